This design comes from an exercise in tuning for small area, a short achievable clock period and few clock cycles per item on the open sky130 flow, not from production work.
RTL that was checked went through simulation tests only; none was proved equivalent to the original.
The runs stand in the order in which they began. Some may have run side by side, so a run need not build on the results above it, and the first need not be the original design.
Not every run is shown, and edits may drop behaviour that the tests do not exercise.
No functional check of the RTL was part of runs 2 to 4 and 6 to 8.

===== constraint.sdc =====
create_clock -name core_clock -period 14.0 [get_ports {clk}]
set_input_delay 2.8000 -clock core_clock [delete_from_list [all_inputs] [get_ports {clk}]]
set_output_delay 2.8000 -clock core_clock [all_outputs]
set_load 0.01 [all_outputs]

===== design.v =====
package samplerz_pkg;
  typedef logic signed [31:0] mu_t;      
  typedef logic        [15:0] scale_t;   
  typedef logic        [15:0] frac_t;    
  typedef logic signed [15:0] z_t;       
  typedef logic signed [31:0] fix_t;     
  typedef logic        [71:0] rand72_t;  
  typedef logic        [7:0]  rand8_t;   
  typedef struct packed {
    rand72_t rand72;
    rand8_t  rand8;
    logic    b;        
  } lane_rand_t;
  typedef struct packed {
    logic accept;
    z_t   z;           
  } lane_result_t;
  typedef enum logic [1:0] {
    IDLE,
    WAIT_RAND,         
    RUN                
  } ctrl_state_t;
  localparam int CDT_LEN = 18;
  localparam int EXP_LEN = 16;
  function automatic rand72_t CDT_TABLE(input int i);
    case (i)
      0: CDT_TABLE = 72'd3024686241123004913666;
      1: CDT_TABLE = 72'd1564742784480091954050;
      2: CDT_TABLE = 72'd636254429462080897535;
      3: CDT_TABLE = 72'd199560484645026482916;
      4: CDT_TABLE = 72'd47667343854657281903;
      5: CDT_TABLE = 72'd8595902006365044063;
      6: CDT_TABLE = 72'd1163297957344668388;
      7: CDT_TABLE = 72'd117656387352093658;
      8: CDT_TABLE = 72'd8867391802663976;
      9: CDT_TABLE = 72'd496969357462633;
      10: CDT_TABLE = 72'd20680885154299;
      11: CDT_TABLE = 72'd638331848991;
      12: CDT_TABLE = 72'd14602316184;
      13: CDT_TABLE = 72'd247426747;
      14: CDT_TABLE = 72'd3104126;
      15: CDT_TABLE = 72'd28824;
      16: CDT_TABLE = 72'd198;
      17: CDT_TABLE = 72'd1;
      default: CDT_TABLE = '0;
    endcase
  endfunction
  function automatic rand8_t EXP_TABLE(input logic [3:0] i);
    case (i)
      4'd0: EXP_TABLE = 8'd255;
      4'd1: EXP_TABLE = 8'd199;
      4'd2: EXP_TABLE = 8'd155;
      4'd3: EXP_TABLE = 8'd121;
      4'd4: EXP_TABLE = 8'd94;
      4'd5: EXP_TABLE = 8'd73;
      4'd6: EXP_TABLE = 8'd57;
      4'd7: EXP_TABLE = 8'd44;
      4'd8: EXP_TABLE = 8'd35;
      4'd9: EXP_TABLE = 8'd27;
      4'd10: EXP_TABLE = 8'd21;
      4'd11: EXP_TABLE = 8'd16;
      4'd12: EXP_TABLE = 8'd13;
      4'd13: EXP_TABLE = 8'd10;
      4'd14: EXP_TABLE = 8'd8;
      4'd15: EXP_TABLE = 8'd6;
      default: EXP_TABLE = '0;
    endcase
  endfunction
  localparam scale_t INV_SIGMA_MAX_SQR_DIV_2 = 16'd9887;
  localparam int EXP_INDEX_SHIFT = 14;
endpackage
`timescale 1ns/1ns
module base_sampler (
  input  logic                  clk,
  input  samplerz_pkg::rand72_t rand72_i,
  output samplerz_pkg::z_t      z0_o
);
  samplerz_pkg::z_t cnt;   
  always_comb begin
    cnt = '0;
    for (int i = 0; i < samplerz_pkg::CDT_LEN; i++) begin
      if (rand72_i < samplerz_pkg::CDT_TABLE(i)) begin
        cnt = cnt + 16'sd1;
      end
    end
  end
  always_ff @(posedge clk) begin
    z0_o <= cnt;   
  end
endmodule
`timescale 1ns/1ns
module ber_exp (
  input  logic                 clk,
  input  samplerz_pkg::fix_t   x_i,       
  input  samplerz_pkg::rand8_t rand8_i,
  output logic                 accept_o
);
  samplerz_pkg::fix_t x_steps;   
  logic [3:0]         k;         
  assign x_steps = x_i >>> samplerz_pkg::EXP_INDEX_SHIFT;
  always_comb begin
    if (x_steps < 0) begin
      k = 4'd0;                  
    end else if (x_steps > 15) begin
      k = 4'd15;                 
    end else begin
      k = x_steps[3:0];
    end
  end
  always_ff @(posedge clk) begin
    accept_o <= (rand8_i < samplerz_pkg::EXP_TABLE(k));
  end
endmodule
`timescale 1ns/1ns
module sampling_lane (
  input  logic                       clk,
  input  logic                       rst_i,
  input  logic                       start_i,
  input  samplerz_pkg::lane_rand_t   lane_rand_i,   
  input  samplerz_pkg::frac_t        r_i,
  input  samplerz_pkg::scale_t       inv_s_i,
  output logic                       res_val_o,
  output samplerz_pkg::lane_result_t res_o
);
  logic [7:1]               vld_sr;         
  samplerz_pkg::z_t         z0_q;           
  samplerz_pkg::z_t         z_sr [2:7];     
  samplerz_pkg::fix_t       z0_sqr_q;       
  samplerz_pkg::fix_t       z0_sqr_d3;
  samplerz_pkg::fix_t       z0_sqr_d4;
  samplerz_pkg::fix_t       d_q;            
  samplerz_pkg::fix_t       d_sqr_q;        
  logic signed [63:0]       d_sqr_full;
  logic        [63:0]       part1_full;
  samplerz_pkg::fix_t       part1_q;        
  samplerz_pkg::fix_t       part2_q;        
  samplerz_pkg::fix_t       x_q;            
  logic                     accept;         
  always_ff @(posedge clk) begin
    if (rst_i) begin
      vld_sr <= '0;
    end else begin
      vld_sr <= {vld_sr[6:1], start_i};
    end
  end
  base_sampler i_base_sampler (
    .clk      (clk),
    .rand72_i (lane_rand_i.rand72),
    .z0_o     (z0_q)
  );
  assign d_sqr_full = 64'(d_q) * 64'(d_q);            
  assign part1_full = 64'(d_sqr_q) * 64'(inv_s_i);    
  always_ff @(posedge clk) begin
    z_sr[2]   <= lane_rand_i.b ? z0_q + 16'sd1 : -z0_q;
    z0_sqr_q  <= samplerz_pkg::fix_t'(z0_q) * samplerz_pkg::fix_t'(z0_q);
    d_q       <= samplerz_pkg::fix_t'({z_sr[2], 16'h0000})
               - samplerz_pkg::fix_t'({16'h0000, r_i});   
    z0_sqr_d3 <= z0_sqr_q;
    d_sqr_q   <= d_sqr_full[47:16];    
    z0_sqr_d4 <= z0_sqr_d3;
    part1_q   <= part1_full[47:16];
    part2_q   <= z0_sqr_d4 *
                 samplerz_pkg::fix_t'({16'h0000, samplerz_pkg::INV_SIGMA_MAX_SQR_DIV_2});
    x_q       <= (part1_q < part2_q) ? '0 : part1_q - part2_q;
  end
  always_ff @(posedge clk) begin
    for (int k = 3; k <= 7; k++) begin
      z_sr[k] <= z_sr[k-1];
    end
  end
  ber_exp i_ber_exp (
    .clk      (clk),
    .x_i      (x_q),
    .rand8_i  (lane_rand_i.rand8),
    .accept_o (accept)
  );
  assign res_val_o  = vld_sr[7];
  assign res_o      = {accept, z_sr[7]};
endmodule
`timescale 1ns/1ns
module lane_select #(
  parameter int NUM_LANES = 2
) (
  input  logic                       clk,
  input  logic                       rst_i,
  input  logic [NUM_LANES-1:0]       res_val_i,
  input  logic [NUM_LANES*17-1:0]     res_i,        
  input  samplerz_pkg::z_t           floor_mu_i,
  output logic                       dout_val_o,
  output samplerz_pkg::z_t           w_o,
  output logic                       all_reject_o
);
  logic             any_val;   
  logic             hit;       
  samplerz_pkg::z_t win_z;
  assign any_val = |res_val_i;
  always_comb begin
    hit   = 1'b0;
    win_z = '0;
    for (int i = NUM_LANES - 1; i >= 0; i--) begin
      if (res_val_i[i] && res_i[i*17+16]) begin
        hit   = 1'b1;
        win_z = res_i[i*17 +: 16];
      end
    end
  end
  always_ff @(posedge clk) begin
    if (rst_i) begin
      dout_val_o   <= 1'b0;
      all_reject_o <= 1'b0;
    end else begin
      dout_val_o   <= any_val & hit;
      all_reject_o <= any_val & ~hit;   
    end
  end
  always_ff @(posedge clk) begin
    if (any_val && hit) begin
      w_o <= win_z + floor_mu_i;
    end
  end
endmodule
`timescale 1ns/1ns
module samplerz_ctrl #(
  parameter int NUM_LANES = 2
) (
  input  logic                     clk,
  input  logic                     rst_i,
  input  logic                     din_val_i,
  input  samplerz_pkg::mu_t        mu_i,
  input  samplerz_pkg::scale_t     inv_sigma_sqr_div_2_i,
  input  logic                     rand_val_i,
  input  logic [NUM_LANES*81-1:0]  rand_i,         
  input  logic                     all_reject_i,
  input  logic                     dout_val_i,
  output logic                     ready_o,
  output logic                     request_rand_o,
  output logic                     start_o,
  output logic [NUM_LANES*81-1:0]  lane_rand_o,
  output samplerz_pkg::frac_t      r_o,
  output samplerz_pkg::scale_t     inv_s_o,
  output samplerz_pkg::z_t         floor_mu_o
);
  samplerz_pkg::ctrl_state_t state_q;
  samplerz_pkg::mu_t         mu_q;
  logic                      din_acc;    
  logic                      rand_acc;   
  assign ready_o  = (state_q == samplerz_pkg::IDLE);
  assign din_acc  = din_val_i & ready_o;
  assign rand_acc = rand_val_i & (state_q == samplerz_pkg::WAIT_RAND);
  always_ff @(posedge clk) begin
    if (rst_i) begin
      state_q        <= samplerz_pkg::IDLE;
      request_rand_o <= 1'b0;
      start_o        <= 1'b0;
    end else begin
      request_rand_o <= 1'b0;   
      start_o        <= 1'b0;
      case (state_q)
        samplerz_pkg::IDLE: begin
          if (din_acc) begin
            state_q        <= samplerz_pkg::WAIT_RAND;
            request_rand_o <= 1'b1;
          end
        end
        samplerz_pkg::WAIT_RAND: begin
          if (rand_acc) begin
            state_q <= samplerz_pkg::RUN;
            start_o <= 1'b1;   
          end
        end
        samplerz_pkg::RUN: begin
          if (dout_val_i) begin
            state_q <= samplerz_pkg::IDLE;
          end else if (all_reject_i) begin
            state_q        <= samplerz_pkg::WAIT_RAND;   
            request_rand_o <= 1'b1;
          end
        end
        default: state_q <= samplerz_pkg::IDLE;
      endcase
    end
  end
  always_ff @(posedge clk) begin
    if (din_acc) begin
      mu_q    <= mu_i;
      inv_s_o <= inv_sigma_sqr_div_2_i;
    end
  end
  always_ff @(posedge clk) begin
    if (rand_acc) begin
      lane_rand_o <= rand_i;
    end
  end
  assign floor_mu_o = mu_q[31:16];
  assign r_o        = mu_q[15:0];
endmodule
`timescale 1ns/1ns
module samplerz_top #(
  parameter int NUM_LANES = 2
) (
  input  logic                     clk,
  input  logic                     rst_i,
  input  logic                     din_val_i,
  input  logic [31:0]              mu_i,         
  input  logic [15:0]              inv_sigma_sqr_div_2_i,
  input  logic                     rand_val_i,
  input  logic [NUM_LANES*81-1:0]  rand_i,       
  output logic                     ready_o,
  output logic                     request_rand_o,
  output logic                     dout_val_o,
  output logic [15:0]              w_o
);
  logic                       start;
  logic [NUM_LANES*81-1:0]    lane_rand;
  samplerz_pkg::frac_t        r;
  samplerz_pkg::scale_t       inv_s;
  samplerz_pkg::z_t           floor_mu;
  logic [NUM_LANES-1:0]       res_val;
  logic [NUM_LANES*17-1:0]    res;
  logic                       all_reject;
  samplerz_ctrl #(
    .NUM_LANES (NUM_LANES)
  ) i_samplerz_ctrl (
    .clk                   (clk),
    .rst_i                 (rst_i),
    .din_val_i             (din_val_i),
    .mu_i                  (mu_i),
    .inv_sigma_sqr_div_2_i (inv_sigma_sqr_div_2_i),
    .rand_val_i            (rand_val_i),
    .rand_i                (rand_i),
    .all_reject_i          (all_reject),
    .dout_val_i            (dout_val_o),
    .ready_o               (ready_o),
    .request_rand_o        (request_rand_o),
    .start_o               (start),
    .lane_rand_o           (lane_rand),
    .r_o                   (r),
    .inv_s_o               (inv_s),
    .floor_mu_o            (floor_mu)
  );
  for (genvar g = 0; g < NUM_LANES; g++) begin : g_lane
    sampling_lane i_sampling_lane (
      .clk         (clk),
      .rst_i       (rst_i),
      .start_i     (start),
      .lane_rand_i (lane_rand[g*81 +: 81]),
      .r_i         (r),
      .inv_s_i     (inv_s),
      .res_val_o   (res_val[g]),
      .res_o       (res[g*17 +: 17])
    );
  end
  lane_select #(
    .NUM_LANES (NUM_LANES)
  ) i_lane_select (
    .clk          (clk),
    .rst_i        (rst_i),
    .res_val_i    (res_val),
    .res_i        (res),
    .floor_mu_i   (floor_mu),
    .dout_val_o   (dout_val_o),
    .w_o          (w_o),
    .all_reject_o (all_reject)
  );
endmodule

===== config.mk =====
export PLATFORM = sky130hd
export DESIGN_NAME = samplerz_top
export DESIGN_NICKNAME = samplerz_top
export VERILOG_FILES = /design/flow/design.v
export SDC_FILE = /design/flow/constraint.sdc
export NUM_CORES = 4
export LEC_CHECK = 0
export CAP_MARGIN = 20
export CORE_MARGIN = 2
export CORE_UTILIZATION = 40
export SLEW_MARGIN = 20

===== run.sh =====
#!/bin/bash
# synth_recipe.tcl (not shown) runs the flow's synth.tcl, then flattens the netlist and writes it again
# the make line also repeats each setting of config.mk as NAME=value (left out here)
make -C /OpenROAD-flow-scripts/flow DESIGN_CONFIG=/design/flow/config.mk WORK_HOME=/design/flow/orfs CLKGATE_MAP_FILE= SYNTH_SCRIPT=/design/flow/synth_recipe.tcl finish

==> summary.md, run 1 <==
| Metric | Value |
|---|---|
| Status | `finished clean` |
| Via count | `94900` |
| #FFs+latches synth | `between 900 and 1000` |
| CORE AREA | `0.359 mm²` |
| Iteration-0 DRC Markers | `4789` |
| Most common cell after layout, fill and taps aside | `inv_1` |
| First-pass GRT wire length | `between 500000 and 600000 µm` |
| RD Place Congestion | `0.884` |
| Clock latency (worst-skew pair) | `0.87 ns` |
| CP required | `14.75 ns` |
| Final Hold Viols | `0` |
| CP endpoint kind | `flip-flop` |
| Full die area | `0.365 mm²` |
| Vias/cell | `4.85` |
| Adder-Cell Fraction of Synth Area | `0.532` |
| Residual overflow from global routing | `0` |
| Post-DRT Antenna Nets | `0` |
| Critical path startpoint | `i_samplerz_ctrl.lane_rand_o[11]` |
| Depth of the CTS H-tree | `3` |
| Die H | `604 µm` |
| CTS Hold Bufs | `0` |
| Largest net degree at the start of global routing | `72` |
| CTS clk-pin slew, worst paths | `0.06 ns` |
| CTS tree | `done` |
| Worst Hold Class | `reg -> reg` |
| HPWL Detailed | `slightly below 300000 µm` |
| Combinational family with the most area after synthesis | `adder cells` |
| Post-route insts no fill | `between 15000 and 20000` |
| Mapped Area | `0.144 mm²` |
| DRC Markers | `0` |
| Area grow syn2layout | `8.30%` |
| Starting Density | `0.401` |
| Ys async rst share | `0` |
| Fmax | `0.0761 GHz` |
| Register Area | `around 0.021 mm²` |
| R2R setup slack | `0.86 ns` |
| Post-synthesis xor/xnor area fraction | `0.0355` |
| R2r worst-path depth | `70` |
| WP data arrival | `13.89 ns` |
| Total Wirelength | `351000 µm` |
| CTS Sinks | `925` |
| Hold Path Origin | `g_lane[0].i_sampling_lane.z0_sqr_d3[13]` |
| CP endpoint | `g_lane[0].i_sampling_lane.i_base_sampler.z0_o[6]` |
| Worst clock skew | `0.0706 ns` |
| Crit Path Max Fanout | `7` |
| Worst-Margin Slew | `1.14 ns` |
| Crit path time final | `13.14 ns` |
| Number of synthesized flops with an enable pin | `between 200 and 250` |
| Post-Synthesis Cells | `14600` |
| Post-synth top flop | `dfxtp_1` |
| Fraction of the mapped netlist area in simple logic gates | `0.125` |
| RR Endpoint | `g_lane[0].i_sampling_lane.i_base_sampler.z0_o[6]` |
| Fin util | `0.435` |
| Most frequent cells in the layout | `inv_1 (3702), fa_1 (3198), nand2_1 (1367), ha_1 (999), and2_1 (856)` |
| Nets | `19100` |
| Fillcell total | `34700` |
| Syn avg cell area | `9.83 µm²` |
| Crit path largest cell delay | `between 0.5 and 0.6 ns` |
| Clk root buf | `clkbuf_16` |
| Final Setup Violations | `0` |
| CP Launch Type | `flip-flop` |
| Yosys warnings | `6` |
| Slowest CP cell | `or4_1` |
| Share of cells above drive strength 1 | `0.0388` |
| Mux contribution to synthesized area | `0.00186` |
| Library cells used by synthesis | `121` |
| DR pass1 iterations | `6` |
| Vias in the first global route | `approximately 100k` |
| Sequential element share of the synthesized area | `0.144` |
| Maxcap violations | `0` |
| Std cell rows | `220` |
| Tcrit/Tclk final | `0.938` |
| I/O Pins | `~230` |
| Compound-Gate Fraction of Synth Area | `0.0512` |
| Slew headroom | `0.232` |
| All-Layer GR Usage | `0.200` |
| Max Transition Viols Final | `0` |
| Initial antenna violation count | `17` |
| Port-buffer cells | `232` |
| Number of buffers created by CTS | `117` |
| Placed Cells | `19300` |
| WS Path Type | `reg -> reg` |
| WL/cell | `18.0 µm` |
| Max Root-Sink Buffers | `4` |
| Area occupied by multi-input gates | `0.108 mm²` |
| Top cell by count, worst path | `ha_1` |
| Reg2reg start | `i_samplerz_ctrl.lane_rand_o[11]` |
| Post-route setup TNS | `0 ns` |
| Width of the die | `604 µm` |
[flip-flops by register name, summed over array words and instances (netlist names), 32 cells and up]
signal,cells
g_lane.i_sampling_lane.z_sr,192
g_lane.i_sampling_lane.part2_q,62
g_lane.i_sampling_lane.z0_sqr_q,62
g_lane.i_sampling_lane.z0_sqr_d3,62
g_lane.i_sampling_lane.part1_q,64
g_lane.i_sampling_lane.z0_sqr_d4,62
g_lane.i_sampling_lane.d_q,48
i_samplerz_ctrl.mu_q,32
g_lane.i_sampling_lane.d_sqr_q,64
g_lane.i_sampling_lane.i_base_sampler.z0_o,32
g_lane.i_sampling_lane.x_q,36
i_samplerz_ctrl.lane_rand_o,162
[worst max-delay path: cells and delay by family (launching register included)]
family,cells,cell delay [ns]
AO/OA/AOI/OAI,20,3.13
flip-flops,1,0.44
buffers and inverters,6,0.44
XOR/XNOR,1,0.15
AND/OR/NAND/NOR,22,3.05
multiplexers,5,1.21
adder cells (fa/ha/maj),16,4.56
[Yosys cell counts, types with 101 or more instances]
master | instances | area share
nand2_1 | 1367 | 0.036
nand3_1 | 127 | 0.0044
a21oi_1 | 281 | 0.0098
edfxtp_1 | 226 | 0.047
inv_1 | 3702 | 0.097
xor2_1 | 137 | 0.0083
fa_1 | 3198 | 0.44
and2_1 | 857 | 0.037
xnor2_1 | 382 | 0.023
ha_1 | 1001 | 0.087
nor2_1 | 536 | 0.014
dfxtp_1 | 699 | 0.097
o21ai_0 | 201 | 0.0070
clkbuf_1 | 487 | 0.013
a21o_1 | 101 | 0.0053
nor3_1 | 154 | 0.0054
[cell type report]
class / count / area share
antenna: 7 / 0.000112
clock buffer: 138 / 0.0202
inverter: 3715 / 0.0894
timing repair buffer: 415 / 0.0239
multi-input combinational: 9514 / 0.690
sequential: 925 / 0.133
tap: 4773 / 0.0383
clock inverter: 70 / 0.00502
[worst min path at each step]
stage | cells after the start | endpoint | slack (ns)
6_report | 0 | g_lane[0].i_sampling_lane.z0_sqr_d4[13] | 0.29
5_1_grt | 0 | g_lane[0].i_sampling_lane.z0_sqr_d4[13] | 0.28
4_1_cts | 0 | g_lane[0].i_sampling_lane.z0_sqr_d4[13] | 0.28
3_5_place_dp | 0 | g_lane[0].i_sampling_lane.z0_sqr_d4[21] | 0.31
3_3_place_gp | 0 | g_lane[0].i_sampling_lane.z0_sqr_d4[13] | 0.31
2_1_floorplan | 0 | g_lane[0].i_sampling_lane.z0_sqr_d3[0] | 0.31
[per-stage QoR]
stage / worst slack, ns / hold WS, ns / instance area (µm²)
6_report: 0.864 / 0.292 / 156000
5_1_grt: -0.0596 / 0.285 / 156000
4_1_cts: 0.588 / 0.282 / 156000
3_5_place_dp: 0.645 / 0.312 / 152000
3_3_place_gp: 0.547 / 0.309 / 152000
2_1_floorplan: 1.69 / 0.310 / 144000
[repair_timing]
| item | 4_1_cts | 5_1_grt |
|---|---|---|
| resized for setup | 0 | 20 |
| setup endpoints to repair | 0 | 10 |
| setup buffers | 0 | 22 |
[kinds of logic after synthesis]
logic type / after synthesis
other: 2
adder cells (fa/ha/maj): 4199
multiplexers: 25
flip-flops: 925
buffers and inverters: 4224
XOR/XNOR: 547
AND/OR/NAND/NOR: 3617
AO/OA/AOI/OAI: 1098
[metal layers]
layer  GRT usage  wire length [µm]  vias to the layer above  part of all wire
met5           0                95                        -           0.00027
met4      0.0496              9660                       14             0.027
met3      0.0235             15300                      434             0.044
met2       0.354            180000                     1783              0.51
met1       0.259            147000                    48800              0.42
li1            -                 -                    43900                 -
Testbench counts, summed over its fixed seeds: cycles 167,704, samples 12,000.
Power of run 1 is left out: the tool's default activity adds up to more than one toggle a clock period on the data nets, which glitch-free logic cannot reach.
==> run 2, diff against run 1 <==
==> design.v (replaced) <==
package samplerz_pkg;
  typedef logic signed [31:0] mu_t;      
  typedef logic        [15:0] scale_t;   
  typedef logic        [15:0] frac_t;    
  typedef logic signed [15:0] z_t;       
  typedef logic signed [31:0] fix_t;     
  typedef logic        [71:0] rand72_t;  
  typedef logic        [7:0]  rand8_t;   
  typedef struct packed {
    rand72_t rand72;
    rand8_t  rand8;
    logic    b;        
  } lane_rand_t;
  typedef struct packed {
    logic accept;
    z_t   z;           
  } lane_result_t;
  typedef enum logic [1:0] {
    IDLE,
    WAIT_RAND,         
    RUN                
  } ctrl_state_t;
  localparam int CDT_LEN = 18;
  localparam int EXP_LEN = 16;
  function automatic rand72_t CDT_TABLE(input int i);
    case (i)
      0: CDT_TABLE = 72'd3024686241123004913666;
      1: CDT_TABLE = 72'd1564742784480091954050;
      2: CDT_TABLE = 72'd636254429462080897535;
      3: CDT_TABLE = 72'd199560484645026482916;
      4: CDT_TABLE = 72'd47667343854657281903;
      5: CDT_TABLE = 72'd8595902006365044063;
      6: CDT_TABLE = 72'd1163297957344668388;
      7: CDT_TABLE = 72'd117656387352093658;
      8: CDT_TABLE = 72'd8867391802663976;
      9: CDT_TABLE = 72'd496969357462633;
      10: CDT_TABLE = 72'd20680885154299;
      11: CDT_TABLE = 72'd638331848991;
      12: CDT_TABLE = 72'd14602316184;
      13: CDT_TABLE = 72'd247426747;
      14: CDT_TABLE = 72'd3104126;
      15: CDT_TABLE = 72'd28824;
      16: CDT_TABLE = 72'd198;
      17: CDT_TABLE = 72'd1;
      default: CDT_TABLE = '0;
    endcase
  endfunction
  function automatic rand8_t EXP_TABLE(input logic [3:0] i);
    case (i)
      4'd0: EXP_TABLE = 8'd255;
      4'd1: EXP_TABLE = 8'd199;
      4'd2: EXP_TABLE = 8'd155;
      4'd3: EXP_TABLE = 8'd121;
      4'd4: EXP_TABLE = 8'd94;
      4'd5: EXP_TABLE = 8'd73;
      4'd6: EXP_TABLE = 8'd57;
      4'd7: EXP_TABLE = 8'd44;
      4'd8: EXP_TABLE = 8'd35;
      4'd9: EXP_TABLE = 8'd27;
      4'd10: EXP_TABLE = 8'd21;
      4'd11: EXP_TABLE = 8'd16;
      4'd12: EXP_TABLE = 8'd13;
      4'd13: EXP_TABLE = 8'd10;
      4'd14: EXP_TABLE = 8'd8;
      4'd15: EXP_TABLE = 8'd6;
      default: EXP_TABLE = '0;
    endcase
  endfunction
  localparam scale_t INV_SIGMA_MAX_SQR_DIV_2 = 16'd9887;
  function automatic logic [21:0] PART2_TABLE(input logic [4:0] z0);
    case (z0)
      5'd0: PART2_TABLE = 22'd0;
      5'd1: PART2_TABLE = 22'd9887;
      5'd2: PART2_TABLE = 22'd39548;
      5'd3: PART2_TABLE = 22'd88983;
      5'd4: PART2_TABLE = 22'd158192;
      5'd5: PART2_TABLE = 22'd247175;
      5'd6: PART2_TABLE = 22'd355932;
      5'd7: PART2_TABLE = 22'd484463;
      5'd8: PART2_TABLE = 22'd632768;
      5'd9: PART2_TABLE = 22'd800847;
      5'd10: PART2_TABLE = 22'd988700;
      5'd11: PART2_TABLE = 22'd1196327;
      5'd12: PART2_TABLE = 22'd1423728;
      5'd13: PART2_TABLE = 22'd1670903;
      5'd14: PART2_TABLE = 22'd1937852;
      5'd15: PART2_TABLE = 22'd2224575;
      5'd16: PART2_TABLE = 22'd2531072;
      5'd17: PART2_TABLE = 22'd2857343;
      5'd18: PART2_TABLE = 22'd3203388;
      default: PART2_TABLE = 22'd0;
    endcase
  endfunction
  function automatic logic [8:0] ZSQ_TABLE(input logic [5:0] bz0);
    case (bz0)
      6'd0: ZSQ_TABLE = 9'd0;
      6'd1: ZSQ_TABLE = 9'd1;
      6'd2: ZSQ_TABLE = 9'd4;
      6'd3: ZSQ_TABLE = 9'd9;
      6'd4: ZSQ_TABLE = 9'd16;
      6'd5: ZSQ_TABLE = 9'd25;
      6'd6: ZSQ_TABLE = 9'd36;
      6'd7: ZSQ_TABLE = 9'd49;
      6'd8: ZSQ_TABLE = 9'd64;
      6'd9: ZSQ_TABLE = 9'd81;
      6'd10: ZSQ_TABLE = 9'd100;
      6'd11: ZSQ_TABLE = 9'd121;
      6'd12: ZSQ_TABLE = 9'd144;
      6'd13: ZSQ_TABLE = 9'd169;
      6'd14: ZSQ_TABLE = 9'd196;
      6'd15: ZSQ_TABLE = 9'd225;
      6'd16: ZSQ_TABLE = 9'd256;
      6'd17: ZSQ_TABLE = 9'd289;
      6'd18: ZSQ_TABLE = 9'd324;
      6'd32: ZSQ_TABLE = 9'd1;
      6'd33: ZSQ_TABLE = 9'd4;
      6'd34: ZSQ_TABLE = 9'd9;
      6'd35: ZSQ_TABLE = 9'd16;
      6'd36: ZSQ_TABLE = 9'd25;
      6'd37: ZSQ_TABLE = 9'd36;
      6'd38: ZSQ_TABLE = 9'd49;
      6'd39: ZSQ_TABLE = 9'd64;
      6'd40: ZSQ_TABLE = 9'd81;
      6'd41: ZSQ_TABLE = 9'd100;
      6'd42: ZSQ_TABLE = 9'd121;
      6'd43: ZSQ_TABLE = 9'd144;
      6'd44: ZSQ_TABLE = 9'd169;
      6'd45: ZSQ_TABLE = 9'd196;
      6'd46: ZSQ_TABLE = 9'd225;
      6'd47: ZSQ_TABLE = 9'd256;
      6'd48: ZSQ_TABLE = 9'd289;
      6'd49: ZSQ_TABLE = 9'd324;
      6'd50: ZSQ_TABLE = 9'd361;
      default: ZSQ_TABLE = 9'd0;
    endcase
  endfunction
  localparam int EXP_INDEX_SHIFT = 14;
endpackage
`timescale 1ns/1ns
module base_sampler (
  input  samplerz_pkg::rand72_t rand72_i,
  output logic [4:0]            z0_o       
);
  logic [samplerz_pkg::CDT_LEN-1:0] above;    
  logic [samplerz_pkg::CDT_LEN:0]   is_cnt;   
  always_comb begin
    for (int i = 0; i < samplerz_pkg::CDT_LEN; i++) begin
      above[i] = (rand72_i < samplerz_pkg::CDT_TABLE(i));
    end
  end
  always_comb begin
    is_cnt[0] = ~above[0];
    for (int j = 1; j < samplerz_pkg::CDT_LEN; j++) begin
      is_cnt[j] = above[j-1] & ~above[j];
    end
    is_cnt[samplerz_pkg::CDT_LEN] = above[samplerz_pkg::CDT_LEN-1];
  end
  always_comb begin
    z0_o = '0;
    for (int j = 1; j <= samplerz_pkg::CDT_LEN; j++) begin
      if (is_cnt[j]) z0_o = z0_o | 5'(j);
    end
  end
endmodule
`timescale 1ns/1ns
module ber_exp (
  input  samplerz_pkg::rand8_t rand8_i,
  output logic [4:0]           cnt_o
);
  logic [samplerz_pkg::EXP_LEN-1:0] above;    
  logic [samplerz_pkg::EXP_LEN:0]   is_cnt;
  always_comb begin
    for (int j = 0; j < samplerz_pkg::EXP_LEN; j++) begin
      above[j] = (rand8_i < samplerz_pkg::EXP_TABLE(4'(j)));
    end
  end
  always_comb begin
    is_cnt[0] = ~above[0];
    for (int j = 1; j < samplerz_pkg::EXP_LEN; j++) begin
      is_cnt[j] = above[j-1] & ~above[j];
    end
    is_cnt[samplerz_pkg::EXP_LEN] = above[samplerz_pkg::EXP_LEN-1];
  end
  always_comb begin
    cnt_o = '0;
    for (int j = 1; j <= samplerz_pkg::EXP_LEN; j++) begin
      if (is_cnt[j]) cnt_o = cnt_o | 5'(j);
    end
  end
endmodule
`timescale 1ns/1ns
module sampling_lane (
  input  logic [4:0]           z0_i,
  input  logic                 b_i,
  input  logic [4:0]           cnt_i,     
  input  samplerz_pkg::scale_t inv_s_i,
  input  logic [31:0]          sr_i,      
  input  logic [31:0]          sr2_i,     
  output logic                 accept_o,
  output logic [5:0]           nz_o       
);
  logic [8:0]  usq;      
  logic [5:0]  nz;       
  logic [10:0] usq_ext;
  logic [6:0]  nz_ext;
  logic [4:0]  a_neg, a_one, a_two;
  logic [2:0]  b_neg, b_one, b_two;
  assign usq     = samplerz_pkg::ZSQ_TABLE({b_i, z0_i});
  assign nz      = {b_i, z0_i ^ {5{b_i}}};
  assign usq_ext = {1'b0, usq, 1'b0};
  assign nz_ext  = {nz, 1'b0};
  always_comb begin
    for (int i = 0; i < 5; i++) begin
      a_neg[i] = usq_ext[2*i+2];
      a_one[i] = usq_ext[2*i+1] ^ usq_ext[2*i];
      a_two[i] = (usq_ext[2*i+2] & ~usq_ext[2*i+1] & ~usq_ext[2*i])
               | (~usq_ext[2*i+2] & usq_ext[2*i+1] & usq_ext[2*i]);
    end
    for (int j = 0; j < 3; j++) begin
      b_neg[j] = nz_ext[2*j+2];
      b_one[j] = nz_ext[2*j+1] ^ nz_ext[2*j];
      b_two[j] = (nz_ext[2*j+2] & ~nz_ext[2*j+1] & ~nz_ext[2*j])
               | (~nz_ext[2*j+2] & nz_ext[2*j+1] & nz_ext[2*j]);
    end
  end
  localparam logic [42:0] ROW_K = 43'(
      - ((64'd1 << 33) + (64'd1 << 35) + (64'd1 << 37) + (64'd1 << 39) + (64'd1 << 41))
      - ((64'd1 << 34) + (64'd1 << 36) + (64'd1 << 38))
      + (64'd1 << 16) - (64'd1 << 38)
      + (64'd1 << 30) - (64'd1 << 34));
  logic [16:0] a_mag [5];    
  logic [33:0] b_mag [3];    
  logic [21:0] part2;
  logic [42:0] neg_row;      
  logic [13*43-1:0] rows;
  logic [42:0] sum_s, sum_c, sum;
  assign part2 = samplerz_pkg::PART2_TABLE(z0_i);
  always_comb begin
    for (int i = 0; i < 5; i++) begin
      a_mag[i] = a_one[i] ? {1'b0, inv_s_i} : a_two[i] ? {inv_s_i, 1'b0} : 17'd0;
    end
    for (int j = 0; j < 3; j++) begin
      b_mag[j] = b_one[j] ? {1'b0, sr_i, 1'b0} : b_two[j] ? {sr_i, 2'b00} : 34'd0;
    end
  end
  always_comb begin
    neg_row = '0;
    for (int i = 0; i < 5; i++) neg_row[16 + 2 * i] = a_neg[i];
    for (int j = 0; j < 3; j++) neg_row[2 * j] = b_neg[j];
  end
  always_comb begin
    rows[0*43 +: 43] = ROW_K;
    rows[1*43 +: 43] = {11'd0, sr2_i};
    rows[2*43 +: 43] = {5'd0, ~part2, 16'd0};
    rows[3*43 +: 43] = {9'd0, ~cnt_i[3:0], 30'd0};
    rows[4*43 +: 43] = neg_row;
    for (int i = 0; i < 5; i++) begin
      rows[(5+i)*43 +: 43] = 43'({~a_neg[i], a_mag[i] ^ {17{a_neg[i]}}}) << (16 + 2 * i);
    end
    for (int j = 0; j < 3; j++) begin
      rows[(10+j)*43 +: 43] = 43'({~b_neg[j], b_mag[j] ^ {34{b_neg[j]}}}) << (2 * j);
    end
  end
  csa_tree #(
    .N (13),
    .W (43)
  ) i_csa_tree (
    .rows_i  (rows),
    .sum_o   (sum_s),
    .carry_o (sum_c)
  );
  assign sum = sum_s + sum_c;
  assign accept_o = cnt_i[4] | ((cnt_i[3:0] != 4'd0) & sum[42]);
  assign nz_o     = nz;
endmodule
module csa_tree #(
  parameter int N = 3,
  parameter int W = 8
) (
  input  logic [N*W-1:0] rows_i,
  output logic [W-1:0]   sum_o,
  output logic [W-1:0]   carry_o
);
  if (N == 1) begin : g_one
    assign sum_o   = rows_i;
    assign carry_o = '0;
  end else if (N == 2) begin : g_two
    assign sum_o   = rows_i[W-1:0];
    assign carry_o = rows_i[2*W-1:W];
  end else begin : g_level
    localparam int G = N / 3;           
    localparam int R = N - 3 * G;       
    localparam int M = 2 * G + R;       
    logic [M*W-1:0] next;
    for (genvar g = 0; g < G; g++) begin : g_fa
      logic [W-1:0] a, b, c, maj;
      assign a   = rows_i[(3*g)*W   +: W];
      assign b   = rows_i[(3*g+1)*W +: W];
      assign c   = rows_i[(3*g+2)*W +: W];
      assign maj = (a & b) | (a & c) | (b & c);
      assign next[(2*g)*W   +: W] = a ^ b ^ c;
      assign next[(2*g+1)*W +: W] = {maj[W-2:0], 1'b0};
    end
    if (R > 0) begin : g_pass
      assign next[2*G*W +: R*W] = rows_i[3*G*W +: R*W];
    end
    csa_tree #(
      .N (M),
      .W (W)
    ) i_csa_tree (
      .rows_i  (next),
      .sum_o   (sum_o),
      .carry_o (carry_o)
    );
  end
endmodule
`timescale 1ns/1ns
module lane_select (
  input  logic [5:0]       nz_i,
  input  samplerz_pkg::z_t floor_mu_i,
  output samplerz_pkg::z_t w_o
);
  assign w_o = floor_mu_i - 16'($signed(nz_i));
endmodule
`timescale 1ns/1ns
module samplerz_ctrl (
  input  logic             clk,
  input  logic             rst_i,
  input  logic             din_val_i,
  input  logic             rand_val_i,
  input  logic             accept_i,    
  input  samplerz_pkg::z_t w_i,         
  output logic             ready_o,
  output logic             request_rand_o,
  output logic             dout_val_o,
  output samplerz_pkg::z_t w_o,
  output logic             din_acc_o,
  output logic             deliv_o,     
  output logic             pre1_o,
  output logic             pre2_o,
  output logic             lane1_o      
);
  logic busy_q;    
  logic open_q;    
  logic pend_q;    
  logic lane1_q;   
  logic pre1_q, pre2_q;
  logic lane0;     
  logic done;      
  logic retry;     
  assign ready_o   = ~busy_q;
  assign din_acc_o = din_val_i & ~busy_q;
  assign deliv_o   = rand_val_i & open_q;
  assign lane0     = pend_q & ~pre1_q & ~pre2_q;
  assign done      = (lane0 | lane1_q) & accept_i;
  assign retry     = lane1_q & ~accept_i;
  assign pre1_o    = pre1_q;
  assign pre2_o    = pre2_q;
  assign lane1_o   = lane1_q;
  always_ff @(posedge clk) begin
    if (rst_i) begin
      busy_q         <= 1'b0;
      open_q         <= 1'b0;
      pend_q         <= 1'b0;
      lane1_q        <= 1'b0;
      pre1_q         <= 1'b0;
      pre2_q         <= 1'b0;
      request_rand_o <= 1'b0;
      dout_val_o     <= 1'b0;
    end else begin
      pre1_q         <= din_acc_o;
      pre2_q         <= pre1_q;
      lane1_q        <= lane0 & ~accept_i;
      request_rand_o <= din_acc_o | retry;
      dout_val_o     <= done;
      if (din_acc_o | retry) begin
        open_q <= 1'b1;
      end else if (deliv_o) begin
        open_q <= 1'b0;
      end
      if (deliv_o) begin
        pend_q <= 1'b1;
      end else if (lane0) begin
        pend_q <= 1'b0;
      end
      if (din_acc_o) begin
        busy_q <= 1'b1;
      end else if (dout_val_o) begin
        busy_q <= 1'b0;
      end
    end
  end
  always_ff @(posedge clk) begin
    w_o <= w_i;
  end
endmodule
`timescale 1ns/1ns
module samplerz_top (
  input  logic          clk,
  input  logic          rst_i,
  input  logic          din_val_i,
  input  logic [31:0]   mu_i,         
  input  logic [15:0]   inv_sigma_sqr_div_2_i,
  input  logic          rand_val_i,
  input  logic [161:0]  rand_i,       
  output logic          ready_o,
  output logic          request_rand_o,
  output logic          dout_val_o,
  output logic [15:0]   w_o
);
  logic din_acc, deliv, pre1, pre2, lane1;
  samplerz_pkg::frac_t  r_q;
  samplerz_pkg::scale_t inv_s_q;
  samplerz_pkg::z_t     floor_mu_q;
  always_ff @(posedge clk) begin
    if (din_acc) begin
      floor_mu_q <= mu_i[31:16];
      r_q        <= mu_i[15:0];
      inv_s_q    <= inv_sigma_sqr_div_2_i;
    end
  end
  logic [15:0] r2;
  logic [15:0] r2_q;
  logic [31:0] prod;
  logic [31:0] sr_q, sr2_q;
  samplerz_sqr i_samplerz_sqr (
    .r_i  (r_q),
    .r2_o (r2)
  );
  always_ff @(posedge clk) begin
    r2_q <= r2;
  end
  samplerz_mul i_samplerz_mul (
    .s_i (inv_s_q),
    .m_i (pre1 ? r_q : r2_q),
    .p_o (prod)
  );
  always_ff @(posedge clk) begin
    if (pre1) sr_q  <= prod;
    if (pre2) sr2_q <= prod;
  end
  logic [4:0] z0_c [2];
  logic [4:0] cnt_c [2];
  for (genvar g = 0; g < 2; g++) begin : g_lane
    base_sampler i_base_sampler (
      .rand72_i (rand_i[g*81+9 +: 72]),
      .z0_o     (z0_c[g])
    );
    ber_exp i_ber_exp (
      .rand8_i (rand_i[g*81+1 +: 8]),
      .cnt_o   (cnt_c[g])
    );
  end
  logic [4:0] z0_0_q, z0_1_q;
  logic [4:0] cnt_0_q, cnt_1_q;
  logic       b_0_q, b_1_q;
  always_ff @(posedge clk) begin
    if (deliv) begin
      z0_0_q  <= z0_c[0];
      cnt_0_q <= cnt_c[0];
      b_0_q   <= rand_i[0];
      z0_1_q  <= z0_c[1];
      cnt_1_q <= cnt_c[1];
      b_1_q   <= rand_i[81];
    end
  end
  logic             accept;
  logic [5:0]       nz;
  samplerz_pkg::z_t w;
  sampling_lane i_sampling_lane (
    .z0_i     (lane1 ? z0_1_q  : z0_0_q),
    .b_i      (lane1 ? b_1_q   : b_0_q),
    .cnt_i    (lane1 ? cnt_1_q : cnt_0_q),
    .inv_s_i  (inv_s_q),
    .sr_i     (sr_q),
    .sr2_i    (sr2_q),
    .accept_o (accept),
    .nz_o     (nz)
  );
  lane_select i_lane_select (
    .nz_i       (nz),
    .floor_mu_i (floor_mu_q),
    .w_o        (w)
  );
  samplerz_ctrl i_samplerz_ctrl (
    .clk            (clk),
    .rst_i          (rst_i),
    .din_val_i      (din_val_i),
    .rand_val_i     (rand_val_i),
    .accept_i       (accept),
    .w_i            (w),
    .ready_o        (ready_o),
    .request_rand_o (request_rand_o),
    .dout_val_o     (dout_val_o),
    .w_o            (w_o),
    .din_acc_o      (din_acc),
    .deliv_o        (deliv),
    .pre1_o         (pre1),
    .pre2_o         (pre2),
    .lane1_o        (lane1)
  );
endmodule
module samplerz_sqr (
  input  logic [15:0] r_i,
  output logic [15:0] r2_o
);
  logic [16*32-1:0] rows;
  logic [31:0]      sum_s, sum_c, sq;
  always_comb begin
    for (int i = 0; i < 16; i++) begin
      rows[i*32 +: 32] = r_i[i] ? ((32'd1 << (2 * i)) | (32'(r_i >> (i + 1)) << (2 * i + 2))) : 32'd0;
    end
  end
  csa_tree #(
    .N (16),
    .W (32)
  ) i_csa_tree (
    .rows_i  (rows),
    .sum_o   (sum_s),
    .carry_o (sum_c)
  );
  assign sq   = sum_s + sum_c;
  assign r2_o = sq[31:16];
endmodule
module samplerz_mul (
  input  samplerz_pkg::scale_t s_i,
  input  logic [15:0]          m_i,
  output logic [31:0]          p_o
);
  logic [16*32-1:0] rows;
  logic [31:0]      sum_s, sum_c;
  always_comb begin
    for (int i = 0; i < 16; i++) begin
      rows[i*32 +: 32] = s_i[i] ? (32'(m_i) << i) : 32'd0;
    end
  end
  csa_tree #(
    .N (16),
    .W (32)
  ) i_csa_tree (
    .rows_i  (rows),
    .sum_o   (sum_s),
    .carry_o (sum_c)
  );
  assign p_o = sum_s + sum_c;
endmodule
==> run 2 against run 1 <==
  * Still clean
  * Synthesized area is 75% lower
  * Design area shrank 74%
  * Cell count decreased by 72%
  * Via count down 67%
  * Count of clock-buffer cells in the layout fell by 119
  * Non-clock buffer count fell by 137
  * Sequential share of layout area is 1.4 points lower
  * Critical endpoint is now i_samplerz_ctrl.open_q
  * Largest cell class unchanged
==> summary.md, run 2 <==
| Metric | Value |
|---|---|
| Final Setup Violations | `0` |
| CTS Hold Bufs | `0` |
| Top-count cell post-synth | `inv_1` |
| Via count | `around 31000` |
| Tcrit/Tclk final | `0.679` |
| Slowest CP cell | `nor3_2` |
| Leading area contributor after synthesis | `fa_1` |
| Initial antenna violation count | `8` |
| Nets | `5326` |
| Status | `finished clean` |
| Clock latency (worst-skew pair) | `about 0.5 ns` |
| CTS clk-pin slew, worst paths | `0.07 ns` |
| Starting Density | `0.402` |
| RD Place Congestion | `0.935` |
| Std cell rows | `around 110` |
| Top flop regs | `sr2_q x32, sr_q x32` |
| Crit path largest cell delay | `0.90 ns` |
| Vias/cell | `roughly 5.6` |
| Post-Route M1 WL | `46700 µm` |
| Total Wirelength | `106000 µm` |
| Max Root-Sink Buffers | `2` |
| First-pass GRT wire length | `roughly 170000 µm` |
| Worst-Margin Slew | `1.09 ns` |
| All-Layer GR Usage | `0.228` |
| Post-Route Hold Slack | `~0.46 ns` |
| Post-CTS Setup Inserts | `0` |
| WP buf/inv | `3` |
| DRC Markers | `0` |
| CTS tree | `done` |
| Syn avg cell area | `between 8 and 9 µm²` |
| Number of buffers created by CTS | `17` |
| Sequential element share of the synthesized area | `0.132` |
| WL met2 | `50700 µm` |
| CORE AREA | `0.0912 mm²` |
| Post-Synthesis Cells | `4270` |
| CP required | `14.34 ns` |
| Width of the die | `307 µm` |
| Port-buffer cells | `232` |
| Worst Hold Class | `reg -> reg` |
| Share of cells above drive strength 1 | `0.0355` |
| Full die area | `between 0.09 and 0.1 mm²` |
| Commonest cells post-synth | `inv_1 (597), fa_1 (459), ha_1 (360)` |
| Met3 wire length | `5920 µm` |
| Area grow syn2layout | `10.4%` |
| CTS Sinks | `174` |
| Library cells used by synthesis | `90` |
| Most common cell after layout, fill and taps aside | `inv_1` |
| Top cell type's share of synthesized area | `0.250` |
| Post-DRT Antenna Nets | `0` |
| Ys async rst share | `0` |
| Iteration-0 DRC Markers | `2677` |
| Die H | `307 µm` |
| Maxcap violations | `0` |
| Worst clock skew | `0.0203 ns` |
| WL/cell | `roughly 19 µm` |
| Fmax | `0.105 GHz` |
| Post-CTS sizing | `0` |
| Yosys warnings | `11` |
| Synth area leaders | `fa_1 (25%), ha_1 (12%), edfxtp_1 (11%), inv_1 (6.1%), and2_1 (4.2%)` |
| I/O Pins | `233` |
| Slew headroom | `0.271` |
| WS Path Type | `reg -> reg` |
| Depth of the CTS H-tree | `4` |
| Number of synthesized flops with an enable pin | `~130` |
| CP delay by family, top | `adder cells` |
| Vias in the first global route | `31400` |
| Mapped Area | `approximately 0.037 mm²` |
| Post-route setup TNS | `0 ns` |
| WP data arrival | `9.84 ns` |
| Largest net degree at the start of global routing | `50` |
| HPWL Detailed | `81500 µm` |
| CP endpoint kind | `flip-flop` |
| Residual overflow from global routing | `0` |
| DR pass1 iterations | `8` |
| Most frequent cells in the layout | `inv_1 (595), fa_1 (459), ha_1 (360), nand2_1 (313), and2_1 (249)` |
| Post-synth top flop | `edfxtp_1` |
| Max Transition Viols Final | `0` |
| Final Hold Viols | `0` |
| CP Launch Type | `flip-flop` |
| #FFs+latches synth | `around 170` |
| Top cell by count, worst path | `fa_1` |
| Clk root buf | `clkbuf_16` |
| Highest metal used | `met5` |
| RSZ-0062 raised after global routing | `no` |
| Crit Path Max Fanout | `16` |
| Crit path time final | `9.50 ns` |
-- run 2: changes by cell type after synthesis, sizes merged, moves of 608 or more --
cell	before	now
fa	3198	459
ha	1001	360
inv	3706	598
nand2	1368	313
and2	859	251
dfxtp	699	40
-- run 2: cell type report --
class                   count  area [µm²]
fillers                  8920       50800
clock buffers              19         454
clock inverters            13         150
well taps                1186        1480
repair buffers            278        2670
diodes                      1        2.50
multi-input cells        3223       28700
flip-flops and latches    174        4830
inverters                 599        2250
-- run 2: tightest hold or removal path: stages (launching register included) --
cell and delay [ns]:
dfxtp_1 0.33, nand2_1 0.06, nor3_1 0.04
-- run 2: metrics by stage --
stage | area, µm² | util | instances | worst slack (ns)
final | 40500 | 0.444 | 5493 | 4.50
after global routing | 40500 | 0.444 | 5492 | 3.94
after floorplan | 36700 | - | 4270 | 6.01
after detailed placement | 39900 | 0.437 | 5460 | 4.55
after global placement | 39900 | 0.437 | 5460 | 4.76
after CTS | 40500 | 0.444 | 5492 | 4.56
-- run 2: kinds of logic after synthesis --
kind of cell | after synthesis | share of synthesized area
compound gates | 833 | 0.152
flops | 174 | 0.132
buf+inv | 873 | 0.0905
xor+xnor | 131 | 0.0313
mux | 83 | 0.0233
fa+ha+maj | 820 | 0.373
simple gates | 1356 | 0.198
-- run 2: final timing paths --
path | startpoint | end | slack [ns] | cells past startpoint
setup / recovery | i_samplerz_ctrl.lane1_q | i_samplerz_ctrl.open_q | 4.50 | 28
hold / removal | i_samplerz_ctrl.pend_q | i_samplerz_ctrl.lane1_q | 0.46 | 2
setup reg to reg | i_samplerz_ctrl.lane1_q | i_samplerz_ctrl.open_q | 4.50 | 28
hold reg to reg | i_samplerz_ctrl.pend_q | i_samplerz_ctrl.lane1_q | 0.46 | 2
-- run 2: layer usage --
| layer | track usage | vias to the layer above |
|---|---|---|
| met5 | 0 | - |
| met1 | 0.307 | 15300 |
| li1 | - | 14600 |
| met3 | 0.0315 | 141 |
| met2 | 0.386 | 969 |
| met4 | 0.0570 | 14 |
Power of run 2 is left out for the same reason.
==> run 3, diff against run 2 <==
--- a/design.v
+++ b/design.v
@@ -68,71 +68,29 @@
   endfunction
   localparam scale_t INV_SIGMA_MAX_SQR_DIV_2 = 16'd9887;
   function automatic logic [21:0] PART2_TABLE(input logic [4:0] z0);
-    case (z0)
-      5'd0: PART2_TABLE = 22'd0;
-      5'd1: PART2_TABLE = 22'd9887;
-      5'd2: PART2_TABLE = 22'd39548;
-      5'd3: PART2_TABLE = 22'd88983;
-      5'd4: PART2_TABLE = 22'd158192;
-      5'd5: PART2_TABLE = 22'd247175;
-      5'd6: PART2_TABLE = 22'd355932;
-      5'd7: PART2_TABLE = 22'd484463;
-      5'd8: PART2_TABLE = 22'd632768;
-      5'd9: PART2_TABLE = 22'd800847;
-      5'd10: PART2_TABLE = 22'd988700;
-      5'd11: PART2_TABLE = 22'd1196327;
-      5'd12: PART2_TABLE = 22'd1423728;
-      5'd13: PART2_TABLE = 22'd1670903;
-      5'd14: PART2_TABLE = 22'd1937852;
-      5'd15: PART2_TABLE = 22'd2224575;
-      5'd16: PART2_TABLE = 22'd2531072;
-      5'd17: PART2_TABLE = 22'd2857343;
-      5'd18: PART2_TABLE = 22'd3203388;
-      default: PART2_TABLE = 22'd0;
-    endcase
+    PART2_TABLE = '0;
+    for (int j = 1; j < 19; j++) begin
+      if (z0 == 5'(j)) PART2_TABLE = PART2_TABLE | 22'(j * j * 9887);
+    end
   endfunction
   function automatic logic [8:0] ZSQ_TABLE(input logic [5:0] bz0);
-    case (bz0)
-      6'd0: ZSQ_TABLE = 9'd0;
-      6'd1: ZSQ_TABLE = 9'd1;
-      6'd2: ZSQ_TABLE = 9'd4;
-      6'd3: ZSQ_TABLE = 9'd9;
-      6'd4: ZSQ_TABLE = 9'd16;
-      6'd5: ZSQ_TABLE = 9'd25;
-      6'd6: ZSQ_TABLE = 9'd36;
-      6'd7: ZSQ_TABLE = 9'd49;
-      6'd8: ZSQ_TABLE = 9'd64;
-      6'd9: ZSQ_TABLE = 9'd81;
-      6'd10: ZSQ_TABLE = 9'd100;
-      6'd11: ZSQ_TABLE = 9'd121;
-      6'd12: ZSQ_TABLE = 9'd144;
-      6'd13: ZSQ_TABLE = 9'd169;
-      6'd14: ZSQ_TABLE = 9'd196;
-      6'd15: ZSQ_TABLE = 9'd225;
-      6'd16: ZSQ_TABLE = 9'd256;
-      6'd17: ZSQ_TABLE = 9'd289;
-      6'd18: ZSQ_TABLE = 9'd324;
-      6'd32: ZSQ_TABLE = 9'd1;
-      6'd33: ZSQ_TABLE = 9'd4;
-      6'd34: ZSQ_TABLE = 9'd9;
-      6'd35: ZSQ_TABLE = 9'd16;
-      6'd36: ZSQ_TABLE = 9'd25;
-      6'd37: ZSQ_TABLE = 9'd36;
-      6'd38: ZSQ_TABLE = 9'd49;
-      6'd39: ZSQ_TABLE = 9'd64;
-      6'd40: ZSQ_TABLE = 9'd81;
-      6'd41: ZSQ_TABLE = 9'd100;
-      6'd42: ZSQ_TABLE = 9'd121;
-      6'd43: ZSQ_TABLE = 9'd144;
-      6'd44: ZSQ_TABLE = 9'd169;
-      6'd45: ZSQ_TABLE = 9'd196;
-      6'd46: ZSQ_TABLE = 9'd225;
-      6'd47: ZSQ_TABLE = 9'd256;
-      6'd48: ZSQ_TABLE = 9'd289;
-      6'd49: ZSQ_TABLE = 9'd324;
-      6'd50: ZSQ_TABLE = 9'd361;
-      default: ZSQ_TABLE = 9'd0;
-    endcase
+    ZSQ_TABLE = '0;
+    for (int j = 0; j < 19; j++) begin
+      if (bz0 == {1'b0, 5'(j)}) ZSQ_TABLE = ZSQ_TABLE | 9'(j * j);
+      if (bz0 == {1'b1, 5'(j)}) ZSQ_TABLE = ZSQ_TABLE | 9'((j + 1) * (j + 1));
+    end
+  endfunction
+  function automatic int CSA_ROWS(input int n0, input int lvl);
+    CSA_ROWS = n0;
+    for (int i = 0; i < 32; i++) begin
+      if (i < lvl && CSA_ROWS > 2) CSA_ROWS = 2 * (CSA_ROWS / 3) + CSA_ROWS % 3;
+    end
+  endfunction
+  function automatic int CSA_LEVELS(input int n0);
+    CSA_LEVELS = 0;
+    for (int i = 0; i < 32; i++) begin
+      if (CSA_ROWS(n0, i) > 2) CSA_LEVELS = i + 1;
+    end
   endfunction
   localparam int EXP_INDEX_SHIFT = 14;
 endpackage
@@ -261,58 +219,37 @@
       rows[(10+j)*43 +: 43] = 43'({~b_neg[j], b_mag[j] ^ {34{b_neg[j]}}}) << (2 * j);
     end
   end
-  csa_tree #(
-    .N (13),
-    .W (43)
-  ) i_csa_tree (
-    .rows_i  (rows),
-    .sum_o   (sum_s),
-    .carry_o (sum_c)
-  );
-  assign sum = sum_s + sum_c;
-  assign accept_o = cnt_i[4] | ((cnt_i[3:0] != 4'd0) & sum[42]);
-  assign nz_o     = nz;
-endmodule
-module csa_tree #(
-  parameter int N = 3,
-  parameter int W = 8
-) (
-  input  logic [N*W-1:0] rows_i,
-  output logic [W-1:0]   sum_o,
-  output logic [W-1:0]   carry_o
-);
-  if (N == 1) begin : g_one
-    assign sum_o   = rows_i;
-    assign carry_o = '0;
-  end else if (N == 2) begin : g_two
-    assign sum_o   = rows_i[W-1:0];
-    assign carry_o = rows_i[2*W-1:W];
-  end else begin : g_level
-    localparam int G = N / 3;           
-    localparam int R = N - 3 * G;       
-    localparam int M = 2 * G + R;       
-    logic [M*W-1:0] next;
+  localparam int CSA_N  = 13;
+  localparam int CSA_W  = 43;
+  localparam int CSA_LV = samplerz_pkg::CSA_LEVELS(CSA_N);
+  logic [(CSA_LV+1)*CSA_N*CSA_W-1:0] csa_lv;
+  assign csa_lv[0 +: CSA_N*CSA_W] = rows;
+  for (genvar l = 0; l < CSA_LV; l++) begin : g_csa_lv
+    localparam int NR = samplerz_pkg::CSA_ROWS(CSA_N, l);
+    localparam int G  = NR / 3;
+    localparam int IB = l * CSA_N * CSA_W;         
+    localparam int OB = (l + 1) * CSA_N * CSA_W;   
     for (genvar g = 0; g < G; g++) begin : g_fa
-      logic [W-1:0] a, b, c, maj;
-      assign a   = rows_i[(3*g)*W   +: W];
-      assign b   = rows_i[(3*g+1)*W +: W];
-      assign c   = rows_i[(3*g+2)*W +: W];
+      logic [CSA_W-1:0] a, b, c, maj;
+      assign a   = csa_lv[IB + (3*g)*CSA_W   +: CSA_W];
+      assign b   = csa_lv[IB + (3*g+1)*CSA_W +: CSA_W];
+      assign c   = csa_lv[IB + (3*g+2)*CSA_W +: CSA_W];
       assign maj = (a & b) | (a & c) | (b & c);
-      assign next[(2*g)*W   +: W] = a ^ b ^ c;
-      assign next[(2*g+1)*W +: W] = {maj[W-2:0], 1'b0};
+      assign csa_lv[OB + (2*g)*CSA_W   +: CSA_W] = a ^ b ^ c;
+      assign csa_lv[OB + (2*g+1)*CSA_W +: CSA_W] = {maj[CSA_W-2:0], 1'b0};
     end
-    if (R > 0) begin : g_pass
-      assign next[2*G*W +: R*W] = rows_i[3*G*W +: R*W];
+    for (genvar p = 3 * G; p < CSA_N; p++) begin : g_pass
+      assign csa_lv[OB + (p-G)*CSA_W +: CSA_W] = (p < NR) ? csa_lv[IB + p*CSA_W +: CSA_W] : '0;
+    end
+    for (genvar p = CSA_N - G; p < CSA_N; p++) begin : g_zero
+      assign csa_lv[OB + p*CSA_W +: CSA_W] = '0;
     end
-    csa_tree #(
-      .N (M),
-      .W (W)
-    ) i_csa_tree (
-      .rows_i  (next),
-      .sum_o   (sum_o),
-      .carry_o (carry_o)
-    );
   end
+  assign sum_s = csa_lv[CSA_LV*CSA_N*CSA_W +: CSA_W];
+  assign sum_c = csa_lv[CSA_LV*CSA_N*CSA_W + CSA_W +: CSA_W];
+  assign sum = sum_s + sum_c;
+  assign accept_o = cnt_i[4] | ((cnt_i[3:0] != 4'd0) & sum[42]);
+  assign nz_o     = nz;
 endmodule
 `timescale 1ns/1ns
 module lane_select (
@@ -338,25 +275,27 @@
   output logic             deliv_o,     
   output logic             pre1_o,
   output logic             pre2_o,
-  output logic             lane1_o      
+  output logic             pre3_o,
+  output logic             shift_o      
 );
   logic busy_q;    
   logic open_q;    
   logic pend_q;    
   logic lane1_q;   
-  logic pre1_q, pre2_q;
+  logic pre1_q, pre2_q, pre3_q;
   logic lane0;     
   logic done;      
   logic retry;     
   assign ready_o   = ~busy_q;
   assign din_acc_o = din_val_i & ~busy_q;
   assign deliv_o   = rand_val_i & open_q;
-  assign lane0     = pend_q & ~pre1_q & ~pre2_q;
+  assign lane0     = pend_q & ~pre1_q & ~pre2_q & ~pre3_q;
   assign done      = (lane0 | lane1_q) & accept_i;
   assign retry     = lane1_q & ~accept_i;
   assign pre1_o    = pre1_q;
   assign pre2_o    = pre2_q;
-  assign lane1_o   = lane1_q;
+  assign pre3_o    = pre3_q;
+  assign shift_o   = lane0;
   always_ff @(posedge clk) begin
     if (rst_i) begin
       busy_q         <= 1'b0;
@@ -365,11 +304,13 @@
       lane1_q        <= 1'b0;
       pre1_q         <= 1'b0;
       pre2_q         <= 1'b0;
+      pre3_q         <= 1'b0;
       request_rand_o <= 1'b0;
       dout_val_o     <= 1'b0;
     end else begin
       pre1_q         <= din_acc_o;
       pre2_q         <= pre1_q;
+      pre3_q         <= pre2_q;
       lane1_q        <= lane0 & ~accept_i;
       request_rand_o <= din_acc_o | retry;
       dout_val_o     <= done;
@@ -408,7 +349,7 @@
   output logic          dout_val_o,
   output logic [15:0]   w_o
 );
-  logic din_acc, deliv, pre1, pre2, lane1;
+  logic din_acc, deliv, pre1, pre2, pre3, shift;
   samplerz_pkg::frac_t  r_q;
   samplerz_pkg::scale_t inv_s_q;
   samplerz_pkg::z_t     floor_mu_q;
@@ -419,25 +360,20 @@
       inv_s_q    <= inv_sigma_sqr_div_2_i;
     end
   end
-  logic [15:0] r2;
   logic [15:0] r2_q;
   logic [31:0] prod;
   logic [31:0] sr_q, sr2_q;
-  samplerz_sqr i_samplerz_sqr (
-    .r_i  (r_q),
-    .r2_o (r2)
-  );
-  always_ff @(posedge clk) begin
-    r2_q <= r2;
-  end
   samplerz_mul i_samplerz_mul (
-    .s_i (inv_s_q),
-    .m_i (pre1 ? r_q : r2_q),
+    .a_i (pre1 ? r_q  : inv_s_q),
+    .b_i (pre2 ? r2_q : r_q),
     .p_o (prod)
   );
   always_ff @(posedge clk) begin
-    if (pre1) sr_q  <= prod;
+    r2_q <= prod[31:16];
+  end
+  always_ff @(posedge clk) begin
     if (pre2) sr2_q <= prod;
+    if (pre3) sr_q  <= prod;
   end
   logic [4:0] z0_c [2];
   logic [4:0] cnt_c [2];
@@ -459,6 +395,14 @@
       z0_0_q  <= z0_c[0];
       cnt_0_q <= cnt_c[0];
       b_0_q   <= rand_i[0];
+    end else if (shift) begin
+      z0_0_q  <= z0_1_q;
+      cnt_0_q <= cnt_1_q;
+      b_0_q   <= b_1_q;
+    end
+  end
+  always_ff @(posedge clk) begin
+    if (deliv) begin
       z0_1_q  <= z0_c[1];
       cnt_1_q <= cnt_c[1];
       b_1_q   <= rand_i[81];
@@ -468,9 +412,9 @@
   logic [5:0]       nz;
   samplerz_pkg::z_t w;
   sampling_lane i_sampling_lane (
-    .z0_i     (lane1 ? z0_1_q  : z0_0_q),
-    .b_i      (lane1 ? b_1_q   : b_0_q),
-    .cnt_i    (lane1 ? cnt_1_q : cnt_0_q),
+    .z0_i     (z0_0_q),
+    .b_i      (b_0_q),
+    .cnt_i    (cnt_0_q),
     .inv_s_i  (inv_s_q),
     .sr_i     (sr_q),
     .sr2_i    (sr2_q),
@@ -497,50 +441,49 @@
     .deliv_o        (deliv),
     .pre1_o         (pre1),
     .pre2_o         (pre2),
-    .lane1_o        (lane1)
-  );
-endmodule
-module samplerz_sqr (
-  input  logic [15:0] r_i,
-  output logic [15:0] r2_o
-);
-  logic [16*32-1:0] rows;
-  logic [31:0]      sum_s, sum_c, sq;
-  always_comb begin
-    for (int i = 0; i < 16; i++) begin
-      rows[i*32 +: 32] = r_i[i] ? ((32'd1 << (2 * i)) | (32'(r_i >> (i + 1)) << (2 * i + 2))) : 32'd0;
-    end
-  end
-  csa_tree #(
-    .N (16),
-    .W (32)
-  ) i_csa_tree (
-    .rows_i  (rows),
-    .sum_o   (sum_s),
-    .carry_o (sum_c)
+    .pre3_o         (pre3),
+    .shift_o        (shift)
   );
-  assign sq   = sum_s + sum_c;
-  assign r2_o = sq[31:16];
 endmodule
 module samplerz_mul (
-  input  samplerz_pkg::scale_t s_i,
-  input  logic [15:0]          m_i,
-  output logic [31:0]          p_o
+  input  logic [15:0] a_i,
+  input  logic [15:0] b_i,
+  output logic [31:0] p_o
 );
   logic [16*32-1:0] rows;
   logic [31:0]      sum_s, sum_c;
   always_comb begin
     for (int i = 0; i < 16; i++) begin
-      rows[i*32 +: 32] = s_i[i] ? (32'(m_i) << i) : 32'd0;
+      rows[i*32 +: 32] = a_i[i] ? (32'(b_i) << i) : 32'd0;
     end
   end
-  csa_tree #(
-    .N (16),
-    .W (32)
-  ) i_csa_tree (
-    .rows_i  (rows),
-    .sum_o   (sum_s),
-    .carry_o (sum_c)
-  );
+  localparam int CSA_N  = 16;
+  localparam int CSA_W  = 32;
+  localparam int CSA_LV = samplerz_pkg::CSA_LEVELS(CSA_N);
+  logic [(CSA_LV+1)*CSA_N*CSA_W-1:0] csa_lv;
+  assign csa_lv[0 +: CSA_N*CSA_W] = rows;
+  for (genvar l = 0; l < CSA_LV; l++) begin : g_csa_lv
+    localparam int NR = samplerz_pkg::CSA_ROWS(CSA_N, l);
+    localparam int G  = NR / 3;
+    localparam int IB = l * CSA_N * CSA_W;         
+    localparam int OB = (l + 1) * CSA_N * CSA_W;   
+    for (genvar g = 0; g < G; g++) begin : g_fa
+      logic [CSA_W-1:0] a, b, c, maj;
+      assign a   = csa_lv[IB + (3*g)*CSA_W   +: CSA_W];
+      assign b   = csa_lv[IB + (3*g+1)*CSA_W +: CSA_W];
+      assign c   = csa_lv[IB + (3*g+2)*CSA_W +: CSA_W];
+      assign maj = (a & b) | (a & c) | (b & c);
+      assign csa_lv[OB + (2*g)*CSA_W   +: CSA_W] = a ^ b ^ c;
+      assign csa_lv[OB + (2*g+1)*CSA_W +: CSA_W] = {maj[CSA_W-2:0], 1'b0};
+    end
+    for (genvar p = 3 * G; p < CSA_N; p++) begin : g_pass
+      assign csa_lv[OB + (p-G)*CSA_W +: CSA_W] = (p < NR) ? csa_lv[IB + p*CSA_W +: CSA_W] : '0;
+    end
+    for (genvar p = CSA_N - G; p < CSA_N; p++) begin : g_zero
+      assign csa_lv[OB + p*CSA_W +: CSA_W] = '0;
+    end
+  end
+  assign sum_s = csa_lv[CSA_LV*CSA_N*CSA_W +: CSA_W];
+  assign sum_c = csa_lv[CSA_LV*CSA_N*CSA_W + CSA_W +: CSA_W];
   assign p_o = sum_s + sum_c;
 endmodule
==> run 3 against run 2 <==
  * Still clean on timing, DRC and antenna
  * Non-clock buffer count increased by 10
  * Hold slack improved by 0.026 ns
  * Synthesized cell count decreased by 7.2%
  * Cell count decreased by 8.0%
  * Critical endpoint unchanged
  * Highest routed layer unchanged
==> summary.md, run 3 <==
| Metric | Value |
|---|---|
| Mapped Area | `0.0329 mm²` |
| Ys async rst share | `0` |
| Post-CTS sizing | `0` |
| Leading area contributor after synthesis | `fa_1` |
| WL/cell | `21.0 µm` |
| Number of buffers created by CTS | `17` |
| Critical path startpoint | `b_0_q` |
| Final Setup Violations | `0` |
| Maxcap violations | `0` |
| CORE AREA | `0.0818 mm²` |
| Std cell rows | `105` |
| Post-route setup TNS | `0 ns` |
| Slew headroom | `0.229` |
| Full die area | `0.0846 mm²` |
| Post-Synthesis Cells | `a little under 4000` |
| DR pass1 iterations | `7` |
| Via count | `29800` |
| Max Root-Sink Buffers | `2` |
| RSZ-0062 raised after global routing | `no` |
| Sequential element share of the synthesized area | `0.147` |
| Die H | `291 µm` |
| RD Place Congestion | `0.992` |
| Largest net degree at the start of global routing | `82` |
| Yosys warnings | `10` |
| Iteration-0 DRC Markers | `about 3200` |
| Post-DRT Antenna Nets | `0` |
| CP required | `14.41 ns` |
| Placed instance area | `0.0359 mm²` |
| Post-CTS Setup Inserts | `0` |
| Slowest CP cell | `nor3b_2` |
| Worst Hold Class | `reg -> reg` |
| WP data arrival | `9.55 ns` |
| Depth of the CTS H-tree | `4` |
| Port-buffer cells | `around 230` |
| Final std cell area, no fill | `0.0365 mm²` |
| Top flop regs | `sr2_q x32, sr_q x32` |
| Hold Path Origin | `i_samplerz_ctrl.busy_q` |
| Post-synth top flop | `edfxtp_1` |
| Library cells used by synthesis | `101` |
| Most frequent cells in the layout | `inv_1 (504), nor2_1 (442), fa_1 (382), ha_1 (251), clkdlybuf4s50_1 (232)` |
| CTS tree | `done` |
| First-pass GRT wire length | `168000 µm` |
| Share of cells above drive strength 1 | `0.0420` |
| Starting Density | `0.402` |
| Top-count cell post-synth | `inv_1` |
| Crit Path Max Fanout | `28` |
| #FFs+latches synth | `175` |
| All-Layer GR Usage | `0.251` |
| Width of the die | `291 µm` |
| DRC Markers | `0` |
| CTS Hold Bufs | `0` |
| HPWL Detailed | `83500 µm` |
| Total Wirelength | `106000 µm` |
| Worst clock skew | `0.0366 ns` |
| Top cell by count, worst path | `fa_1` |
| Number of synthesized flops with an enable pin | `134` |
| I/O Pins | `233` |
| Tcrit/Tclk final | `0.653` |
| Crit path time final | `9.14 ns` |
| Area grow syn2layout | `10.7%` |
| Top cell type's share of synthesized area | `0.232` |
| Vias/cell | `5.90` |
| Vias in the first global route | `~29000` |
| CP delay by family, top | `adder cells` |
| Residual overflow from global routing | `0` |
| WS Path Type | `reg -> reg` |
| Post-Route Hold Slack | `0.483 ns` |
| Nets | `4814` |
| Crit path largest cell delay | `0.92 ns` |
| WP buf/inv | `5` |
| Worst-Margin Slew | `1.13 ns` |
| Fmax | `0.109 GHz` |
| Commonest cells post-synth | `inv_1 (505), nor2_1 (444), fa_1 (382)` |
| CTS clk-pin slew, worst paths | `0.08 ns` |
| Status | `finished clean` |
| Reg2reg start | `b_0_q` |
| Syn avg cell area | `approximately 8.3 µm²` |
| Most common cell after layout, fill and taps aside | `inv_1` |
| CP endpoint kind | `flip-flop` |
| Clk root buf | `clkbuf_16` |
| CP Launch Type | `flip-flop` |
| Final Hold Viols | `0` |
| Synth area leaders | `fa_1 (23%), edfxtp_1 (12%), ha_1 (9.5%), inv_1 (5.8%), nor2_1 (5.1%)` |
| CTS Sinks | `around 180` |
| Initial antenna violation count | `12` |
| Max Transition Viols Final | `0` |
| Clock latency (worst-skew pair) | `around 0.50 ns` |
-- run 3: cell count changes after synthesis, sizes merged, moves of 28 or more --
cell / delta
inv: -92
fa: -77
and2: -230
o21ai: -39
a22o: -28
a22oi: -29
nor2: +245
ha: -109
nand2: -86
o22ai: +67
nor2b: -87
-- run 3: through the flow --
stage	setup slack (ns)	util	std cells
3_3_place_gp	5.16	0.438	5018
3_5_place_dp	4.95	0.438	5018
2_1_floorplan	6.34	-	3963
6_report	4.86	0.446	5056
5_1_grt	4.22	0.445	5052
4_1_cts	4.91	0.445	5050
-- run 3: metal layers --
layer	global-route usage	part of all wire
met1	0.351	0.44
met2	0.396	0.46
met3	0.0463	0.074
met4	0.0685	0.026
met5	0	0.0010
-- run 3: final timing paths --
check,end,slack (ns),cells after the start
worst max-delay path,i_samplerz_ctrl.open_q,4.86,27
worst min-delay path,i_samplerz_ctrl.busy_q,0.48,1
worst max register to register,i_samplerz_ctrl.open_q,4.86,27
worst min register to register,i_samplerz_ctrl.busy_q,0.48,1
-- run 3: logic make-up after synthesis --
group	after synthesis	share of synthesized area
simple gates	1233	0.186
compound gates	894	0.184
buf+inv	811	0.0937
fa+ha+maj	633	0.328
flops	175	0.147
xor+xnor	144	0.0389
mux	73	0.0229
-- run 3: area by class of cell --
class / count / area (µm²)
sequential: 175 / 4850
timing repair buffer: 288 / 2740
clock buffer: 18 / 439
clock inverter: 14 / 144
inverter: 508 / 1910
multi-input combinational: 2977 / 25000
fill: 8139 / 45400
tap: 1070 / 1340
antenna: 6 / 15.0
Power of run 3 is not shown: the default activity estimate is doubtful for this run.
==> run 4, diff against run 3 <==
--- a/config.mk
+++ b/config.mk
@@ -5,7 +5,8 @@
 export SDC_FILE = /design/flow/constraint.sdc
 export NUM_CORES = 4
 export LEC_CHECK = 0
-export CAP_MARGIN = 20
+export CAP_MARGIN = 40
 export CORE_MARGIN = 2
 export CORE_UTILIZATION = 40
-export SLEW_MARGIN = 20
+export SETUP_SLACK_MARGIN = 5
+export SLEW_MARGIN = 60
==> run 4 against run 3 <==
  * Still clean
  * Critical path depth grew 3
  * Register-to-register slack gained 0.70 ns
  * Routed wire length grew 0.26%
  * Die area is the same
  * Non-clock buffer count grew 32
  * Clock skew shrank 0.0092 ns
  * Synthesized area is the same
  * First-iteration DRC count shrank 2.0%
  * Synthesized cell count is the same
  * Via count grew 0.33%
  * Hold slack lost 0.0085 ns
  * Largest cell class unchanged
==> summary.md, run 4 <==
| Metric | Value |
|---|---|
| Slowest CP cell | `fa_1` |
| Full die area | `0.0846 mm²` |
| Total Wirelength | `106000 µm` |
| Depth of the CTS H-tree | `4` |
| Vias in the first global route | `about 29000` |
| Top-count cell post-synth | `inv_1` |
| Die H | `~290 µm` |
| Mapped Area | `0.0329 mm²` |
| WL/cell | `20.9 µm` |
| Post-synth top flop | `edfxtp_1` |
| #FFs+latches synth | `175` |
| CTS clk-pin slew, worst paths | `roughly 0.08 ns` |
| Top cell by count, worst path | `fa_1` |
| All-Layer GR Usage | `0.250` |
| Clock latency (worst-skew pair) | `0.50 ns` |
| Sequential element share of the synthesized area | `0.147` |
| Synth area leaders | `fa_1 (23%), edfxtp_1 (12%), ha_1 (9.5%), inv_1 (5.8%), nor2_1 (5.1%)` |
| Post-CTS Setup Inserts | `0` |
| Slew headroom | `0.534` |
| DR pass1 iterations | `6` |
| Post-DRT Antenna Nets | `0` |
| Library cells used by synthesis | `101` |
| Max Root-Sink Buffers | `2` |
| Most common cell after layout, fill and taps aside | `inv_1` |
| Top flop regs | `sr2_q x32, sr_q x32` |
| CP delay by family, top | `adder cells` |
| WP buf/inv | `7` |
| CP endpoint kind | `flip-flop` |
| Ys async rst share | `0` |
| CORE AREA | `0.0818 mm²` |
| DRC Markers | `0` |
| RD Place Congestion | `0.992` |
| Post-Synthesis Cells | `3963` |
| Max Transition Viols Final | `0` |
| Post-route setup TNS | `0 ns` |
| Worst clock skew | `0.0274 ns` |
| CP Launch Type | `flip-flop` |
| WS Path Type | `reg -> reg` |
| Share of cells above drive strength 1 | `0.0638` |
| Largest net degree at the start of global routing | `82` |
| Worst Hold Class | `reg -> reg` |
| Fillcell total | `8116` |
| Maxcap violations | `0` |
| I/O Pins | `roughly 230` |
| Starting Density | `0.402` |
| CTS Hold Bufs | `0` |
| Leading area contributor after synthesis | `fa_1` |
| HPWL Detailed | `84500 µm` |
| Area occupied by multi-input gates | `0.0253 mm²` |
| Vias/cell | `5.88` |
| CTS tree | `done` |
| Commonest cells post-synth | `inv_1 (505), nor2_1 (444), fa_1 (382)` |
| CTS Sinks | `175` |
| Yosys warnings | `10` |
| First-pass GRT wire length | `around 170000 µm` |
| Top cell type's share of synthesized area | `0.232` |
| Crit Path Max Fanout | `28` |
| Std cell rows | `105` |
| Number of buffers created by CTS | `17` |
| Number of synthesized flops with an enable pin | `134` |
| Worst-Margin Slew | `0.681 ns` |
| Crit path largest cell delay | `0.55 ns` |
| Register Area | `a little under 0.005 mm²` |
| Tcrit/Tclk final | `0.603` |
| CP required | `approximately 14 ns` |
| Width of the die | `291 µm` |
| Crit path time final | `8.44 ns` |
| Iteration-0 DRC Markers | `3166` |
| Initial antenna violation count | `12` |
| Fmax | `0.118 GHz` |
| Final Hold Viols | `0` |
| Clk root buf | `clkbuf_16` |
| WP data arrival | `8.87 ns` |
| Most frequent cells in the layout | `inv_1 (502), nor2_1 (441), fa_1 (382), ha_1 (251), nand2_1 (222)` |
| Nets | `4846` |
| RSZ-0062 raised after global routing | `no` |
| Status | `finished clean` |
| Syn avg cell area | `8.31 µm²` |
| Area grow syn2layout | `12.0%` |
| Port-buffer cells | `232` |
| Residual overflow from global routing | `0` |
| Final Setup Violations | `0` |
| Post-CTS sizing | `0` |
| Via count | `29900` |
run 4: cell counts after synthesis:
No cell type changed its count.
run 4: area by class of cell:
class                      count  area share
sequential                   175       0.131
tap                         1070      0.0363
timing repair buffer         320      0.0789
clock inverter                15     0.00495
multi-input combinational   2977       0.685
inverter                     508      0.0517
antenna                        4    0.000271
clock buffer                  17      0.0115
run 4: kinds of logic after synthesis:
group           after synthesis  share of synthesized area
simple gates               1233                      0.186
flops                       175                      0.147
xor+xnor                    144                     0.0389
compound gates              894                      0.184
buf+inv                     811                     0.0937
fa+ha+maj                   633                      0.328
mux                          73                     0.0229
run 4: stage by stage:
step | instances | utilization | hold WS [ns] | area, µm² | worst slack [ns]
global placement | 5018 | 0.438 | 0.449 | 35900 | 5.16
CTS | 5079 | 0.450 | 0.474 | 36800 | 5.63
finish | 5086 | 0.451 | 0.475 | 36900 | 5.56
detailed placement | 5047 | 0.443 | 0.461 | 36200 | 5.64
global route | 5084 | 0.451 | 0.521 | 36900 | 5.09
floorplan | 3963 | - | 0.432 | 32900 | 6.34
run 4: metal layers:
layer,share of wire,up-vias,GRT usage
met5,0.00094,-,0
met2,0.45,1260,0.389
li1,-,13900,-
met3,0.079,204,0.0512
met4,0.031,16,0.0808
met1,0.44,14600,0.347
run 4: worst paths after layout:
path                                               end  slack [ns]  depth (start not counted)              startpoint
worst max-delay path            i_samplerz_ctrl.open_q        5.56                         30                   b_0_q
worst max register to register  i_samplerz_ctrl.open_q        5.56                         30                   b_0_q
worst min-delay path            i_samplerz_ctrl.busy_q        0.47                          1  i_samplerz_ctrl.busy_q
worst min register to register  i_samplerz_ctrl.busy_q        0.47                          1  i_samplerz_ctrl.busy_q
Power of run 4 is not shown: the default activity estimate is doubtful for this run.
==> run 5, diff against run 4 <==
--- a/design.v
+++ b/design.v
@@ -257,7 +257,7 @@
   input  samplerz_pkg::z_t floor_mu_i,
   output samplerz_pkg::z_t w_o
 );
-  assign w_o = floor_mu_i - 16'($signed(nz_i));
+  assign w_o = floor_mu_i - {{10{nz_i[5]}}, nz_i};
 endmodule
 `timescale 1ns/1ns
 module samplerz_ctrl (
==> run 5 against run 4 <==
  * Global-route usage stayed put
  * Count of clock-buffer cells in the layout stayed put
  * Die area stayed put
  * Worst setup slack stayed put
  * Sequential share of layout area stayed put
  * Maximum frequency stayed put
  * Critical endpoint unchanged
==> summary.md, run 5 <==
| Metric | Value |
|---|---|
| Status | `finished clean` |
| Hold Path Origin | `i_samplerz_ctrl.busy_q` |
| Die H | `slightly below 300 µm` |
| Starting Density | `0.402` |
| Nets | `4846` |
| Post-CTS sizing | `0` |
| Clock latency (worst-skew pair) | `0.50 ns` |
| Ys async rst share | `0` |
| Vias in the first global route | `28800` |
| Slew headroom | `0.534` |
| WP data arrival | `8.87 ns` |
| Worst Hold Class | `reg -> reg` |
| Mapped Area | `0.0329 mm²` |
| Sequential element share of the synthesized area | `0.147` |
| Initial antenna violation count | `12` |
| Fmax | `0.118 GHz` |
| Min-Delay Endpoint | `i_samplerz_ctrl.busy_q` |
| I/O Pins | `233` |
| Post-synth top flop | `edfxtp_1` |
| Total Wirelength | `106000 µm` |
| Slowest CP cell | `fa_1` |
| Final Hold Viols | `0` |
| CORE AREA | `0.0818 mm²` |
| Vias/cell | `5.88` |
| Reg2reg start | `b_0_q` |
| Most frequent cells in the layout | `inv_1 (502), nor2_1 (441), fa_1 (382), ha_1 (251), nand2_1 (222)` |
| Final Setup Violations | `0` |
| Residual overflow from global routing | `0` |
| Syn avg cell area | `8.31 µm²` |
| Leading area contributor after synthesis | `fa_1` |
| Post-route setup TNS | `0 ns` |
| Area grow syn2layout | `12.0%` |
| Share of cells above drive strength 1 | `0.0638` |
| Commonest cells post-synth | `inv_1 (505), nor2_1 (444), fa_1 (382)` |
| WL/cell | `20.9 µm` |
| Depth of the CTS H-tree | `4` |
| Number of buffers created by CTS | `17` |
| Width of the die | `291 µm` |
| Crit path largest cell delay | `0.55 ns` |
| Full die area | `0.0846 mm²` |
| CP required | `roughly 14 ns` |
| WS Path Type | `reg -> reg` |
| RR Endpoint | `i_samplerz_ctrl.open_q` |
| Number of synthesized flops with an enable pin | `approximately 130` |
| Port-buffer cells | `~230` |
| Max Transition Viols Final | `0` |
| Top cell by count, worst path | `fa_1` |
| HPWL Detailed | `about 84000 µm` |
| Top cell type's share of synthesized area | `0.232` |
| RSZ-0062 raised after global routing | `no` |
| CP Launch Type | `flip-flop` |
| Maxcap violations | `0` |
| Top-count cell post-synth | `inv_1` |
| Largest net degree at the start of global routing | `82` |
| CTS clk-pin slew, worst paths | `approximately 0.08 ns` |
| Post-DRT Antenna Nets | `0` |
| Tcrit/Tclk final | `0.603` |
| R2R setup slack | `5.56 ns` |
| Iteration-0 DRC Markers | `3166` |
| Most common cell after layout, fill and taps aside | `inv_1` |
| Post-CTS Setup Inserts | `0` |
| CP endpoint kind | `flip-flop` |
| CTS Sinks | `175` |
| DR pass1 iterations | `6` |
| Library cells used by synthesis | `about 100` |
| Crit Path Max Fanout | `28` |
| Post-Synthesis Cells | `3963` |
| Std cell rows | `105` |
| First-pass GRT wire length | `roughly 170000 µm` |
| Worst clock skew | `0.0274 ns` |
| #FFs+latches synth | `175` |
| RD Place Congestion | `slightly below 1` |
| R2r worst-path depth | `30` |
| CTS Hold Bufs | `0` |
| DRC Markers | `0` |
| Synth area leaders | `fa_1 (23%), edfxtp_1 (12%), ha_1 (9.5%), inv_1 (5.8%), nor2_1 (5.1%)` |
| CTS tree | `done` |
| Yosys warnings | `10` |
| Crit path time final | `8.44 ns` |
| Clk root buf | `clkbuf_16` |
| Worst-Margin Slew | `slightly below 0.7 ns` |
| Hold depth | `1` |
| All-Layer GR Usage | `0.250` |
| Via count | `29900` |
| Top flop regs | `sr2_q x32, sr_q x32` |
| Max Root-Sink Buffers | `2` |
[run 5: cell counts after synthesis]
Identical to the previous run, type by type.
[run 5: worst max-delay path by stage]
stage	start	to	slack (ns)	cells after the start
2_1_floorplan	i_samplerz_ctrl.pre2_q	sr2_q[26]	6.34	21
3_3_place_gp	b_0_q	i_samplerz_ctrl.open_q	5.16	27
3_5_place_dp	b_0_q	i_samplerz_ctrl.open_q	5.64	30
4_1_cts	b_0_q	i_samplerz_ctrl.open_q	5.63	30
5_1_grt	b_0_q	i_samplerz_ctrl.open_q	5.09	28
6_report	b_0_q	i_samplerz_ctrl.open_q	5.56	30
[run 5: kinds of logic after synthesis]
| family | synth area share |
|---|---|
| compound gates | 0.184 |
| xor+xnor | 0.0389 |
| fa+ha+maj | 0.328 |
| buf+inv | 0.0937 |
| flops | 0.147 |
| mux | 0.0229 |
| simple gates | 0.186 |
[run 5: critical path: cells and delay by family, from the launching register on]
family                   cells  cell delay, ns
flip-flops                   1            0.32
buffers and inverters        7            1.52
adder cells (fa/ha/maj)      7            2.93
multiplexers                 1            0.36
AND/OR/NAND/NOR              6            1.29
AO/OA/AOI/OAI                9            1.95
[run 5: area by class of cell]
class / instances / area, µm²
Antenna cell: 4 / 10.0
Clock buffer: 17 / 425
Clock inverter: 15 / 183
Fill cell: 8116 / 45000
Inverter: 508 / 1910
Multi-Input combinational cell: 2977 / 25300
Sequential cell: 175 / 4850
Tap cell: 1070 / 1340
Timing Repair Buffer: 320 / 2910
[run 5: per-stage QoR]
step | setup slack, ns | area, µm² | utilization | instances | hold WS, ns
finish | 5.56 | 36900 | 0.451 | 5086 | 0.475
global route | 5.09 | 36900 | 0.451 | 5084 | 0.521
CTS | 5.63 | 36800 | 0.450 | 5079 | 0.474
detailed placement | 5.64 | 36200 | 0.443 | 5047 | 0.461
global placement | 5.16 | 35900 | 0.438 | 5018 | 0.449
floorplan | 6.34 | 32900 | - | 3963 | 0.432
[run 5: per-layer routing]
metal  GRT usage  up-vias  part of all wire
met5           0        -           0.00094
met4      0.0808       16             0.031
met3      0.0512      204             0.079
met2       0.389     1260              0.45
met1       0.347    14600              0.44
li1            -    13900                 -
Testbench counts for the RTL of run 5, summed over its fixed seeds: cycles 83,315, samples 12,000.
Power of run 5 is not shown: the default activity estimate is doubtful for this run.
==> run 6, diff against run 5 <==
--- a/design.v
+++ b/design.v
@@ -148,8 +148,8 @@
 endmodule
 `timescale 1ns/1ns
 module sampling_lane (
-  input  logic [4:0]           z0_i,
-  input  logic                 b_i,
+  input  logic [8:0]           usq_i,     
+  input  logic [5:0]           nz_i,      
   input  logic [4:0]           cnt_i,     
   input  samplerz_pkg::scale_t inv_s_i,
   input  logic [31:0]          sr_i,      
@@ -159,12 +159,14 @@
 );
   logic [8:0]  usq;      
   logic [5:0]  nz;       
+  logic [4:0]  z0;
   logic [10:0] usq_ext;
   logic [6:0]  nz_ext;
   logic [4:0]  a_neg, a_one, a_two;
   logic [2:0]  b_neg, b_one, b_two;
-  assign usq     = samplerz_pkg::ZSQ_TABLE({b_i, z0_i});
-  assign nz      = {b_i, z0_i ^ {5{b_i}}};
+  assign usq     = usq_i;
+  assign nz      = nz_i;
+  assign z0      = nz_i[4:0] ^ {5{nz_i[5]}};
   assign usq_ext = {1'b0, usq, 1'b0};
   assign nz_ext  = {nz, 1'b0};
   always_comb begin
@@ -192,7 +194,7 @@
   logic [42:0] neg_row;      
   logic [13*43-1:0] rows;
   logic [42:0] sum_s, sum_c, sum;
-  assign part2 = samplerz_pkg::PART2_TABLE(z0_i);
+  assign part2 = samplerz_pkg::PART2_TABLE(z0);
   always_comb begin
     for (int i = 0; i < 5; i++) begin
       a_mag[i] = a_one[i] ? {1'b0, inv_s_i} : a_two[i] ? {inv_s_i, 1'b0} : 17'd0;
@@ -360,18 +362,19 @@
       inv_s_q    <= inv_sigma_sqr_div_2_i;
     end
   end
-  logic [15:0] r2_q;
+  logic [15:0] opa_q, opb_q;
   logic [31:0] prod;
   logic [31:0] sr_q, sr2_q;
+  always_ff @(posedge clk) begin
+    opa_q <= din_acc ? mu_i[15:0] : inv_s_q;
+    opb_q <= din_acc ? mu_i[15:0] : pre1 ? prod[31:16] : r_q;
+  end
   samplerz_mul i_samplerz_mul (
-    .a_i (pre1 ? r_q  : inv_s_q),
-    .b_i (pre2 ? r2_q : r_q),
+    .a_i (opa_q),
+    .b_i (opb_q),
     .p_o (prod)
   );
   always_ff @(posedge clk) begin
-    r2_q <= prod[31:16];
-  end
-  always_ff @(posedge clk) begin
     if (pre2) sr2_q <= prod;
     if (pre3) sr_q  <= prod;
   end
@@ -387,33 +390,39 @@
       .cnt_o   (cnt_c[g])
     );
   end
-  logic [4:0] z0_0_q, z0_1_q;
+  logic [8:0] usq_c [2];
+  logic [5:0] nz_c [2];
+  for (genvar g = 0; g < 2; g++) begin : g_lane_val
+    assign usq_c[g] = samplerz_pkg::ZSQ_TABLE({rand_i[g*81], z0_c[g]});
+    assign nz_c[g]  = {rand_i[g*81], z0_c[g] ^ {5{rand_i[g*81]}}};   
+  end
+  logic [8:0] usq_0_q, usq_1_q;
+  logic [5:0] nz_0_q, nz_1_q;
   logic [4:0] cnt_0_q, cnt_1_q;
-  logic       b_0_q, b_1_q;
   always_ff @(posedge clk) begin
     if (deliv) begin
-      z0_0_q  <= z0_c[0];
+      usq_0_q <= usq_c[0];
+      nz_0_q  <= nz_c[0];
       cnt_0_q <= cnt_c[0];
-      b_0_q   <= rand_i[0];
     end else if (shift) begin
-      z0_0_q  <= z0_1_q;
+      usq_0_q <= usq_1_q;
+      nz_0_q  <= nz_1_q;
       cnt_0_q <= cnt_1_q;
-      b_0_q   <= b_1_q;
     end
   end
   always_ff @(posedge clk) begin
     if (deliv) begin
-      z0_1_q  <= z0_c[1];
+      usq_1_q <= usq_c[1];
+      nz_1_q  <= nz_c[1];
       cnt_1_q <= cnt_c[1];
-      b_1_q   <= rand_i[81];
     end
   end
   logic             accept;
   logic [5:0]       nz;
   samplerz_pkg::z_t w;
   sampling_lane i_sampling_lane (
-    .z0_i     (z0_0_q),
-    .b_i      (b_0_q),
+    .usq_i    (usq_0_q),
+    .nz_i     (nz_0_q),
     .cnt_i    (cnt_0_q),
     .inv_s_i  (inv_s_q),
     .sr_i     (sr_q),
==> run 6 against run 5 <==
  * Design area is 8.1% higher
  * Clock skew down 0.015 ns
  * Synthesized cell count rose by 10%
  * Maximum frequency grew 16%
  * Sequential share of layout area rose by 1.1 points
  * Worst setup slack improved by 1.2 ns
  * Cell count is 9.6% higher
  * Largest cell class unchanged
==> summary.md, run 6 <==
| Metric | Value |
|---|---|
| Library cells used by synthesis | `97` |
| Std cell rows | `109` |
| Post-Synthesis Cells | `4362` |
| Yosys warnings | `14` |
| Post-DRT Antenna Nets | `0` |
| CTS tree | `done` |
| First-pass GRT wire length | `roughly 180000 µm` |
| Crit path largest cell delay | `0.62 ns` |
| Post-CTS sizing | `0` |
| WP buf/inv | `4` |
| CTS Sinks | `between 200 and 250` |
| Number of buffers created by CTS | `26` |
| Clock latency (worst-skew pair) | `around 0.57 ns` |
| Sequential element share of the synthesized area | `0.158` |
| Full die area | `0.0915 mm²` |
| CP delay by family, top | `adder cells` |
| Leading area contributor after synthesis | `fa_1` |
| DR pass1 iterations | `8` |
| Area occupied by multi-input gates | `0.0272 mm²` |
| HPWL Detailed | `87000 µm` |
| Vias in the first global route | `around 32000` |
| Commonest cells post-synth | `inv_1 (513), nand2_1 (424), fa_1 (382)` |
| Width of the die | `a little over 300 µm` |
| Area grow syn2layout | `11.8%` |
| Maxcap violations | `0` |
| Largest net degree at the start of global routing | `81` |
| Slowest CP cell | `dfxtp_1` |
| CP required | `between 10 and 15 ns` |
| #FFs+latches synth | `207` |
| Crit Path Max Fanout | `16` |
| Cells along the critical path | `and2_1, fa_1, fa_1, inv_1, fa_1, inv_1, fa_1, fa_1, ha_1, ha_1, and3_1, a221oi_1, buf_1, a21oi_1, clkbuf_2, a22o_1, o41ai_2, o21ai_0, o41ai_1, o21ai_0, xor2_1, mux2i_1, a21oi_1` |
| Total Wirelength | `111000 µm` |
| Mapped Area | `0.0357 mm²` |
| Via count | `~33000` |
| Top-count cell post-synth | `inv_1` |
| Slew headroom | `0.623` |
| Post-CTS Setup Inserts | `0` |
| Share of cells above drive strength 1 | `0.0547` |
| Top cell by count, worst path | `fa_1` |
| Ys async rst share | `0` |
| WL/cell | `20.0 µm` |
| RSZ-0062 raised after global routing | `no` |
| CTS Hold Bufs | `0` |
| All-Layer GR Usage | `0.242` |
| Starting Density | `0.403` |
| Final Hold Viols | `0` |
| CTS clk-pin slew, worst paths | `0.06 ns` |
| Worst-Margin Slew | `0.551 ns` |
| Die H | `roughly 300 µm` |
| WP data arrival | `7.76 ns` |
| CORE AREA | `0.0884 mm²` |
| Max Root-Sink Buffers | `3` |
| Synth area leaders | `fa_1 (21%), edfxtp_1 (13%), ha_1 (8.9%), inv_1 (5.4%), nand2_1 (4.5%)` |
| Port-buffer cells | `about 230` |
| Hold depth | `1` |
| Post-route setup TNS | `0 ns` |
| RD Place Congestion | `0.957` |
| Iteration-0 DRC Markers | `2704` |
| CP endpoint kind | `flip-flop` |
| Syn avg cell area | `8.17 µm²` |
| Initial antenna violation count | `4` |
| I/O Pins | `233` |
| Fillcell total | `8890` |
| Vias/cell | `5.84` |
| Most frequent cells in the layout | `inv_1 (511), nand2_1 (419), fa_1 (382), nor2_1 (296), ha_1 (252)` |
| WP depth | `23` |
| Top cell type's share of synthesized area | `0.215` |
| Clk root buf | `clkbuf_16` |
| R2r worst-path depth | `23` |
| Residual overflow from global routing | `0` |
| Max Transition Viols Final | `0` |
| Crit path time final | `roughly 7.3 ns` |
| Number of synthesized flops with an enable pin | `150` |
| Most common cell after layout, fill and taps aside | `inv_1` |
| # diodes | `0` |
| Tcrit/Tclk final | `0.518` |
| Post-synth top flop | `edfxtp_1` |
| Depth of the CTS H-tree | `1` |
| Post-Route Hold Slack | `approximately 0.47 ns` |
| DRC Markers | `0` |
| Top flop regs | `sr2_q x32, sr_q x32` |
| Status | `finished clean` |
| Register Area | `0.00567 mm²` |
| Nets | `5239` |
| Final Setup Violations | `0` |
| Worst Hold Class | `reg -> reg` |
| WS Path Type | `reg -> reg` |
| Worst clock skew | `between 0.01 and 0.015 ns` |
| CP Launch Type | `flip-flop` |
| Fmax | `roughly 0.14 GHz` |
==> run 6: logic make-up (layout without fill, tap and decap cells) <==
| family | Yosys count | after routing | synth area share |
|---|---|---|---|
| multiplexers | 39 | 39 | 0.0111 |
| AO/OA/AOI/OAI | 1006 | 1006 | 0.184 |
| buffers and inverters | 817 | 864 | 0.0861 |
| adder cells (fa/ha/maj) | 668 | 668 | 0.313 |
| flip-flops | 207 | 207 | 0.158 |
| XOR/XNOR | 85 | 85 | 0.0209 |
| AND/OR/NAND/NOR | 1540 | 1540 | 0.227 |
==> run 6: area by class of cell <==
class                      instances  share of cell area
multi-input combinational       3338               0.681
sequential                       207               0.142
timing repair buffer             300              0.0687
inverter                         516              0.0487
tap                             1165              0.0366
clock buffer                      37              0.0189
clock inverter                    11             0.00336
==> run 6: path summary, 6_finish.rpt <==
| check | start | slack [ns] | end |
|---|---|---|---|
| max | opb_q[2] | 6.74 | opb_q[15] |
| min | i_samplerz_ctrl.busy_q | 0.47 | i_samplerz_ctrl.busy_q |
| max reg2reg | opb_q[2] | 6.74 | opb_q[15] |
| min reg2reg | i_samplerz_ctrl.busy_q | 0.47 | i_samplerz_ctrl.busy_q |
==> run 6: through the flow <==
stage / instance area [µm²] / worst slack (ns) / cells / util
finish: 39900 / 6.74 / 5574 / 0.451
floorplan: 35700 / 7.46 / 4362 / -
detailed placement: 39000 / 6.69 / 5523 / 0.441
global placement: 38600 / 6.51 / 5497 / 0.437
global route: 39900 / 6.31 / 5574 / 0.451
CTS: 39800 / 6.69 / 5571 / 0.451
==> run 6: layer usage <==
metal | part of all wire | track usage | up-vias
met2 | 0.49 | 0.415 | 1181
li1 | - | - | 15300
met1 | 0.42 | 0.320 | 15900
met3 | 0.056 | 0.0226 | 221
met5 | 0.00041 | 0 | -
met4 | 0.036 | 0.0808 | 8
Power of run 6 is not shown: default switching activity piles up to over one toggle a cycle in this logic, so the estimate is an artifact.
==> run 7, diff against run 6 <==
==> config.mk (replaced) <==
export PLATFORM = sky130hd
export DESIGN_NAME = samplerz_top
export DESIGN_NICKNAME = samplerz_top
export VERILOG_FILES = /design/flow/design.v
export SDC_FILE = /design/flow/constraint.sdc
export NUM_CORES = 4
export LEC_CHECK = 0
export CAP_MARGIN = 20
export CORE_MARGIN = 2
export CORE_UTILIZATION = 65
export PLACE_DENSITY = 0.75
export SLEW_MARGIN = 20
==> run 7 against run 6 <==
  * Routed wire length fell by 7.8%
  * Cell count fell by 9.0%
  * Count of clock-buffer cells in the layout fell by 3
  * Maximum frequency fell by 5.3%
  * Critical path depth rose by 1
  * Worst setup slack got worse by 0.41 ns
  * Utilization rose by 27 points
  * Highest routed layer unchanged
  * First-iteration DRC count rose by 28%
  * Still clean on timing, DRC and antenna
  * Via count rose by 1.2%
==> summary.md, run 7 <==
| Metric | Value |
|---|---|
| RD Place Congestion | `1.02` |
| Mapped Area | `0.0357 mm²` |
| Starting Density | `0.660` |
| CP Launch Type | `flip-flop` |
| Ys async rst share | `0` |
| Worst Hold Class | `reg -> reg` |
| Fmax | `0.130 GHz` |
| Std cell rows | `85` |
| Post-route setup TNS | `0 ns` |
| DR pass1 iterations | `7` |
| CP endpoint kind | `flip-flop` |
| Crit path time final | `about 7.7 ns` |
| Vias in the first global route | `~32000` |
| Crit Path Max Fanout | `64` |
| Area grow syn2layout | `8.91%` |
| Slew headroom | `0.276` |
| #FFs+latches synth | `207` |
| Cells along the critical path | `buf_4, clkinv_1, nor2_1, nand2_1, a21oi_1, o221ai_1, ha_1, inv_1, fa_1, inv_1, fa_1, fa_1, inv_1, fa_1, inv_1, ha_1, a21o_1, a21o_1, a21oi_1, nor2_1, a221o_1, o311ai_0, nor2_1, a21o_1` |
| CP required | `14.45 ns` |
| Library cells used by synthesis | `97` |
| CTS Sinks | `207` |
| Leading area contributor after synthesis | `fa_1` |
| Tcrit/Tclk final | `0.548` |
| Depth of the CTS H-tree | `1` |
| Post-Synthesis Cells | `about 4400` |
| CORE AREA | `0.0540 mm²` |
| Post-CTS sizing | `0` |
| Top cell type's share of synthesized area | `0.215` |
| Initial antenna violation count | `7` |
| CTS clk-pin slew, worst paths | `0.06 ns` |
| Final Hold Viols | `0` |
| Residual overflow from global routing | `0` |
| WL/cell | `20.2 µm` |
| Sequential element share of the synthesized area | `0.158` |
| Top-count cell post-synth | `inv_1` |
| I/O Pins | `233` |
| Post-CTS Setup Inserts | `0` |
| WP data arrival | `8.12 ns` |
| Full die area | `0.0567 mm²` |
| Most frequent cells in the layout | `inv_1 (511), nand2_1 (424), fa_1 (382), nor2_1 (298), ha_1 (254)` |
| Clock latency (worst-skew pair) | `0.57 ns` |
| First-pass GRT wire length | `165000 µm` |
| CTS tree | `done` |
| Post-route insts no fill | `between 5000 and 6000` |
| Slowest CP cell | `clkinv_1` |
| Max Root-Sink Buffers | `3` |
| Port-buffer cells | `232` |
| R2R setup slack | `between 6 and 7 ns` |
| Commonest cells post-synth | `inv_1 (513), nand2_1 (424), fa_1 (382)` |
| Largest net degree at the start of global routing | `79` |
| Max Transition Viols Final | `0` |
| Post-synth top flop | `edfxtp_1` |
| HPWL Detailed | `78400 µm` |
| Final Setup Violations | `0` |
| Number of synthesized flops with an enable pin | `150` |
| Vias/cell | `around 6.5` |
| Most common cell after layout, fill and taps aside | `inv_1` |
| Placed Cells | `5024` |
| Top flop regs | `sr2_q x32, sr_q x32` |
| Crit path largest cell delay | `0.79 ns` |
| WP buf/inv | `6` |
| Clk root buf | `clkbuf_16` |
| Worst clock skew | `0.0180 ns` |
| Syn avg cell area | `8.17 µm²` |
| DRC Markers | `0` |
| WS Path Type | `reg -> reg` |
| Die H | `238 µm` |
| Share of cells above drive strength 1 | `0.0286` |
| Hold depth | `1` |
| Post-DRT Antenna Nets | `0` |
| Width of the die | `238 µm` |
| Total Wirelength | `103000 µm` |
| CTS Hold Bufs | `0` |
| WP depth | `24` |
| R2r worst-path depth | `24` |
| Nets | `around 5200` |
| Yosys warnings | `14` |
| CP delay by family, top | `adder cells` |
| Status | `finished clean` |
| Number of buffers created by CTS | `25` |
| All-Layer GR Usage | `0.359` |
| Synth area leaders | `fa_1 (21%), edfxtp_1 (13%), ha_1 (8.9%), inv_1 (5.4%), nand2_1 (4.5%)` |
| RSZ-0062 raised after global routing | `no` |
| Maxcap violations | `0` |
| Iteration-0 DRC Markers | `3467` |
| Worst-Margin Slew | `between 1 and 1.5 ns` |
| Via count | `32900` |
-- run 7: cell families (layout without fill, tap and decap cells) --
kind of cell               count (synthesis)  after routing  share of synthesized area
xor gates and xnor gates                  85             85                     0.0209
DFF                                      207            207                      0.158
buffers and inverters                    817            829                     0.0861
muxes                                     39             39                     0.0111
and+or+nand+nor                         1540           1540                      0.227
AOI/OAI and AO/OA                       1006           1006                      0.184
other                                      0              2                          0
adders and majority gates                668            668                      0.313
-- run 7: worst paths after layout --
kind,start,endpoint
max,nz_0_q[2],i_samplerz_ctrl.request_rand_o
min,i_samplerz_ctrl.busy_q,i_samplerz_ctrl.busy_q
max reg2reg,nz_0_q[2],i_samplerz_ctrl.request_rand_o
min reg2reg,i_samplerz_ctrl.busy_q,i_samplerz_ctrl.busy_q
-- run 7: stage by stage --
stage	area [µm²]	hold WS (ns)	util	setup WS, ns
2_1_floorplan	35700	0.426	-	7.46
3_3_place_gp	38000	0.446	0.703	6.55
3_5_place_dp	38000	0.456	0.703	6.47
4_1_cts	38800	0.467	0.719	6.44
5_1_grt	38800	0.512	0.719	5.95
6_report	38800	0.463	0.719	6.33
-- run 7: area by class of cell --
type | instances | area (µm²)
inverters | 516 | 1940
clock inverters | 12 | 159
well taps | 696 | 871
multi-input cells | 3338 | 26900
flip-flops and latches | 207 | 5650
diodes | 2 | 5.00
fillers | 4326 | 15200
clock buffers | 34 | 679
repair buffers | 267 | 2580
-- run 7: worst register-to-register path, delay by kind of cell, from the launching register on --
family / cells / cell delay (ns)
adders and majority gates: 6 / 2.61
AOI/OAI and AO/OA: 8 / 2.25
buffers and inverters: 6 / 1.55
and+or+nand+nor: 4 / 0.83
DFF: 1 / 0.33
-- run 7: layer usage --
metal  global-route usage  vias to the layer above  part of all wire
li1                     -                    15200                 -
met3               0.0492                      327             0.079
met5                    0                        -           0.00083
met1                0.463                    15700              0.39
met4                0.171                       12             0.053
met2                0.600                     1683              0.48
Power of run 7 is left out for the same reason.
==> run 8, diff against run 7 <==
--- a/config.mk
+++ b/config.mk
@@ -7,6 +7,5 @@
 export LEC_CHECK = 0
 export CAP_MARGIN = 20
 export CORE_MARGIN = 2
-export CORE_UTILIZATION = 65
-export PLACE_DENSITY = 0.75
+export CORE_UTILIZATION = 40
 export SLEW_MARGIN = 20
==> run 8 against run 7 <==
  * Still clean
  * Utilization is 27 points lower
  * Flip-flop and latch count stayed put
  * Worst setup slack worse by 0.026 ns
  * Sequential share of layout area is 0.26 points lower
  * Design area is 1.8% higher
  * Count of clock-buffer cells in the layout stayed put
  * Largest cell class unchanged
==> summary.md, run 8 <==
| Metric | Value |
|---|---|
| Crit path time final | `7.69 ns` |
| Post-CTS sizing | `0` |
| Top flop regs | `sr2_q x32, sr_q x32` |
| Mapped Area | `0.0357 mm²` |
| Ys async rst share | `0` |
| Syn avg cell area | `8.17 µm²` |
| Tcrit/Tclk final | `0.549` |
| CTS Hold Bufs | `0` |
| Post-synth top flop | `edfxtp_1` |
| Reg2reg start | `nz_0_q[3]` |
| Post-route setup TNS | `0 ns` |
| CTS clk-pin slew, worst paths | `~0.060 ns` |
| Final Setup Violations | `0` |
| Commonest cells post-synth | `inv_1 (513), nand2_1 (424), fa_1 (382)` |
| Fraction of the mapped netlist area in simple logic gates | `0.227` |
| Worst-Margin Slew | `about 1.2 ns` |
| Worst clock skew | `0.0162 ns` |
| Mux contribution to synthesized area | `0.0111` |
| Register Area | `between 0.005 and 0.006 mm²` |
| Area grow syn2layout | `10.9%` |
| Total Wirelength | `111000 µm` |
| WS Path Type | `reg -> reg` |
| R2r worst-path depth | `23` |
| Post-CTS Setup Inserts | `0` |
| Crit Path Max Fanout | `80` |
| Iteration-0 DRC Markers | `2662` |
| First-pass GRT wire length | `~180000 µm` |
| DR pass1 iterations | `6` |
| Full die area | `about 0.092 mm²` |
| Vias in the first global route | `31600` |
| Final Hold Viols | `0` |
| Maxcap violations | `0` |
| Share of cells above drive strength 1 | `0.0310` |
| Residual overflow from global routing | `0` |
| Post-synthesis xor/xnor area fraction | `0.0209` |
| Compound-Gate Fraction of Synth Area | `0.184` |
| CP endpoint | `i_samplerz_ctrl.open_q` |
| Std cell rows | `109` |
| CTS Sinks | `207` |
| WP data arrival | `8.17 ns` |
| Width of the die | `a little over 300 µm` |
| CP endpoint kind | `flip-flop` |
| Number of synthesized flops with an enable pin | `150` |
| Max Root-Sink Buffers | `3` |
| RR Endpoint | `i_samplerz_ctrl.open_q` |
| Most frequent cells in the layout | `inv_1 (512), nand2_1 (424), fa_1 (382), nor2_1 (296), ha_1 (254)` |
| Critical path startpoint | `nz_0_q[3]` |
| Clock latency (worst-skew pair) | `0.58 ns` |
| Fillcell total | `between 8000 and 9000` |
| RD Place Congestion | `between 0.9 and 1` |
| CP required | `14.48 ns` |
| Library cells used by synthesis | `between 90 and 100` |
| Fmax | `0.130 GHz` |
| CTS tree | `done` |
| Yosys warnings | `14` |
| Largest net degree at the start of global routing | `81` |
| Adder-Cell Fraction of Synth Area | `0.313` |
| CORE AREA | `0.0884 mm²` |
| Top cell type's share of synthesized area | `0.215` |
| Depth of the CTS H-tree | `1` |
| All-Layer GR Usage | `0.242` |
| Post-Synthesis Cells | `4362` |
| Status | `finished clean` |
| Synth area leaders | `fa_1 (21%), edfxtp_1 (13%), ha_1 (8.9%), inv_1 (5.4%), nand2_1 (4.5%)` |
| # diodes | `0` |
| Slew headroom | `0.203` |
| Initial antenna violation count | `3` |
| Leading area contributor after synthesis | `fa_1` |
| Starting Density | `0.403` |
| Post-DRT Antenna Nets | `0` |
| Die H | `around 300 µm` |
| R2R setup slack | `6.31 ns` |
| Worst Hold Class | `reg -> reg` |
| Area occupied by multi-input gates | `0.0269 mm²` |
| Via count | `32300` |
| Port-buffer cells | `232` |
| Max Transition Viols Final | `0` |
| Sequential element share of the synthesized area | `0.158` |
| HPWL Detailed | `86200 µm` |
| Top-count cell post-synth | `inv_1` |
| RSZ-0062 raised after global routing | `no` |
| I/O Pins | `233` |
| Nets | `5211` |
| Combinational family with the most area after synthesis | `adder cells` |
| Most common cell after layout, fill and taps aside | `inv_1` |
| Number of buffers created by CTS | `27` |
| CP Launch Type | `flip-flop` |
| #FFs+latches synth | `just over 200` |
| Clk root buf | `clkbuf_16` |
| Vias/cell | `between 5 and 6` |
| WL/cell | `20.0 µm` |
| DRC Markers | `0` |
## run 8: cell counts after synthesis
No cell type changed its count.
## run 8: logic make-up (layout without fill, tap and decap cells)
kind of cell	count (synthesis)	in the layout
adder cells (fa/ha/maj)	668	668
AO/OA/AOI/OAI	1006	1006
multiplexers	39	39
XOR/XNOR	85	85
AND/OR/NAND/NOR	1540	1540
flip-flops	207	207
buffers and inverters	817	837
## run 8: final cells by class
type	count	share of cell area
Clock buffer	34	0.0193
Multi-Input combinational cell	3338	0.682
Tap cell	1165	0.0369
Inverter	516	0.0490
Sequential cell	207	0.143
Timing Repair Buffer	271	0.0661
Clock inverter	16	0.00440
## run 8: worst max-delay path, cell delays in order, from the launching register on
cell and delay, ns:
edfxtp_1 0.32, buf_4 0.43, buf_4 0.75, nand2_1 0.39, a21oi_1 0.23, nor2_1 0.05
a311oi_1 0.25, a31oi_1 0.11, ha_1 0.35, inv_1 0.05, fa_1 0.53, inv_1 0.05
fa_1 0.50, fa_1 0.54, inv_1 0.05, fa_1 0.47, ha_1 0.29, nand4_1 0.15
nor4_1 0.59, nand2_1 0.22, nor4_1 0.20, a221o_1 0.38, o311ai_0 0.33, o31ai_1 0.29
## run 8: worst min-delay path by stage
stage | startpoint | to | slack [ns] | cells past startpoint
after floorplan | i_samplerz_ctrl.lane1_q | i_samplerz_ctrl.request_rand_o | 0.43 | 1
after global placement | i_samplerz_ctrl.busy_q | i_samplerz_ctrl.busy_q | 0.45 | 1
after detailed placement | i_samplerz_ctrl.lane1_q | i_samplerz_ctrl.request_rand_o | 0.45 | 1
after CTS | i_samplerz_ctrl.busy_q | i_samplerz_ctrl.busy_q | 0.47 | 1
after global routing | i_samplerz_ctrl.lane1_q | i_samplerz_ctrl.request_rand_o | 0.49 | 1
final | i_samplerz_ctrl.busy_q | i_samplerz_ctrl.busy_q | 0.47 | 1
## run 8: stage by stage
| step | instance area (µm²) | cells | utilization | setup WS (ns) | hold WS (ns) |
|---|---|---|---|---|---|
| 6_report | 39500 | 5547 | 0.447 | 6.31 | 0.471 |
| 5_1_grt | 39500 | 5547 | 0.447 | 5.83 | 0.493 |
| 4_1_cts | 39500 | 5547 | 0.447 | 6.37 | 0.475 |
| 3_5_place_dp | 38600 | 5497 | 0.437 | 6.40 | 0.446 |
| 3_3_place_gp | 38600 | 5497 | 0.437 | 6.51 | 0.451 |
| 2_1_floorplan | 35700 | 4362 | - | 7.46 | 0.426 |
## run 8: metal layers
metal | up-vias | GRT usage | part of all wire | routed length [µm]
li1 | 15200 | - | - | -
met1 | 15700 | 0.320 | 0.42 | 46900
met2 | 1181 | 0.414 | 0.49 | 54000
met3 | 215 | 0.0223 | 0.053 | 5870
met4 | 6 | 0.0806 | 0.037 | 4110
met5 | - | 0 | 0.00038 | 42
Power of run 8 is left out for the same reason.
==> run 9, diff against run 8 <==
--- a/design.v
+++ b/design.v
@@ -80,6 +80,25 @@
       if (bz0 == {1'b1, 5'(j)}) ZSQ_TABLE = ZSQ_TABLE | 9'((j + 1) * (j + 1));
     end
   endfunction
+  function automatic logic [23:0] LANE_DIGITS(input logic [8:0] usq, input logic [5:0] nz);
+    logic [10:0] ue;
+    logic [6:0]  ne;
+    logic [4:0]  a_neg, a_one, a_two;
+    logic [2:0]  b_neg, b_one, b_two;
+    ue = {1'b0, usq, 1'b0};
+    ne = {nz, 1'b0};
+    for (int i = 0; i < 5; i++) begin
+      a_neg[i] = ue[2*i+2];
+      a_one[i] = ue[2*i+1] ^ ue[2*i];
+      a_two[i] = (ue[2*i+2] & ~ue[2*i+1] & ~ue[2*i]) | (~ue[2*i+2] & ue[2*i+1] & ue[2*i]);
+    end
+    for (int j = 0; j < 3; j++) begin
+      b_neg[j] = ne[2*j+2];
+      b_one[j] = ne[2*j+1] ^ ne[2*j];
+      b_two[j] = (ne[2*j+2] & ~ne[2*j+1] & ~ne[2*j]) | (~ne[2*j+2] & ne[2*j+1] & ne[2*j]);
+    end
+    LANE_DIGITS = {a_neg, a_one, a_two, b_neg, b_one, b_two};
+  endfunction
   function automatic int CSA_ROWS(input int n0, input int lvl);
     CSA_ROWS = n0;
     for (int i = 0; i < 32; i++) begin
@@ -148,7 +167,7 @@
 endmodule
 `timescale 1ns/1ns
 module sampling_lane (
-  input  logic [8:0]           usq_i,     
+  input  logic [23:0]          dig_i,     
   input  logic [5:0]           nz_i,      
   input  logic [4:0]           cnt_i,     
   input  samplerz_pkg::scale_t inv_s_i,
@@ -157,32 +176,13 @@
   output logic                 accept_o,
   output logic [5:0]           nz_o       
 );
-  logic [8:0]  usq;      
   logic [5:0]  nz;       
   logic [4:0]  z0;
-  logic [10:0] usq_ext;
-  logic [6:0]  nz_ext;
   logic [4:0]  a_neg, a_one, a_two;
   logic [2:0]  b_neg, b_one, b_two;
-  assign usq     = usq_i;
-  assign nz      = nz_i;
-  assign z0      = nz_i[4:0] ^ {5{nz_i[5]}};
-  assign usq_ext = {1'b0, usq, 1'b0};
-  assign nz_ext  = {nz, 1'b0};
-  always_comb begin
-    for (int i = 0; i < 5; i++) begin
-      a_neg[i] = usq_ext[2*i+2];
-      a_one[i] = usq_ext[2*i+1] ^ usq_ext[2*i];
-      a_two[i] = (usq_ext[2*i+2] & ~usq_ext[2*i+1] & ~usq_ext[2*i])
-               | (~usq_ext[2*i+2] & usq_ext[2*i+1] & usq_ext[2*i]);
-    end
-    for (int j = 0; j < 3; j++) begin
-      b_neg[j] = nz_ext[2*j+2];
-      b_one[j] = nz_ext[2*j+1] ^ nz_ext[2*j];
-      b_two[j] = (nz_ext[2*j+2] & ~nz_ext[2*j+1] & ~nz_ext[2*j])
-               | (~nz_ext[2*j+2] & nz_ext[2*j+1] & nz_ext[2*j]);
-    end
-  end
+  assign nz = nz_i;
+  assign z0 = nz_i[4:0] ^ {5{nz_i[5]}};
+  assign {a_neg, a_one, a_two, b_neg, b_one, b_two} = dig_i;
   localparam logic [42:0] ROW_K = 43'(
       - ((64'd1 << 33) + (64'd1 << 35) + (64'd1 << 37) + (64'd1 << 39) + (64'd1 << 41))
       - ((64'd1 << 34) + (64'd1 << 36) + (64'd1 << 38))
@@ -211,15 +211,15 @@
   always_comb begin
     rows[0*43 +: 43] = ROW_K;
     rows[1*43 +: 43] = {11'd0, sr2_i};
-    rows[2*43 +: 43] = {5'd0, ~part2, 16'd0};
-    rows[3*43 +: 43] = {9'd0, ~cnt_i[3:0], 30'd0};
-    rows[4*43 +: 43] = neg_row;
+    rows[2*43 +: 43] = {9'd0, ~cnt_i[3:0], 30'd0};
+    rows[3*43 +: 43] = neg_row;
     for (int i = 0; i < 5; i++) begin
-      rows[(5+i)*43 +: 43] = 43'({~a_neg[i], a_mag[i] ^ {17{a_neg[i]}}}) << (16 + 2 * i);
+      rows[(4+i)*43 +: 43] = 43'({~a_neg[i], a_mag[i] ^ {17{a_neg[i]}}}) << (16 + 2 * i);
     end
     for (int j = 0; j < 3; j++) begin
-      rows[(10+j)*43 +: 43] = 43'({~b_neg[j], b_mag[j] ^ {34{b_neg[j]}}}) << (2 * j);
+      rows[(9+j)*43 +: 43] = 43'({~b_neg[j], b_mag[j] ^ {34{b_neg[j]}}}) << (2 * j);
     end
+    rows[12*43 +: 43] = {5'd0, ~part2, 16'd0};
   end
   localparam int CSA_N  = 13;
   localparam int CSA_W  = 43;
@@ -390,29 +390,31 @@
       .cnt_o   (cnt_c[g])
     );
   end
-  logic [8:0] usq_c [2];
-  logic [5:0] nz_c [2];
+  logic [8:0]  usq_c [2];
+  logic [5:0]  nz_c [2];
+  logic [23:0] dig_c [2];
   for (genvar g = 0; g < 2; g++) begin : g_lane_val
     assign usq_c[g] = samplerz_pkg::ZSQ_TABLE({rand_i[g*81], z0_c[g]});
     assign nz_c[g]  = {rand_i[g*81], z0_c[g] ^ {5{rand_i[g*81]}}};   
+    assign dig_c[g] = samplerz_pkg::LANE_DIGITS(usq_c[g], nz_c[g]);
   end
-  logic [8:0] usq_0_q, usq_1_q;
+  logic [23:0] dig_0_q, dig_1_q;
   logic [5:0] nz_0_q, nz_1_q;
   logic [4:0] cnt_0_q, cnt_1_q;
   always_ff @(posedge clk) begin
     if (deliv) begin
-      usq_0_q <= usq_c[0];
+      dig_0_q <= dig_c[0];
       nz_0_q  <= nz_c[0];
       cnt_0_q <= cnt_c[0];
     end else if (shift) begin
-      usq_0_q <= usq_1_q;
+      dig_0_q <= dig_1_q;
       nz_0_q  <= nz_1_q;
       cnt_0_q <= cnt_1_q;
     end
   end
   always_ff @(posedge clk) begin
     if (deliv) begin
-      usq_1_q <= usq_c[1];
+      dig_1_q <= dig_c[1];
       nz_1_q  <= nz_c[1];
       cnt_1_q <= cnt_c[1];
     end
@@ -421,7 +423,7 @@
   logic [5:0]       nz;
   samplerz_pkg::z_t w;
   sampling_lane i_sampling_lane (
-    .usq_i    (usq_0_q),
+    .dig_i    (dig_0_q),
     .nz_i     (nz_0_q),
     .cnt_i    (cnt_0_q),
     .inv_s_i  (inv_s_q),
--- a/config.mk
+++ b/config.mk
@@ -5,7 +5,8 @@
 export SDC_FILE = /design/flow/constraint.sdc
 export NUM_CORES = 4
 export LEC_CHECK = 0
-export CAP_MARGIN = 20
+export CAP_MARGIN = 40
 export CORE_MARGIN = 2
 export CORE_UTILIZATION = 40
-export SLEW_MARGIN = 20
+export SETUP_SLACK_MARGIN = 5
+export SLEW_MARGIN = 60
==> run 9 against run 8 <==
  * Worst setup slack improved by 0.30 ns
  * Hold slack got worse by 0.014 ns
  * Critical endpoint is now opb_q[15]
  * Utilization increased by 0.15 points
  * Count of clock-buffer cells in the layout increased by 3
  * Still clean
  * Global-route usage decreased by 1.3 points
  * Critical path depth unchanged
  * Non-clock buffer count decreased by 3
==> summary.md, run 9 <==
| Metric | Value |
|---|---|
| WS Path Type | `reg -> reg` |
| Slowest CP cell | `dfxtp_1` |
| Cells along the critical path | `nand2_1, fa_1, fa_1, fa_1, inv_1, fa_1, inv_1, fa_1, inv_1, ha_1, ha_1, o21a_1, o21a_1, nand3_1, nand2b_1, a311oi_1, a41o_1, o41a_1, a41oi_1, a211o_1, o21ai_0, xor2_1, a31o_2` |
| Nets | `5154` |
| Status | `finished clean` |
| Top cell by count, worst path | `fa_1` |
| CP required | `14.55 ns` |
| Worst Hold Class | `reg -> reg` |
| Most common cell after layout, fill and taps aside | `inv_1` |
| Top-count cell post-synth | `inv_1` |
| DR pass1 iterations | `6` |
| Die H | `305 µm` |
| Post-route setup TNS | `0 ns` |
| Share of cells above drive strength 1 | `0.0655` |
| Crit path largest cell delay | `0.66 ns` |
| Syn avg cell area | `8.39 µm²` |
| Std cell rows | `110` |
| CTS Sinks | `roughly 230` |
| Initial antenna violation count | `3` |
| CP Launch Type | `flip-flop` |
| Library cells used by synthesis | `117` |
| Full die area | `0.0927 mm²` |
| HPWL Detailed | `between 80000 and 90000 µm` |
| Crit Path Max Fanout | `16` |
| Post-CTS Setup Inserts | `0` |
| Number of synthesized flops with an enable pin | `168` |
| CP delay by family, top | `adder cells` |
| Clock latency (worst-skew pair) | `0.60 ns` |
| CTS Hold Bufs | `0` |
| Fmax | `approximately 0.14 GHz` |
| Area occupied by multi-input gates | `~0.027 mm²` |
| I/O Pins | `approximately 230` |
| CP endpoint kind | `flip-flop` |
| RSZ-0062 raised after global routing | `no` |
| Final Hold Viols | `0` |
| Slew headroom | `0.601` |
| Commonest cells post-synth | `inv_1 (542), nand2_1 (452), fa_1 (379)` |
| DRC Markers | `0` |
| Vias/cell | `~5.7` |
| Top cell type's share of synthesized area | `0.210` |
| Crit path time final | `about 7.4 ns` |
| Register Area | `0.00622 mm²` |
| Final Setup Violations | `0` |
| First-pass GRT wire length | `173000 µm` |
| Starting Density | `0.403` |
| Via count | `between 30000 and 40000` |
| CTS tree | `done` |
| Ys async rst share | `0` |
| Width of the die | `305 µm` |
| Maxcap violations | `0` |
| Post-CTS sizing | `0` |
| Synth area leaders | `fa_1 (21%), edfxtp_1 (14%), ha_1 (8.6%), inv_1 (5.6%), nand2_1 (4.7%)` |
| Iteration-0 DRC Markers | `between 2000 and 2500` |
| WL/cell | `19.6 µm` |
| RD Place Congestion | `0.940` |
| Vias in the first global route | `slightly above 30000` |
| CTS clk-pin slew, worst paths | `0.06 ns` |
| Area grow syn2layout | `11.5%` |
| Top flop regs | `sr2_q x32, sr_q x32` |
| Worst-Margin Slew | `a little under 0.6 ns` |
| Fillcell total | `slightly below 9000` |
| Number of buffers created by CTS | `31` |
| CORE AREA | `between 0.08 and 0.09 mm²` |
| Depth of the CTS H-tree | `1` |
| Post-Synthesis Cells | `4306` |
| Residual overflow from global routing | `0` |
| Max Transition Viols Final | `0` |
| Leading area contributor after synthesis | `fa_1` |
| Post-DRT Antenna Nets | `0` |
| Sequential element share of the synthesized area | `0.171` |
| Yosys warnings | `16` |
| Largest net degree at the start of global routing | `80` |
| WP data arrival | `roughly 8 ns` |
| Most frequent cells in the layout | `inv_1 (538), nand2_1 (452), fa_1 (379), and2_1 (253), ha_1 (248)` |
| Max Root-Sink Buffers | `3` |
| Port-buffer cells | `232` |
| #FFs+latches synth | `225` |
| WP buf/inv | `3` |
| Worst clock skew | `0.0153 ns` |
| Clk root buf | `clkbuf_16` |
| Total Wirelength | `108000 µm` |
| Tcrit/Tclk final | `0.528` |
| Post-synth top flop | `edfxtp_1` |
| Mapped Area | `0.0361 mm²` |
| All-Layer GR Usage | `0.229` |
==> run 9: cell count changes after synthesis, sizes merged, moves of 28 or more <==
cell   previous run  this run
a21oi           247       168
a31oi            80        48
inv             514       548
maj3             32         1
nand2           425       453
nor2            300       210
o22ai            45        13
xnor2            72       180
==> run 9: per-stage QoR <==
| stage | area (µm²) | setup slack, ns | hold WS [ns] | instances | utilization |
|---|---|---|---|---|---|
| 3_3_place_gp | 38900 | 6.13 | 0.452 | 5445 | 0.434 |
| 2_1_floorplan | 36100 | 7.54 | 0.436 | 4306 | - |
| 3_5_place_dp | 39100 | 6.38 | 0.449 | 5453 | 0.436 |
| 4_1_cts | 40200 | 6.52 | 0.462 | 5511 | 0.448 |
| 6_report | 40300 | 6.61 | 0.457 | 5516 | 0.449 |
| 5_1_grt | 40300 | 6.28 | 0.496 | 5515 | 0.449 |
==> run 9: cell families (layout without fill, tap and decap cells) <==
kind of cell	count (synthesis)	count (layout)	share of synthesized area
compound gates	893	893	0.166
fa+ha+maj	628	628	0.296
flops	225	225	0.171
mux	25	25	0.00707
simple gates	1500	1500	0.223
buf+inv	842	874	0.0898
xor+xnor	193	193	0.0468
other cells	0	2	0
==> run 9: layer usage <==
| layer | GRT usage | share of wire |
|---|---|---|
| met2 | 0.405 | 0.50 |
| met1 | 0.300 | 0.42 |
| met4 | 0.0594 | 0.028 |
| met5 | 0 | 0.000074 |
| met3 | 0.0181 | 0.046 |
==> run 9: final cells by class <==
type	instances	area share
multi-input cells	3239	0.669
well taps	1176	0.0365
clock buffers	37	0.0214
inverters	548	0.0511
clock inverters	21	0.00602
flip-flops and latches	225	0.154
diodes	2	0.000124
repair buffers	268	0.0619
==> run 9: worst paths after layout <==
path | start | end | slack, ns | cells past startpoint
worst max-delay path | opa_q[0] | opb_q[15] | 6.61 | 23
worst min register to register | i_samplerz_ctrl.dout_val_o | i_samplerz_ctrl.busy_q | 0.46 | 1
worst min-delay path | i_samplerz_ctrl.dout_val_o | i_samplerz_ctrl.busy_q | 0.46 | 1
worst max register to register | opa_q[0] | opb_q[15] | 6.61 | 23
==> run 9: worst reg2reg max path, stage by stage (launching register included) <==
cell	delay (ns)
dfxtp_1	0.66
nand2_1	0.17
fa_1	0.53
fa_1	0.53
fa_1	0.55
inv_1	0.06
fa_1	0.53
inv_1	0.05
fa_1	0.53
inv_1	0.04
ha_1	0.28
ha_1	0.34
o21a_1	0.16
o21a_1	0.16
nand3_1	0.12
nand2b_1	0.20
a311oi_1	0.52
a41o_1	0.31
o41a_1	0.18
a41oi_1	0.17
a211o_1	0.34
o21ai_0	0.25
xor2_1	0.44
a31o_2	0.23
Testbench counts for the RTL of run 9, summed over its fixed seeds: cycles 83,315, samples 12,000.
Power of run 9 is left out for the same reason.
==> run 10, diff against run 9 <==
==> flow/run.sh (new file) <==
#!/bin/bash
set -euo pipefail
bash standard.sh SETUP_SLACK_MARGIN=8 finish > flow_make.log 2>&1
==> standard.sh (new file) <==
#!/bin/bash
# synth_recipe.tcl (not shown) runs the flow's synth.tcl, then flattens the netlist and writes it again
# the make line also repeats each setting of config.mk as NAME=value (left out here)
make -C /OpenROAD-flow-scripts/flow DESIGN_CONFIG=/design/flow/config.mk WORK_HOME=/design/flow/orfs CLKGATE_MAP_FILE= SYNTH_SCRIPT=/design/flow/synth_recipe.tcl "${@:-finish}"
removed: run.sh
==> run 10 against run 9 <==
  * Design area grew 8.8%
  * Routed wire length grew 6.6%
  * Die area is the same
  * Non-clock buffer count grew 175
  * Global-route usage grew 1.0 points
  * Register-to-register slack gained 0.94 ns
  * Via count grew 3.5%
  * Sequential share of layout area shrank 1.1 points
  * Critical endpoint unchanged
==> summary.md, run 10 <==
| Metric | Value |
|---|---|
| Status | `finished clean` |
| CP endpoint kind | `flip-flop` |
| Die H | `305 µm` |
| Post-route setup TNS | `0 ns` |
| Register Area | `~0.0063 mm²` |
| Hold depth | `2` |
| R2R setup slack | `approximately 7.5 ns` |
| Post-synth top flop | `edfxtp_1` |
| Share of cells above drive strength 1 | `0.178` |
| Post-synthesis xor/xnor area fraction | `0.0468` |
| Most frequent cells in the layout | `inv_1 (510), nand2_1 (447), fa_1 (359), and2_1 (246), ha_1 (214)` |
| Top flop regs | `sr2_q x32, sr_q x32` |
| Port-buffer cells | `around 230` |
| WP buf/inv | `4` |
| Combinational family with the most area after synthesis | `adder cells` |
| WP data arrival | `6.91 ns` |
| Initial antenna violation count | `2` |
| I/O Pins | `233` |
| Worst-Margin Slew | `0.649 ns` |
| Largest net degree at the start of global routing | `between 50 and 60` |
| Ys async rst share | `0` |
| WP depth | `22` |
| Critical path startpoint | `opb_q[6]` |
| Slowest CP cell | `fa_1` |
| Mapped Area | `roughly 0.036 mm²` |
| WL/cell | `a little over 20 µm` |
| Number of synthesized flops with an enable pin | `168` |
| Adder-Cell Fraction of Synth Area | `0.296` |
| CTS Sinks | `225` |
| CTS clk-pin slew, worst paths | `0.06 ns` |
| Vias/cell | `5.73` |
| Syn avg cell area | `roughly 8.4 µm²` |
| GR Util met3 | `0.0231` |
| Max Transition Viols Final | `0` |
| Post-Synthesis Cells | `4306` |
| Fin util | `0.488` |
| Top cell by count, worst path | `fa_1` |
| Crit Path Max Fanout | `5` |
| Worst clock skew | `0.0257 ns` |
| CP endpoint | `opb_q[15]` |
| Library cells used by synthesis | `117` |
| CP Launch Type | `flip-flop` |
| Slew headroom | `0.563` |
| Vias in the first global route | `32300` |
| Leading area contributor after synthesis | `fa_1` |
| CP required | `roughly 14 ns` |
| Top-count cell post-synth | `inv_1` |
| RR Endpoint | `opb_q[15]` |
| Nets | `5326` |
| Crit path largest cell delay | `0.55 ns` |
| DRC Markers | `0` |
| HPWL Detailed | `83500 µm` |
| Reg2reg start | `opb_q[6]` |
| GR Util met1 | `0.309` |
| Fmax | `0.155 GHz` |
| Residual overflow from global routing | `0` |
| Compound-Gate Fraction of Synth Area | `0.166` |
| Via count | `32600` |
| CTS Hold Bufs | `0` |
| WS Path Type | `reg -> reg` |
| All-Layer GR Usage | `0.239` |
| Commonest cells post-synth | `inv_1 (542), nand2_1 (452), fa_1 (379)` |
| Sequential element share of the synthesized area | `0.171` |
| Met2 usage | `0.425` |
| Max Root-Sink Buffers | `3` |
| DR pass1 iterations | `6` |
| #FFs+latches synth | `~230` |
| Starting Density | `0.403` |
| Std cell rows | `110` |
| Clock latency (worst-skew pair) | `approximately 0.58 ns` |
| Full die area | `roughly 0.093 mm²` |
| Number of buffers created by CTS | `28` |
| Synth area leaders | `fa_1 (21%), edfxtp_1 (14%), ha_1 (8.6%), inv_1 (5.6%), nand2_1 (4.7%)` |
| Yosys warnings | `16` |
| Clk root buf | `clkbuf_16` |
| Setup WS post-layout | `7.55 ns` |
| RSZ-0062 raised after global routing | `yes` |
| Fraction of the mapped netlist area in simple logic gates | `0.223` |
| CORE AREA | `0.0897 mm²` |
| Pre-CTS WS | `roughly 6.3 ns` |
| Top cell type's share of synthesized area | `0.210` |
| CP delay by family, top | `adder cells` |
| Maxcap violations | `0` |
| Mux contribution to synthesized area | `0.00707` |
| Width of the die | `305 µm` |
| RD Place Congestion | `slightly above 0.9` |
| Post-DRT Antenna Nets | `0` |
| Most common cell after layout, fill and taps aside | `inv_1` |
| Cells along the critical path | `buf_8, and2_4, fa_1, inv_2, fa_1, fa_1, fa_1, fa_1, fa_1, inv_2, ha_4, a21o_1, a21oi_4, a311oi_4, a41o_1, o41a_1, a41oi_2, a211o_4, o21ai_4, xor2_2, buf_4, a31o_2` |
| Fillcell total | `8608` |
| Crit path time final | `6.45 ns` |
| Iteration-0 DRC Markers | `2389` |
| First-pass GRT wire length | `180000 µm` |
| Area grow syn2layout | `21.3%` |
| Area occupied by multi-input gates | `0.0288 mm²` |
| CTS tree | `done` |
| R2r worst-path depth | `22` |
| Final Setup Violations | `0` |
| Busiest layer in global routing | `met2` |
| Tcrit/Tclk final | `0.461` |
| Total Wirelength | `115000 µm` |
| Depth of the CTS H-tree | `1` |
| Worst Hold Class | `reg -> reg` |
| Final Hold Viols | `0` |
[run 10: changes by cell type in the layout (fill, tap and decap cells not counted), sizes merged]
cell,before,now
clkbuf,37,80
clkdlybuf4s15,0,9
clkdlybuf4s18,0,4
clkdlybuf4s50,203,88
dlygate4sd2,0,30
buf,64,252
inv,553,547
clkinvlp,2,5
clkinv,10,8
bufbuf,0,7
bufinv,4,5
dlymetal6s2s,1,8
[run 10: per-layer routing]
layer,part of all wire,vias up
met4,0.028,2
met2,0.50,1079
met5,0.000078,-
met1,0.41,16100
met3,0.056,178
li1,-,15200
[run 10: layout make-up]
class | count | share of cell area
multi-input cells | 3239 | 0.657
flip-flops and latches | 225 | 0.143
repair buffers | 443 | 0.0942
inverters | 548 | 0.0474
well taps | 1176 | 0.0336
clock buffers | 35 | 0.0188
clock inverters | 17 | 0.00537
diodes | 2 | 0.000114
[run 10: through the flow]
| step | cells | instance area (µm²) | hold WS (ns) |
|---|---|---|---|
| floorplan | 4306 | 36400 | 0.436 |
| global placement | 5447 | 39200 | 0.455 |
| detailed placement | 5452 | 39300 | 0.462 |
| CTS | 5620 | 42600 | 0.475 |
| global route | 5684 | 43800 | 0.511 |
| finish | 5685 | 43800 | 0.475 |
[run 10: how the worst min path moves through the flow]
stage / to / slack [ns] / startpoint
finish: i_samplerz_ctrl.pend_q / 0.47 / i_samplerz_ctrl.pend_q
global route: i_samplerz_ctrl.busy_q / 0.51 / i_samplerz_ctrl.dout_val_o
CTS: i_samplerz_ctrl.busy_q / 0.48 / i_samplerz_ctrl.busy_q
detailed placement: i_samplerz_ctrl.busy_q / 0.46 / i_samplerz_ctrl.busy_q
global placement: i_samplerz_ctrl.busy_q / 0.45 / i_samplerz_ctrl.busy_q
floorplan: i_samplerz_ctrl.busy_q / 0.44 / i_samplerz_ctrl.busy_q
[run 10: kinds of logic after synthesis]
family | after synthesis
flip-flops | 225
AO/OA/AOI/OAI | 893
buffers and inverters | 842
XOR/XNOR | 193
adder cells (fa/ha/maj) | 628
multiplexers | 25
AND/OR/NAND/NOR | 1500
[run 10: worst register-to-register path, cell delays in order, from the launching register on]
cell	delay, ns
dfxtp_4	0.36
buf_8	0.14
and2_4	0.14
fa_1	0.55
inv_2	0.04
fa_1	0.54
fa_1	0.44
fa_1	0.55
fa_1	0.52
fa_1	0.52
inv_2	0.05
ha_4	0.27
a21o_1	0.15
a21oi_4	0.08
a311oi_4	0.34
a41o_1	0.28
o41a_1	0.20
a41oi_2	0.15
a211o_4	0.38
o21ai_4	0.18
xor2_2	0.09
buf_4	0.14
a31o_2	0.22
[run 10: what timing repair did]
item                       in CTS  in global routing
setup endpoints to repair      77                 57
setup buffers                 105                 56
cloned                         11                  2
gates resized for setup       518                367
pin swaps                     155                160
Power of run 10 is left out for the same reason.
==> run 11, diff against run 10 <==
==> flow/run.sh (replaced) <==
#!/bin/bash
set -euo pipefail
bash standard.sh SETUP_SLACK_MARGIN=10 finish > flow_make.log 2>&1
==> run 11 against run 10 <==
  * Global-route usage is 0.93 points higher
  * Die area did not move
  * Critical path depth is 1 higher
  * Critical path type unchanged
  * Still clean on timing, DRC and antenna
  * Clock skew fell by 0.0066 ns
  * Routed wire length increased by 3.0%
==> summary.md, run 11 <==
| Metric | Value |
|---|---|
| Post-route setup TNS | `0 ns` |
| CP required | `around 14 ns` |
| Via count | `about 33000` |
| Vias/cell | `5.75` |
| Post-synth top flop | `edfxtp_1` |
| Post-Synthesis Cells | `4306` |
| Slew headroom | `0.546` |
| First-pass GRT wire length | `186000 µm` |
| Placed Cells | `5451` |
| Crit path time final | `6.28 ns` |
| RSZ-0062 raised after global routing | `yes` |
| Clock latency (worst-skew pair) | `0.60 ns` |
| Sequential element share of the synthesized area | `0.171` |
| Top flop regs | `sr2_q x32, sr_q x32` |
| Crit path largest cell delay | `roughly 0.59 ns` |
| RD Place Congestion | `~0.90` |
| Initial antenna violation count | `6` |
| Synth area leaders | `fa_1 (21%), edfxtp_1 (14%), ha_1 (8.6%), inv_1 (5.6%), nand2_1 (4.7%)` |
| Library cells used by synthesis | `117` |
| Commonest cells post-synth | `inv_1 (542), nand2_1 (452), fa_1 (379)` |
| CP endpoint kind | `flip-flop` |
| Clk root buf | `clkbuf_16` |
| Area grow syn2layout | `27.1%` |
| Syn avg cell area | `between 8 and 9 µm²` |
| DR pass1 iterations | `7` |
| Full die area | `a little over 0.09 mm²` |
| Share of cells above drive strength 1 | `0.238` |
| Worst clock skew | `roughly 0.019 ns` |
| R2R setup slack | `7.72 ns` |
| Max Root-Sink Buffers | `3` |
| CORE AREA | `0.0897 mm²` |
| Most frequent cells in the layout | `inv_1 (508), nand2_1 (438), fa_1 (360), buf_4 (234)` |
| All-Layer GR Usage | `0.248` |
| Status | `finished clean` |
| Post-route insts no fill | `about 5800` |
| Final Hold Viols | `0` |
| Mapped Area | `0.0361 mm²` |
| Number of synthesized flops with an enable pin | `roughly 170` |
| #FFs+latches synth | `225` |
| Top-count cell post-synth | `inv_1` |
| WL/cell | `20.5 µm` |
| Depth of the CTS H-tree | `1` |
| Residual overflow from global routing | `0` |
| Yosys warnings | `16` |
| Worst-Margin Slew | `0.680 ns` |
| Post-DRT Antenna Nets | `0` |
| Starting Density | `0.403` |
| Fmax | `0.159 GHz` |
| Slowest CP cell | `fa_2` |
| Critical path startpoint | `opb_q[7]` |
| Most common cell after layout, fill and taps aside | `inv_1` |
| Placed instance area | `0.0402 mm²` |
| Total Wirelength | `119000 µm` |
| Maxcap violations | `0` |
| HPWL Detailed | `85000 µm` |
| CTS Sinks | `225` |
| DRC Markers | `0` |
| CTS Hold Bufs | `0` |
| Pre-CTS WS | `6.33 ns` |
| Final std cell area, no fill | `0.0459 mm²` |
| Ys async rst share | `0` |
| Tcrit/Tclk final | `0.449` |
| Width of the die | `around 300 µm` |
| Nets | `between 5000 and 6000` |
| Number of buffers created by CTS | `30` |
| Max Transition Viols Final | `0` |
| CP Launch Type | `flip-flop` |
| Final Setup Violations | `0` |
| Iteration-0 DRC Markers | `2684` |
| I/O Pins | `233` |
| Largest net degree at the start of global routing | `80` |
| WS Path Type | `reg -> reg` |
| Die H | `305 µm` |
| Worst Hold Class | `reg -> reg` |
| Hold Path Origin | `i_samplerz_ctrl.busy_q` |
| Vias in the first global route | `approximately 33000` |
| Std cell rows | `110` |
| Top cell type's share of synthesized area | `0.210` |
| Port-buffer cells | `around 230` |
| Cells along the critical path | `buf_4, and2_1, fa_1, inv_1, fa_2, fa_1, inv_2, fa_1, fa_2, ha_4, ha_4, o21a_1, o21a_2, nand3_2, nand2b_4, a311oi_4, a41o_1, o41a_1, a41oi_2, a211o_1, o21ai_2, xor2_2, buf_4` |
| WP data arrival | `6.63 ns` |
| Top cell by count, worst path | `fa_1` |
| Reg2reg start | `opb_q[7]` |
| Setup WS post-layout | `7.72 ns` |
| Leading area contributor after synthesis | `fa_1` |
| CTS clk-pin slew, worst paths | `0.06 ns` |
| CTS tree | `done` |
| Crit Path Max Fanout | `7` |
==> run 11: cell counts after synthesis <==
Identical to the previous run, type by type.
==> run 11: layout make-up <==
| cell class | count | area, µm² |
|---|---|---|
| Multi-Input combinational cell | 3239 | 30000 |
| Clock inverter | 19 | 178 |
| Sequential cell | 225 | 6310 |
| Clock buffer | 37 | 850 |
| Timing Repair inverter | 1 | 11.3 |
| Timing Repair Buffer | 535 | 5010 |
| Tap cell | 1176 | 1470 |
| Inverter | 548 | 2150 |
| Antenna cell | 3 | 7.51 |
| Fill cell | 8345 | 43800 |
==> run 11: final timing paths <==
kind,end,cells past startpoint
worst min-delay path,i_samplerz_ctrl.busy_q,1
worst max register to register,sr_q[31],23
worst max-delay path,sr_q[31],23
worst min register to register,i_samplerz_ctrl.busy_q,1
==> run 11: layer usage <==
metal,global-route usage,part of all wire,vias up,wire length (µm)
met3,0.0242,0.055,209,6560
met4,0.0579,0.029,6,3390
met2,0.438,0.50,1136,59300
met1,0.327,0.42,16500,49300
met5,0,0.00091,-,108
li1,-,-,15400,-
==> run 11: repair_timing <==
item                                     CTS  global route
hold endpoints to repair                   0             0
pin swaps                                191           138
setup buffers                            189            73
cloned                                     7             2
gates resized for setup                 1078           258
endpoints found under the setup margin   155           130
==> run 11: stage by stage <==
stage                      util  hold slack [ns]
final                     0.512            0.453
after global routing      0.512            0.465
after CTS                 0.498            0.445
after detailed placement  0.448            0.453
after global placement    0.445            0.450
after floorplan               -            0.436
==> run 11: cells by family (layout without fill, tap and decap cells) <==
family / count (synthesis) / after routing / synth area share
other cells: 0 / 3 / 0
buf+inv: 842 / 1140 / 0.0898
simple gates: 1500 / 1500 / 0.223
mux: 25 / 25 / 0.00707
compound gates: 893 / 893 / 0.166
flops: 225 / 225 / 0.171
fa+ha+maj: 628 / 628 / 0.296
xor+xnor: 193 / 193 / 0.0468
==> run 11: worst max-delay path: cells and delay by family, from the launching register on <==
kind                       cells  cell delay [ns]
and+or+nand+nor                3             0.41
buffers and inverters          4             0.41
adders and majority gates      7             2.99
DFF                            1             0.39
xor gates and xnor gates       1             0.10
AOI/OAI and AO/OA              8             1.71
Power of run 11 is left out for the same reason.
==> run 12, diff against run 11 <==
==> flow/run.sh (replaced) <==
#!/bin/bash
set -euo pipefail
bash standard.sh SETUP_SLACK_MARGIN=7 finish > flow_make.log 2>&1
==> run 12 against run 11 <==
  * Still clean on timing, DRC and antenna
  * Cell count decreased by 4.6%
  * Critical path depth fell by 10
  * Utilization shrank 6.0 points
  * Synthesized cell count unchanged
  * Sequential share of layout area increased by 1.7 points
  * Highest routed layer unchanged
==> summary.md, run 12 <==
| Metric | Value |
|---|---|
| Status | `finished clean` |
| Hold Path Origin | `i_samplerz_ctrl.dout_val_o` |
| Final std cell area, no fill | `0.0405 mm²` |
| CTS tree | `done` |
| Nets | `5157` |
| Syn avg cell area | `8.39 µm²` |
| Reg2reg start | `opa_q[3]` |
| Most frequent cells in the layout | `inv_1 (537), nand2_1 (451), fa_1 (379), and2_1 (253), ha_1 (247)` |
| Yosys warnings | `16` |
| Number of synthesized flops with an enable pin | `168` |
| Synth area leaders | `fa_1 (21%), edfxtp_1 (14%), ha_1 (8.6%), inv_1 (5.6%), nand2_1 (4.7%)` |
| HPWL Detailed | `84400 µm` |
| Mapped Area | `0.0361 mm²` |
| Vias in the first global route | `31000` |
| Worst-Margin Slew | `0.604 ns` |
| Leading area contributor after synthesis | `fa_1` |
| Slew headroom | `0.595` |
| Top-count cell post-synth | `inv_1` |
| CTS Hold Bufs | `0` |
| Sequential element share of the synthesized area | `0.171` |
| First-pass GRT wire length | `173000 µm` |
| Port-buffer cells | `232` |
| Width of the die | `305 µm` |
| RSZ-0062 raised after global routing | `yes` |
| Post-synth top flop | `edfxtp_1` |
| Depth of the CTS H-tree | `1` |
| Placed instance area | `between 0.03 and 0.04 mm²` |
| Final Setup Violations | `0` |
| DR pass1 iterations | `6` |
| WP depth | `13` |
| Library cells used by synthesis | `117` |
| Max Root-Sink Buffers | `3` |
| Via count | `31400` |
| CP endpoint kind | `flip-flop` |
| All-Layer GR Usage | `0.229` |
| Initial antenna violation count | `3` |
| Max Transition Viols Final | `0` |
| CORE AREA | `between 0.08 and 0.09 mm²` |
| CP required | `14.32 ns` |
| Min-Delay Endpoint | `i_samplerz_ctrl.busy_q` |
| Die H | `305 µm` |
| RR Endpoint | `sr_q[31]` |
| Number of buffers created by CTS | `31` |
| WP data arrival | `7.15 ns` |
| R2R setup slack | `slightly above 7 ns` |
| Cells along the critical path | `clkdlybuf4s50_1, or3_1, nor4_1, a221oi_1, o41ai_2, a31o_2, a21oi_1, and4b_2, nor3_2, a221o_2, or4_4, o211ai_1, a31oi_1` |
| Maxcap violations | `0` |
| Residual overflow from global routing | `0` |
| I/O Pins | `about 230` |
| Top cell type's share of synthesized area | `0.210` |
| Tcrit/Tclk final | `0.488` |
| Post-route setup TNS | `0 ns` |
| CP Launch Type | `primary input` |
| Worst Hold Class | `reg -> reg` |
| Post-Synthesis Cells | `4306` |
| Slowest CP cell | `clkdlybuf4s50_1` |
| CTS Sinks | `roughly 230` |
| CP delay by family, top | `simple AND/OR/NAND/NOR gates` |
| Commonest cells post-synth | `inv_1 (542), nand2_1 (452), fa_1 (379)` |
| Largest net degree at the start of global routing | `80` |
| R2r worst-path depth | `24` |
| Hold depth | `1` |
| Iteration-0 DRC Markers | `2246` |
| WL/cell | `just under 20 µm` |
| WS Path Type | `in -> reg` |
| Crit path largest cell delay | `0.68 ns` |
| Crit Path Max Fanout | `13` |
| Final Hold Viols | `0` |
| WP buf/inv | `1` |
| Vias/cell | `5.69` |
| Clk root buf | `clkbuf_16` |
| CTS clk-pin slew, worst paths | `approximately 0.06 ns` |
| Worst clock skew | `0.0158 ns` |
| #FFs+latches synth | `225` |
| Area grow syn2layout | `12.2%` |
| Fmax | `roughly 0.15 GHz` |
| Std cell rows | `110` |
| Post-DRT Antenna Nets | `0` |
| RD Place Congestion | `0.940` |
| Total Wirelength | `109000 µm` |
| Starting Density | `0.403` |
| Top flop regs | `sr2_q x32, sr_q x32` |
| Share of cells above drive strength 1 | `0.0714` |
| Ys async rst share | `0` |
| Clock latency (worst-skew pair) | `0.60 ns` |
| DRC Markers | `0` |
| Full die area | `just over 0.09 mm²` |
| Crit path time final | `6.84 ns` |
| Most common cell after layout, fill and taps aside | `inv_1` |
run 12: cell counts after synthesis:
No cell type changed its count.
run 12: per-layer routing:
metal | part of all wire | wire [µm] | up-vias | global-route usage
li1 | - | - | 14800 | -
met1 | 0.42 | 45900 | 15500 | 0.301
met2 | 0.51 | 54900 | 907 | 0.405
met3 | 0.045 | 4860 | 160 | 0.0181
met5 | 0.00020 | 22 | - | 0
met4 | 0.027 | 2900 | 4 | 0.0594
run 12: worst max-delay path by stage:
stage | from | end | slack [ns]
2_1_floorplan | rand_i[58] | dig_0_q[12] | 7.54
3_3_place_gp | rand_i[44] | dig_0_q[12] | 6.13
5_1_grt | dig_0_q[4] | i_samplerz_ctrl.request_rand_o | 6.99
3_5_place_dp | rand_i[129] | dig_1_q[12] | 6.38
4_1_cts | opb_q[7] | opb_q[15] | 7.01
6_report | rand_i[26] | dig_0_q[12] | 7.16
run 12: cells by family after synthesis:
family | share of synthesized area
XOR/XNOR | 0.0468
flip-flops | 0.171
adder cells (fa/ha/maj) | 0.296
multiplexers | 0.00707
buffers and inverters | 0.0898
AND/OR/NAND/NOR | 0.223
AO/OA/AOI/OAI | 0.166
run 12: layout make-up:
cell class                 instances  area (µm²)
inverter                         548        2060
sequential                       225        6240
multi-input combinational       3239       27100
clock buffer                      37         861
fill                            8827       49200
clock inverter                    21         243
timing repair buffer             271        2550
antenna                            1        2.50
tap                             1176        1470
run 12: through the flow:
step                      worst slack, ns   util  hold slack, ns  cells
final                                7.16  0.452           0.457   5518
after global routing                 6.99  0.452           0.496   5518
after floorplan                      7.54      -           0.436   4306
after CTS                            7.01  0.449           0.462   5511
after global placement               6.13  0.434           0.452   5445
after detailed placement             6.38  0.436           0.449   5453
run 12: what timing repair did:
| item | in CTS | in global routing |
|---|---|---|
| endpoints found under the setup margin | 14 | 24 |
| pin swaps | 0 | 8 |
| resized for setup | 23 | 42 |
| setup buffers | 0 | 3 |
Power of run 12 is left out for the same reason.
==> run 13, diff against run 12 <==
==> flow/run.sh (replaced) <==
#!/bin/bash
set -euo pipefail
bash standard.sh SETUP_SLACK_MARGIN=8 finish > flow_make.log 2>&1
--- a/config.mk
+++ b/config.mk
@@ -5,8 +5,8 @@
 export SDC_FILE = /design/flow/constraint.sdc
 export NUM_CORES = 4
 export LEC_CHECK = 0
-export CAP_MARGIN = 40
+export CAP_MARGIN = 20
 export CORE_MARGIN = 2
 export CORE_UTILIZATION = 40
 export SETUP_SLACK_MARGIN = 5
-export SLEW_MARGIN = 60
+export SLEW_MARGIN = 20
==> run 13 against run 12 <==
  * Hold slack improved by 0.017 ns
  * Synthesized area did not move
  * Clock skew fell by 0.0074 ns
  * Cell count rose by 3.2%
  * Sequential share of layout area fell by 1.0 points
  * Still clean on timing, DRC and antenna
  * Largest cell class unchanged
  * Count of clock-buffer cells in the layout fell by 7
  * Design area rose by 8.0%
  * Worst setup slack improved by 0.43 ns
  * Via count rose by 4.3%
==> summary.md, run 13 <==
| Metric | Value |
|---|---|
| Crit Path Max Fanout | `8` |
| Tcrit/Tclk final | `0.458` |
| Fillcell total | `~8700` |
| Commonest cells post-synth | `inv_1 (542), nand2_1 (452), fa_1 (379)` |
| Width of the die | `305 µm` |
| Setup WS post-layout | `7.59 ns` |
| CP endpoint | `sr_q[29]` |
| Leading area contributor after synthesis | `fa_1` |
| Post-route setup TNS | `0 ns` |
| Most common cell after layout, fill and taps aside | `inv_1` |
| CP Launch Type | `flip-flop` |
| Max Transition Viols Final | `0` |
| Post-Synthesis Cells | `approximately 4300` |
| Via count | `approximately 33000` |
| HPWL Detailed | `roughly 83000 µm` |
| Starting Density | `0.403` |
| Vias/cell | `5.75` |
| Worst-Margin Slew | `0.804 ns` |
| Post-DRT Antenna Nets | `0` |
| Port-buffer cells | `between 200 and 250` |
| Number of synthesized flops with an enable pin | `168` |
| Top cell by count, worst path | `fa_1` |
| Nets | `~5300` |
| Final Setup Violations | `0` |
| Top flop regs | `sr2_q x32, sr_q x32` |
| All-Layer GR Usage | `0.240` |
| Placed instance area | `just under 0.04 mm²` |
| CP required | `14.32 ns` |
| Clk root buf | `clkbuf_16` |
| RR Endpoint | `sr_q[29]` |
| Post-synth top flop | `edfxtp_1` |
| CORE AREA | `0.0897 mm²` |
| Iteration-0 DRC Markers | `2343` |
| WP data arrival | `~6.7 ns` |
| Top-count cell post-synth | `inv_1` |
| Sequential element share of the synthesized area | `0.171` |
| Full die area | `between 0.09 and 0.1 mm²` |
| Vias in the first global route | `32100` |
| Slowest CP cell | `fa_1` |
| Fmax | `0.156 GHz` |
| RD Place Congestion | `0.935` |
| Crit path time final | `6.41 ns` |
| DRC Markers | `0` |
| Pre-CTS WS | `roughly 6.3 ns` |
| Depth of the CTS H-tree | `1` |
| Total Wirelength | `115000 µm` |
| Status | `finished clean` |
| Ys async rst share | `0` |
| R2R setup slack | `7.59 ns` |
| Reg2reg start | `opb_q[6]` |
| RSZ-0062 raised after global routing | `yes` |
| CTS tree | `done` |
| Slew headroom | `0.459` |
| Share of cells above drive strength 1 | `0.174` |
| Clock latency (worst-skew pair) | `0.57 ns` |
| Critical path startpoint | `opb_q[6]` |
| Synth area leaders | `fa_1 (21%), edfxtp_1 (14%), ha_1 (8.6%), inv_1 (5.6%), nand2_1 (4.7%)` |
| Most frequent cells in the layout | `inv_1 (516), nand2_1 (447), fa_1 (357), and2_1 (242), ha_1 (213)` |
| Worst clock skew | `0.00844 ns` |
| CTS clk-pin slew, worst paths | `roughly 0.070 ns` |
| CTS Sinks | `225` |
| Yosys warnings | `16` |
| Cells along the critical path | `buf_8, and2_4, fa_1, inv_2, fa_1, fa_1, fa_1, fa_1, fa_1, inv_2, ha_4, a21o_1, a21oi_4, a311oi_4, a41o_1, o41a_1, a41oi_2, a211o_1, buf_6, buf_6, xnor2_4, buf_6` |
| Final Hold Viols | `0` |
| Final std cell area, no fill | `0.0438 mm²` |
| Largest net degree at the start of global routing | `59` |
| Die H | `305 µm` |
| Crit path largest cell delay | `0.61 ns` |
| CP endpoint kind | `flip-flop` |
| Number of buffers created by CTS | `27` |
| First-pass GRT wire length | `180000 µm` |
| Area grow syn2layout | `21.1%` |
| R2r worst-path depth | `22` |
| I/O Pins | `around 230` |
| Maxcap violations | `0` |
| #FFs+latches synth | `225` |
| Residual overflow from global routing | `0` |
| Initial antenna violation count | `5` |
| WS Path Type | `reg -> reg` |
| DR pass1 iterations | `8` |
| WL/cell | `a little over 20 µm` |
| Fin util | `0.488` |
| Library cells used by synthesis | `117` |
| Top cell type's share of synthesized area | `0.210` |
| Worst Hold Class | `reg -> reg` |
| Max Root-Sink Buffers | `3` |
| Syn avg cell area | `8.39 µm²` |
| Std cell rows | `110` |
| Mapped Area | `0.0361 mm²` |
## run 13: final cells by class
type                            instances  area, µm²  area share
Tap cell                             1176       1470      0.0336
Antenna cell                            2       5.00    0.000114
Clock buffer                           30        751      0.0172
Sequential cell                       225       6290       0.144
Inverter                              548       2070      0.0473
Clock inverter                         20        183     0.00418
Multi-Input combinational cell       3239      28700       0.655
Timing Repair Buffer                  455       4320      0.0988
## run 13: kinds of logic after synthesis
group	after synthesis	synth area share
multiplexers	25	0.00707
AO/OA/AOI/OAI	893	0.166
adder cells (fa/ha/maj)	628	0.296
XOR/XNOR	193	0.0468
buffers and inverters	842	0.0898
flip-flops	225	0.171
AND/OR/NAND/NOR	1500	0.223
## run 13: critical path: cells and delay by family (launching register included)
kind            cells  cell delay, ns
fa+ha+maj           7            3.40
compound gates      7            1.54
buf+inv             6            0.61
flops               1            0.32
xor+xnor            1            0.12
simple gates        1            0.14
## run 13: per-layer routing
layer  share of wire  vias up  track usage
met3           0.059      202       0.0255
met1            0.41    16100        0.312
li1                -    15200            -
met4           0.027        2       0.0573
met5        0.000078        -            0
met2            0.50     1182        0.425
## run 13: worst min path at each step
stage          cells after the start  slack (ns)                  startpoint                      to
6_report                           1        0.47      i_samplerz_ctrl.busy_q  i_samplerz_ctrl.busy_q
5_1_grt                            1        0.51  i_samplerz_ctrl.dout_val_o  i_samplerz_ctrl.busy_q
4_1_cts                            1        0.48      i_samplerz_ctrl.busy_q  i_samplerz_ctrl.busy_q
3_5_place_dp                       1        0.46      i_samplerz_ctrl.busy_q  i_samplerz_ctrl.busy_q
3_3_place_gp                       1        0.45      i_samplerz_ctrl.busy_q  i_samplerz_ctrl.busy_q
2_1_floorplan                      1        0.44      i_samplerz_ctrl.busy_q  i_samplerz_ctrl.busy_q
## run 13: repair_timing
action | CTS | global route
setup endpoints to repair | 84 | 55
setup buffers | 132 | 51
hold buffers | 0 | 0
pin swaps | 207 | 92
gates resized for setup | 673 | 263
cloned | 12 | 1
## run 13: stage by stage
| stage | std cells | hold WS (ns) |
|---|---|---|
| detailed placement | 5447 | 0.461 |
| global route | 5695 | 0.508 |
| global placement | 5447 | 0.455 |
| floorplan | 4306 | 0.436 |
| CTS | 5641 | 0.476 |
| finish | 5695 | 0.475 |
Power of run 13 is left out for the same reason.
==> run 14, diff against run 13 <==
==> flow/run.sh (replaced) <==
#!/bin/bash
set -euo pipefail
bash standard.sh SETUP_SLACK_MARGIN=9 finish > flow_make.log 2>&1
--- a/config.mk
+++ b/config.mk
@@ -5,8 +5,9 @@
 export SDC_FILE = /design/flow/constraint.sdc
 export NUM_CORES = 4
 export LEC_CHECK = 0
-export CAP_MARGIN = 20
+export ABC_AREA = 1
+export CAP_MARGIN = 40
 export CORE_MARGIN = 2
 export CORE_UTILIZATION = 40
 export SETUP_SLACK_MARGIN = 5
-export SLEW_MARGIN = 20
+export SLEW_MARGIN = 60
==> run 14 against run 13 <==
  * Still clean on timing, DRC and antenna
  * First-iteration DRC count is 9.9% higher
  * Hold slack worse by 0.0064 ns
  * Die area grew 1.9%
  * Maximum frequency increased by 11%
  * Critical path depth rose by 2
  * Critical endpoint is now opb_q[15]
==> summary.md, run 14 <==
| Metric | Value |
|---|---|
| Vias/cell | `~5.3` |
| Mapped Area | `0.0368 mm²` |
| Setup WS post-layout | `roughly 8 ns` |
| Clk root buf | `clkbuf_16` |
| Number of synthesized flops with an enable pin | `168` |
| Tcrit/Tclk final | `0.413` |
| Status | `finished clean` |
| Largest net degree at the start of global routing | `79` |
| CORE AREA | `0.0914 mm²` |
| #FFs+latches synth | `225` |
| Share of cells above drive strength 1 | `0.285` |
| Library cells used by synthesis | `66` |
| CTS Sinks | `between 200 and 250` |
| CTS tree | `done` |
| Residual overflow from global routing | `0` |
| DR pass1 iterations | `6` |
| Post-Synthesis Cells | `5203` |
| Sequential element share of the synthesized area | `0.168` |
| RD Place Congestion | `0.954` |
| Synth area leaders | `fa_1 (21%), edfxtp_1 (14%), inv_1 (12%), nand2_1 (11%), ha_1 (8.4%)` |
| Post-DRT Antenna Nets | `0` |
| Register Area | `roughly 0.0063 mm²` |
| Std cell rows | `~110` |
| Crit Path Max Fanout | `5` |
| Hold Path Origin | `i_samplerz_ctrl.pend_q` |
| Via count | `37100` |
| Final Hold Viols | `0` |
| Die H | `307 µm` |
| Area occupied by multi-input gates | `0.0299 mm²` |
| Ys async rst share | `0` |
| Slew headroom | `0.638` |
| CP required | `between 10 and 15 ns` |
| Worst Hold Class | `reg -> reg` |
| Depth of the CTS H-tree | `1` |
| CP endpoint kind | `flip-flop` |
| Syn avg cell area | `7.07 µm²` |
| Post-synth top flop | `edfxtp_1` |
| # diodes | `0` |
| Pre-CTS WS | `7.36 ns` |
| Top cell type's share of synthesized area | `0.206` |
| WS Path Type | `reg -> reg` |
| Yosys warnings | `16` |
| CTS Hold Bufs | `0` |
| Hold depth | `2` |
| WP data arrival | `6.23 ns` |
| Top-count cell post-synth | `inv_1` |
| R2r worst-path depth | `24` |
| Commonest cells post-synth | `inv_1 (1159), nand2_1 (1043), nor2_1 (536)` |
| Post-route setup TNS | `0 ns` |
| Area grow syn2layout | `34.5%` |
| Width of the die | `307 µm` |
| Initial antenna violation count | `4` |
| Final Setup Violations | `0` |
| Nets | `roughly 6700` |
| R2R setup slack | `8.22 ns` |
| RR Endpoint | `opb_q[15]` |
| Worst clock skew | `0.0164 ns` |
| WL/cell | `18.4 µm` |
| CTS clk-pin slew, worst paths | `about 0.06 ns` |
| First-pass GRT wire length | `between 150000 and 200000 µm` |
| Reg2reg start | `opa_q[7]` |
| Crit path time final | `a little under 6 ns` |
| Worst-Margin Slew | `0.536 ns` |
| Iteration-0 DRC Markers | `roughly 2600` |
| Top flop regs | `sr2_q x32, sr_q x32` |
| Most common cell after layout, fill and taps aside | `inv_1` |
| Port-buffer cells | `232` |
| GR Util met1 | `0.341` |
| Number of buffers created by CTS | `28` |
| Vias in the first global route | `35900` |
| Full die area | `around 0.094 mm²` |
| CP Launch Type | `flip-flop` |
| Max Root-Sink Buffers | `3` |
| All-Layer GR Usage | `0.260` |
| Clock latency (worst-skew pair) | `0.57 ns` |
| Leading area contributor after synthesis | `fa_1` |
| Max Transition Viols Final | `0` |
| Total Wirelength | `130000 µm` |
| Fmax | `0.173 GHz` |
| Met2 usage | `0.459` |
| HPWL Detailed | `95400 µm` |
| Busiest layer in global routing | `met2` |
| Fillcell total | `8600` |
| Maxcap violations | `0` |
| GR Util met3 | `0.0242` |
| I/O Pins | `233` |
| Starting Density | `0.403` |
| Most frequent cells in the layout | `inv_1 (1030), nand2_1 (864), buf_4 (404), fa_1 (356), nor2_1 (339)` |
| RSZ-0062 raised after global routing | `yes` |
| DRC Markers | `0` |
| Min-Delay Endpoint | `i_samplerz_ctrl.pend_q` |
[run 14: cell types whose count changed in the layout (fill, tap and decap cells not counted), moves of 150 or more]
| cell | before | now |
|---|---|---|
| nand2_1 | 447 | 864 |
| inv_1 | 516 | 1030 |
| xor2_1 | 11 | 161 |
| buf_4 | 162 | 404 |
| xnor2_1 | 166 | 6 |
| and2_1 | 242 | 2 |
[run 14: how the worst max path moves through the flow]
| stage | from | end | cells past startpoint |
|---|---|---|---|
| 6_report | opa_q[7] | opb_q[15] | 24 |
| 5_1_grt | opa_q[12] | opb_q[15] | 23 |
| 4_1_cts | dig_0_q[8] | i_samplerz_ctrl.dout_val_o | 29 |
| 3_5_place_dp | rand_i[40] | dig_0_q[18] | 21 |
| 3_3_place_gp | dig_0_q[4] | i_samplerz_ctrl.dout_val_o | 24 |
| 2_1_floorplan | opa_q[14] | opb_q[15] | 27 |
[run 14: kinds of logic after synthesis]
family | count (synthesis) | share of synthesized area
simple gates | 2172 | 0.259
fa+ha+maj | 627 | 0.290
buf+inv | 1342 | 0.137
xor+xnor | 203 | 0.0483
flops | 225 | 0.168
compound gates | 634 | 0.0972
[run 14: repair_timing]
item	in CTS	in global routing
resized for setup	1279	529
setup buffers	314	152
endpoints found under the setup margin	100	86
cloned	11	1
pin swaps	307	295
[run 14: cell type report]
cell class / instances / area share
clock buffer: 40 / 0.0168
clock inverter: 12 / 0.00182
inverter: 1197 / 0.0945
multi-input combinational: 3640 / 0.605
sequential: 225 / 0.127
tap: 1186 / 0.0300
timing repair buffer: 715 / 0.123
timing repair inverter: 7 / 0.00195
[run 14: stage by stage]
| step | cell area, µm² | hold WS (ns) | util | cells |
|---|---|---|---|---|
| 2_1_floorplan | 38100 | 0.435 | - | 5203 |
| 5_1_grt | 49500 | 0.492 | 0.542 | 7022 |
| 3_3_place_gp | 40900 | 0.448 | 0.447 | 6488 |
| 6_report | 49500 | 0.468 | 0.542 | 7022 |
| 3_5_place_dp | 41000 | 0.452 | 0.448 | 6491 |
| 4_1_cts | 46800 | 0.462 | 0.512 | 6868 |
[run 14: routing by layer]
metal,vias to the layer above,wire length (µm)
li1,17500,-
met1,18000,53200
met2,1280,64300
met3,256,7590
met4,4,4400
met5,-,21
[run 14: critical path, cell delays in order, from the launching register on]
cell and delay, ns:
dfxtp_4 0.39, buf_6 0.14, nand2_2 0.06, inv_2 0.03, fa_1 0.49, inv_1 0.05
fa_1 0.50, fa_1 0.46, fa_1 0.50, fa_1 0.49, inv_1 0.05, fa_1 0.48
ha_4 0.29, a21oi_2 0.16, inv_2 0.06, o21ai_2 0.16, o211ai_1 0.16, a21oi_4 0.21
nor3_2 0.06, nor2_2 0.20, o21ai_4 0.12, a211oi_4 0.28, xnor2_2 0.11, nor2_1 0.13
o22ai_1 0.08
Power of run 14 is left out for the same reason.
==> run 15, diff against run 14 <==
==> flow/run.sh (replaced) <==
#!/bin/bash
set -euo pipefail
bash standard.sh SETUP_SLACK_MARGIN=8 finish > flow_make.log 2>&1
==> run 15 against run 14 <==
  * Still clean on timing, DRC and antenna
  * Cell count down 5.2%
  * Hold slack worse by 0.0084 ns
  * Die area did not move
  * Routed wire length fell by 9.7%
  * Design area shrank 12%
  * Critical endpoint is now dig_1_q[18]
==> summary.md, run 15 <==
| Metric | Value |
|---|---|
| Status | `finished clean` |
| Synth area leaders | `fa_1 (21%), edfxtp_1 (14%), inv_1 (12%), nand2_1 (11%), ha_1 (8.4%)` |
| First-pass GRT wire length | `179000 µm` |
| HPWL Detailed | `93100 µm` |
| Max Root-Sink Buffers | `3` |
| Library cells used by synthesis | `66` |
| Maxcap violations | `0` |
| Area grow syn2layout | `18.4%` |
| Vias/cell | `roughly 5.2` |
| RD Place Congestion | `about 0.96` |
| Depth of the CTS H-tree | `1` |
| Register Area | `0.00629 mm²` |
| Residual overflow from global routing | `0` |
| Most frequent cells in the layout | `inv_1 (1130), nand2_1 (1021), nor2_1 (470), fa_1 (372), o21ai_0 (245)` |
| Share of cells above drive strength 1 | `0.102` |
| Fmax | `0.170 GHz` |
| Yosys warnings | `16` |
| CTS Sinks | `225` |
| Std cell rows | `111` |
| Post-DRT Antenna Nets | `0` |
| Final std cell area, no fill | `0.0436 mm²` |
| I/O Pins | `roughly 230` |
| Post-synth top flop | `edfxtp_1` |
| All-Layer GR Usage | `0.237` |
| #FFs+latches synth | `225` |
| Iteration-0 DRC Markers | `2557` |
| Number of buffers created by CTS | `27` |
| Final Setup Violations | `0` |
| Clock latency (worst-skew pair) | `0.57 ns` |
| RSZ-0062 raised after global routing | `yes` |
| Largest net degree at the start of global routing | `44` |
| DR pass1 iterations | `5` |
| Worst Hold Class | `reg -> reg` |
| Placed instance area | `between 0.04 and 0.05 mm²` |
| Worst-Margin Slew | `0.549 ns` |
| Crit path time final | `just under 6 ns` |
| Nets | `6290` |
| Tcrit/Tclk final | `0.419` |
| CP Launch Type | `primary input` |
| Top flop regs | `sr2_q x32, sr_q x32` |
| Ys async rst share | `0` |
| CTS Hold Bufs | `0` |
| Starting Density | `0.403` |
| Width of the die | `307 µm` |
| Final Hold Viols | `0` |
| Syn avg cell area | `7.07 µm²` |
| Via count | `34600` |
| Die H | `307 µm` |
| Slew headroom | `0.634` |
| CP required | `14.30 ns` |
| Most common cell after layout, fill and taps aside | `inv_1` |
| Leading area contributor after synthesis | `fa_1` |
| Top-count cell post-synth | `inv_1` |
| Crit Path Max Fanout | `9` |
| Worst clock skew | `roughly 0.017 ns` |
| WP data arrival | `6.17 ns` |
| Mapped Area | `0.0368 mm²` |
| Sequential element share of the synthesized area | `0.168` |
| WS Path Type | `in -> reg` |
| Max Transition Viols Final | `0` |
| Number of synthesized flops with an enable pin | `168` |
| Commonest cells post-synth | `inv_1 (1159), nand2_1 (1043), nor2_1 (536)` |
| Total Wirelength | `about 120000 µm` |
| Post-route setup TNS | `0 ns` |
| Port-buffer cells | `roughly 230` |
| CTS tree | `done` |
| Post-Route Hold Slack | `0.460 ns` |
| CP endpoint kind | `flip-flop` |
| WL/cell | `approximately 18 µm` |
| DRC Markers | `0` |
| Area occupied by multi-input gates | `around 0.027 mm²` |
| CORE AREA | `0.0914 mm²` |
| Initial antenna violation count | `9` |
| Vias in the first global route | `33300` |
| Clk root buf | `clkbuf_16` |
| Top cell type's share of synthesized area | `0.206` |
| CTS clk-pin slew, worst paths | `0.06 ns` |
| Post-Synthesis Cells | `5203` |
| Full die area | `0.0945 mm²` |
| Fillcell total | `9234` |
## run 15: cell counts after synthesis
No cell type changed its count.
## run 15: metal layers
metal	GRT usage	routed length [µm]	vias up
met5	0	80	-
met4	0.0457	2660	12
met3	0.0264	6800	149
met2	0.413	56700	1107
met1	0.319	50700	16600
li1	-	-	16800
## run 15: final timing paths
kind	depth (start not counted)	startpoint	endpoint	slack (ns)
max	19	rand_i[105]	dig_1_q[18]	8.13
min	2	i_samplerz_ctrl.pend_q	i_samplerz_ctrl.pend_q	0.46
max reg2reg	23	opb_q[8]	sr_q[31]	8.16
min reg2reg	2	i_samplerz_ctrl.pend_q	i_samplerz_ctrl.pend_q	0.46
## run 15: repair_timing
item / 4_1_cts / 5_1_grt
pin swaps: 10 / 85
cloned: 0 / 3
resized for setup: 85 / 295
setup buffers: 28 / 82
endpoints found under the setup margin: 37 / 47
## run 15: stage by stage
step                 util  setup slack, ns  cells
floorplan               -             8.09   5203
global placement    0.440             6.65   6492
finish              0.477             8.13   6657
CTS                 0.457             8.00   6571
detailed placement  0.441             7.21   6493
global route        0.477             7.92   6657
## run 15: cell type report
type | count | area share
inverter | 1197 | 0.105
sequential | 225 | 0.144
antenna | 1 | 0.0000574
multi-input combinational | 3637 | 0.614
clock buffer | 39 | 0.0189
timing repair buffer | 360 | 0.0811
tap | 1186 | 0.0341
timing repair inverter | 1 | 0.000201
clock inverter | 11 | 0.00189
## run 15: cells by family (layout without fill, tap and decap cells)
| kind of cell | after synthesis | in the layout | share of synthesized area |
|---|---|---|---|
| other | 0 | 1 | 0 |
| buffers and inverters | 1342 | 1608 | 0.137 |
| adder cells (fa/ha/maj) | 627 | 627 | 0.290 |
| AO/OA/AOI/OAI | 634 | 634 | 0.0972 |
| flip-flops | 225 | 225 | 0.168 |
| XOR/XNOR | 203 | 203 | 0.0483 |
| AND/OR/NAND/NOR | 2172 | 2173 | 0.259 |
## run 15: critical path, cell delays in order
cell and delay (ns):
clkdlybuf4s50_1 0.55, inv_2 0.18, nand2_1 0.17, nor2_1 0.35, nand2_1 0.10, nor3_1 0.35
nand3b_1 0.16, clkinv_1 0.07, nor2_1 0.07, nand2_1 0.15, nand2_4 0.08, nor2_8 0.12
nand3_4 0.14, nor2_8 0.18, nand4_1 0.16, nand2_1 0.13, nor2_1 0.05, o2111ai_1 0.07
ha_1 0.26
Power of run 15 is left out for the same reason.
==> run 16, diff against run 15 <==
==> flow/run.sh (replaced) <==
#!/bin/bash
set -euo pipefail
bash standard.sh SETUP_SLACK_MARGIN=7 finish > flow_make.log 2>&1
==> run 16 against run 15 <==
  * Still clean
  * Clock skew shrank 0.0031 ns
  * Global-route usage shrank 0.26 points
  * Count of clock-buffer cells in the layout is the same
  * Critical path depth is the same
  * Via count shrank 2.2%
  * First-iteration DRC count down 2.4%
  * Synthesized area unchanged
  * Register-to-register slack lost 0.71 ns
  * Die area stayed put
  * Critical path type is now reg -> reg
==> summary.md, run 16 <==
| Metric | Value |
|---|---|
| Status | `finished clean` |
| Crit path largest cell delay | `0.61 ns` |
| Fillcell total | `9445` |
| WP data arrival | `6.82 ns` |
| Clock latency (worst-skew pair) | `between 0.5 and 0.6 ns` |
| Residual overflow from global routing | `0` |
| Met3 wire length | `slightly above 6000 µm` |
| RD Place Congestion | `0.962` |
| Top-count cell post-synth | `inv_1` |
| CTS tree | `done` |
| Highest metal used | `met5` |
| Via count | `33900` |
| Slowest CP cell | `dfxtp_2` |
| Vias in the first global route | `33000` |
| I/O Pins | `233` |
| Area grow syn2layout | `12.0%` |
| Final Setup Violations | `0` |
| Clk root buf | `clkbuf_16` |
| Commonest cells post-synth | `inv_1 (1159), nand2_1 (1043), nor2_1 (536)` |
| Share of cells above drive strength 1 | `0.0457` |
| Area occupied by multi-input gates | `~0.026 mm²` |
| Most frequent cells in the layout | `inv_1 (1150), nand2_1 (1039), nor2_1 (536), fa_1 (379), o21ai_0 (253)` |
| Std cell rows | `111` |
| Yosys warnings | `16` |
| Die H | `307 µm` |
| Initial antenna violation count | `9` |
| CTS clk-pin slew, worst paths | `0.07 ns` |
| WL met2 | `roughly 54000 µm` |
| Syn avg cell area | `7.07 µm²` |
| CORE AREA | `0.0914 mm²` |
| #FFs+latches synth | `225` |
| Max Transition Viols Final | `0` |
| CP required | `roughly 14 ns` |
| Post-Route M1 WL | `49200 µm` |
| Iteration-0 DRC Markers | `2495` |
| Register Area | `0.00623 mm²` |
| Ys async rst share | `0` |
| Slew headroom | `0.626` |
| Cells along the critical path | `nand2_1, fa_1, fa_1, fa_1, inv_1, fa_1, fa_1, ha_1, ha_1, nand3_1, nand2_1, a21oi_1, o21bai_1, a21oi_1, nor3_1, nor2_1, o21ai_0, a211oi_1, xnor2_1` |
| Sequential element share of the synthesized area | `0.168` |
| Post-synth top flop | `edfxtp_1` |
| Largest net degree at the start of global routing | `44` |
| DRC Markers | `0` |
| Total Wirelength | `112000 µm` |
| CP Launch Type | `flip-flop` |
| All-Layer GR Usage | `0.235` |
| Final Hold Viols | `0` |
| Mapped Area | `roughly 0.037 mm²` |
| Crit Path Max Fanout | `16` |
| Top flop regs | `sr2_q x32, sr_q x32` |
| Vias/cell | `~5.2` |
| Width of the die | `307 µm` |
| Worst clock skew | `0.0138 ns` |
| RSZ-0062 raised after global routing | `no` |
| Library cells used by synthesis | `66` |
| Post-Synthesis Cells | `about 5200` |
| HPWL Detailed | `93100 µm` |
| WS Path Type | `reg -> reg` |
| Top cell by count, worst path | `fa_1` |
| Depth of the CTS H-tree | `1` |
| Number of buffers created by CTS | `27` |
| Number of synthesized flops with an enable pin | `168` |
| Synth area leaders | `fa_1 (21%), edfxtp_1 (14%), inv_1 (12%), nand2_1 (11%), ha_1 (8.4%)` |
| Most common cell after layout, fill and taps aside | `inv_1` |
| Leading area contributor after synthesis | `fa_1` |
| Nets | `6177` |
| Starting Density | `0.403` |
| Full die area | `0.0945 mm²` |
| CTS Hold Bufs | `0` |
| Post-route setup TNS | `0 ns` |
| DR pass1 iterations | `6` |
| First-pass GRT wire length | `177000 µm` |
| Top cell type's share of synthesized area | `0.206` |
| WL/cell | `17.1 µm` |
| Post-DRT Antenna Nets | `0` |
| Crit path time final | `between 6 and 7 ns` |
| Tcrit/Tclk final | `0.468` |
| CP endpoint kind | `flip-flop` |
| Maxcap violations | `0` |
| Worst Hold Class | `reg -> reg` |
| Port-buffer cells | `around 230` |
| Max Root-Sink Buffers | `3` |
| Worst-Margin Slew | `0.557 ns` |
| CTS Sinks | `225` |
| Fmax | `0.153 GHz` |
run 16: cell counts after synthesis:
Identical to the previous run, type by type.
run 16: path summary, 6_finish.rpt:
| path | from | slack, ns | to | cells past startpoint |
|---|---|---|---|---|
| min | i_samplerz_ctrl.pend_q | 0.46 | i_samplerz_ctrl.pend_q | 2 |
| max reg2reg | opb_q[7] | 7.45 | sr_q[31] | 19 |
| max | opb_q[7] | 7.45 | sr_q[31] | 19 |
| min reg2reg | i_samplerz_ctrl.pend_q | 0.46 | i_samplerz_ctrl.pend_q | 2 |
run 16: cell type report:
type                    count  area share
multi-input cells        3636       0.622
flip-flops and latches    225       0.151
inverters                1197       0.109
repair buffers            249      0.0593
well taps                1186      0.0360
clock buffers              39      0.0200
clock inverters            11     0.00200
diodes                      1   0.0000607
run 16: cell families (layout without fill, tap and decap cells):
kind of cell / Yosys count / after routing / share of synthesized area
fa+ha+maj: 627 / 627 / 0.290
buf+inv: 1342 / 1496 / 0.137
compound gates: 634 / 634 / 0.0972
simple gates: 2172 / 2172 / 0.259
flops: 225 / 225 / 0.168
other cells: 0 / 1 / 0
xor+xnor: 203 / 203 / 0.0483
run 16: worst max-delay path, delay by kind of cell, from the launching register on:
family | cells | cell delay, ns
compound gates | 5 | 1.19
simple gates | 5 | 0.62
flops | 1 | 0.61
buf+inv | 1 | 0.06
fa+ha+maj | 7 | 3.28
xor+xnor | 1 | 0.49
run 16: stage by stage:
| stage | std cells | hold WS, ns | util | area, µm² | setup WS (ns) |
|---|---|---|---|---|---|
| 6_report | 6544 | 0.461 | 0.451 | 41200 | 7.45 |
| 5_1_grt | 6544 | 0.494 | 0.451 | 41200 | 7.03 |
| 4_1_cts | 6543 | 0.466 | 0.451 | 41200 | 7.26 |
| 3_5_place_dp | 6493 | 0.457 | 0.441 | 40300 | 7.21 |
| 3_3_place_gp | 6492 | 0.445 | 0.440 | 40200 | 6.65 |
| 2_1_floorplan | 5203 | 0.435 | - | 36800 | 8.09 |
run 16: what timing repair did:
item	4_1_cts	5_1_grt
setup buffers	0	0
endpoints found under the hold margin	0	0
setup endpoints to repair	0	5
gates resized for setup	0	6
run 16: metal layers:
layer / global-route usage / up-vias
met5: 0 / -
met3: 0.0259 / 152
li1: - / 16500
met2: 0.408 / 1042
met1: 0.315 / 16100
met4: 0.0462 / 12
Power of run 16 is left out for the same reason.
==> run 17, diff against run 16 <==
==> flow/run.sh (replaced) <==
#!/bin/bash
set -euo pipefail
bash standard.sh SETUP_SLACK_MARGIN=8 finish > flow_make.log 2>&1
--- a/config.mk
+++ b/config.mk
@@ -8,6 +8,6 @@
 export ABC_AREA = 1
 export CAP_MARGIN = 40
 export CORE_MARGIN = 2
-export CORE_UTILIZATION = 40
+export CORE_UTILIZATION = 55
 export SETUP_SLACK_MARGIN = 5
 export SLEW_MARGIN = 60
==> run 17 against run 16 <==
  * Routed wire length increased by 1.1%
  * Clock skew increased by 0.014 ns
  * Highest routed layer unchanged
  * Count of clock-buffer cells in the layout decreased by 5
  * Critical path type unchanged
==> summary.md, run 17 <==
| Metric | Value |
|---|---|
| Status | `finished clean` |
| Cells along the critical path | `inv_1, o21ai_0, o21ai_0, xor2_1, fa_1, inv_1, fa_1, fa_1, fa_1, inv_1, fa_1, ha_4, a21oi_2, nor2_2, a211oi_2, o221ai_2, a21oi_2, nand3_2, xor2_2, o41ai_2, nand2_1, o21ai_0, nor2_1` |
| Number of synthesized flops with an enable pin | `168` |
| Library cells used by synthesis | `66` |
| Clk root buf | `clkbuf_16` |
| Top flop regs | `sr2_q x32, sr_q x32` |
| Post-route setup TNS | `0 ns` |
| Most frequent cells in the layout | `inv_1 (1133), nand2_1 (1026), nor2_1 (503), fa_1 (376), o21ai_0 (245)` |
| Top cell type's share of synthesized area | `0.206` |
| Vias in the first global route | `34000` |
| CORE AREA | `0.0660 mm²` |
| Fillcell total | `approximately 6000` |
| Mapped Area | `0.0368 mm²` |
| Worst-Margin Slew | `0.548 ns` |
| Worst Hold Class | `reg -> reg` |
| Placed instance area | `0.0399 mm²` |
| CTS Hold Bufs | `0` |
| Crit path time final | `~6.0 ns` |
| Crit Path Max Fanout | `6` |
| Area grow syn2layout | `15.3%` |
| Post-DRT Antenna Nets | `0` |
| Commonest cells post-synth | `inv_1 (1159), nand2_1 (1043), nor2_1 (536)` |
| Post-synth top flop | `edfxtp_1` |
| Share of cells above drive strength 1 | `0.0832` |
| Ys async rst share | `0` |
| WL/cell | `17.9 µm` |
| Maxcap violations | `0` |
| CTS Sinks | `225` |
| Tcrit/Tclk final | `0.426` |
| Via count | `34900` |
| Crit path largest cell delay | `0.59 ns` |
| Top-count cell post-synth | `inv_1` |
| HPWL Detailed | `91000 µm` |
| #FFs+latches synth | `225` |
| Full die area | `approximately 0.069 mm²` |
| RD Place Congestion | `1.00` |
| CP delay by family, top | `adder cells` |
| Die H | `~260 µm` |
| Final Setup Violations | `0` |
| Max Transition Viols Final | `0` |
| Sequential element share of the synthesized area | `0.168` |
| Synth area leaders | `fa_1 (21%), edfxtp_1 (14%), inv_1 (12%), nand2_1 (11%), ha_1 (8.4%)` |
| Slowest CP cell | `edfxtp_1` |
| CP required | `14.45 ns` |
| WS Path Type | `reg -> reg` |
| Total Wirelength | `113000 µm` |
| Fmax | `0.168 GHz` |
| Fin util | `0.643` |
| Clock latency (worst-skew pair) | `0.57 ns` |
| CP Launch Type | `flip-flop` |
| Final std cell area, no fill | `0.0424 mm²` |
| CTS clk-pin slew, worst paths | `0.06 ns` |
| CTS tree | `done` |
| Width of the die | `263 µm` |
| I/O Pins | `233` |
| Depth of the CTS H-tree | `1` |
| First-pass GRT wire length | `177000 µm` |
| Nets | `6255` |
| Yosys warnings | `16` |
| Largest net degree at the start of global routing | `between 60 and 70` |
| Starting Density | `0.558` |
| DRC Markers | `0` |
| Most common cell after layout, fill and taps aside | `inv_1` |
| Slew headroom | `0.633` |
| RSZ-0062 raised after global routing | `yes` |
| Syn avg cell area | `~7 µm²` |
| DR pass1 iterations | `8` |
| Port-buffer cells | `232` |
| Area occupied by multi-input gates | `around 0.026 mm²` |
| Worst clock skew | `approximately 0.028 ns` |
| Iteration-0 DRC Markers | `2720` |
| Register Area | `approximately 0.0063 mm²` |
| Leading area contributor after synthesis | `fa_1` |
| Std cell rows | `between 90 and 100` |
| Number of buffers created by CTS | `26` |
| CP endpoint kind | `flip-flop` |
| Residual overflow from global routing | `0` |
| Vias/cell | `5.54` |
| Initial antenna violation count | `7` |
| WP buf/inv | `3` |
| Max Root-Sink Buffers | `3` |
| Final Hold Viols | `0` |
| Post-Synthesis Cells | `around 5200` |
| All-Layer GR Usage | `0.318` |
| WP data arrival | `about 6.4 ns` |
| Top cell by count, worst path | `fa_1` |
-- run 17: layer usage --
| layer | share of wire | routed length [µm] | track usage |
|---|---|---|---|
| met2 | 0.48 | 54700 | 0.546 |
| met5 | 0.00058 | 65 | 0 |
| met1 | 0.40 | 45400 | 0.407 |
| met3 | 0.069 | 7730 | 0.0425 |
| met4 | 0.043 | 4880 | 0.122 |
-- run 17: worst register-to-register path: stages, from the launching register on --
cell,delay (ns)
edfxtp_1,0.59
inv_1,0.25
o21ai_0,0.23
o21ai_0,0.14
xor2_1,0.19
fa_1,0.56
inv_1,0.07
fa_1,0.52
fa_1,0.45
fa_1,0.55
inv_1,0.05
fa_1,0.57
ha_4,0.22
a21oi_2,0.14
nor2_2,0.05
a211oi_2,0.29
o221ai_2,0.16
a21oi_2,0.16
nand3_2,0.12
xor2_2,0.21
o41ai_2,0.07
nand2_1,0.12
o21ai_0,0.08
nor2_1,0.05
-- run 17: stage by stage --
stage / setup slack (ns) / instances / hold WS [ns]
6_report: 8.04 / 6301 / 0.459
5_1_grt: 7.85 / 6299 / 0.499
4_1_cts: 8.00 / 6239 / 0.460
3_5_place_dp: 7.28 / 6174 / 0.451
3_3_place_gp: 6.79 / 6171 / 0.447
2_1_floorplan: 8.09 / 5203 / 0.435
-- run 17: repair_timing --
| action | 4_1_cts | 5_1_grt |
|---|---|---|
| pin swaps | 26 | 61 |
| endpoints found under the setup margin | 33 | 52 |
| setup buffers | 17 | 57 |
| gates resized for setup | 92 | 169 |
| cloned | 0 | 2 |
-- run 17: worst paths after layout --
| path | startpoint | to | slack (ns) | cells past startpoint |
|---|---|---|---|---|
| max | inv_s_q[6] | i_samplerz_ctrl.dout_val_o | 8.04 | 23 |
| min | i_samplerz_ctrl.pend_q | i_samplerz_ctrl.pend_q | 0.46 | 2 |
| max reg2reg | inv_s_q[6] | i_samplerz_ctrl.dout_val_o | 8.04 | 23 |
| min reg2reg | i_samplerz_ctrl.pend_q | i_samplerz_ctrl.pend_q | 0.46 | 2 |
-- run 17: cell families after synthesis --
kind of cell | after synthesis | share of synthesized area
AO/OA/AOI/OAI | 634 | 0.0972
adder cells (fa/ha/maj) | 627 | 0.290
AND/OR/NAND/NOR | 2172 | 0.259
flip-flops | 225 | 0.168
buffers and inverters | 1342 | 0.137
XOR/XNOR | 203 | 0.0483
-- run 17: final cells by class --
class	count	share of cell area
Sequential cell	225	0.148
Tap cell	864	0.0255
Inverter	1197	0.107
Clock buffer	34	0.0175
Multi-Input combinational cell	3636	0.622
Antenna cell	3	0.000177
Clock inverter	14	0.00354
Timing Repair Buffer	328	0.0763
Power of run 17 is left out for the same reason.
==> run 18, diff against run 17 <==
--- a/config.mk
+++ b/config.mk
@@ -6,8 +6,8 @@
 export NUM_CORES = 4
 export LEC_CHECK = 0
 export ABC_AREA = 1
-export CAP_MARGIN = 40
+export CAP_MARGIN = 20
 export CORE_MARGIN = 2
-export CORE_UTILIZATION = 55
+export CORE_UTILIZATION = 40
 export SETUP_SLACK_MARGIN = 5
-export SLEW_MARGIN = 60
+export SLEW_MARGIN = 20
==> run 18 against run 17 <==
  * Maximum frequency grew 0.92%
  * Synthesized area stayed put
  * Register-to-register slack better by 0.11 ns
  * First-iteration DRC count shrank 5.5%
  * Non-clock buffer count increased by 58
  * Critical path depth decreased by 4
  * Critical path type is now in -> reg
  * Still clean on timing, DRC and antenna
  * Worst setup slack improved by 0.054 ns
  * Synthesized cell count unchanged
  * Routed wire length increased by 5.2%
  * Hold slack improved by 0.0060 ns
  * Cell count grew 6.1%
  * Design area grew 3.5%
==> summary.md, run 18 <==
| Metric | Value |
|---|---|
| Library cells used by synthesis | `66` |
| WP data arrival | `between 6 and 7 ns` |
| Hold Path Origin | `i_samplerz_ctrl.pend_q` |
| Synth area leaders | `fa_1 (21%), edfxtp_1 (14%), inv_1 (12%), nand2_1 (11%), ha_1 (8.4%)` |
| First-pass GRT wire length | `181000 µm` |
| Final Setup Violations | `0` |
| Status | `finished clean` |
| Post-Synthesis Cells | `5203` |
| Leading area contributor after synthesis | `fa_1` |
| CORE AREA | `0.0914 mm²` |
| Placed instance area | `0.0402 mm²` |
| Ys async rst share | `0` |
| Iteration-0 DRC Markers | `roughly 2600` |
| Register Area | `0.00629 mm²` |
| RSZ-0062 raised after global routing | `yes` |
| Nets | `6320` |
| CTS clk-pin slew, worst paths | `0.06 ns` |
| Most frequent cells in the layout | `inv_1 (1116), nand2_1 (1016), nor2_1 (482), fa_1 (366), o21ai_0 (239)` |
| Final std cell area, no fill | `0.0439 mm²` |
| Crit Path Max Fanout | `9` |
| Syn avg cell area | `7.07 µm²` |
| Number of buffers created by CTS | `28` |
| Area grow syn2layout | `19.3%` |
| CTS tree | `done` |
| Post-synth top flop | `edfxtp_1` |
| HPWL Detailed | `just over 90000 µm` |
| Port-buffer cells | `232` |
| Area occupied by multi-input gates | `0.0268 mm²` |
| Max Root-Sink Buffers | `3` |
| Largest net degree at the start of global routing | `44` |
| CP required | `14.31 ns` |
| CP endpoint kind | `flip-flop` |
| Mapped Area | `0.0368 mm²` |
| Post-DRT Antenna Nets | `0` |
| I/O Pins | `233` |
| Final Hold Viols | `0` |
| Tcrit/Tclk final | `0.422` |
| Std cell rows | `111` |
| All-Layer GR Usage | `0.241` |
| Total Wirelength | `119000 µm` |
| Worst clock skew | `roughly 0.022 ns` |
| Initial antenna violation count | `9` |
| CP Launch Type | `primary input` |
| Die H | `between 300 and 400 µm` |
| Vias in the first global route | `33600` |
| DRC Markers | `0` |
| R2r worst-path depth | `27` |
| Via count | `between 30000 and 40000` |
| Min-Delay Endpoint | `i_samplerz_ctrl.pend_q` |
| Most common cell after layout, fill and taps aside | `inv_1` |
| RD Place Congestion | `0.962` |
| Residual overflow from global routing | `0` |
| Reg2reg start | `dig_0_q[8]` |
| Fillcell total | `9201` |
| Hold depth | `2` |
| WL/cell | `17.7 µm` |
| Post-route setup TNS | `0 ns` |
| Worst-Margin Slew | `about 0.75 ns` |
| Clock latency (worst-skew pair) | `0.57 ns` |
| Yosys warnings | `16` |
| Top cell type's share of synthesized area | `0.206` |
| Slew headroom | `0.501` |
| Vias/cell | `5.19` |
| Max Transition Viols Final | `0` |
| Width of the die | `307 µm` |
| WS Path Type | `in -> reg` |
| CTS Sinks | `225` |
| Commonest cells post-synth | `inv_1 (1159), nand2_1 (1043), nor2_1 (536)` |
| R2R setup slack | `about 8.2 ns` |
| Fmax | `0.169 GHz` |
| Number of synthesized flops with an enable pin | `168` |
| RR Endpoint | `i_samplerz_ctrl.dout_val_o` |
| Full die area | `0.0945 mm²` |
| Worst Hold Class | `reg -> reg` |
| Maxcap violations | `0` |
| Top flop regs | `sr2_q x32, sr_q x32` |
| Crit path time final | `5.91 ns` |
| Top-count cell post-synth | `inv_1` |
| #FFs+latches synth | `225` |
| Depth of the CTS H-tree | `1` |
| Starting Density | `0.403` |
| Share of cells above drive strength 1 | `0.108` |
| Clk root buf | `clkbuf_16` |
| DR pass1 iterations | `6` |
| Sequential element share of the synthesized area | `0.168` |
-- run 18: cell type report --
type | count | area share
multi-input cells | 3636 | 0.609
flip-flops and latches | 225 | 0.143
inverters | 1197 | 0.103
repair buffers | 386 | 0.0882
well taps | 1186 | 0.0338
clock buffers | 37 | 0.0177
clock inverters | 15 | 0.00353
repair inverters | 5 | 0.000854
diodes | 1 | 0.0000570
-- run 18: critical path: stages --
cell             delay [ns]
clkdlybuf4s50_1        0.56
inv_2                  0.19
nand2_1                0.17
nor2_1                 0.36
nand2_1                0.10
nor3_1                 0.37
nand3b_1               0.17
clkinv_1               0.07
nor2_1                 0.07
nand2_1                0.15
nand2_4                0.08
nor2_8                 0.12
nand3_4                0.14
nor2_8                 0.18
nand4_1                0.16
nand2_1                0.14
nor2_1                 0.06
o2111ai_1              0.07
ha_1                   0.26
-- run 18: through the flow --
step / utilization / std cells / setup slack (ns) / hold slack [ns]
3_5_place_dp: 0.440 / 6492 / 6.47 / 0.457
4_1_cts: 0.460 / 6594 / 7.96 / 0.467
5_1_grt: 0.481 / 6688 / 7.88 / 0.493
2_1_floorplan: - / 5203 / 8.09 / 0.435
3_3_place_gp: 0.440 / 6492 / 6.65 / 0.445
6_report: 0.481 / 6688 / 8.09 / 0.465
-- run 18: worst max-delay path by stage --
stage | start | end | depth (start not counted)
2_1_floorplan | nz_0_q[1] | i_samplerz_ctrl.dout_val_o | 25
3_3_place_gp | nz_0_q[0] | i_samplerz_ctrl.dout_val_o | 23
3_5_place_dp | dig_0_q[4] | i_samplerz_ctrl.dout_val_o | 23
4_1_cts | dig_0_q[8] | i_samplerz_ctrl.dout_val_o | 28
5_1_grt | dig_0_q[8] | i_samplerz_ctrl.dout_val_o | 27
6_report | rand_i[105] | dig_1_q[18] | 19
-- run 18: timing repair --
action,CTS,global route
gates cloned,3,5
setup buffers,47,88
endpoints found under the setup margin,53,51
pin swaps,22,130
hold buffers,0,0
resized for setup,130,316
-- run 18: logic make-up (layout without fill, tap and decap cells) --
group                    count (synthesis)  in the layout  synth area share
AO/OA/AOI/OAI                          634            634            0.0972
XOR/XNOR                               203            203            0.0483
adder cells (fa/ha/maj)                627            627             0.290
buffers and inverters                 1342           1640             0.137
flip-flops                             225            225             0.168
other                                    0              1                 0
AND/OR/NAND/NOR                       2172           2172             0.259
-- run 18: layer usage --
| metal | vias up | share of wire | track usage |
|---|---|---|---|
| met5 | - | 0.00066 | 0 |
| met4 | 12 | 0.028 | 0.0602 |
| met3 | 193 | 0.062 | 0.0264 |
| met2 | 1145 | 0.48 | 0.414 |
| met1 | 16500 | 0.43 | 0.323 |
| li1 | 16800 | - | - |
Power of run 18 is left out for the same reason.

## re-timing with driven ports
The results above use ideal ports. As a check the final layouts listed here were re-extracted and re-timed, cells and wires unchanged.
Step 1 (the two cells are an assumption about what drives the block):
set clk [get_ports {clk}]
set_driving_cell -lib_cell sky130_fd_sc_hd__clkbuf_16 $clk
set_driving_cell -lib_cell sky130_fd_sc_hd__buf_2 [delete_from_list [all_inputs] $clk]
Step 2 also shifts input and output timing later by t, the mid clock arrival at the registers, as if the neighbouring blocks saw the same clock.
Three values: ideal, step 1, step 2; two values: the first two.
run	t, ns	setup WS [ns]	worst register clock-pin slew, ns	worst data-port slew with drivers (ns)
run 1	0.938	0.864 / 0.864 / 0.864	0.07 / 0.07	0.12
run 2	0.534	4.501 / 4.501 / 4.501	0.08 / 0.08	0.09
run 3	0.542	4.858 / 4.858 / 4.858	0.09 / 0.09	0.12
run 4	0.552	5.559 / 5.559 / 5.559	0.09 / 0.09	0.11
run 5	0.552	5.559 / 5.559 / 5.559	0.09 / 0.09	0.11
run 6	0.627	6.741 / 6.741 / 6.584	0.07 / 0.07	0.10
run 7	0.621	6.333 / 6.333 / 6.333	0.06 / 0.06	0.10
run 8	0.639	6.307 / 6.307 / 6.307	0.07 / 0.07	0.10
run 9	0.660	6.610 / 6.610 / 6.329	0.07 / 0.07	0.10
run 10	0.627	7.548 / 7.548 / 7.293	0.07 / 0.07	0.11
run 11	0.656	7.718 / 7.718 / 7.385	0.07 / 0.07	0.11
run 12	0.661	7.162 / 7.206 / 6.545	0.07 / 0.07	0.10
run 13	0.621	7.591 / 7.591 / 7.255	0.07 / 0.07	0.11
run 14	0.617	8.216 / 8.216 / 8.216	0.06 / 0.06	0.12
run 15	0.613	8.127 / 8.163 / 7.550	0.07 / 0.07	0.14
run 16	0.611	7.455 / 7.455 / 7.183	0.07 / 0.07	0.13
run 17	0.608	8.041 / 8.041 / 7.549	0.07 / 0.07	0.13
run 18	0.621	8.095 / 8.136 / 7.515	0.07 / 0.07	0.13
After both steps every run listed still meets setup and hold. The setup slack of run 12, which loses most, moves by +0.044 ns with the drivers and by -0.617 ns with both steps.
